Source: an optimization exercise on an open RTL-to-GDS flow (aim: small area and a short achievable clock period). Production flows keep margins and buffers that such runs may drop.
Where RTL was checked, it was by simulation tests only, not by an equivalence proof against the original.
Order is by start time. A run may have started before the one above it ended, and the first run may already hold edits.
Some runs may be left out. An edit can pass the tests and still lose a function that they never use.
The RTL of runs 7 to 9 was laid out without a check of its function.
The clock cells of runs 7 to 18 come from the design's own scripts or RTL, not from TritonCTS.
No driver is modelled on the clock port, so clock power and skew are understated where the tree is cut down; a real chip needs a root buffer or a tree.
No activity file was given, so power comes from the tool's default toggle rates.

--- flow/config.mk ---
export PLATFORM = sky130hd
export DESIGN_NAME = vga_top
export DESIGN_NICKNAME = vga_top
export VERILOG_FILES = /design/flow/design.v
export SDC_FILE = /design/flow/constraint.sdc
export NUM_CORES = 4
export LEC_CHECK = 0
export CAP_MARGIN = 20
export CORE_MARGIN = 2
export CORE_UTILIZATION = 25
export PLACE_DENSITY = 0.45
export SLEW_MARGIN = 20
--- flow/constraint.sdc ---
create_clock -name core_clock -period 6.5 [get_ports {clk_vga}]
set_input_delay 1.3000 -clock core_clock [delete_from_list [all_inputs] [get_ports {clk_vga}]]
set_output_delay 1.3000 -clock core_clock [all_outputs]
set_load 0.01 [all_outputs]
--- flow/design.v ---
package vga_pkg;
  localparam int HSIZE = 64;
  localparam int HFP   = 68;
  localparam int HSP   = 72;
  localparam int HMAX  = 80;
  localparam int VSIZE = 24;
  localparam int VFP   = 25;
  localparam int VSP   = 27;
  localparam int VMAX  = 30;
  localparam logic HSPP = 1'b1;
  localparam logic VSPP = 1'b1;
  localparam int FRAME_LEFT   = 8;
  localparam int FRAME_RIGHT  = 56;
  localparam int FRAME_TOP    = 6;
  localparam int FRAME_BOTTOM = 18;
  localparam int FRAME_W      = FRAME_RIGHT - FRAME_LEFT;
  localparam int FRAME_H      = FRAME_BOTTOM - FRAME_TOP;
  localparam int PART_SIZE = FRAME_W * FRAME_H;
  localparam int RAM_DEPTH = 2 * PART_SIZE;
  localparam int SCAN_DELAY      = 4;
  localparam int RST_SCREEN_COLS = 16;
  localparam int SWAP_COL        = 8;
  typedef logic [11:0] coord_t;
  typedef logic [10:0] ram_addr_t;
  typedef logic [2:0]  pal_idx_t;
  typedef logic [5:0]  night_t;
  typedef logic [7:0]  chan_t;
  typedef logic [23:0] rgb_t;
endpackage
`timescale 1ns/1ps
import vga_pkg::*;
module scan_timing (
  input  logic            clk_vga,
  input  logic            rst_n,
  output logic [11:0] read_x,
  output logic [11:0] read_y,
  output logic [11:0] out_x,
  output logic [11:0] out_y,
  output logic            read_part,
  output logic            rst_screen,
  output logic            hsync,
  output logic            vsync,
  output logic            data_enable
);
  logic [11:0] line_x [0:SCAN_DELAY-1];
  logic [11:0] line_y [0:SCAN_DELAY-1];
  assign read_x = line_x[0];
  assign read_y = line_y[0];
  assign out_x  = line_x[SCAN_DELAY-1];
  assign out_y  = line_y[SCAN_DELAY-1];
  always_ff @(posedge clk_vga) begin
    if (!rst_n) begin
      for (int i = 0; i < SCAN_DELAY; i++) begin
        line_x[i] <= '0;
        line_y[i] <= '0;
      end
    end else begin
      if (line_x[0] == 12'(HMAX - 1)) begin
        line_x[0] <= '0;
        if (line_y[0] == 12'(VMAX - 1)) line_y[0] <= '0;
        else line_y[0] <= line_y[0] + 1'b1;
      end else begin
        line_x[0] <= line_x[0] + 1'b1;
      end
      for (int i = 1; i < SCAN_DELAY; i++) begin
        line_x[i] <= line_x[i-1];
        line_y[i] <= line_y[i-1];
      end
    end
  end
  assign rst_screen = (read_y == 12'(VSIZE)) && (read_x < 12'(RST_SCREEN_COLS));
  always_ff @(posedge clk_vga) begin
    if (!rst_n) begin
      hsync       <= !HSPP;
      vsync       <= !VSPP;
      data_enable <= 1'b0;
      read_part   <= 1'b0;
    end else begin
      hsync <= (out_x >= 12'(HFP) && out_x < 12'(HSP)) ? HSPP : !HSPP;
      vsync <= (out_y >= 12'(VFP) && out_y < 12'(VSP)) ? VSPP : !VSPP;
      data_enable <= (out_x < 12'(HSIZE)) && (out_y < 12'(VSIZE));
      if (read_y == 12'(VSIZE) && read_x == 12'(SWAP_COL)) read_part <= ~read_part;
    end
  end
endmodule
`timescale 1ns/1ps
import vga_pkg::*;
module pixel_writer (
  input  logic               clk_vga,
  input  logic               rst_n,
  input  logic               write_strobe,
  input  logic [11:0]    write_x,
  input  logic [11:0]    write_y,
  input  logic [2:0]  write_palette,
  input  logic               read_part,
  input  logic               rst_screen,
  input  logic               write_grant,
  output logic [10:0] wr_addr,
  output logic [2:0]  wr_data,
  output logic               write_busy
);
  logic      take;
  logic [10:0] back_base;
  logic [10:0] next_addr;
  assign take = write_strobe && !write_busy && !rst_screen
             && (write_palette != '0)
             && (write_x < 12'(FRAME_W))
             && (write_y < 12'(FRAME_H));
  assign back_base = read_part ? 11'(0) : 11'(PART_SIZE);
  assign next_addr = back_base + 11'(write_y * FRAME_W) + 11'(write_x);
  always_ff @(posedge clk_vga) begin
    if (!rst_n) begin
      write_busy <= 1'b0;
    end else if (take) begin
      write_busy <= 1'b1;
    end else if (write_grant) begin
      write_busy <= 1'b0;
    end
  end
  always_ff @(posedge clk_vga) begin
    if (take) begin
      wr_addr <= next_addr;
      wr_data <= write_palette;
    end
  end
endmodule
`timescale 1ns/1ps
import vga_pkg::*;
module frame_arbiter (
  input  logic               clk_vga,
  input  logic               rst_n,
  input  logic [11:0]    read_x,
  input  logic [11:0]    read_y,
  input  logic               read_part,
  input  logic               write_busy,
  input  logic [10:0] wr_addr,
  input  logic [2:0]  wr_data,
  output logic               write_grant,
  output logic [10:0] ram_addr,
  output logic [2:0]  ram_wdata,
  output logic               ram_we,
  output logic               read_valid
);
  logic      read_req;
  logic [11:0]    win_col;
  logic [11:0]    win_row;
  logic [10:0] rd_addr;
  assign read_req = (read_x >= 12'(FRAME_LEFT)) && (read_x < 12'(FRAME_RIGHT))
                 && (read_y >= 12'(FRAME_TOP)) && (read_y < 12'(FRAME_BOTTOM));
  assign win_col = read_x - 12'(FRAME_LEFT);
  assign win_row = read_y - 12'(FRAME_TOP);
  assign rd_addr = (read_part ? 11'(PART_SIZE) : 11'(0))
                 + 11'(win_row * FRAME_W) + 11'(win_col);
  assign write_grant = write_busy && !read_req;
  assign ram_addr    = read_req ? rd_addr : wr_addr;
  assign ram_wdata   = wr_data;
  assign ram_we      = write_grant;
  always_ff @(posedge clk_vga) begin
    if (!rst_n) read_valid <= 1'b0;
    else read_valid <= read_req;
  end
endmodule
`timescale 1ns/1ps
import vga_pkg::*;
module frame_ram (
  input  logic               clk_vga,
  input  logic [10:0] ram_addr,
  input  logic [2:0]  ram_wdata,
  input  logic               ram_we,
  output logic [2:0]  ram_rdata
);
  logic [2:0] mem [0:RAM_DEPTH-1];
  always_ff @(posedge clk_vga) begin
    if (ram_we) begin
      mem[ram_addr] <= ram_wdata;
    end
    ram_rdata <= mem[ram_addr];
  end
endmodule
`timescale 1ns/1ps
import vga_pkg::*;
module palette_shader (
  input  logic              clk_vga,
  input  logic              rst_n,
  input  logic [2:0] ram_rdata,
  input  logic              read_valid,
  input  logic [11:0]   out_x,
  input  logic [11:0]   out_y,
  input  logic [5:0]   night_rate,
  output logic [7:0]    red,
  output logic [7:0]    green,
  output logic [7:0]    blue
);
  logic [23:0] base_rgb;
  logic [23:0] win_rgb;
  logic [23:0] bg_rgb;
  logic in_window;
  logic visible;
  function automatic [23:0] palette(input [2:0] idx);
    case (idx)
      3'd0:    palette = 24'h000000;
      3'd1:    palette = 24'hFF0000;
      3'd2:    palette = 24'h00FF00;
      3'd3:    palette = 24'h0000FF;
      3'd4:    palette = 24'hFFFF00;
      3'd5:    palette = 24'h00FFFF;
      3'd6:    palette = 24'hFF00FF;
      default: palette = 24'hFFFFFF;
    endcase
  endfunction
  function automatic [7:0] dim_chan(input [7:0] c, input [5:0] n);
    reg [13:0] prod;
    begin
      prod = c * n;
      dim_chan = c - prod[13:6];
    end
  endfunction
  function automatic [23:0] dim_rgb(input [23:0] c, input [5:0] n);
    dim_rgb = {dim_chan(c[23:16], n), dim_chan(c[15:8], n), dim_chan(c[7:0], n)};
  endfunction
  always_ff @(posedge clk_vga) begin
    base_rgb <= read_valid ? palette(ram_rdata) : palette(3'd0);
  end
  always_ff @(posedge clk_vga) begin
    win_rgb <= dim_rgb(base_rgb, night_rate);
    bg_rgb  <= dim_rgb(palette(3'd7), night_rate);
  end
  assign in_window = (out_x >= 12'(FRAME_LEFT)) && (out_x < 12'(FRAME_RIGHT))
                  && (out_y >= 12'(FRAME_TOP)) && (out_y < 12'(FRAME_BOTTOM));
  assign visible   = (out_x < 12'(HSIZE)) && (out_y < 12'(VSIZE));
  always_ff @(posedge clk_vga) begin
    if (!rst_n) begin
      {red, green, blue} <= '0;
    end else if (in_window) begin
      {red, green, blue} <= win_rgb;
    end else if (visible) begin
      {red, green, blue} <= bg_rgb;
    end else begin
      {red, green, blue} <= '0;
    end
  end
endmodule
`timescale 1ns/1ps
import vga_pkg::*;
module vga_top (
  input  logic              clk_vga,
  input  logic              rst_n,
  input  logic              write_strobe,
  input  logic [11:0]   write_x,
  input  logic [11:0]   write_y,
  input  logic [2:0] write_palette,
  input  logic [5:0]   night_rate,
  output logic              write_busy,
  output logic              rst_screen,
  output logic              hsync,
  output logic              vsync,
  output logic              data_enable,
  output logic [7:0]    red,
  output logic [7:0]    green,
  output logic [7:0]    blue
);
  logic [11:0]    read_x;
  logic [11:0]    read_y;
  logic [11:0]    out_x;
  logic [11:0]    out_y;
  logic      read_part;
  logic      write_grant;
  logic      ram_we;
  logic      read_valid;
  logic [10:0] wr_addr;
  logic [10:0] ram_addr;
  logic [2:0]  wr_data;
  logic [2:0]  ram_wdata;
  logic [2:0]  ram_rdata;
  scan_timing u_scan (
    .clk_vga     (clk_vga),
    .rst_n       (rst_n),
    .read_x      (read_x),
    .read_y      (read_y),
    .out_x       (out_x),
    .out_y       (out_y),
    .read_part   (read_part),
    .rst_screen  (rst_screen),
    .hsync       (hsync),
    .vsync       (vsync),
    .data_enable (data_enable)
  );
  pixel_writer u_writer (
    .clk_vga       (clk_vga),
    .rst_n         (rst_n),
    .write_strobe  (write_strobe),
    .write_x       (write_x),
    .write_y       (write_y),
    .write_palette (write_palette),
    .read_part     (read_part),
    .rst_screen    (rst_screen),
    .write_grant   (write_grant),
    .wr_addr       (wr_addr),
    .wr_data       (wr_data),
    .write_busy    (write_busy)
  );
  frame_arbiter u_arb (
    .clk_vga     (clk_vga),
    .rst_n       (rst_n),
    .read_x      (read_x),
    .read_y      (read_y),
    .read_part   (read_part),
    .write_busy  (write_busy),
    .wr_addr     (wr_addr),
    .wr_data     (wr_data),
    .write_grant (write_grant),
    .ram_addr    (ram_addr),
    .ram_wdata   (ram_wdata),
    .ram_we      (ram_we),
    .read_valid  (read_valid)
  );
  frame_ram u_ram (
    .clk_vga   (clk_vga),
    .ram_addr  (ram_addr),
    .ram_wdata (ram_wdata),
    .ram_we    (ram_we),
    .ram_rdata (ram_rdata)
  );
  palette_shader u_shader (
    .clk_vga    (clk_vga),
    .rst_n      (rst_n),
    .ram_rdata  (ram_rdata),
    .read_valid (read_valid),
    .out_x      (out_x),
    .out_y      (out_y),
    .night_rate (night_rate),
    .red        (red),
    .green      (green),
    .blue       (blue)
  );
endmodule
--- flow/run.sh ---
#!/bin/bash
# synth_recipe.tcl (not shown) runs the flow's synth.tcl, then flattens the netlist and writes it again
# the make line also repeats each setting of config.mk as NAME=value (left out here)
make -C /OpenROAD-flow-scripts/flow DESIGN_CONFIG=/design/flow/config.mk WORK_HOME=/design/flow/orfs CLKGATE_MAP_FILE= SYNTH_SCRIPT=/design/flow/synth_recipe.tcl finish
==> results.py, run 1 <==
metrics = {
    "pwr": {
        "ir_drop_uv": 250.8,
        "p_int_w": 0.03807,
        "power.total_w": 0.04850,
        "pwr-share-comb_pct": 2.2,
        "clkPwrFrac_pct": 45.6,
        "swShare_pct": 21.50,
        "power_frac_seq_pct": 52.2,
        "net-switching-power_w": 0.01043,
        "p_leak_nw": 59.39,
        "p_per_area_mw_per_mm2": 258.1,
    },
    "sta": {
        "finalSetupViolations": 0,
        "clock.fmax_mhz": 159.5,
        "worst_pin_slew_ns": 1.252,
        "slew_headroom_pct": 16.47,
        "finalHoldViolCount": 0,
        "fin_crit_ns": 6.268,
        "fin_skew_ns": 0.03593,
        "whs_ns": 0.4314,
        "setup_slack_ns": 0.2318,
        "rsz0062_at_grt": "no",
        "fin_crit_sh_pct": 96.43,
        "report.final.slew_viol_count": 0,
    },
    "floorplanning": {
        "ios": 65,
        "die-area_mm2": 0.6536,
        "rows": 295,
        "start_util_pct": 25.08,
        "coreArea_mm2": 0.6452,
        "die_x_um": 808.5,
        "die_y_um": 808.5,
    },
    "synthesis": {
        "synthArstFlopShare_pct": 0,
        "syn_nets": 13080,
        "synth_warnings": 7,
        "synth_edf_count": 3470,
        "avgSynthCellArea_um2": 12.60,
        "synth-seq-cells": 3628,
        "synth_area_mm2": 0.1618,
        "netlist_instances": 12840,
        "yosysSeqAreaShare_pct": 66.36,
        "ys_types": 71,
        "ys.flop_type": "edfxtp_1",
    },
    "layout": {
        "finish.net_count": 13120,
        "drive_gt1_share_pct": 9.317,
        "synthToLayoutAreaGrowth_pct": 16.14,
        "final_util_pct": 29.12,
    },
    "global_routing": {
        "grt_pass1_wl_um": 812600,
        "track_usage_pct": 16.90,
        "antenna_found_initial": 50,
        "grt_max_degree": 183,
        "grt_overflow": 0,
        "grt_pass1_vias": 105300,
    },
    "drt": {
        "drt_iter0_drc": 11930,
        "wl_um": 577200,
        "firstDrtPassIters": 9,
        "viasPerCell": 4.945,
        "drc": 0,
        "wire_per_inst_um": 26.45,
        "vias": 107900,
        "drtAntennaViolNets": 0,
    },
    "worst_setup_path": {
        "end_kind": "flop",
        "critPathArrivalTime_ns": 7.17,
        "path_class": "reg -> reg",
        "worst_setup_path_start_kind": "flop",
        "path_max_fanout": 61,
        "cp.required_ns": 7.40,
    },
    "cts": {
        "clk_path_buf_depth": 4,
        "cts_sinks": 3628,
        "clk_latency_ns": 1.02,
        "h-tree-depth": 5,
        "cts.clk_slew.worst_paths_ns": 0.06,
        "cts_tree": "built",
        "cts-buffers-inserted": 390,
        "cts-root-buf": "clkbuf_16",
        "hold_buffers": 0,
    },
    "placed_design": {
        "dp_slack_ns": 0.06231,
        "gp_congestion": 0.7902,
        "post-dp-hpwl_um": 331200,
        "numPortBuffers": 64,
    },
    "status": {
        "status": "finished clean",
    },
    "min_path": {
        "hp-class": "reg -> reg",
    },
    "run": {
        "cap_viol_max_count": 0,
    },
}
cells in the mapped netlist, drive strengths merged (158+ instances only):
| cell | count | area (um^2) |
|---|---|---|
| dfxtp | 158 | 3163 |
| a22oi | 700 | 5255 |
| o22ai | 217 | 1358 |
| a22o | 182 | 1594 |
| clkbuf | 614 | 2305 |
| buf | 399 | 2260 |
| nand2 | 2685 | 10080 |
| nor2 | 1213 | 4553 |
| a21oi | 415 | 2081 |
| mux2i | 1271 | 12730 |
| nor4 | 300 | 1892 |
| edfxtp | 3470 | 104200 |
| a221oi | 183 | 1609 |
final timing paths:
path / depth (start not counted) / slack [ns] / from / to
worst max-delay path: 18 / 0.23 / u_scan.line_y[0][1] / u_ram.ram_rdata[0]
worst min-delay path: 1 / 0.43 / u_scan.line_y[1][6] / u_scan.line_y[2][6]
worst max register to register: 18 / 0.23 / u_scan.line_y[0][1] / u_ram.ram_rdata[0]
worst min register to register: 1 / 0.43 / u_scan.line_y[1][6] / u_scan.line_y[2][6]
registers in the layout, indices dropped and copies added (netlist names), 3 cells and up:
register           cells
u_ram.ram_rdata        3
u_writer.wr_addr      11
u_shader.bg_rgb        8
u_writer.wr_data       3
u_shader.blue          8
u_scan.line_x         42
u_ram.mem           3456
u_scan.line_y         48
u_shader.base_rgb      3
u_shader.green         8
u_shader.win_rgb      24
u_shader.red           8
power by group through the flow:
stage	logic, W	registers (W)	clock network [W]
3_3_place_gp	0.00106	0.0258	0
4_1_cts	0.00108	0.0253	0.0225
6_report	0.00106	0.0253	0.0221
5_1_grt	0.00117	0.0253	0.0234
3_5_place_dp	0.00107	0.0258	0
2_1_floorplan	0.000608	0.0258	0
cell families (layout without fill, tap and decap cells):
family,count (synthesis),count (layout),share of synthesized area (%)
multiplexers,1278,1278,7.919
buffers and inverters,1170,1531,3.185
AO/OA/AOI/OAI,2039,2039,9.091
adder cells (fa/ha/maj),198,198,1.782
XOR/XNOR,113,113,0.6117
flip-flops,3628,3628,66.36
AND/OR/NAND/NOR,4415,4415,11.05
other,0,4,0
repair_timing:
item,in CTS,in global routing
endpoints found under the setup margin,0,1
gates resized for setup,0,1
hold endpoints to repair,0,0
setup buffers,0,0
per-stage QoR:
| step | area (um^2) | instances | TNS [ns] |
|---|---|---|---|
| 2_1_floorplan | 161800 | 12840 | - |
| 5_1_grt | 187900 | 21820 | 0 |
| 3_3_place_gp | 175600 | 21110 | -0.01488 |
| 6_report | 187900 | 21820 | 0 |
| 4_1_cts | 187900 | 21820 | 0 |
| 3_5_place_dp | 175600 | 21110 | 0 |
layout by cell type, fill, tap and decap left out, types with 24 or more instances in the layout:
| master | netlist | layout |
|---|---|---|
| buf_4 | 77 | 453 |
| ha_1 | 144 | 144 |
| xor2_1 | 42 | 42 |
| a22o_1 | 182 | 182 |
| inv_1 | 157 | 157 |
| fa_1 | 54 | 54 |
| a21oi_1 | 414 | 413 |
| clkdlybuf4s50_1 | 0 | 63 |
| buf_12 | 5 | 147 |
| o41ai_1 | 106 | 106 |
| mux2i_1 | 1269 | 1263 |
| a21o_1 | 31 | 31 |
| nand3_1 | 29 | 25 |
| clkbuf_16 | 0 | 405 |
| nor4_1 | 299 | 293 |
| and2_1 | 86 | 85 |
| edfxtp_1 | 3470 | 3470 |
| nand2_4 | 0 | 24 |
| bufinv_16 | 0 | 25 |
| a2111oi_0 | 63 | 63 |
| dfxtp_1 | 158 | 158 |
| a21boi_0 | 32 | 32 |
| clkbuf_1 | 614 | 77 |
| or4_1 | 26 | 26 |
| a221oi_1 | 182 | 182 |
| nand2_1 | 2683 | 2657 |
| nor2_1 | 1213 | 1206 |
| clkinv_2 | 0 | 75 |
| o22ai_1 | 217 | 217 |
| xnor2_1 | 71 | 71 |
| clkinv_1 | 0 | 92 |
| a22oi_1 | 700 | 700 |
| o2111ai_1 | 36 | 35 |
layout make-up:
type	instances	area [um^2]
diodes	4	10.01
clock buffers	487	10480
clock inverters	221	1800
fillers	65530	457300
inverters	157	589.3
multi-input cells	8043	49880
flip-flops and latches	3628	107400
well taps	8613	10780
repair buffers	666	7005
layer usage:
metal | global-route usage (%) | routed length [um] | up-vias | part of all wire, %
li1 | - | - | 47900 | -
met1 | 24.32 | 263400 | 55560 | 46
met2 | 27.07 | 263300 | 3763 | 46
met3 | 2.145 | 36220 | 671 | 6.3
met4 | 3.984 | 14330 | 2 | 2.5
met5 | 0 | 13 | - | 0.0023
worst max-delay path, cell delays in order, from the launching register on:
cell and delay, ns:
dfxtp_1 0.54, ha_1 0.35, nand2b_1 0.08, a21oi_1 0.36, o2111a_4 0.51, buf_12 0.22
buf_12 0.37, buf_4 0.52, mux2i_1 0.14, nor4_1 0.34, o22ai_1 0.20, nor4_1 0.68
o22ai_1 0.47, nor4_1 0.33, buf_4 0.20, o22ai_1 0.11, buf_12 0.18, a2111o_1 0.30
buf_4 0.14
==> inputs of run 2 (changes only) <==
==> flow/design.v (replaced) <==
package vga_pkg;
  localparam int HSIZE = 64;
  localparam int HFP   = 68;
  localparam int HSP   = 72;
  localparam int HMAX  = 80;
  localparam int VSIZE = 24;
  localparam int VFP   = 25;
  localparam int VSP   = 27;
  localparam int VMAX  = 30;
  localparam logic HSPP = 1'b1;
  localparam logic VSPP = 1'b1;
  localparam int FRAME_LEFT   = 8;
  localparam int FRAME_RIGHT  = 56;
  localparam int FRAME_TOP    = 6;
  localparam int FRAME_BOTTOM = 18;
  localparam int FRAME_W      = FRAME_RIGHT - FRAME_LEFT;
  localparam int FRAME_H      = FRAME_BOTTOM - FRAME_TOP;
  localparam int PART_SIZE = FRAME_W * FRAME_H;
  localparam int RAM_DEPTH = 2 * PART_SIZE;
  localparam int SCAN_DELAY      = 4;
  localparam int RST_SCREEN_COLS = 16;
  localparam int SWAP_COL        = 8;
  typedef logic [11:0] coord_t;
  typedef logic [10:0] ram_addr_t;
  typedef logic [2:0]  pal_idx_t;
  typedef logic [5:0]  night_t;
  typedef logic [7:0]  chan_t;
  typedef logic [23:0] rgb_t;
endpackage
`timescale 1ns/1ps
import vga_pkg::*;
module vga_top (
  input  logic              clk_vga,
  input  logic              rst_n,
  input  logic              write_strobe,
  input  logic [11:0]   write_x,
  input  logic [11:0]   write_y,
  input  logic [2:0] write_palette,
  input  logic [5:0]   night_rate,
  output logic              write_busy,
  output logic              rst_screen,
  output logic              hsync,
  output logic              vsync,
  output logic              data_enable,
  output logic [7:0]    red,
  output logic [7:0]    green,
  output logic [7:0]    blue
);
  logic [6:0] px;
  logic [4:0] py;
  logic [5:0] ph;
  logic       shown;
  always_ff @(posedge clk_vga) begin
    if (!rst_n) begin
      px    <= '0;
      py    <= '0;
      ph    <= '0;
      shown <= 1'b0;
    end else begin
      if (px == 7'(HMAX - 1)) begin
        px <= '0;
        py <= (py == 5'(VMAX - 1)) ? 5'd0 : py + 5'd1;
      end else begin
        px <= px + 7'd1;
      end
      ph <= (ph == 6'd47) ? 6'd0 : ph + 6'd1;
      if (py == 5'(VSIZE) && px == 7'(SWAP_COL)) shown <= ~shown;
    end
  end
  always_ff @(posedge clk_vga) begin
    if (!rst_n) rst_screen <= 1'b0;
    else rst_screen <= (py == 5'(VSIZE) && px < 7'(RST_SCREEN_COLS - 1))
                    || (py == 5'(VSIZE - 1) && px == 7'(HMAX - 1));
  end
  logic f_hs, f_vs, f_de, f_win;
  assign f_hs  = (px >= 7'(HFP)) && (px < 7'(HSP));
  assign f_vs  = (py >= 5'(VFP)) && (py < 5'(VSP));
  assign f_de  = (px < 7'(HSIZE)) && (py < 5'(VSIZE));
  assign f_win = (px >= 7'(FRAME_LEFT)) && (px < 7'(FRAME_RIGHT))
              && (py >= 5'(FRAME_TOP)) && (py < 5'(FRAME_BOTTOM));
  logic [2:0] d_hs, d_vs, d_de, d_win;
  always_ff @(posedge clk_vga) begin
    if (!rst_n) begin
      d_hs  <= '0;
      d_vs  <= '0;
      d_de  <= '1;    
      d_win <= '0;
    end else begin
      d_hs  <= {d_hs[1:0],  f_hs};
      d_vs  <= {d_vs[1:0],  f_vs};
      d_de  <= {d_de[1:0],  f_de};
      d_win <= {d_win[1:0], f_win};
    end
  end
  always_ff @(posedge clk_vga) begin
    if (!rst_n) begin
      hsync       <= !HSPP;
      vsync       <= !VSPP;
      data_enable <= 1'b0;
    end else begin
      hsync       <= d_hs[2] ? HSPP : !HSPP;
      vsync       <= d_vs[2] ? VSPP : !VSPP;
      data_enable <= d_de[2];
    end
  end
  logic take;
  assign take = write_strobe && !write_busy && !rst_screen
             && (write_palette != 3'd0)
             && (write_x < 12'(FRAME_W))
             && (write_y < 12'(FRAME_H));
  always_ff @(posedge clk_vga) begin
    if (!rst_n) write_busy <= 1'b0;
    else write_busy <= take || (write_busy && f_win);
  end
  logic       v1;
  logic [5:0] w1_x;
  logic [3:0] w1_y;
  logic [2:0] w1_p;
  always_ff @(posedge clk_vga) begin
    v1   <= rst_n && take;
    w1_x <= write_x[5:0];
    w1_y <= write_y[3:0];
    w1_p <= write_palette;
  end
  logic [6:0] dif;
  logic [5:0] dpos;
  assign dif  = {1'b0, ph} - {1'b0, w1_x};
  assign dpos = dif[6] ? 6'(dif + 7'd48) : dif[5:0];
  logic [4:0] w2_slot;
  logic       w2_half;
  logic [3:0] w2_row;
  logic [2:0] w2_p;
  logic       c_early, c_late0, c_late1;
  always_ff @(posedge clk_vga) begin
    if (v1) begin
      w2_slot <= dpos[5:1];
      w2_half <= ~shown;
      w2_row  <= w1_y;
      w2_p    <= w1_p;
    end
    c_early <= rst_n && v1 && dpos[0];
    c_late0 <= rst_n && v1 && !dpos[0];
    c_late1 <= rst_n && c_late0;
  end
  logic commit;
  assign commit = c_early || c_late1;
  logic [71:0][47:0] q;
  logic [23:0]       ring_sel;
  logic [23:0]       slot_sel;
  always_comb begin
    for (int k = 0; k < 24; k++)
      ring_sel[k] = commit && (w2_half == 1'(k / 12)) && (w2_row == 4'(k % 12));
    for (int j = 0; j < 24; j++)
      slot_sel[j] = (w2_slot == 5'(j));
  end
  genvar gk, gb, gp;
  for (gk = 0; gk < 24; gk++) begin : g_ring
    for (gb = 0; gb < 3; gb++) begin : g_bit
      for (gp = 0; gp < 48; gp++) begin : g_pos
        if (gp % 2 == 1) begin : g_wr
          always_ff @(posedge clk_vga)
            q[gk*3+gb][gp] <= (ring_sel[gk] && slot_sel[((gp + 45) % 48) / 2])
                              ? w2_p[gb] : q[gk*3+gb][(gp + 47) % 48];
        end else begin : g_sh
          always_ff @(posedge clk_vga)
            q[gk*3+gb][gp] <= q[gk*3+gb][(gp + 47) % 48];
        end
      end
    end
  end
  logic [23:0][2:0] tap;
  for (gk = 0; gk < 24; gk++) begin : g_tap
    for (gb = 0; gb < 3; gb++) begin : g_tb
      assign tap[gk][gb] = q[gk*3+gb][(10 + 32 * (gk % 12)) % 48];
    end
  end
  logic [4:0] rrow;
  logic [2:0] ridx;
  assign rrow = py - 5'(FRAME_TOP);
  always_comb begin
    ridx = 3'd0;
    for (int r = 0; r < 12; r++)
      if (rrow == 5'(r)) ridx = shown ? tap[12 + r] : tap[r];
  end
  logic on_r, on_g, on_b;
  always_ff @(posedge clk_vga) begin
    on_r <= (ridx == 3'd1) || (ridx == 3'd4) || (ridx == 3'd6) || (ridx == 3'd7);
    on_g <= (ridx == 3'd2) || (ridx == 3'd4) || (ridx == 3'd5) || (ridx == 3'd7);
    on_b <= (ridx == 3'd3) || (ridx == 3'd5) || (ridx == 3'd6) || (ridx == 3'd7);
  end
  logic [5:0] nr;
  logic [5:0] nneg;
  logic [7:0] lvl;
  always_ff @(posedge clk_vga) nr <= night_rate;
  assign nneg = 6'd0 - nr;
  assign lvl  = (nr == 6'd0) ? 8'hFF : {nneg, 2'b00};
  logic e_r, e_g, e_b;
  assign e_r = d_win[2] ? on_r : d_de[2];
  assign e_g = d_win[2] ? on_g : d_de[2];
  assign e_b = d_win[2] ? on_b : d_de[2];
  always_ff @(posedge clk_vga) begin
    if (!rst_n) begin
      red   <= '0;
      green <= '0;
      blue  <= '0;
    end else begin
      red   <= e_r ? lvl : 8'd0;
      green <= e_g ? lvl : 8'd0;
      blue  <= e_b ? lvl : 8'd0;
    end
  end
endmodule
==> results.py, run 2 <==
metrics = {
    "status": {
        "status": "finished clean",
    },
    "cts": {
        "clk_latency_ns": 0.89,
        "cts-root-buf": "clkbuf_16",
        "hold_buffers": 0,
        "h-tree-depth": 5,
        "postCtsSetupBuffers": 0,
        "cts.clk_slew.worst_paths_ns": 0.06,
        "cts_tree": "built",
        "clk_path_buf_depth": 4,
        "cts-buffers-inserted": 352,
        "cts_resized": 0,
        "cts_sinks": 3552,
    },
    "sta": {
        "clock.fmax_mhz": 275.6,
        "fin_crit_ns": 3.629,
        "rsz0062_at_grt": "no",
        "finalHoldViolCount": 0,
        "slew_headroom_pct": 25.64,
        "finalSetupTns_ns": 0,
        "fin_crit_sh_pct": 55.83,
        "whs_ns": 0.2809,
        "fin_skew_ns": 0.05810,
        "worst_pin_slew_ns": 1.111,
        "report.final.slew_viol_count": 0,
        "finalSetupViolations": 0,
    },
    "layout": {
        "largest_reg_flops": 3456,
        "synthToLayoutAreaGrowth_pct": 19.47,
        "drive_gt1_share_pct": 34.22,
        "layout_common_cells": "3538 x dfxtp_1, 1741 x mux2_2, 357 x clkbuf_16, 354 x nor2_1, 351 x nand2_1",
        "max_flop_register": "q",
        "final_common_cell": "dfxtp_1",
        "finish.net_count": 6863,
        "final_util_pct": 30.00,
    },
    "synthesis": {
        "synthArstFlopShare_pct": 0,
        "ys_types": 65,
        "synth_most_common_cell": "dfxtp_1",
        "ys_top_cells_by_area": "dfxtp_1 73%, mux2_2 20%, nor2_1 1.5%",
        "syn_nets": 6674,
        "avgSynthCellArea_um2": 14.63,
        "synth_warnings": 1,
        "yosysTopAreaCellShare_pct": 73.17,
        "netlist_instances": 6620,
        "synth_common_cells": "3539 x dfxtp_1, 1741 x mux2_2, 376 x nor2_1",
        "ys.flop_type": "dfxtp_1",
        "synth_edf_count": 13,
        "synth-seq-cells": 3552,
        "synth_area_mm2": 0.09683,
        "yosysSeqAreaShare_pct": 73.57,
        "yosysTopAreaCell": "dfxtp_1",
    },
    "floorplanning": {
        "die_y_um": 626.4,
        "rows": 228,
        "start_util_pct": 25.11,
        "ios": 65,
        "coreArea_mm2": 0.3857,
        "die_x_um": 626.4,
        "die-area_mm2": 0.3923,
    },
    "worst_setup_path": {
        "end_kind": "output pin",
        "cpLargestDelayFamily": "flip-flops",
        "path_max_fanout": 2,
        "path_class": "reg -> out",
        "critPathArrivalTime_ns": 2.33,
        "crit_buf_inv": 1,
        "worst_setup_path_start_kind": "flop",
        "cpMaxStageDelayCell": "dfxtp_1",
        "cp.required_ns": 5.20,
        "critPathMaxStageDelay_ns": 0.79,
        "crit_chain": "clkdlybuf4s50_1",
    },
    "placed_design": {
        "numPortBuffers": 64,
        "post-dp-hpwl_um": 122900,
        "gp_congestion": 0.7656,
    },
    "global_routing": {
        "track_usage_pct": 10.97,
        "antenna_found_initial": 21,
        "grt_pass1_wl_um": 326700,
        "grt_pass1_vias": 50540,
        "grt_overflow": 0,
        "grt_max_degree": 161,
    },
    "drt": {
        "drt_iter0_drc": 1839,
        "wire_per_inst_um": 17.79,
        "viasPerCell": 3.810,
        "drtAntennaViolNets": 0,
        "firstDrtPassIters": 7,
        "drc": 0,
        "wl_um": 218200,
        "vias": 46750,
    },
    "run": {
        "cap_viol_max_count": 0,
    },
    "min_path": {
        "hp-class": "reg -> reg",
    },
}
run 2: cell types whose count changed after synthesis, moves of 207 or more:
cell,delta
a22oi_1,-693
mux2i_1,-1247
clkbuf_1,-343
a21oi_1,-399
nand2_1,-2319
nor4_1,-296
nor2_1,-837
edfxtp_1,-3457
dfxtp_1,+3381
o22ai_1,-207
mux2_2,+1735
run 2: area by class of cell:
cell class,count,area [um^2]
inverter,27,101.3
fill,38440,270000
multi-input combinational,2741,24500
clock buffer,512,10360
tap,5175,6475
clock inverter,119,1675
timing repair buffer,135,1319
antenna,9,22.52
sequential,3552,71240
run 2: metrics by stage:
stage	setup WS (ns)	instance area, um^2	std cells
finish	2.871	115700	12270
global route	2.819	115700	12260
CTS	2.739	115700	12260
detailed placement	3.017	103600	11630
global placement	3.142	103600	11630
floorplan	4.105	96830	6620
run 2: final timing paths:
path | from | endpoint | slack (ns) | cells after the start
min reg2reg | q[3299] | q[3300] | 0.28 | 0
max reg2reg | w2_slot[2] | q[1925] | 3.12 | 5
max | rst_screen | rst_screen | 2.87 | 1
min | q[3299] | q[3300] | 0.28 | 0
run 2: cell families (layout without fill, tap and decap cells):
family	after synthesis	in the layout	share of synthesized area, %
flops	3552	3552	73.57
mux	1764	1764	20.49
simple gates	858	858	3.645
buf+inv	327	793	1.318
compound gates	81	81	0.5556
fa+ha+maj	19	19	0.2520
xor+xnor	19	19	0.1719
other cells	0	9	0
run 2: metal layers:
metal	global-route usage, %	up-vias	part of all wire (%)	wire length (um)
met3	1.743	343	3.7	8010
met4	2.913	0	2.1	4625
met2	18.10	708	46	101000
li1	-	22520	-	-
met5	0	-	0	0
met1	14.82	23180	48	104600
Power of run 2 is not shown: the default activity estimate is doubtful for this run.
==> inputs of run 3 (changes only) <==
--- a/flow/design.v
+++ b/flow/design.v
@@ -160,6 +160,6 @@
         if (gp % 2 == 1) begin : g_wr
           always_ff @(posedge clk_vga)
-            q[gk*3+gb][gp] <= (ring_sel[gk] && slot_sel[((gp + 45) % 48) / 2])
-                              ? w2_p[gb] : q[gk*3+gb][(gp + 47) % 48];
+            q[gk*3+gb][gp] <= ~((ring_sel[gk] && slot_sel[((gp + 45) % 48) / 2])
+                                ? (w2_p[gb] ^ (gp % 4 == 1)) : q[gk*3+gb][(gp + 47) % 48]);
         end else begin : g_sh
           always_ff @(posedge clk_vga)
==> results.py, run 3 <==
metrics = {
    "status": {
        "status": "finished clean",
    },
    "worst_setup_path": {
        "cpMaxStageDelayCell": "dfxtp_1",
        "critPathMaxStageDelay_ns": 0.67,
        "r2r_end": "q[2877]",
        "worstRegToRegCells": 6,
        "crit_buf_inv": 1,
        "rrSetupSlack_ns": 3.42,
        "path_class": "reg -> out",
        "cp.required_ns": 5.20,
        "path_max_fanout": 3,
        "r2r_start": "w2_slot[2]",
        "critPathArrivalTime_ns": 2.24,
        "cpLargestDelayFamily": "flip-flops",
        "end_kind": "output pin",
        "worst_setup_path_start_kind": "flop",
        "worstSetupStartpoint": "write_busy",
        "crit_chain": "clkdlybuf4s50_1",
    },
    "floorplanning": {
        "die-area_mm2": 0.3791,
        "die_x_um": 615.7,
        "start_util_pct": 25.12,
        "die_y_um": 615.7,
        "coreArea_mm2": 0.3725,
        "ios": 65,
        "rows": 224,
    },
    "global_routing": {
        "antenna_found_initial": 22,
        "track_usage_pct": 11.39,
        "grt_pass1_vias": 51730,
        "grt_max_degree": 140,
        "grt_overflow": 0,
        "grt_pass1_wl_um": 329700,
    },
    "synthesis": {
        "yosysSeqAreaShare_pct": 76.14,
        "synthArstFlopShare_pct": 0,
        "synth_most_common_cell": "dfxtp_1",
        "synth_area_mm2": 0.09356,
        "synth_warnings": 1,
        "syn_nets": 7516,
        "avgSynthCellArea_um2": 12.54,
        "ys.flop_type": "dfxtp_1",
        "synth_edf_count": 13,
        "ys_types": 64,
        "synth-seq-cells": 3552,
        "netlist_instances": 7462,
        "yosysTopAreaCellShare_pct": 75.73,
        "synth_common_cells": "3539 x dfxtp_1, 1108 x nor2_1, 895 x mux2i_1",
        "yosysTopAreaCell": "dfxtp_1",
        "ys_top_cells_by_area": "dfxtp_1 76%, mux2i_1 9.6%, a21oi_1 4.7%",
    },
    "sta": {
        "finalSetupTns_ns": 0,
        "rsz0062_at_grt": "no",
        "finalHoldViolCount": 0,
        "fin_crit_sh_pct": 54.39,
        "fin_crit_ns": 3.535,
        "slew_headroom_pct": 24.16,
        "finalSetupViolations": 0,
        "whs_ns": 0.2919,
        "report.final.slew_viol_count": 0,
        "worst_pin_slew_ns": 1.133,
        "clock.fmax_mhz": 282.9,
        "fin_skew_ns": 0.04960,
    },
    "layout": {
        "fill_cells": 37020,
        "finish.net_count": 7718,
        "synthToLayoutAreaGrowth_pct": 20.77,
        "final_area_mm2": 0.1130,
        "layout_common_cells": "3538 x dfxtp_1, 1075 x nor2_1, 895 x mux2i_1, 878 x a21oi_1, 480 x nand2_1",
        "max_flop_register": "q",
        "final_common_cell": "dfxtp_1",
        "drive_gt1_share_pct": 9.358,
        "largest_reg_flops": 3456,
    },
    "placed_design": {
        "placed_cell_area_mm2": 0.1001,
        "numPortBuffers": 64,
        "gp_congestion": 0.7750,
        "post-dp-hpwl_um": 123200,
    },
    "cts": {
        "cts-buffers-inserted": 358,
        "postCtsSetupBuffers": 0,
        "clk_path_buf_depth": 4,
        "cts_resized": 0,
        "cts.clk_slew.worst_paths_ns": 0.07,
        "cts_sinks": 3552,
        "h-tree-depth": 5,
        "cts-root-buf": "clkbuf_16",
        "cts_tree": "built",
        "hold_buffers": 0,
        "clk_latency_ns": 0.92,
    },
    "min_path": {
        "worstHoldStart": "q[3003]",
        "hold_depth": 0,
        "hp-class": "reg -> reg",
        "min_to": "q[3004]",
    },
    "drt": {
        "vias": 50540,
        "drtAntennaViolNets": 0,
        "wire_per_inst_um": 17.08,
        "wl_um": 221200,
        "firstDrtPassIters": 5,
        "drt_iter0_drc": 2642,
        "viasPerCell": 3.903,
        "drc": 0,
    },
    "run": {
        "cap_viol_max_count": 0,
    },
}
## run 3: changes by cell type after synthesis, sizes merged, moves of 5 or more
cell,change
a21oi,+863
a22oi,-5
buf,+35
clkbuf,-38
mux2,-1736
mux2i,+873
nand2,+122
nand3,-6
nor2,+735
## run 3: kinds of logic after synthesis
group | after synthesis | synth area share [%]
AOI/OAI and AO/OA | 940 | 5.178
xor gates and xnor gates | 17 | 0.1592
DFF | 3552 | 76.14
adders and majority gates | 19 | 0.2594
muxes | 901 | 9.648
and+or+nand+nor | 1711 | 7.190
buffers and inverters | 322 | 1.422
## run 3: layout make-up
type | instances | area, um^2 | share of cell area [%]
flip-flops and latches | 3552 | 71240 | 63.05
multi-input cells | 3588 | 21220 | 18.78
clock buffers | 506 | 10560 | 9.342
well taps | 4972 | 6221 | 5.506
clock inverters | 151 | 2265 | 2.004
repair buffers | 139 | 1356 | 1.200
inverters | 25 | 93.84 | 0.08305
diodes | 15 | 37.54 | 0.03322
## run 3: worst max-delay path by stage
| stage | depth (start not counted) | endpoint | slack (ns) |
|---|---|---|---|
| 2_1_floorplan | 8 | on_b | 4.35 |
| 3_3_place_gp | 4 | write_busy | 2.51 |
| 3_5_place_dp | 5 | write_busy | 3.03 |
| 4_1_cts | 1 | write_busy | 2.82 |
| 5_1_grt | 1 | write_busy | 2.91 |
| 6_report | 1 | write_busy | 2.96 |
## run 3: per-layer routing
layer | wire, um | vias to the layer above | part of all wire (%) | GRT usage, %
li1 | - | 25030 | - | -
met1 | 104200 | 24330 | 47 | 15.00
met5 | 0 | - | 0 | 0
met2 | 102500 | 839 | 46 | 18.92
met4 | 5959 | 0 | 2.7 | 3.435
met3 | 8615 | 344 | 3.9 | 2.074
## run 3: through the flow
step | utilization [%] | instances | worst slack, ns
5_1_grt | 30.33 | 12940 | 2.909
3_5_place_dp | 26.88 | 12280 | 3.031
6_report | 30.34 | 12950 | 2.965
4_1_cts | 30.32 | 12930 | 2.819
3_3_place_gp | 26.87 | 12270 | 2.507
2_1_floorplan | - | 7462 | 4.354
Power of run 3 is not shown: the default activity estimate is doubtful for this run.
==> inputs of run 4 (changes only) <==
--- a/flow/config.mk
+++ b/flow/config.mk
@@ -8,5 +8,8 @@
 export CAP_MARGIN = 20
 export CORE_MARGIN = 2
-export CORE_UTILIZATION = 25
-export PLACE_DENSITY = 0.45
+export CORE_UTILIZATION = 60
+export CTS_CLUSTER_DIAMETER = 60
+export CTS_CLUSTER_SIZE = 30
+export PLACE_DENSITY = 0.7
+export SETUP_SLACK_MARGIN = 4.2
 export SLEW_MARGIN = 20
==> results.py, run 4 <==
metrics = {
    "status": {
        "status": "finished clean",
    },
    "floorplanning": {
        "die_y_um": 398.9,
        "start_util_pct": 60.59,
        "die_x_um": 398.9,
        "die-area_mm2": 0.1591,
        "ios": 65,
        "coreArea_mm2": 0.1544,
        "rows": 144,
    },
    "sta": {
        "finalSetupViolations": 0,
        "rsz0062_at_grt": "yes",
        "finalSetupTns_ns": 0,
        "slew_headroom_pct": 25.55,
        "worst_pin_slew_ns": 1.109,
        "fin_skew_ns": 0.04811,
        "fin_crit_ns": 2.641,
        "fin_crit_sh_pct": 40.62,
        "finalHoldViolCount": 0,
        "report.final.slew_viol_count": 0,
        "clock.fmax_mhz": 378.7,
    },
    "global_routing": {
        "grt_overflow": 0,
        "use_met2_pct": 37.18,
        "grt_pass1_vias": 49250,
        "track_usage_pct": 23.70,
        "grtUsageMet1_pct": 34.40,
        "busiest_layer": "met2",
        "met3_usage_pct": 3.535,
        "grt_pass1_wl_um": 289600,
        "antenna_found_initial": 4,
        "grt_max_degree": 170,
    },
    "drt": {
        "drt_iter0_drc": 3454,
        "wl_um": 191800,
        "drtAntennaViolNets": 0,
        "wire_per_inst_um": 19.79,
        "firstDrtPassIters": 5,
        "drc": 0,
        "vias": 50100,
        "viasPerCell": 5.169,
    },
    "synthesis": {
        "yosysTopAreaCell": "dfxtp_1",
        "syn_nets": 7516,
        "synth_area_mm2": 0.09356,
        "netlist_instances": 7462,
        "synth-seq-cells": 3552,
        "synth_most_common_cell": "dfxtp_1",
        "synthArstFlopShare_pct": 0,
        "yosysSeqAreaShare_pct": 76.14,
        "ys.flop_type": "dfxtp_1",
        "synth_warnings": 1,
        "yosysTopAreaCellShare_pct": 75.73,
        "synth_edf_count": 13,
        "ys_types": 64,
        "ys_top_cells_by_area": "dfxtp_1 76%, mux2i_1 9.6%, a21oi_1 4.7%",
        "avgSynthCellArea_um2": 12.54,
        "synth_common_cells": "3539 x dfxtp_1, 1108 x nor2_1, 895 x mux2i_1",
    },
    "worst_setup_path": {
        "cpMaxStageDelayCell": "dfxtp_4",
        "rrSetupSlack_ns": 4.11,
        "crit_buf_inv": 1,
        "crit_chain": "buf_6",
        "critPathArrivalTime_ns": 1.34,
        "cp.required_ns": 5.20,
        "critPathMaxStageDelay_ns": 0.41,
        "end_kind": "output pin",
        "worst_setup_path_start_kind": "flop",
        "path_class": "reg -> out",
        "cpLargestDelayFamily": "flip-flops",
        "path_max_fanout": 2,
    },
    "layout": {
        "fill_cells": 11080,
        "max_flop_register": "q",
        "synthToLayoutAreaGrowth_pct": 10.41,
        "finish.net_count": 7586,
        "final_common_cell": "dfxtp_1",
        "drive_gt1_share_pct": 7.900,
        "layout_common_cells": "3515 x dfxtp_1, 1042 x nor2_1, 894 x mux2i_1, 877 x a21oi_1, 460 x nand2_1",
        "largest_reg_flops": 3456,
    },
    "placed_design": {
        "post-dp-hpwl_um": 107900,
        "numPortBuffers": 64,
        "gp_congestion": 0.8567,
    },
    "cts": {
        "cts_sinks": 3552,
        "cts.clk_slew.worst_paths_ns": 0.10,
        "clk_path_buf_depth": 3,
        "cts_tree": "built",
        "hold_buffers": 0,
        "clk_latency_ns": 0.82,
        "cts-root-buf": "clkbuf_16",
        "cts-buffers-inserted": 159,
        "h-tree-depth": 4,
    },
    "min_path": {
        "hp-class": "reg -> reg",
    },
    "run": {
        "cap_viol_max_count": 0,
    },
}
run 4: cell count changes in the layout (fill, tap and decap cells not counted), moves of 16 or more:
cell             delta
nor2_1             -33
buf_4              +23
dfxtp_2            +19
clkinv_2           -57
bufinv_16          -35
nor2_2             +21
clkbuf_1           -41
nand2_2            +16
clkbuf_8           -77
clkbuf_16         -201
buf_6              +40
nand2_1            -20
dfxtp_1            -23
clkdlybuf4s50_1    -28
run 4: layer usage:
layer	part of all wire (%)	vias to the layer above
met1	48	24290
met2	44	940
li1	-	24590
met5	0	-
met4	2.5	0
met3	4.9	279
run 4: cell type report:
type	count	area [um^2]	area share, %
Antenna cell	2	5.005	0.004845
Clock buffer	184	4248	4.112
Sequential cell	3552	71280	69.00
Timing Repair Buffer	205	2241	2.169
Clock inverter	91	1245	1.205
Inverter	25	97.59	0.09448
Tap cell	2044	2557	2.476
Multi-Input combinational cell	3589	21620	20.93
run 4: worst paths after layout:
kind | startpoint | cells after the start | end
max | rst_screen | 1 | rst_screen
min | q[2801] | 0 | q[2802]
max reg2reg | w2_slot[2] | 6 | q[1063]
min reg2reg | q[2801] | 0 | q[2802]
run 4: kinds of logic after synthesis:
group	Yosys count	share of synthesized area [%]
flip-flops	3552	76.14
AND/OR/NAND/NOR	1711	7.190
AO/OA/AOI/OAI	940	5.178
multiplexers	901	9.648
buffers and inverters	322	1.422
adder cells (fa/ha/maj)	19	0.2594
XOR/XNOR	17	0.1592
run 4: through the flow:
step | utilization (%) | std cells | cell area [um^2] | setup WS, ns | hold slack [ns]
floorplan | - | 7462 | 93560 | 4.354 | 0.3096
global placement | 62.35 | 9340 | 96270 | 3.543 | 0.3097
detailed placement | 62.36 | 9340 | 96290 | 3.592 | 0.3121
CTS | 66.52 | 9667 | 102700 | 3.669 | 0.3055
global route | 66.90 | 9690 | 103300 | 3.821 | 0.3052
finish | 66.90 | 9692 | 103300 | 3.859 | 0.3043
run 4: repair_timing:
item                                    4_1_cts  5_1_grt
pin swaps                                    25        5
endpoints found under the setup margin     1497      853
endpoints found under the hold margin         0        0
setup buffers                                50       21
gates resized for setup                     240       95
gates cloned                                  2        2
Power of run 4 is not shown: the default activity estimate is doubtful for this run.
==> inputs of run 5 (changes only) <==
--- a/flow/config.mk
+++ b/flow/config.mk
@@ -8,8 +8,8 @@
 export CAP_MARGIN = 20
 export CORE_MARGIN = 2
-export CORE_UTILIZATION = 60
-export CTS_CLUSTER_DIAMETER = 60
-export CTS_CLUSTER_SIZE = 30
-export PLACE_DENSITY = 0.7
+export CORE_UTILIZATION = 70
+export CTS_CLUSTER_DIAMETER = 45
+export CTS_CLUSTER_SIZE = 35
+export PLACE_DENSITY = 0.8
 export SETUP_SLACK_MARGIN = 4.2
 export SLEW_MARGIN = 20
==> results.py, run 5 <==
metrics = {
    "cts": {
        "clk_path_buf_depth": 3,
        "cts-buffers-inserted": 183,
        "cts.clk_slew.worst_paths_ns": 0.11,
        "cts-root-buf": "clkbuf_16",
        "clk_latency_ns": 0.87,
        "cts_sinks": 3552,
        "h-tree-depth": 4,
        "cts_tree": "built",
    },
    "worst_setup_path": {
        "worst_setup_path_start_kind": "flop",
        "critPathArrivalTime_ns": 1.33,
        "cpMaxStageDelayCell": "dfxtp_2",
        "critPathMaxStageDelay_ns": 0.36,
        "crit_chain": "buf_6",
        "path_depth": 1,
        "path_max_fanout": 1,
        "crit_buf_inv": 1,
        "end_kind": "output pin",
        "worstRegToRegCells": 6,
        "path_class": "reg -> out",
        "cp.required_ns": 5.20,
        "cpLargestDelayFamily": "flip-flops",
    },
    "drt": {
        "drc": 0,
        "drtAntennaViolNets": 0,
        "viasPerCell": 5.416,
        "vias": 51350,
        "wl_um": 197200,
        "wire_per_inst_um": 20.80,
        "drt_iter0_drc": 4120,
        "firstDrtPassIters": 8,
    },
    "sta": {
        "whs_ns": 0.3003,
        "setup_slack_ns": 3.872,
        "fin_crit_ns": 2.628,
        "finalHoldViolCount": 0,
        "slew_headroom_pct": 24.34,
        "finalSetupTns_ns": 0,
        "fin_crit_sh_pct": 40.44,
        "finalSetupViolations": 0,
        "rsz0062_at_grt": "yes",
        "clock.fmax_mhz": 380.5,
        "worst_pin_slew_ns": 1.135,
        "report.final.slew_viol_count": 0,
        "fin_skew_ns": 0.04114,
    },
    "layout": {
        "layout_common_cells": "3518 x dfxtp_1, 1054 x nor2_1, 895 x mux2i_1, 877 x a21oi_1, 470 x nand2_1",
        "synthToLayoutAreaGrowth_pct": 11.59,
        "finish.net_count": 7603,
        "final_area_mm2": 0.1044,
        "max_flop_register": "q",
        "drive_gt1_share_pct": 8.519,
        "largest_reg_flops": 3456,
        "final_common_cell": "dfxtp_1",
    },
    "synthesis": {
        "avgSynthCellArea_um2": 12.54,
        "synth_most_common_cell": "dfxtp_1",
        "ys_top_cells_by_area": "dfxtp_1 76%, mux2i_1 9.6%, a21oi_1 4.7%",
        "yosysTopAreaCellShare_pct": 75.73,
        "synth_common_cells": "3539 x dfxtp_1, 1108 x nor2_1, 895 x mux2i_1",
        "yosysTopAreaCell": "dfxtp_1",
        "synth_area_mm2": 0.09356,
        "ys.flop_type": "dfxtp_1",
        "synth_warnings": 1,
        "netlist_instances": 7462,
        "yosysSeqAreaShare_pct": 76.14,
        "syn_nets": 7516,
        "synthArstFlopShare_pct": 0,
        "ys_types": 64,
        "synth-seq-cells": 3552,
        "synth_edf_count": 13,
    },
    "floorplanning": {
        "ios": 65,
        "die_x_um": 369.6,
        "start_util_pct": 70.28,
        "die_y_um": 369.6,
        "rows": 134,
        "coreArea_mm2": 0.1331,
        "die-area_mm2": 0.1366,
    },
    "placed_design": {
        "placed_cell_area_mm2": 0.09593,
        "gp_congestion": 0.8787,
        "dp_slack_ns": 3.506,
        "numPortBuffers": 64,
        "post-dp-hpwl_um": 105500,
    },
    "min_path": {
        "hold_depth": 0,
        "hp-class": "reg -> reg",
    },
    "global_routing": {
        "grt_overflow": 0,
        "track_usage_pct": 28.10,
        "grt_pass1_vias": 50520,
        "grt_pass1_wl_um": 295400,
        "antenna_found_initial": 5,
        "grt_max_degree": 166,
    },
    "status": {
        "status": "finished clean",
    },
    "run": {
        "cap_viol_max_count": 0,
    },
}
[run 5: cell counts after synthesis]
Identical to the previous run, type by type.
[run 5: layout make-up]
cell class | instances | area, um^2
Sequential cell | 3552 | 71270
Fill cell | 7530 | 28720
Multi-Input combinational cell | 3590 | 21590
Clock buffer | 194 | 4691
Clock inverter | 154 | 2447
Tap cell | 1768 | 2212
Timing Repair Buffer | 197 | 2090
Inverter | 25 | 100.1
Antenna cell | 1 | 2.502
[run 5: kinds of logic after synthesis]
kind of cell	count (synthesis)	share of synthesized area, %
buffers and inverters	322	1.422
AOI/OAI and AO/OA	940	5.178
muxes	901	9.648
xor gates and xnor gates	17	0.1592
adders and majority gates	19	0.2594
and+or+nand+nor	1711	7.190
DFF	3552	76.14
[run 5: per-layer routing]
layer | up-vias | part of all wire [%] | GRT usage [%]
li1 | 24670 | - | -
met4 | 0 | 3.2 | 8.920
met1 | 24970 | 45 | 39.52
met2 | 1361 | 47 | 45.45
met3 | 348 | 5.2 | 3.822
met5 | - | 0 | 0
[run 5: final timing paths]
path                            slack [ns]          end   startpoint
worst min register to register        0.30      q[2676]      q[2675]
worst max register to register        4.08         on_b        shown
worst min-delay path                  0.30      q[2676]      q[2675]
worst max-delay path                  3.87  data_enable  data_enable
[run 5: timing repair]
| action | in CTS | in global routing |
|---|---|---|
| hold buffers | 0 | 0 |
| setup buffers | 43 | 28 |
| gates cloned | 2 | 2 |
| pin swaps | 22 | 4 |
| setup endpoints to repair | 1509 | 1104 |
| resized for setup | 217 | 91 |
[run 5: stage by stage]
stage | cells | util, %
global placement | 9055 | 72.03
CTS | 9450 | 77.98
floorplan | 7462 | -
global route | 9480 | 78.42
detailed placement | 9057 | 72.06
finish | 9481 | 78.42
Power of run 5 is not shown: the default activity estimate is doubtful for this run.
==> inputs of run 6 (changes only) <==
--- a/flow/config.mk
+++ b/flow/config.mk
@@ -8,8 +8,8 @@
 export CAP_MARGIN = 20
 export CORE_MARGIN = 2
-export CORE_UTILIZATION = 70
-export CTS_CLUSTER_DIAMETER = 45
-export CTS_CLUSTER_SIZE = 35
-export PLACE_DENSITY = 0.8
-export SETUP_SLACK_MARGIN = 4.2
+export CORE_UTILIZATION = 45
+export CTS_CLUSTER_DIAMETER = 100
+export CTS_CLUSTER_SIZE = 30
+export PLACE_DENSITY = 0.6
+export SETUP_SLACK_MARGIN = 4.0
 export SLEW_MARGIN = 20
==> results.py, run 6 <==
metrics = {
    "status": {
        "status": "finished clean",
    },
    "synthesis": {
        "synthArstFlopShare_pct": 0,
        "yosysTopAreaCell": "dfxtp_1",
        "avgSynthCellArea_um2": 12.54,
        "synth_fa_ha_area_share_pct": 0.2594,
        "synth_common_cells": "3539 x dfxtp_1, 1108 x nor2_1, 895 x mux2i_1",
        "ys.flop_type": "dfxtp_1",
        "netlist_instances": 7462,
        "yosysSeqAreaShare_pct": 76.14,
        "yosysTopAreaCellShare_pct": 75.73,
        "synth_warnings": 1,
        "synth_compound_area_share_pct": 5.178,
        "synthXorXnorAreaFrac_pct": 0.1591,
        "yosys.area_share.simple_pct": 7.190,
        "synth_edf_count": 13,
        "syn_nets": 7516,
        "synth_most_common_cell": "dfxtp_1",
        "ys_types": 64,
        "muxShareOfSynthArea_pct": 9.648,
        "ys_top_cells_by_area": "dfxtp_1 76%, mux2i_1 9.6%, a21oi_1 4.7%",
        "synth-seq-cells": 3552,
        "synth_area_mm2": 0.09356,
        "synth_comb_area_leader": "multiplexers",
    },
    "worst_setup_path": {
        "end_kind": "output pin",
        "crit_chain": "buf_6",
        "path_class": "reg -> out",
        "r2r_start": "shown",
        "cpLargestDelayFamily": "flip-flops",
        "rrSetupSlack_ns": 3.98,
        "worstSetupEndpoint": "rst_screen",
        "path_max_fanout": 2,
        "r2r_end": "on_r",
        "worst_setup_path_start_kind": "flop",
        "worstSetupStartpoint": "rst_screen",
        "critPathArrivalTime_ns": 1.31,
        "cp.required_ns": 5.20,
        "cpMaxStageDelayCell": "dfxtp_4",
        "path_depth": 1,
        "worstRegToRegCells": 7,
        "crit_buf_inv": 1,
        "critPathMaxStageDelay_ns": 0.37,
    },
    "placed_design": {
        "gp_congestion": 0.8320,
        "numPortBuffers": 64,
        "post-dp-hpwl_um": 110300,
    },
    "sta": {
        "report.final.slew_viol_count": 0,
        "fin_crit_sh_pct": 40.13,
        "worst_pin_slew_ns": 1.066,
        "finalHoldViolCount": 0,
        "finalSetupViolations": 0,
        "rsz0062_at_grt": "yes",
        "fin_skew_ns": 0.03746,
        "clock.fmax_mhz": 383.4,
        "finalSetupTns_ns": 0,
        "slew_headroom_pct": 28.93,
        "fin_crit_ns": 2.608,
    },
    "cts": {
        "cts_sinks": 3552,
        "clk_latency_ns": 0.82,
        "cts-buffers-inserted": 136,
        "clk_path_buf_depth": 3,
        "cts.clk_slew.worst_paths_ns": 0.11,
        "h-tree-depth": 4,
        "cts-root-buf": "clkbuf_16",
        "cts_tree": "built",
    },
    "drt": {
        "drc": 0,
        "wire_per_inst_um": 19.20,
        "firstDrtPassIters": 5,
        "vias": 49100,
        "viasPerCell": 4.812,
        "drtAntennaViolNets": 0,
        "drt_iter0_drc": 3108,
        "wl_um": 195900,
    },
    "floorplanning": {
        "die-area_mm2": 0.2116,
        "start_util_pct": 45.23,
        "rows": 167,
        "ios": 65,
        "coreArea_mm2": 0.2069,
        "die_x_um": 460.0,
        "die_y_um": 460.0,
    },
    "layout": {
        "layout_common_cells": "3518 x dfxtp_1, 1067 x nor2_1, 894 x mux2i_1, 878 x a21oi_1, 471 x nand2_1",
        "max_flop_register": "q",
        "finish.net_count": 7527,
        "drive_gt1_share_pct": 5.404,
        "synthToLayoutAreaGrowth_pct": 8.654,
        "final_common_cell": "dfxtp_1",
        "largest_reg_flops": 3456,
    },
    "global_routing": {
        "antenna_found_initial": 12,
        "grt_pass1_vias": 48930,
        "grt_overflow": 0,
        "grt_max_degree": 163,
        "track_usage_pct": 18.30,
        "grt_pass1_wl_um": 297400,
    },
    "run": {
        "cap_viol_max_count": 0,
    },
    "min_path": {
        "hp-class": "reg -> reg",
    },
}
==> run 6: cell counts after synthesis <==
No cell type changed its count.
==> run 6: worst min path at each step <==
stage | from | to | slack [ns] | cells after the start
CTS | q[1657] | q[1658] | 0.32 | 0
detailed placement | q[1423] | q[1424] | 0.31 | 0
floorplan | q[47] | q[0] | 0.31 | 0
global route | q[707] | q[708] | 0.32 | 0
global placement | q[2883] | q[2884] | 0.31 | 0
finish | q[1657] | q[1658] | 0.32 | 0
==> run 6: final cells by class <==
cell class                      instances  area [um^2]
Tap cell                             2704         3383
Antenna cell                            4        10.01
Sequential cell                      3552        71270
Multi-Input combinational cell       3588        21390
Fill cell                           18070       105200
Timing Repair Buffer                  170         1752
Clock buffer                          152         3643
Inverter                               25        93.84
Clock inverter                          8        107.6
==> run 6: logic make-up after synthesis <==
logic type      Yosys count
flops                  3552
fa+ha+maj                19
buf+inv                 322
mux                     901
simple gates           1711
xor+xnor                 17
compound gates          940
==> run 6: what timing repair did <==
item | CTS | global route
resized for setup | 191 | 43
pin swaps | 16 | 8
setup endpoints to repair | 1212 | 301
setup buffers | 32 | 9
hold buffers | 0 | 0
==> run 6: per-stage QoR <==
| step | area [um^2] | util (%) | hold WS, ns | instances | worst slack [ns] |
|---|---|---|---|---|---|
| global route | 101600 | 49.14 | 0.3189 | 10200 | 3.826 |
| CTS | 101400 | 49.02 | 0.3153 | 10190 | 3.658 |
| detailed placement | 97140 | 46.96 | 0.3121 | 9998 | 3.381 |
| floorplan | 93560 | - | 0.3096 | 7462 | 4.354 |
| global placement | 97120 | 46.95 | 0.3095 | 9997 | 3.278 |
| finish | 101700 | 49.14 | 0.3167 | 10200 | 3.892 |
==> run 6: per-layer routing <==
layer | vias up | part of all wire (%) | global-route usage (%)
li1 | 24320 | - | -
met1 | 23780 | 48 | 25.67
met2 | 774 | 46 | 29.83
met3 | 220 | 3.9 | 2.483
met4 | 0 | 2.2 | 4.529
met5 | - | 0 | 0
Power of run 6 is not shown: the default activity estimate is doubtful for this run.
==> inputs of run 7 (changes only) <==
--- a/flow/design.v
+++ b/flow/design.v
@@ -105,11 +105,19 @@
   end
   logic take;
-  assign take = write_strobe && !write_busy && !rst_screen
+  logic busy_i;
+  logic rs_live;
+  assign rs_live = (py == 5'(VSIZE)) && (px < 7'(RST_SCREEN_COLS));
+  assign take = write_strobe && !busy_i && !rs_live
              && (write_palette != 3'd0)
              && (write_x < 12'(FRAME_W))
              && (write_y < 12'(FRAME_H));
   always_ff @(posedge clk_vga) begin
-    if (!rst_n) write_busy <= 1'b0;
-    else write_busy <= take || (write_busy && f_win);
+    if (!rst_n) begin
+      write_busy <= 1'b0;
+      busy_i     <= 1'b0;
+    end else begin
+      write_busy <= take || (write_busy && f_win);
+      busy_i     <= take || (busy_i && f_win);
+    end
   end
   logic       v1;
==> flow/flow/run.sh (new file) <==
#!/bin/bash
# Standard ORFS layout, except that the clock tree is built by flow/pre_cts.tcl
# (three levels of clkbuf_16: 4 roots on the clock port, 16 middle, 120 leaves over
# k-means clusters of the flip-flops) instead of TritonCTS.
set -euo pipefail
export PRE_CTS_TCL="$PWD/flow/pre_cts.tcl"
bash standard.sh > standard.log 2>&1
==> flow/flow/mycts.tcl (new file) <==
# manual two-level clock tree: NROOT root buffers on the clock port, each driving leaf buffers,
# each leaf driving a k-means cluster of flip-flop clock pins
proc kmeans {pts k iters} {
  # pts: list of {x y}; returns list of cluster index per point and centers
  set n [llength $pts]
  set centers {}
  set sorted [lsort -real -index 0 $pts]
  for {set i 0} {$i < $k} {incr i} { lappend centers [lindex $sorted [expr {int(($i + 0.5) * $n / $k)}]] }
  # better seed: grid over bbox
  set xs [lmap p $pts {lindex $p 0}]; set ys [lmap p $pts {lindex $p 1}]
  set x0 [tcl::mathfunc::min {*}$xs]; set x1 [tcl::mathfunc::max {*}$xs]
  set y0 [tcl::mathfunc::min {*}$ys]; set y1 [tcl::mathfunc::max {*}$ys]
  set gx [expr {int(ceil(sqrt($k * double($x1 - $x0 + 1) / double($y1 - $y0 + 1))))}]
  if {$gx < 1} {set gx 1}
  set gy [expr {int(ceil(double($k) / $gx))}]
  set centers {}
  for {set i 0} {$i < $k} {incr i} {
    set cx [expr {$i % $gx}]; set cy [expr {$i / $gx}]
    lappend centers [list [expr {$x0 + ($cx + 0.5) * ($x1 - $x0) / $gx}] [expr {$y0 + ($cy + 0.5) * ($y1 - $y0) / $gy}]]
  }
  set cap [expr {int(ceil(1.0 * $n / $k * 1.15))}]
  for {set it 0} {$it < $iters} {incr it} {
    set assign {}
    set cnt [lrepeat $k 0]
    foreach p $pts {
      lassign $p px py
      set best -1; set bd 1e30
      set j 0
      foreach c $centers {
        set d [expr {abs($px - [lindex $c 0]) + abs($py - [lindex $c 1])}]
        if {$d < $bd && [lindex $cnt $j] < $cap} {set bd $d; set best $j}
        incr j
      }
      lappend assign $best
      lset cnt $best [expr {[lindex $cnt $best] + 1}]
    }
    set sx [lrepeat $k 0.0]; set sy [lrepeat $k 0.0]
    foreach p $pts a $assign {
      lset sx $a [expr {[lindex $sx $a] + [lindex $p 0]}]
      lset sy $a [expr {[lindex $sy $a] + [lindex $p 1]}]
    }
    set nc {}
    for {set j 0} {$j < $k} {incr j} {
      set c [lindex $cnt $j]
      if {$c > 0} { lappend nc [list [expr {[lindex $sx $j] / $c}] [expr {[lindex $sy $j] / $c}]] } else { lappend nc [lindex $centers $j] }
    }
    set centers $nc
  }
  return [list $assign $centers]
}

proc manual_cts {nleaf nmid nroot} {
  set db [ord::get_db]
  set block [ord::get_db_block]
  set clk [$block findNet clk_vga]
  set bufm [$db findMaster sky130_fd_sc_hd__clkbuf_16]
  set rootm [$db findMaster sky130_fd_sc_hd__clkbuf_16]
  set sinks {}
  set pts {}
  foreach it [$clk getITerms] {
    set inst [$it getInst]
    set bb [$inst getBBox]
    lappend sinks $it
    lappend pts [list [expr {([$bb xMin] + [$bb xMax]) / 2}] [expr {([$bb yMin] + [$bb yMax]) / 2}]]
  }
  puts "manual_cts: [llength $sinks] sinks"
  lassign [kmeans $pts $nleaf 12] assign centers
  set leaves {}
  for {set j 0} {$j < $nleaf} {incr j} {
    set inst [odb::dbInst_create $block $bufm "ctsleaf_$j"]
    lassign [lindex $centers $j] cx cy
    $inst setLocation [expr {int($cx)}] [expr {int($cy)}]
    $inst setPlacementStatus PLACED
    set net [odb::dbNet_create $block "clknet_leaf_$j"]
    $net setSigType CLOCK
    [$inst findITerm X] connect $net
    lappend leaves $inst
  }
  foreach it $sinks a $assign {
    $it disconnect
    $it connect [$block findNet "clknet_leaf_$a"]
  }
  # optional middle level: nmid buffers, each driving a k-means group of leaves
  set tops $leaves
  set topc $centers
  if {$nmid > 0} {
    lassign [kmeans $centers $nmid 12] massign mcenters
    set mids {}
    for {set m 0} {$m < $nmid} {incr m} {
      set inst [odb::dbInst_create $block $rootm "ctsmid_$m"]
      lassign [lindex $mcenters $m] cx cy
      $inst setLocation [expr {int($cx)}] [expr {int($cy)}]
      $inst setPlacementStatus PLACED
      set net [odb::dbNet_create $block "clknet_mid_$m"]
      $net setSigType CLOCK
      [$inst findITerm X] connect $net
      lappend mids $inst
    }
    foreach leaf $leaves a $massign {
      [$leaf findITerm A] connect [$block findNet "clknet_mid_$a"]
    }
    set tops $mids
    set topc $mcenters
  }
  lassign [kmeans $topc $nroot 12] rassign rcenters
  for {set r 0} {$r < $nroot} {incr r} {
    set inst [odb::dbInst_create $block $rootm "ctsroot_$r"]
    lassign [lindex $rcenters $r] cx cy
    $inst setLocation [expr {int($cx)}] [expr {int($cy)}]
    $inst setPlacementStatus PLACED
    set net [odb::dbNet_create $block "clknet_root_$r"]
    $net setSigType CLOCK
    [$inst findITerm X] connect $net
    [$inst findITerm A] connect $clk
  }
  foreach t $tops a $rassign {
    [$t findITerm A] connect [$block findNet "clknet_root_$a"]
  }
}
==> flow/flow/pre_cts.tcl (new file) <==
# Runs before CTS (PRE_CTS_TCL): builds a balanced three-level clock tree by hand and
# makes the standard clock_tree_synthesis call a no-op; the rest of the CTS step
# (timing repair, legalisation) runs unchanged.
source [file join [file dirname [info script]] mycts.tcl]
manual_cts 120 16 4
global_connect
set_propagated_clock [all_clocks]
rename clock_tree_synthesis orfs_clock_tree_synthesis_unused
proc clock_tree_synthesis {args} {
  puts "clock tree already built by pre_cts.tcl; skipping clock_tree_synthesis $args"
}
==> flow/standard.sh (new file) <==
#!/bin/bash
# synth_recipe.tcl (not shown) runs the flow's synth.tcl, then flattens the netlist and writes it again
# the make line also repeats each setting of config.mk as NAME=value (left out here)
make -C /OpenROAD-flow-scripts/flow DESIGN_CONFIG=/design/flow/config.mk WORK_HOME=/design/flow/orfs CLKGATE_MAP_FILE= SYNTH_SCRIPT=/design/flow/synth_recipe.tcl "${@:-finish}"
--- a/flow/config.mk
+++ b/flow/config.mk
@@ -9,7 +9,5 @@
 export CORE_MARGIN = 2
 export CORE_UTILIZATION = 45
-export CTS_CLUSTER_DIAMETER = 100
-export CTS_CLUSTER_SIZE = 30
 export PLACE_DENSITY = 0.6
-export SETUP_SLACK_MARGIN = 4.0
+export SETUP_SLACK_MARGIN = 4.1
 export SLEW_MARGIN = 20
removed: flow/run.sh
==> results.py, run 7 <==
metrics = {
    "status": {
        "status": "finished clean",
    },
    "worst_setup_path": {
        "critPathArrivalTime_ns": 2.89,
        "end_kind": "flop",
        "path_max_fanout": 11,
        "crit_buf_inv": 0,
        "crit_chain": "o21bai_1, nor3_2, nand2_2, nor2_1, mux2i_1",
        "cpMaxStageDelayCell": "edfxtp_1",
        "cpLargestDelayFamily": "simple AND/OR/NAND/NOR gates",
        "worst_setup_path_start_kind": "flop",
        "cp.required_ns": 6.92,
        "path_class": "reg -> reg",
        "critPathMaxStageDelay_ns": 0.46,
    },
    "synthesis": {
        "synth_most_common_cell": "dfxtp_1",
        "synth_warnings": 1,
        "avgSynthCellArea_um2": 12.55,
        "syn_nets": 7526,
        "synthArstFlopShare_pct": 0,
        "ys.flop_type": "dfxtp_1",
        "ys_types": 66,
        "synth_common_cells": "3540 x dfxtp_1, 1077 x nor2_1, 887 x mux2i_1",
        "yosysSeqAreaShare_pct": 76.00,
        "yosysTopAreaCell": "dfxtp_1",
        "ys_top_cells_by_area": "dfxtp_1 76%, mux2i_1 9.5%, a21oi_1 4.7%",
        "synth-seq-cells": 3553,
        "netlist_instances": 7472,
        "yosysTopAreaCellShare_pct": 75.58,
        "synth_area_mm2": 0.09376,
        "synth_edf_count": 13,
    },
    "sta": {
        "clock.fmax_mhz": 404.3,
        "finalHoldViolCount": 0,
        "finalSetupTns_ns": 0,
        "fin_crit_sh_pct": 38.05,
        "report.final.slew_viol_count": 0,
        "fin_skew_ns": 0.1236,
        "slew_headroom_pct": 28.08,
        "fin_crit_ns": 2.474,
        "worst_pin_slew_ns": 1.072,
        "rsz0062_at_grt": "yes",
        "finalSetupViolations": 0,
    },
    "global_routing": {
        "grt_pass1_vias": 48140,
        "track_usage_pct": 17.89,
        "antenna_found_initial": 8,
        "grt_pass1_wl_um": 294300,
        "grt_overflow": 0,
        "grt_max_degree": 142,
    },
    "layout": {
        "final_common_cell": "dfxtp_1",
        "finish.net_count": 7581,
        "layout_common_cells": "3525 x dfxtp_1, 1030 x nor2_1, 887 x mux2i_1, 875 x a21oi_1, 465 x nand2_1",
        "antenna_cells": 0,
        "drive_gt1_share_pct": 6.498,
        "largest_reg_flops": 3456,
        "fill_cells": 18010,
        "synthToLayoutAreaGrowth_pct": 9.130,
        "max_flop_register": "q",
    },
    "floorplanning": {
        "coreArea_mm2": 0.2071,
        "die-area_mm2": 0.2120,
        "rows": 167,
        "die_y_um": 460.5,
        "die_x_um": 460.5,
        "start_util_pct": 45.28,
        "ios": 65,
    },
    "placed_design": {
        "numPortBuffers": 64,
        "gp_congestion": 0.8142,
        "post-dp-hpwl_um": 113000,
    },
    "cts": {
        "hold_buffers": 0,
        "clk_latency_ns": 0.63,
        "cts.clk_slew.worst_paths_ns": 0.11,
    },
    "drt": {
        "drt_iter0_drc": 3327,
        "wire_per_inst_um": 18.99,
        "wl_um": 195800,
        "viasPerCell": 4.782,
        "drtAntennaViolNets": 0,
        "drc": 0,
        "firstDrtPassIters": 5,
        "vias": 49310,
    },
    "min_path": {
        "hp-class": "reg -> reg",
    },
    "run": {
        "cap_viol_max_count": 0,
    },
}
==> run 7: cell count changes after synthesis, moves of 3 or more <==
cell	before	now
nand2_1	486	491
clkbuf_1	231	202
nor2_2	3	14
nor2_4	0	10
mux2_2	6	9
buf_2	55	65
o22ai_1	7	3
nor3_1	9	13
buf_1	2	24
mux2i_1	895	887
nor2_1	1108	1077
==> run 7: cell families after synthesis <==
logic type	Yosys count	synth area share [%]
compound gates	941	5.182
mux	899	9.621
simple gates	1716	7.325
buf+inv	327	1.453
fa+ha+maj	19	0.2602
flops	3553	76.00
xor+xnor	17	0.1588
==> run 7: area by class of cell <==
class / count / area, um^2 / area share, %
flip-flops and latches: 3553 / 71280 / 69.66
multi-input cells: 3593 / 21730 / 21.24
plain buffers: 140 / 3503 / 3.424
well taps: 2788 / 3488 / 3.409
repair buffers: 213 / 2227 / 2.177
inverters: 26 / 97.59 / 0.09538
==> run 7: path summary, 6_finish.rpt <==
path / startpoint / end / slack [ns] / cells past startpoint
worst max-delay path: w2_row[2] / q[219] / 4.03 / 5
worst min-delay path: q[117] / q[118] / 0.28 / 0
worst min register to register: q[117] / q[118] / 0.28 / 0
worst max register to register: w2_row[2] / q[219] / 4.03 / 5
==> run 7: repair_timing <==
item	CTS	global route
pin swaps	26	6
setup buffers	56	26
hold endpoints to repair	0	0
endpoints found under the setup margin	1536	497
resized for setup	214	53
cloned	1	0
==> run 7: metal layers <==
layer	vias up	part of all wire, %	global-route usage, %	routed length, um
met5	-	0.0066	0	13
met4	2	2.9	4.332	5657
met3	269	3.8	1.860	7465
met2	763	44	28.74	86630
met1	23870	49	25.85	96050
li1	24410	-	-	-
==> run 7: stage by stage <==
stage | hold WS [ns] | cell area (um^2) | utilization, % | setup WS, ns | instances
3_5_place_dp | 0.3121 | 97460 | 47.06 | 3.153 | 10090
4_1_cts | 0.2746 | 101900 | 49.19 | 3.997 | 10290
3_3_place_gp | 0.3095 | 97440 | 47.06 | 3.184 | 10090
6_report | 0.2764 | 102300 | 49.41 | 4.026 | 10310
2_1_floorplan | 0.3096 | 93760 | - | 4.216 | 7472
5_1_grt | 0.2800 | 102300 | 49.41 | 3.985 | 10310
==> run 7: worst register-to-register path, cell delays in order, from the launching register on <==
cell and delay (ns):
edfxtp_1 0.46, o21bai_1 0.22, nor3_2 0.42, nand2_2 0.39, nor2_1 0.38, mux2i_1 0.39
Power of run 7 is not shown: the default activity estimate is doubtful for this run.
==> inputs of run 8 (changes only) <==
--- a/flow/design.v
+++ b/flow/design.v
@@ -29,4 +29,14 @@
 endpackage
 `timescale 1ns/1ps
+module vga_aoi22 (
+  input  logic a1,
+  input  logic a2,
+  input  logic b1,
+  input  logic b2,
+  output logic y
+);
+  assign y = ~((a1 & a2) | (b1 & b2));
+endmodule
+`timescale 1ns/1ps
 import vga_pkg::*;
 module vga_top (
@@ -162,13 +172,31 @@
       slot_sel[j] = (w2_slot == 5'(j));
   end
+  logic [23:0][2:0] slot_dat;
+  always_comb begin
+    for (int j = 0; j < 24; j++)
+      for (int b = 0; b < 3; b++)
+        slot_dat[j][b] = slot_sel[j] && (w2_p[b] ^ ((((2 * j + 3) % 48) % 4) == 1));
+  end
   genvar gk, gb, gp;
   for (gk = 0; gk < 24; gk++) begin : g_ring
-    for (gb = 0; gb < 3; gb++) begin : g_bit
-      for (gp = 0; gp < 48; gp++) begin : g_pos
-        if (gp % 2 == 1) begin : g_wr
+    for (gp = 0; gp < 48; gp++) begin : g_pos
+      if (gp % 2 == 1) begin : g_wr
+        localparam int J = ((gp + 45) % 48) / 2;
+        logic       keep_n;
+        logic [2:0] d;
+        assign keep_n = ~(ring_sel[gk] && slot_sel[J]);
+        for (gb = 0; gb < 3; gb++) begin : g_bit
+          vga_aoi22 u_mux (
+            .a1 (q[gk*3+gb][(gp + 47) % 48]),
+            .a2 (keep_n),
+            .b1 (ring_sel[gk]),
+            .b2 (slot_dat[J][gb]),
+            .y  (d[gb])
+          );
           always_ff @(posedge clk_vga)
-            q[gk*3+gb][gp] <= ~((ring_sel[gk] && slot_sel[((gp + 45) % 48) / 2])
-                                ? (w2_p[gb] ^ (gp % 4 == 1)) : q[gk*3+gb][(gp + 47) % 48]);
-        end else begin : g_sh
+            q[gk*3+gb][gp] <= d[gb];
+        end
+      end else begin : g_sh
+        for (gb = 0; gb < 3; gb++) begin : g_bit
           always_ff @(posedge clk_vga)
             q[gk*3+gb][gp] <= q[gk*3+gb][(gp + 47) % 48];
==> flow/flow/run.sh (replaced) <==
#!/bin/bash
# Standard ORFS layout with two hooks:
#  - flow/post_floorplan.tcl sizes the frame store's write muxes down to a22oi_1;
#  - flow/pre_cts.tcl builds the clock tree by hand (three levels of clkbuf_16: 4 roots
#    on the clock port, 16 middle, 120 leaves over k-means clusters of the flip-flops)
#    in place of TritonCTS.
set -euo pipefail
export POST_FLOORPLAN_TCL="$PWD/flow/post_floorplan.tcl"
export PRE_CTS_TCL="$PWD/flow/pre_cts.tcl"
bash standard.sh > standard.log 2>&1
==> flow/flow/post_floorplan.tcl (new file) <==
# Runs after floorplan (POST_FLOORPLAN_TCL): synthesis maps the frame store's write
# muxes to a22oi_2; the _1 size drives their single flip-flop load, so use it. Later
# timing repair upsizes any that need it.
set db [ord::get_db]
set small [$db findMaster sky130_fd_sc_hd__a22oi_1]
set n 0
foreach inst [[ord::get_db_block] getInsts] {
  if {[[$inst getMaster] getName] eq "sky130_fd_sc_hd__a22oi_2"} {
    $inst swapMaster $small
    incr n
  }
}
puts "post_floorplan: a22oi_2 -> a22oi_1 on $n instances"
--- a/flow/config.mk
+++ b/flow/config.mk
@@ -12,2 +12,4 @@
 export SETUP_SLACK_MARGIN = 4.1
 export SLEW_MARGIN = 20
+export SYNTH_HIERARCHICAL = 1
+export SYNTH_MINIMUM_KEEP_SIZE = 0
==> results.py, run 8 <==
metrics = {
    "layout": {
        "final_area_mm2": 0.1013,
        "stdcell_count": 9709,
        "drive_gt1_share_pct": 9.620,
        "synthToLayoutAreaGrowth_pct": 2.784,
        "max_flop_register": "q",
        "finish.net_count": 6906,
        "final_util_pct": 46.59,
        "largest_reg_flops": 3456,
        "final_common_cell": "dfxtp_1",
        "fill_cells": 18930,
        "layout_common_cells": "3525 x dfxtp_1, 1711 x a22oi_1, 606 x nand2_1, 147 x buf_4, 142 x clkbuf_16",
    },
    "sta": {
        "slew_headroom_pct": 27.29,
        "rsz0062_at_grt": "yes",
        "finalSetupTns_ns": 0,
        "finalSetupViolations": 0,
        "fin_crit_sh_pct": 39.03,
        "fin_crit_ns": 2.537,
        "report.final.slew_viol_count": 0,
        "fin_skew_ns": 0.1383,
        "finalHoldViolCount": 0,
        "worst_pin_slew_ns": 1.089,
        "clock.fmax_mhz": 394.2,
    },
    "drt": {
        "drtAntennaViolNets": 0,
        "viasPerCell": 5.412,
        "drt_iter0_drc": 5507,
        "firstDrtPassIters": 8,
        "wire_per_inst_um": 26.27,
        "vias": 52550,
        "wl_um": 255100,
        "drc": 0,
    },
    "floorplanning": {
        "rows": 171,
        "die_y_um": 471.9,
        "die_x_um": 471.9,
        "die-area_mm2": 0.2227,
        "start_util_pct": 45.33,
        "ios": 65,
        "coreArea_mm2": 0.2174,
    },
    "synthesis": {
        "syn_nets": 6541,
        "avgSynthCellArea_um2": 15.19,
        "synth-seq-cells": 3553,
        "yosysSeqAreaShare_pct": 72.32,
        "yosysTopAreaCell": "dfxtp_1",
        "synth_edf_count": 13,
        "ys_top_cells_by_area": "dfxtp_1 72%, a22oi_2 22%, nand2_1 2.3%",
        "synth_area_mm2": 0.09853,
        "netlist_instances": 6487,
        "synth_common_cells": "3540 x dfxtp_1, 1728 x a22oi_2, 612 x nand2_1",
        "yosysTopAreaCellShare_pct": 71.92,
        "ys.flop_type": "dfxtp_1",
        "synth_most_common_cell": "dfxtp_1",
        "ys_types": 62,
        "synth_warnings": 7,
        "synthArstFlopShare_pct": 0,
    },
    "cts": {
        "clk_latency_ns": 0.67,
        "hold_buffers": 0,
        "cts.clk_slew.worst_paths_ns": 0.11,
    },
    "worst_setup_path": {
        "path_max_fanout": 24,
        "cpMaxStageDelayCell": "nor2_4",
        "critPathMaxStageDelay_ns": 0.83,
        "end_kind": "flop",
        "cp.required_ns": 6.90,
        "crit_chain": "nor2b_1, nand2_1, nor2_4, a22oi_1",
        "path_class": "reg -> reg",
        "worst_setup_path_start_kind": "flop",
        "critPathArrivalTime_ns": 2.93,
    },
    "min_path": {
        "hp-class": "reg -> reg",
    },
    "placed_design": {
        "numPortBuffers": 64,
        "post-dp-hpwl_um": 151100,
        "dp.cells": 9373,
        "gp_congestion": 0.8841,
        "placed_cell_area_mm2": 0.09492,
    },
    "global_routing": {
        "grt_overflow": 0,
        "antenna_found_initial": 12,
        "grt_pass1_vias": 50640,
        "grt_pass1_wl_um": 355500,
        "track_usage_pct": 21.62,
        "grt_max_degree": 97,
    },
    "run": {
        "cap_viol_max_count": 0,
    },
    "status": {
        "status": "finished clean",
    },
}
[run 8: final timing paths]
check	cells after the start	from	slack, ns	to
worst max register to register	4	w2_slot[1]	3.96	q[1733]
worst min-delay path	0	q[317]	0.24	q[318]
worst max-delay path	4	w2_slot[1]	3.96	q[1733]
worst min register to register	0	q[317]	0.24	q[318]
[run 8: repair_timing]
item                                    4_1_cts  5_1_grt
resized for setup                           299      101
pin swaps                                    43       31
gates cloned                                 32        9
endpoints found under the setup margin     1611      967
setup buffers                                87       63
[run 8: Yosys stat by module (local to each module, per instance)]
module	cells	area [um^2]
vga_top	4759	76910
vga_aoi22	1	12.51
[run 8: cells by family after synthesis]
family / after synthesis / synth area share [%]
buf+inv: 155 / 0.6413
xor+xnor: 20 / 0.1778
mux: 34 / 0.3594
simple gates: 905 / 3.817
flops: 3553 / 72.32
compound gates: 1801 / 22.44
fa+ha+maj: 19 / 0.2476
[run 8: layout make-up]
cell class | count | area, um^2 | share of cell area, %
diodes | 5 | 12.51 | 0.01235
flip-flops and latches | 3553 | 71290 | 70.39
multi-input cells | 2818 | 19320 | 19.08
repair buffers | 315 | 3488 | 3.444
well taps | 2854 | 3571 | 3.526
inverters | 24 | 93.84 | 0.09266
plain buffers | 140 | 3503 | 3.459
[run 8: routing by layer]
layer  vias up  GRT usage [%]  wire length [um]
met4         6          8.056             11840
met3       439          2.683             16280
met1     26140          29.75            111800
met5         -              0                35
met2      1947          34.90            115100
li1      24010              -                 -
[run 8: stage by stage]
stage,setup WS [ns],hold WS (ns)
floorplan,3.763,0.3096
global placement,3.325,0.3101
detailed placement,3.288,0.3121
CTS,3.864,0.2264
global route,3.896,0.2311
finish,3.963,0.2359
[run 8: critical path: cells and delay by family (launching register included)]
kind	cells	cell delay, ns
AND/OR/NAND/NOR	3	1.49
flip-flops	1	0.56
AO/OA/AOI/OAI	1	0.22
Power of run 8 is not shown: the default activity estimate is doubtful for this run.
==> inputs of run 9 (changes only) <==
--- a/flow/design.v
+++ b/flow/design.v
@@ -143,6 +143,6 @@
   logic [6:0] dif;
   logic [5:0] dpos;
-  assign dif  = {1'b0, ph} - {1'b0, w1_x};
-  assign dpos = dif[6] ? 6'(dif + 7'd48) : dif[5:0];
+  assign dif  = {1'b0, ph} + 7'd1 - {1'b0, w1_x};
+  assign dpos = dif[6] ? 6'(dif + 7'd48) : ((dif[5:0] == 6'd48) ? 6'd0 : dif[5:0]);
   logic [4:0] w2_slot;
   logic       w2_half;
@@ -161,20 +161,21 @@
     c_late1 <= rst_n && c_late0;
   end
-  logic commit;
-  assign commit = c_early || c_late1;
+  logic [23:0] ring_sel;
+  logic [23:0] slot_sel;
+  logic [2:0]  w3_p;
+  always_ff @(posedge clk_vga) begin
+    for (int k = 0; k < 24; k++)
+      ring_sel[k] <= rst_n && (c_early || c_late1)
+                  && (w2_half == 1'(k / 12)) && (w2_row == 4'(k % 12));
+    for (int j = 0; j < 24; j++)
+      slot_sel[j] <= (w2_slot == 5'(j));
+    w3_p <= w2_p;
+  end
   logic [71:0][47:0] q;
-  logic [23:0]       ring_sel;
-  logic [23:0]       slot_sel;
-  always_comb begin
-    for (int k = 0; k < 24; k++)
-      ring_sel[k] = commit && (w2_half == 1'(k / 12)) && (w2_row == 4'(k % 12));
-    for (int j = 0; j < 24; j++)
-      slot_sel[j] = (w2_slot == 5'(j));
-  end
   logic [23:0][2:0] slot_dat;
   always_comb begin
     for (int j = 0; j < 24; j++)
       for (int b = 0; b < 3; b++)
-        slot_dat[j][b] = slot_sel[j] && (w2_p[b] ^ ((((2 * j + 3) % 48) % 4) == 1));
+        slot_dat[j][b] = slot_sel[j] && (w3_p[b] ^ ((((2 * j + 3) % 48) % 4) == 1));
   end
   genvar gk, gb, gp;
@@ -211,11 +212,14 @@
     end
   end
-  logic [4:0] rrow;
+  logic [23:0] rd_sel;
+  always_ff @(posedge clk_vga) begin
+    for (int k = 0; k < 24; k++)
+      rd_sel[k] <= (shown == 1'(k / 12)) && (py == 5'(k % 12 + FRAME_TOP));
+  end
   logic [2:0] ridx;
-  assign rrow = py - 5'(FRAME_TOP);
   always_comb begin
     ridx = 3'd0;
-    for (int r = 0; r < 12; r++)
-      if (rrow == 5'(r)) ridx = shown ? tap[12 + r] : tap[r];
+    for (int k = 0; k < 24; k++)
+      ridx = ridx | (rd_sel[k] ? tap[k] : 3'd0);
   end
   logic on_r, on_g, on_b;
--- a/flow/config.mk
+++ b/flow/config.mk
@@ -10,5 +10,5 @@
 export CORE_UTILIZATION = 45
 export PLACE_DENSITY = 0.6
-export SETUP_SLACK_MARGIN = 4.1
+export SETUP_SLACK_MARGIN = 4.25
 export SLEW_MARGIN = 20
 export SYNTH_HIERARCHICAL = 1
==> results.py, run 9 <==
metrics = {
    "placed_design": {
        "dp.cells": 9496,
        "numPortBuffers": 64,
        "post-dp-hpwl_um": 148000,
        "gp_congestion": 0.9285,
    },
    "worst_setup_path": {
        "worst_setup_path_start_kind": "flop",
        "critPathMaxStageDelay_ns": 0.42,
        "cpMaxStageDelayCell": "or4_4",
        "cp.required_ns": 6.83,
        "critPathMostFrequentCell": "ha_4",
        "path_class": "reg -> reg",
        "crit_buf_inv": 3,
        "cpLargestDelayFamily": "simple AND/OR/NAND/NOR gates",
        "end_kind": "flop",
        "crit_chain": "inv_2, ha_4, inv_4, ha_4, inv_2, fa_2, nor2b_2, o21a_1, or3_4, and2_4, ha_4, nand2_1, or4_4, nand3_2, mux2i_1",
        "path_max_fanout": 2,
        "critPathArrivalTime_ns": 3.01,
    },
    "layout": {
        "drive_gt1_share_pct": 5.984,
        "layout_common_cells": "3560 x dfxtp_1, 1766 x a22oi_1, 601 x nand2_1, 140 x clkbuf_16, 95 x nor2_1",
        "stdcell_count": 9648,
        "final_common_cell": "dfxtp_1",
        "fill_cells": 19350,
        "finish.net_count": 6745,
        "largest_reg_flops": 3456,
        "max_flop_register": "q",
        "synthToLayoutAreaGrowth_pct": -0.09651,
    },
    "drt": {
        "drc": 0,
        "wl_um": 228000,
        "firstDrtPassIters": 6,
        "drtAntennaViolNets": 0,
        "viasPerCell": 5.280,
        "vias": 50940,
        "wire_per_inst_um": 23.63,
        "drt_iter0_drc": 5371,
    },
    "sta": {
        "fin_crit_ns": 2.677,
        "finalSetupViolations": 0,
        "whs_ns": 0.2477,
        "worst_pin_slew_ns": 1.049,
        "fin_crit_sh_pct": 41.18,
        "finalSetupTns_ns": 0,
        "report.final.slew_viol_count": 0,
        "finalHoldViolCount": 0,
        "clock.fmax_mhz": 373.6,
        "slew_headroom_pct": 29.89,
        "rsz0062_at_grt": "yes",
        "fin_skew_ns": 0.1340,
    },
    "synthesis": {
        "synth_edf_count": 13,
        "synth_warnings": 7,
        "synth_most_common_cell": "dfxtp_1",
        "yosysTopAreaCell": "dfxtp_1",
        "synth-seq-cells": 3628,
        "avgSynthCellArea_um2": 15.29,
        "ys_types": 54,
        "ys_top_cells_by_area": "dfxtp_1 72%, a22oi_2 22%, nand2_1 2.3%",
        "yosysTopAreaCellShare_pct": 72.49,
        "syn_nets": 6586,
        "yosysSeqAreaShare_pct": 72.88,
        "netlist_instances": 6528,
        "synthArstFlopShare_pct": 0,
        "synth_common_cells": "3615 x dfxtp_1, 1728 x a22oi_2, 601 x nand2_1",
        "synth_area_mm2": 0.09983,
        "ys.flop_type": "dfxtp_1",
    },
    "global_routing": {
        "grt_overflow": 0,
        "antenna_found_initial": 7,
        "grt_pass1_vias": 49340,
        "grt_max_degree": 97,
        "grt_pass1_wl_um": 328400,
        "track_usage_pct": 19.42,
    },
    "floorplanning": {
        "die-area_mm2": 0.2256,
        "start_util_pct": 45.34,
        "ios": 65,
        "die_y_um": 475,
        "rows": 172,
        "die_x_um": 475,
        "coreArea_mm2": 0.2202,
    },
    "cts": {
        "cts.clk_slew.worst_paths_ns": 0.12,
        "clk_latency_ns": 0.65,
        "hold_buffers": 0,
    },
    "min_path": {
        "hp-class": "reg -> reg",
    },
    "run": {
        "cap_viol_max_count": 0,
    },
    "status": {
        "status": "finished clean",
    },
}
## run 9: cell count changes after synthesis, moves of 9 or more
cell / change
nand2_1: -11
nand4_1: +10
mux2_2: -9
nor2b_1: +29
dfxtp_1: +75
nor2_1: -57
and2_1: +9
clkbuf_1: +17
mux2i_1: -20
and3_1: +14
a22oi_1: +35
## run 9: logic make-up after synthesis
group,share of synthesized area (%)
flip-flops,72.88
XOR/XNOR,0.1316
buffers and inverters,0.6655
adder cells (fa/ha/maj),0.2933
multiplexers,0.04136
AO/OA/AOI/OAI,22.11
AND/OR/NAND/NOR,3.873
## run 9: worst register-to-register path, cell delays in order, from the launching register on
cell and delay, ns:
dfxtp_2 0.33, inv_2 0.05, ha_4 0.24, inv_4 0.06, ha_4 0.13, inv_2 0.04
fa_2 0.34, nor2b_2 0.11, o21a_1 0.17, or3_4 0.13, and2_4 0.13, ha_4 0.11
nand2_1 0.05, or4_4 0.42, nand3_2 0.09, mux2i_1 0.06
## run 9: layer usage
layer / wire length, um / up-vias / global-route usage (%)
met3: 13930 / 345 / 2.207
li1: - / 23650 / -
met1: 104800 / 25280 / 28.02
met4: 7399 / 0 / 5.595
met2: 101900 / 1669 / 30.69
met5: 0 / - / 0
## run 9: path summary, 6_finish.rpt
kind / endpoint / slack [ns] / cells after the start / startpoint
setup / recovery: w2_slot[4] / 3.82 / 15 / ph[1]
hold / removal: q[1230] / 0.25 / 0 / q[1229]
setup reg to reg: w2_slot[4] / 3.82 / 15 / ph[1]
hold reg to reg: q[1230] / 0.25 / 0 / q[1229]
## run 9: through the flow
stage | util [%] | cell area (um^2) | setup WS [ns]
finish | 45.30 | 99730 | 3.823
global route | 45.29 | 99720 | 3.670
CTS | 45.24 | 99600 | 3.852
detailed placement | 43.58 | 95950 | 3.246
global placement | 43.58 | 95950 | 3.208
floorplan | - | 99890 | 3.850
## run 9: final cells by class
type	count	area [um^2]	area share [%]
diodes	5	12.51	0.01255
plain buffers	140	3503	3.513
inverters	26	105.1	0.1054
multi-input cells	2731	18090	18.13
flip-flops and latches	3628	72890	73.09
well taps	2958	3701	3.711
repair buffers	160	1433	1.436
## run 9: per-module statistics from Yosys, one instance, submodules excluded
| module | copies in the design | flip-flops and latches | cells | cell area, um^2 |
|---|---|---|---|---|
| vga_top | 1 | 3628 | 4800 | 78210 |
| vga_aoi22 | 1728 | 0 | 1 | 12.51 |
## run 9: what timing repair did
action | in CTS | in global routing
gates resized for setup | 189 | 28
cloned | 0 | 1
pin swaps | 3 | 2
setup buffers | 5 | 0
setup endpoints to repair | 135 | 58
Power of run 9 is not shown: the default activity estimate is doubtful for this run.
==> inputs of run 10 (changes only) <==
--- a/flow/design.v
+++ b/flow/design.v
@@ -65,5 +65,5 @@
       px    <= '0;
       py    <= '0;
-      ph    <= '0;
+      ph    <= 6'd1;
       shown <= 1'b0;
     end else begin
@@ -142,8 +142,6 @@
   end
   logic [6:0] dif;
-  logic [5:0] dpos;
-  assign dif  = {1'b0, ph} + 7'd1 - {1'b0, w1_x};
-  assign dpos = dif[6] ? 6'(dif + 7'd48) : ((dif[5:0] == 6'd48) ? 6'd0 : dif[5:0]);
-  logic [4:0] w2_slot;
+  assign dif = {1'b0, ph} - {1'b0, w1_x};
+  logic [6:0] w2_dif;
   logic       w2_half;
   logic [3:0] w2_row;
@@ -152,12 +150,12 @@
   always_ff @(posedge clk_vga) begin
     if (v1) begin
-      w2_slot <= dpos[5:1];
+      w2_dif  <= dif;
       w2_half <= ~shown;
       w2_row  <= w1_y;
       w2_p    <= w1_p;
     end
-    c_early <= rst_n && v1 && dpos[0];
-    c_late0 <= rst_n && v1 && !dpos[0];
-    c_late1 <= rst_n && c_late0;
+    c_early <= rst_n && v1 && dif[0];
+    c_late0 <= rst_n && v1 && !dif[0];
+    c_late1 <= c_late0;
   end
   logic [23:0] ring_sel;
@@ -166,8 +164,8 @@
   always_ff @(posedge clk_vga) begin
     for (int k = 0; k < 24; k++)
-      ring_sel[k] <= rst_n && (c_early || c_late1)
+      ring_sel[k] <= (c_early || c_late1)
                   && (w2_half == 1'(k / 12)) && (w2_row == 4'(k % 12));
     for (int j = 0; j < 24; j++)
-      slot_sel[j] <= (w2_slot == 5'(j));
+      slot_sel[j] <= (w2_dif[6:1] == 6'(j)) || (w2_dif[6:1] == 6'(j + 40));
     w3_p <= w2_p;
   end
@@ -240,13 +238,7 @@
   assign e_b = d_win[2] ? on_b : d_de[2];
   always_ff @(posedge clk_vga) begin
-    if (!rst_n) begin
-      red   <= '0;
-      green <= '0;
-      blue  <= '0;
-    end else begin
-      red   <= e_r ? lvl : 8'd0;
-      green <= e_g ? lvl : 8'd0;
-      blue  <= e_b ? lvl : 8'd0;
-    end
+    red   <= (rst_n && e_r) ? lvl : 8'd0;
+    green <= (rst_n && e_g) ? lvl : 8'd0;
+    blue  <= (rst_n && e_b) ? lvl : 8'd0;
   end
 endmodule
--- a/flow/flow/mycts.tcl
+++ b/flow/flow/mycts.tcl
@@ -19,5 +19,5 @@
     lappend centers [list [expr {$x0 + ($cx + 0.5) * ($x1 - $x0) / $gx}] [expr {$y0 + ($cy + 0.5) * ($y1 - $y0) / $gy}]]
   }
-  set cap [expr {int(ceil(1.0 * $n / $k * 1.15))}]
+  set cap [expr {int(ceil(1.0 * $n / $k * 1.02))}]
   for {set it 0} {$it < $iters} {incr it} {
     set assign {}
==> results.py, run 10 <==
metrics = {
    "status": {
        "status": "finished clean",
    },
    "layout": {
        "layout_common_cells": "3563 x dfxtp_1, 1764 x a22oi_1, 605 x nand2_1, 140 x clkbuf_16, 98 x nor2_1",
        "final_common_cell": "dfxtp_1",
        "largest_reg_flops": 3456,
        "final_util_pct": 45.25,
        "fill_cells": 19400,
        "drive_gt1_share_pct": 5.576,
        "synthToLayoutAreaGrowth_pct": -0.1755,
        "max_flop_register": "q",
        "final_area_mm2": 0.09962,
        "finish.net_count": 6743,
    },
    "worst_setup_path": {
        "r2r_end": "slot_sel[6]",
        "rrSetupSlack_ns": 4.25,
        "end_kind": "output pin",
        "cp.required_ns": 5.20,
        "critPathArrivalTime_ns": 1.15,
        "worstRegToRegCells": 3,
        "path_max_fanout": 2,
        "worst_setup_path_start_kind": "flop",
        "r2r_start": "w2_dif[4]",
        "path_class": "reg -> out",
    },
    "min_path": {
        "worstHoldStart": "q[817]",
        "hp-class": "reg -> reg",
        "hold_depth": 0,
        "min_to": "q[818]",
    },
    "floorplanning": {
        "ios": 65,
        "start_util_pct": 45.33,
        "coreArea_mm2": 0.2202,
        "rows": 172,
        "die-area_mm2": 0.2256,
        "die_y_um": 474.9,
        "die_x_um": 474.9,
    },
    "drt": {
        "wl_um": 230900,
        "vias": 50940,
        "firstDrtPassIters": 8,
        "drtAntennaViolNets": 0,
        "wire_per_inst_um": 23.93,
        "drc": 0,
        "viasPerCell": 5.279,
        "drt_iter0_drc": 4719,
    },
    "sta": {
        "finalSetupViolations": 0,
        "fin_crit_sh_pct": 37.72,
        "clock.fmax_mhz": 407.8,
        "worst_pin_slew_ns": 0.9806,
        "fin_skew_ns": 0.07814,
        "finalHoldViolCount": 0,
        "whs_ns": 0.3049,
        "fin_crit_ns": 2.452,
        "finalSetupTns_ns": 0,
        "report.final.slew_viol_count": 0,
        "rsz0062_at_grt": "yes",
        "slew_headroom_pct": 34.13,
    },
    "synthesis": {
        "ys_types": 49,
        "ys_top_cells_by_area": "dfxtp_1 73%, a22oi_2 22%, nand2_1 2.3%",
        "yosysSeqAreaShare_pct": 72.94,
        "synth_edf_count": 14,
        "yosysTopAreaCellShare_pct": 72.52,
        "synth-seq-cells": 3629,
        "synth_area_mm2": 0.09980,
        "synth_warnings": 7,
        "synth_common_cells": "3615 x dfxtp_1, 1728 x a22oi_2, 605 x nand2_1",
        "netlist_instances": 6529,
        "syn_nets": 6581,
        "synth_most_common_cell": "dfxtp_1",
        "avgSynthCellArea_um2": 15.29,
        "yosysTopAreaCell": "dfxtp_1",
        "synthArstFlopShare_pct": 0,
        "ys.flop_type": "dfxtp_1",
    },
    "run": {
        "cap_viol_max_count": 0,
    },
    "global_routing": {
        "grt_pass1_vias": 49000,
        "track_usage_pct": 19.69,
        "antenna_found_initial": 6,
        "grt_pass1_wl_um": 330800,
        "grt_max_degree": 97,
        "grt_overflow": 0,
    },
    "placed_design": {
        "numPortBuffers": 64,
        "gp_congestion": 0.8527,
        "placed_cell_area_mm2": 0.09594,
        "post-dp-hpwl_um": 149500,
    },
    "cts": {
        "hold_buffers": 0,
        "cts.clk_slew.worst_paths_ns": 0.11,
        "clk_latency_ns": 0.61,
    },
}
run 10: layer usage:
metal	vias to the layer above	share of wire [%]	GRT usage (%)
met5	-	0	0
met4	0	3.5	5.785
met3	349	6.1	2.407
met2	1635	46	32.26
met1	25290	44	27.29
li1	23660	-	-
run 10: repair_timing:
item | 4_1_cts | 5_1_grt
pin swaps | 1 | 8
setup buffers | 2 | 2
resized for setup | 145 | 41
gates cloned | 0 | 0
setup endpoints to repair | 146 | 51
run 10: cell families (layout without fill, tap and decap cells):
family          after synthesis  count (layout)  share of synthesized area, %
fa+ha+maj                    17              17                        0.2182
buf+inv                     164             324                        0.6407
simple gates                909             909                         3.939
compound gates             1794            1794                         22.12
other cells                   0               2                             0
flops                      3629            3629                         72.94
xor+xnor                     16              16                        0.1404
run 10: layout make-up:
cell class / instances / area, um^2 / area share (%)
diodes: 2 / 5.005 / 0.005024
plain buffers: 140 / 3503 / 3.517
inverters: 21 / 78.83 / 0.07912
multi-input cells: 2736 / 17970 / 18.03
flip-flops and latches: 3629 / 72920 / 73.19
well taps: 2958 / 3701 / 3.715
repair buffers: 163 / 1450 / 1.456
run 10: worst max-delay path by stage:
stage / to / slack (ns) / from / cells past startpoint
floorplan: busy_i / 4.18 / write_y[6] / 4
global placement: write_busy / 3.46 / write_x[8] / 5
detailed placement: busy_i / 3.51 / rst_n / 5
CTS: blue[1] / 3.95 / blue[1] / 1
global route: red[1] / 4.02 / red[1] / 2
finish: red[1] / 4.05 / red[1] / 2
run 10: critical path: stages, from the launching register on:
cell	delay, ns
dfxtp_2	0.35
buf_6	0.11
buf_6	0.11
run 10: Yosys stat by module, one instance, submodules excluded:
module / area, um^2 / times used / flip-flops and latches / cells inside
vga_top: 78180 / 1 / 3629 / 4801
vga_aoi22: 12.51 / 1728 / 0 / 1
run 10: per-stage QoR:
step	setup slack, ns	std cells
2_1_floorplan	4.181	6529
3_3_place_gp	3.465	9501
3_5_place_dp	3.509	9502
4_1_cts	3.955	9644
5_1_grt	4.023	9647
6_report	4.048	9649
Power of run 10 is not shown: the default activity estimate is doubtful for this run.
==> inputs of run 11 (changes only) <==
--- a/flow/design.v
+++ b/flow/design.v
@@ -83,24 +83,21 @@
                     || (py == 5'(VSIZE - 1) && px == 7'(HMAX - 1));
   end
-  logic f_hs, f_vs, f_de, f_win;
-  assign f_hs  = (px >= 7'(HFP)) && (px < 7'(HSP));
-  assign f_vs  = (py >= 5'(VFP)) && (py < 5'(VSP));
-  assign f_de  = (px < 7'(HSIZE)) && (py < 5'(VSIZE));
+  logic f_win;
   assign f_win = (px >= 7'(FRAME_LEFT)) && (px < 7'(FRAME_RIGHT))
               && (py >= 5'(FRAME_TOP)) && (py < 5'(FRAME_BOTTOM));
-  logic [2:0] d_hs, d_vs, d_de, d_win;
-  always_ff @(posedge clk_vga) begin
-    if (!rst_n) begin
-      d_hs  <= '0;
-      d_vs  <= '0;
-      d_de  <= '1;    
-      d_win <= '0;
-    end else begin
-      d_hs  <= {d_hs[1:0],  f_hs};
-      d_vs  <= {d_vs[1:0],  f_vs};
-      d_de  <= {d_de[1:0],  f_de};
-      d_win <= {d_win[1:0], f_win};
-    end
-  end
+  logic [1:0] age;
+  always_ff @(posedge clk_vga) begin
+    if (!rst_n) age <= 2'd0;
+    else if (age != 2'd3) age <= age + 2'd1;
+  end
+  logic old3;
+  logic p_hs, p_vs, p_de, p_win;
+  assign old3  = (age == 2'd3);
+  assign p_hs  = old3 && (px >= 7'(HFP + 3)) && (px < 7'(HSP + 3));
+  assign p_vs  = old3 && ((px >= 7'd3) ? ((py >= 5'(VFP)) && (py < 5'(VSP)))
+                                       : ((py >= 5'(VFP + 1)) && (py < 5'(VSP + 1))));
+  assign p_de  = !old3 || ((px >= 7'd3) && (px < 7'(HSIZE + 3)) && (py < 5'(VSIZE)));
+  assign p_win = old3 && (px >= 7'(FRAME_LEFT + 3)) && (px < 7'(FRAME_RIGHT + 3))
+              && (py >= 5'(FRAME_TOP)) && (py < 5'(FRAME_BOTTOM));
   always_ff @(posedge clk_vga) begin
     if (!rst_n) begin
@@ -109,7 +106,7 @@
       data_enable <= 1'b0;
     end else begin
-      hsync       <= d_hs[2] ? HSPP : !HSPP;
-      vsync       <= d_vs[2] ? VSPP : !VSPP;
-      data_enable <= d_de[2];
+      hsync       <= p_hs ? HSPP : !HSPP;
+      vsync       <= p_vs ? VSPP : !VSPP;
+      data_enable <= p_de;
     end
   end
@@ -228,13 +225,13 @@
   end
   logic [5:0] nr;
-  logic [5:0] nneg;
+  logic [6:0] m;
   logic [7:0] lvl;
   always_ff @(posedge clk_vga) nr <= night_rate;
-  assign nneg = 6'd0 - nr;
-  assign lvl  = (nr == 6'd0) ? 8'hFF : {nneg, 2'b00};
+  assign m   = 7'd64 - {1'b0, nr};
+  assign lvl = {m[5:0] | {6{m[6]}}, m[6], (nr == 6'd0)};
   logic e_r, e_g, e_b;
-  assign e_r = d_win[2] ? on_r : d_de[2];
-  assign e_g = d_win[2] ? on_g : d_de[2];
-  assign e_b = d_win[2] ? on_b : d_de[2];
+  assign e_r = p_win ? on_r : p_de;
+  assign e_g = p_win ? on_g : p_de;
+  assign e_b = p_win ? on_b : p_de;
   always_ff @(posedge clk_vga) begin
     red   <= (rst_n && e_r) ? lvl : 8'd0;
==> flow/flow/run.sh (replaced) <==
#!/bin/bash
# Standard ORFS layout with these changes:
#  - flow/post_floorplan.tcl sizes the frame store's write muxes down to a22oi_1;
#  - flow/pre_cts.tcl builds the clock tree by hand (three levels of clkbuf_16: 4 roots
#    on the clock port, 20 middle, about 136 leaves over k-means clusters of the flip-flops)
#    in place of TritonCTS;
#  - the port buffers are buf_2.
set -euo pipefail
export POST_FLOORPLAN_TCL="$PWD/flow/post_floorplan.tcl"
export PRE_CTS_TCL="$PWD/flow/pre_cts.tcl"
# port buffers as buf_2 rather than the default (a delay cell)
export BUFFER_PORTS_ARGS="-inputs -outputs -buffer_cell sky130_fd_sc_hd__buf_2"
bash standard.sh > standard.log 2>&1
--- a/flow/flow/mycts.tcl
+++ b/flow/flow/mycts.tcl
@@ -118,2 +118,88 @@
   }
 }
+
+# Split every leaf whose flip-flop clock pins see a slew above limit (ns, estimated from
+# placement) into two leaves over a 2-means split of its sinks; repeat a few rounds.
+proc split_slow_leaves {limit rounds} {
+  set db [ord::get_db]
+  set block [ord::get_db_block]
+  set bufm [$db findMaster sky130_fd_sc_hd__clkbuf_16]
+  set nextid 0
+  foreach inst [$block getInsts] {
+    if {[regexp {^ctsleaf_([0-9]+)$} [$inst getName] -> id] && $id >= $nextid} { set nextid [expr {$id + 1}] }
+  }
+  set_propagated_clock [all_clocks]
+  for {set round 0} {$round < $rounds} {incr round} {
+    estimate_parasitics -placement
+    set slew [dict create]
+    foreach p [get_pins -hierarchical */CLK] { dict set slew [string map {\\ {}} [get_full_name $p]] [get_property $p slew_max] }
+    set nsplit 0
+    foreach leaf [$block getInsts] {
+      if {![string match ctsleaf_* [$leaf getName]]} continue
+      set net [[$leaf findITerm X] getNet]
+      set sinks {}
+      set pts {}
+      set worst 0
+      foreach it [$net getITerms] {
+        if {[$it isOutputSignal]} continue
+        set inst [$it getInst]
+        set key [string map {\\ {}} "[$inst getName]/[[$it getMTerm] getName]"]
+        if {[dict exists $slew $key]} { set s [dict get $slew $key]; if {$s > $worst} { set worst $s } }
+        set bb [$inst getBBox]
+        lappend sinks $it
+        lappend pts [list [expr {([$bb xMin] + [$bb xMax]) / 2}] [expr {([$bb yMin] + [$bb yMax]) / 2}]]
+      }
+      if {$worst <= $limit || [llength $sinks] < 4} continue
+      lassign [kmeans2 $pts] assign centers
+      set parent [[$leaf findITerm A] getNet]
+      set nb [odb::dbInst_create $block $bufm "ctsleaf_$nextid"]
+      set nn [odb::dbNet_create $block "clknet_leaf_$nextid"]
+      incr nextid
+      $nn setSigType CLOCK
+      [$nb findITerm X] connect $nn
+      [$nb findITerm A] connect $parent
+      lassign [lindex $centers 1] cx cy
+      $nb setLocation [expr {int($cx)}] [expr {int($cy)}]
+      $nb setPlacementStatus PLACED
+      lassign [lindex $centers 0] cx cy
+      $leaf setLocation [expr {int($cx)}] [expr {int($cy)}]
+      foreach it $sinks a $assign {
+        if {$a == 1} { $it disconnect; $it connect $nn }
+      }
+      incr nsplit
+    }
+    puts "split_slow_leaves: round $round split $nsplit leaves"
+    if {$nsplit == 0} break
+  }
+}
+
+# plain 2-means (no size cap), seeded with the two points farthest apart along the longer side
+proc kmeans2 {pts} {
+  set xs [lmap p $pts {lindex $p 0}]; set ys [lmap p $pts {lindex $p 1}]
+  set dx [expr {[tcl::mathfunc::max {*}$xs] - [tcl::mathfunc::min {*}$xs]}]
+  set dy [expr {[tcl::mathfunc::max {*}$ys] - [tcl::mathfunc::min {*}$ys]}]
+  set ax [expr {$dx >= $dy ? 0 : 1}]
+  set s [lsort -real -index $ax $pts]
+  set centers [list [lindex $s 0] [lindex $s end]]
+  for {set it 0} {$it < 10} {incr it} {
+    set assign {}
+    set sx {0.0 0.0}; set sy {0.0 0.0}; set cnt {0 0}
+    foreach p $pts {
+      lassign $p px py
+      set d0 [expr {abs($px - [lindex $centers 0 0]) + abs($py - [lindex $centers 0 1])}]
+      set d1 [expr {abs($px - [lindex $centers 1 0]) + abs($py - [lindex $centers 1 1])}]
+      set a [expr {$d1 < $d0 ? 1 : 0}]
+      lappend assign $a
+      lset sx $a [expr {[lindex $sx $a] + $px}]
+      lset sy $a [expr {[lindex $sy $a] + $py}]
+      lset cnt $a [expr {[lindex $cnt $a] + 1}]
+    }
+    set nc {}
+    for {set j 0} {$j < 2} {incr j} {
+      set c [lindex $cnt $j]
+      if {$c > 0} { lappend nc [list [expr {[lindex $sx $j] / $c}] [expr {[lindex $sy $j] / $c}]] } else { lappend nc [lindex $centers $j] }
+    }
+    set centers $nc
+  }
+  return [list $assign $centers]
+}
--- a/flow/flow/post_floorplan.tcl
+++ b/flow/flow/post_floorplan.tcl
@@ -12,2 +12,3 @@
 }
 puts "post_floorplan: a22oi_2 -> a22oi_1 on $n instances"
+
==> flow/flow/pre_cts.tcl (replaced) <==
# Runs before CTS (PRE_CTS_TCL): builds a balanced three-level clock tree by hand, splits
# any leaf whose clock pins would see too slow a slew, and
# makes the standard clock_tree_synthesis call a no-op; the rest of the CTS step
# (timing repair, legalisation) runs unchanged.
source [file join [file dirname [info script]] mycts.tcl]
manual_cts 136 20 4
split_slow_leaves 0.105 3
global_connect
set_propagated_clock [all_clocks]
rename clock_tree_synthesis orfs_clock_tree_synthesis_unused
proc clock_tree_synthesis {args} {
  puts "clock tree already built by pre_cts.tcl; skipping clock_tree_synthesis $args"
}
==> results.py, run 11 <==
metrics = {
    "synthesis": {
        "yosysSeqAreaShare_pct": 72.82,
        "yosys.area_share.simple_pct": 3.869,
        "yosysTopAreaCell": "dfxtp_1",
        "avgSynthCellArea_um2": 15.28,
        "synthArstFlopShare_pct": 0,
        "synth_fa_ha_area_share_pct": 0.2308,
        "synth_comb_area_leader": "compound AO/OA/AOI/OAI gates",
        "synth_edf_count": 14,
        "muxShareOfSynthArea_pct": 0.02007,
        "synth_warnings": 7,
        "netlist_instances": 6531,
        "ys_top_cells_by_area": "dfxtp_1 72%, a22oi_2 22%, nand2_1 2.3%",
        "ys.flop_type": "dfxtp_1",
        "syn_nets": 6584,
        "synthXorXnorAreaFrac_pct": 0.1492,
        "ys_types": 53,
        "yosysTopAreaCellShare_pct": 72.40,
        "synth_most_common_cell": "dfxtp_1",
        "synth_area_mm2": 0.09977,
        "synth_compound_area_share_pct": 22.27,
        "synth_common_cells": "3608 x dfxtp_1, 1728 x a22oi_2, 603 x nand2_1",
        "synth-seq-cells": 3622,
    },
    "worst_setup_path": {
        "r2r_end": "q[849]",
        "critPathArrivalTime_ns": 1.05,
        "cp.required_ns": 5.20,
        "cpMaxStageDelayCell": "dfxtp_2",
        "rrSetupSlack_ns": 4.29,
        "path_class": "reg -> out",
        "r2r_start": "slot_sel[15]",
        "worstSetupEndpoint": "hsync",
        "path_max_fanout": 1,
        "end_kind": "output pin",
        "worst_setup_path_start_kind": "flop",
        "path_depth": 1,
        "crit_chain": "buf_6",
        "worstSetupStartpoint": "hsync",
        "critPathMaxStageDelay_ns": 0.37,
        "cpLargestDelayFamily": "flip-flops",
        "crit_buf_inv": 1,
        "worstRegToRegCells": 3,
    },
    "layout": {
        "finish.net_count": 6755,
        "fill_cells": 19560,
        "synthToLayoutAreaGrowth_pct": 0.02888,
        "largest_reg_flops": 3456,
        "final_common_cell": "dfxtp_1",
        "stdcell_count": 9661,
        "layout_common_cells": "3557 x dfxtp_1, 1764 x a22oi_1, 603 x nand2_1, 161 x clkbuf_16, 101 x nor2_1",
        "max_flop_register": "q",
        "drive_gt1_share_pct": 6.299,
    },
    "floorplanning": {
        "ios": 65,
        "coreArea_mm2": 0.2199,
        "die_y_um": 474.9,
        "die-area_mm2": 0.2255,
        "die_x_um": 474.9,
        "start_util_pct": 45.36,
        "rows": 172,
    },
    "global_routing": {
        "grt_overflow": 0,
        "grt_pass1_wl_um": 333800,
        "grt_max_degree": 97,
        "grt_pass1_vias": 49560,
        "antenna_found_initial": 5,
        "track_usage_pct": 19.87,
    },
    "sta": {
        "finalHoldViolCount": 0,
        "rsz0062_at_grt": "yes",
        "setup_slack_ns": 4.146,
        "clock.fmax_mhz": 424.7,
        "fin_crit_ns": 2.354,
        "finalSetupViolations": 0,
        "finalSetupTns_ns": 0,
        "slew_headroom_pct": 25.74,
        "report.final.slew_viol_count": 0,
        "fin_skew_ns": 0.07646,
        "worst_pin_slew_ns": 1.114,
        "fin_crit_sh_pct": 36.22,
    },
    "drt": {
        "drt_iter0_drc": 4887,
        "wire_per_inst_um": 24.17,
        "viasPerCell": 5.278,
        "wl_um": 233500,
        "firstDrtPassIters": 6,
        "drtAntennaViolNets": 0,
        "vias": 50990,
        "drc": 0,
    },
    "status": {
        "status": "finished clean",
    },
    "placed_design": {
        "gp_congestion": 0.8980,
        "post-dp-hpwl_um": 150200,
        "dp_slack_ns": 3.952,
        "numPortBuffers": 64,
        "dp.cells": 9494,
    },
    "run": {
        "cap_viol_max_count": 0,
    },
    "cts": {
        "clk_latency_ns": 0.57,
        "cts.clk_slew.worst_paths_ns": 0.10,
    },
    "min_path": {
        "worstHoldStart": "q[1339]",
        "hp-class": "reg -> reg",
    },
}
==> run 11: changes by cell type after synthesis, sizes merged, moves of 4 or more <==
cell	delta
and2	-10
dfxtp	-7
nor2	+4
o21ai	+8
a21oi	+5
==> run 11: worst min-delay path by stage <==
stage               to  slack [ns]  cells after the start
2_1_floorplan  c_late1        0.31                      0
3_3_place_gp   q[1974]        0.31                      0
3_5_place_dp   q[2082]        0.31                      0
4_1_cts        q[1340]        0.27                      0
5_1_grt        q[1340]        0.26                      0
6_report       q[1340]        0.26                      0
==> run 11: layer usage <==
layer	part of all wire (%)	wire length, um	track usage, %
met3	5.4	12720	2.193
met2	45	105500	31.77
met5	0	0	0
met1	45	105400	27.92
met4	4.2	9831	6.959
==> run 11: repair_timing <==
| item | in CTS | in global routing |
|---|---|---|
| hold buffers | 0 | 0 |
| pin swaps | 0 | 0 |
| setup endpoints to repair | 208 | 130 |
| resized for setup | 38 | 29 |
| setup buffers | 1 | 2 |
| gates cloned | 0 | 0 |
==> run 11: cells by family (layout without fill, tap and decap cells) <==
logic type                 count (synthesis)  count (layout)
DFF                                     3622            3622
AOI/OAI and AO/OA                       1809            1809
and+or+nand+nor                          899             899
buffers and inverters                    164             333
adders and majority gates                 18              18
xor gates and xnor gates                  17              17
muxes                                      2               2
other                                      0               3
==> run 11: modules after synthesis (local to each module, per instance) <==
module / cells / flops+latches
vga_top: 4803 / 3622
vga_aoi22: 1 / 0
==> run 11: layout make-up <==
type | count | area (um^2) | area share [%]
flip-flops and latches | 3622 | 72770 | 72.92
multi-input cells | 2745 | 18050 | 18.09
plain buffers | 161 | 4029 | 4.037
well taps | 2958 | 3701 | 3.709
repair buffers | 149 | 1144 | 1.146
inverters | 23 | 86.33 | 0.08651
diodes | 3 | 7.507 | 0.007523
==> run 11: per-stage QoR <==
stage / hold slack, ns / util [%] / cell area [um^2]
2_1_floorplan: 0.3096 / - / 99820
6_report: 0.2640 / 45.37 / 99790
4_1_cts: 0.2688 / 45.31 / 99660
3_5_place_dp: 0.3121 / 43.41 / 95480
3_3_place_gp: 0.3098 / 43.41 / 95470
5_1_grt: 0.2569 / 45.37 / 99790
Power of run 11 is not shown: the default activity estimate is doubtful for this run.
==> inputs of run 12 (changes only) <==
--- a/flow/config.mk
+++ b/flow/config.mk
@@ -8,7 +8,7 @@
 export CAP_MARGIN = 20
 export CORE_MARGIN = 2
-export CORE_UTILIZATION = 45
-export PLACE_DENSITY = 0.6
-export SETUP_SLACK_MARGIN = 4.25
+export CORE_UTILIZATION = 55
+export PLACE_DENSITY = 0.65
+export SETUP_SLACK_MARGIN = 4.3
 export SLEW_MARGIN = 20
 export SYNTH_HIERARCHICAL = 1
==> results.py, run 12 <==
metrics = {
    "min_path": {
        "min_to": "q[1442]",
        "hp-class": "reg -> reg",
        "worstHoldStart": "q[1441]",
        "hold_depth": 0,
    },
    "worst_setup_path": {
        "path_class": "reg -> out",
        "worst_setup_path_start_kind": "flop",
        "critPathMaxStageDelay_ns": 0.39,
        "r2r_end": "q[2021]",
        "cpMaxStageDelayCell": "dfxtp_4",
        "r2r_start": "slot_sel[1]",
        "crit_buf_inv": 1,
        "crit_chain": "buf_6",
        "path_max_fanout": 1,
        "cpLargestDelayFamily": "flip-flops",
        "worstRegToRegCells": 3,
        "end_kind": "output pin",
        "worstSetupStartpoint": "hsync",
        "rrSetupSlack_ns": 4.29,
        "critPathArrivalTime_ns": 1.10,
        "cp.required_ns": 5.20,
    },
    "layout": {
        "finish.net_count": 6775,
        "drive_gt1_share_pct": 6.682,
        "max_flop_register": "q",
        "layout_common_cells": "3558 x dfxtp_1, 1764 x a22oi_1, 603 x nand2_1, 161 x clkbuf_16, 101 x nor2_1",
        "final_util_pct": 55.04,
        "fill_cells": 14390,
        "largest_reg_flops": 3456,
        "synthToLayoutAreaGrowth_pct": -0.3950,
        "final_common_cell": "dfxtp_1",
    },
    "synthesis": {
        "synth_most_common_cell": "dfxtp_1",
        "muxShareOfSynthArea_pct": 0.02007,
        "ys_types": 53,
        "synth_compound_area_share_pct": 22.27,
        "netlist_instances": 6531,
        "synth_common_cells": "3608 x dfxtp_1, 1728 x a22oi_2, 603 x nand2_1",
        "synth_fa_ha_area_share_pct": 0.2308,
        "synth_warnings": 7,
        "synthXorXnorAreaFrac_pct": 0.1492,
        "synth-seq-cells": 3622,
        "yosys.area_share.simple_pct": 3.869,
        "ys_top_cells_by_area": "dfxtp_1 72%, a22oi_2 22%, nand2_1 2.3%",
        "ys.flop_type": "dfxtp_1",
        "yosysTopAreaCell": "dfxtp_1",
        "synth_comb_area_leader": "compound AO/OA/AOI/OAI gates",
        "synthArstFlopShare_pct": 0,
        "synth_area_mm2": 0.09977,
        "syn_nets": 6584,
        "synth_edf_count": 14,
        "avgSynthCellArea_um2": 15.28,
        "yosysSeqAreaShare_pct": 72.82,
        "yosysTopAreaCellShare_pct": 72.40,
    },
    "drt": {
        "vias": 51890,
        "viasPerCell": 5.705,
        "drtAntennaViolNets": 0,
        "drt_iter0_drc": 5670,
        "firstDrtPassIters": 6,
        "wire_per_inst_um": 25.65,
        "wl_um": 233200,
        "drc": 0,
    },
    "sta": {
        "whs_ns": 0.2557,
        "fin_skew_ns": 0.08372,
        "finalSetupViolations": 0,
        "fin_crit_sh_pct": 36.99,
        "finalSetupTns_ns": 0,
        "rsz0062_at_grt": "yes",
        "slew_headroom_pct": 30.66,
        "setup_slack_ns": 4.095,
        "worst_pin_slew_ns": 1.039,
        "finalHoldViolCount": 0,
        "clock.fmax_mhz": 415.9,
        "report.final.slew_viol_count": 0,
        "fin_crit_ns": 2.405,
    },
    "status": {
        "status": "finished clean",
    },
    "placed_design": {
        "numPortBuffers": 64,
        "gp_congestion": 0.9099,
        "post-dp-hpwl_um": 145200,
        "dp_slack_ns": 3.928,
    },
    "floorplanning": {
        "die_y_um": 429.9,
        "die-area_mm2": 0.1848,
        "die_x_um": 429.9,
        "rows": 156,
        "coreArea_mm2": 0.1805,
        "ios": 65,
        "start_util_pct": 55.26,
    },
    "global_routing": {
        "antenna_found_initial": 12,
        "grt_pass1_wl_um": 330700,
        "grt_pass1_vias": 49690,
        "grt_max_degree": 97,
        "track_usage_pct": 23.94,
        "grt_overflow": 0,
    },
    "cts": {
        "hold_buffers": 0,
        "cts.clk_slew.worst_paths_ns": 0.10,
        "clk_latency_ns": 0.63,
    },
    "run": {
        "cap_viol_max_count": 0,
    },
}
-- run 12: changes by cell type in the layout (fill, tap and decap cells not counted), moves of 4 or more --
cell | previous run | this run
nor2b_4 | 21 | 33
dfxtp_2 | 27 | 21
nor2b_1 | 16 | 10
dfxtp_4 | 24 | 29
buf_12 | 3 | 7
buf_2 | 44 | 48
buf_4 | 76 | 80
-- run 12: worst max path at each step --
stage / to / slack (ns) / depth (start not counted)
after floorplan: busy_i / 4.21 / 4
after global placement: v1 / 3.85 / 5
after detailed placement: write_busy / 3.93 / 4
after CTS: hsync / 4.07 / 1
after global routing: hsync / 4.05 / 1
final: hsync / 4.10 / 1
-- run 12: metal layers --
layer  vias to the layer above  routed length, um  GRT usage, %
met4                         6              10430         8.676
met1                     25720             104500         34.39
met5                         -                 37             0
met2                      1924             103000         37.36
li1                      23780                  -             -
met3                       456              15360         2.880
-- run 12: logic make-up after synthesis --
| group | Yosys count |
|---|---|
| compound gates | 1809 |
| xor+xnor | 17 |
| fa+ha+maj | 18 |
| buf+inv | 164 |
| flops | 3622 |
| mux | 2 |
| simple gates | 899 |
-- run 12: cell type report --
class	count	area, um^2	area share (%)
flip-flops and latches	3622	72780	73.25
multi-input cells	2754	18220	18.33
well taps	2370	2965	2.984
inverters	23	86.33	0.08688
diodes	5	12.51	0.01259
plain buffers	161	4029	4.054
repair buffers	160	1279	1.287
-- run 12: metrics by stage --
stage | cells | area [um^2]
2_1_floorplan | 6531 | 99970
3_3_place_gp | 8908 | 94800
3_5_place_dp | 8908 | 94810
4_1_cts | 9082 | 99120
5_1_grt | 9090 | 99360
6_report | 9095 | 99370
-- run 12: modules after synthesis, one instance, submodules excluded --
| module | flip-flops and latches | times used | area (um^2) | cells |
|---|---|---|---|---|
| vga_top | 3622 | 1 | 78140 | 4803 |
| vga_aoi22 | 0 | 1728 | 12.51 | 1 |
-- run 12: what timing repair did --
item,CTS,global route
setup buffers,4,6
gates cloned,9,0
hold endpoints to repair,0,0
setup endpoints to repair,297,233
pin swaps,3,1
gates resized for setup,34,35
Power of run 12 is not shown: the default activity estimate is doubtful for this run.
==> inputs of run 13 (changes only) <==
--- a/flow/design.v
+++ b/flow/design.v
@@ -140,14 +140,28 @@
   logic [6:0] dif;
   assign dif = {1'b0, ph} - {1'b0, w1_x};
-  logic [6:0] w2_dif;
+  logic [3:0] pd_lo;
+  logic [5:0] pd_hi;
+  logic [3:0] pr_lo;
+  logic [2:0] pr_hi;
+  always_comb begin
+    for (int i = 0; i < 4; i++) pd_lo[i] = (dif[2:1] == 2'(i));
+    for (int i = 0; i < 6; i++) pd_hi[i] = (dif[6:3] == 4'(i)) || (dif[6:3] == 4'(i + 10));
+    for (int i = 0; i < 4; i++) pr_lo[i] = (w1_y[1:0] == 2'(i));
+    for (int i = 0; i < 3; i++) pr_hi[i] = (w1_y[3:2] == 2'(i));
+  end
+  logic [3:0] w2_dlo;
+  logic [5:0] w2_dhi;
   logic       w2_half;
-  logic [3:0] w2_row;
+  logic [3:0] w2_rlo;
+  logic [2:0] w2_rhi;
   logic [2:0] w2_p;
   logic       c_early, c_late0, c_late1;
   always_ff @(posedge clk_vga) begin
     if (v1) begin
-      w2_dif  <= dif;
+      w2_dlo  <= pd_lo;
+      w2_dhi  <= pd_hi;
       w2_half <= ~shown;
-      w2_row  <= w1_y;
+      w2_rlo  <= pr_lo;
+      w2_rhi  <= pr_hi;
       w2_p    <= w1_p;
     end
@@ -161,8 +175,8 @@
   always_ff @(posedge clk_vga) begin
     for (int k = 0; k < 24; k++)
-      ring_sel[k] <= (c_early || c_late1)
-                  && (w2_half == 1'(k / 12)) && (w2_row == 4'(k % 12));
+      ring_sel[k] <= (c_early || c_late1) && (w2_half == 1'(k / 12))
+                  && w2_rlo[(k % 12) % 4] && w2_rhi[(k % 12) / 4];
     for (int j = 0; j < 24; j++)
-      slot_sel[j] <= (w2_dif[6:1] == 6'(j)) || (w2_dif[6:1] == 6'(j + 40));
+      slot_sel[j] <= w2_dlo[j % 4] && w2_dhi[j / 4];
     w3_p <= w2_p;
   end
--- a/flow/flow/run.sh
+++ b/flow/flow/run.sh
@@ -2,6 +2,7 @@
 # Standard ORFS layout with these changes:
 #  - flow/post_floorplan.tcl sizes the frame store's write muxes down to a22oi_1;
-#  - flow/pre_cts.tcl builds the clock tree by hand (three levels of clkbuf_16: 4 roots
-#    on the clock port, 20 middle, about 136 leaves over k-means clusters of the flip-flops)
+#  - flow/pre_cts.tcl builds the clock tree by hand (three levels: 4 clkinv_16 roots on
+#    the clock port, 20 clkinv_8, about 136 clkbuf_16 leaves over k-means clusters of
+#    the flip-flops)
 #    in place of TritonCTS;
 #  - the port buffers are buf_2.
--- a/flow/flow/mycts.tcl
+++ b/flow/flow/mycts.tcl
@@ -1,3 +1,5 @@
-# manual two-level clock tree: NROOT root buffers on the clock port, each driving leaf buffers,
+# output pin of a buffer or inverter
+proc outpin {inst} { foreach it [$inst getITerms] { if {[$it isOutputSignal]} { return $it } } }
+# manual clock tree: NROOT root cells on the clock port, an optional middle level, and leaf buffers,
 # each leaf driving a k-means cluster of flip-flop clock pins
 proc kmeans {pts k iters} {
@@ -50,10 +52,11 @@
 }
 
-proc manual_cts {nleaf nmid nroot} {
+proc manual_cts {nleaf nmid nroot rootcell midcell} {
   set db [ord::get_db]
   set block [ord::get_db_block]
   set clk [$block findNet clk_vga]
   set bufm [$db findMaster sky130_fd_sc_hd__clkbuf_16]
-  set rootm [$db findMaster sky130_fd_sc_hd__clkbuf_16]
+  set rootm [$db findMaster $rootcell]
+  set midm [$db findMaster $midcell]
   set sinks {}
   set pts {}
@@ -74,5 +77,5 @@
     set net [odb::dbNet_create $block "clknet_leaf_$j"]
     $net setSigType CLOCK
-    [$inst findITerm X] connect $net
+    [outpin $inst] connect $net
     lappend leaves $inst
   }
@@ -88,5 +91,5 @@
     set mids {}
     for {set m 0} {$m < $nmid} {incr m} {
-      set inst [odb::dbInst_create $block $rootm "ctsmid_$m"]
+      set inst [odb::dbInst_create $block $midm "ctsmid_$m"]
       lassign [lindex $mcenters $m] cx cy
       $inst setLocation [expr {int($cx)}] [expr {int($cy)}]
@@ -94,5 +97,5 @@
       set net [odb::dbNet_create $block "clknet_mid_$m"]
       $net setSigType CLOCK
-      [$inst findITerm X] connect $net
+      [outpin $inst] connect $net
       lappend mids $inst
     }
@@ -111,5 +114,5 @@
     set net [odb::dbNet_create $block "clknet_root_$r"]
     $net setSigType CLOCK
-    [$inst findITerm X] connect $net
+    [outpin $inst] connect $net
     [$inst findITerm A] connect $clk
   }
@@ -137,5 +140,5 @@
     foreach leaf [$block getInsts] {
       if {![string match ctsleaf_* [$leaf getName]]} continue
-      set net [[$leaf findITerm X] getNet]
+      set net [[outpin $leaf] getNet]
       set sinks {}
       set pts {}
@@ -157,5 +160,5 @@
       incr nextid
       $nn setSigType CLOCK
-      [$nb findITerm X] connect $nn
+      [outpin $nb] connect $nn
       [$nb findITerm A] connect $parent
       lassign [lindex $centers 1] cx cy
==> flow/flow/pre_cts.tcl (replaced) <==
# Runs before CTS (PRE_CTS_TCL): builds a balanced three-level clock tree by hand (4 root
# clkinv_16 on the clock port, 20 middle clkinv_8, clkbuf_16 leaves), splits
# any leaf whose clock pins would see too slow a slew, and
# makes the standard repair_clock_inverters and clock_tree_synthesis calls no-ops; the rest of the CTS step
# (timing repair, legalisation) runs unchanged.
source [file join [file dirname [info script]] mycts.tcl]
manual_cts 136 20 4 sky130_fd_sc_hd__clkinv_16 sky130_fd_sc_hd__clkinv_8
split_slow_leaves 0.105 3
global_connect
set_propagated_clock [all_clocks]
# the roots and middle level are inverters: keep the CTS step's repair_clock_inverters,
# which runs next, from cloning them onto the clock port
rename repair_clock_inverters orfs_repair_clock_inverters_unused
proc repair_clock_inverters {args} {
  puts "clock tree already built by pre_cts.tcl; skipping repair_clock_inverters $args"
}
rename clock_tree_synthesis orfs_clock_tree_synthesis_unused
proc clock_tree_synthesis {args} {
  puts "clock tree already built by pre_cts.tcl; skipping clock_tree_synthesis $args"
}
==> results.py, run 13 <==
metrics = {
    "sta": {
        "slew_headroom_pct": 24.16,
        "fin_skew_ns": 0.08715,
        "clock.fmax_mhz": 418.7,
        "report.final.slew_viol_count": 0,
        "fin_crit_ns": 2.388,
        "worst_pin_slew_ns": 1.132,
        "finalSetupViolations": 0,
        "fin_crit_sh_pct": 36.74,
        "finalHoldViolCount": 0,
        "rsz0062_at_grt": "yes",
        "finalSetupTns_ns": 0,
    },
    "global_routing": {
        "grt_pass1_wl_um": 329900,
        "grt_max_degree": 77,
        "grt_pass1_vias": 49970,
        "antenna_found_initial": 18,
        "grt_overflow": 0,
        "track_usage_pct": 23.75,
    },
    "floorplanning": {
        "ios": 65,
        "coreArea_mm2": 0.1807,
        "die_x_um": 430.7,
        "start_util_pct": 55.40,
        "die_y_um": 430.7,
        "die-area_mm2": 0.1855,
        "rows": 156,
    },
    "layout": {
        "largest_reg_flops": 3456,
        "finish.net_count": 6792,
        "max_flop_register": "q",
        "final_common_cell": "dfxtp_1",
        "synthToLayoutAreaGrowth_pct": -0.4073,
        "layout_common_cells": "3545 x dfxtp_1, 1764 x a22oi_1, 593 x nand2_1, 138 x clkbuf_16, 89 x buf_4",
        "fill_cells": 14540,
        "drive_gt1_share_pct": 7.125,
        "final_area_mm2": 0.09973,
        "stdcell_count": 9116,
    },
    "worst_setup_path": {
        "critPathArrivalTime_ns": 2.67,
        "end_kind": "flop",
        "worst_setup_path_start_kind": "flop",
        "critPathMaxStageDelay_ns": 1.04,
        "path_class": "reg -> reg",
        "worstRegToRegCells": 2,
        "path_max_fanout": 30,
        "cp.required_ns": 6.78,
        "r2r_start": "slot_sel[5]",
        "cpMaxStageDelayCell": "nor2b_2",
        "crit_chain": "nor2b_2, a22oi_1",
        "rrSetupSlack_ns": 4.11,
        "r2r_end": "q[2077]",
    },
    "synthesis": {
        "synth_most_common_cell": "dfxtp_1",
        "ys_top_cells_by_area": "dfxtp_1 72%, a22oi_2 22%, nand2_1 2.2%",
        "ys_types": 49,
        "synth_edf_count": 21,
        "synthArstFlopShare_pct": 0,
        "synth_area_mm2": 0.1001,
        "yosysTopAreaCell": "dfxtp_1",
        "synth_warnings": 7,
        "netlist_instances": 6537,
        "syn_nets": 6590,
        "ys.flop_type": "dfxtp_1",
        "yosysTopAreaCellShare_pct": 72.13,
        "avgSynthCellArea_um2": 15.32,
        "yosysSeqAreaShare_pct": 72.76,
        "synth_common_cells": "3608 x dfxtp_1, 1728 x a22oi_2, 593 x nand2_1",
        "synth-seq-cells": 3629,
    },
    "placed_design": {
        "post-dp-hpwl_um": 147300,
        "dp.cells": 8927,
        "numPortBuffers": 64,
        "placed_cell_area_mm2": 0.09523,
        "gp_congestion": 0.9152,
    },
    "drt": {
        "viasPerCell": 5.690,
        "drtAntennaViolNets": 0,
        "drt_iter0_drc": 5658,
        "drc": 0,
        "wl_um": 230000,
        "wire_per_inst_um": 25.23,
        "firstDrtPassIters": 7,
        "vias": 51870,
    },
    "cts": {
        "clk_latency_ns": 0.46,
        "cts.clk_slew.worst_paths_ns": 0.10,
        "hold_buffers": 0,
    },
    "min_path": {
        "hold_depth": 0,
        "hp-class": "reg -> reg",
        "min_to": "q[1182]",
        "worstHoldStart": "q[1181]",
    },
    "run": {
        "cap_viol_max_count": 0,
    },
    "status": {
        "status": "finished clean",
    },
}
run 13: logic make-up (layout without fill, tap and decap cells):
kind of cell	after synthesis	count (layout)	share of synthesized area, %
multiplexers	2	2	0.02124
XOR/XNOR	19	19	0.1662
adder cells (fa/ha/maj)	18	18	0.2299
AO/OA/AOI/OAI	1807	1807	22.21
other	0	9	0
flip-flops	3629	3629	72.76
AND/OR/NAND/NOR	902	908	4.003
buffers and inverters	160	354	0.6048
run 13: routing by layer:
metal / wire length, um / global-route usage, % / up-vias
met4: 8845 / 7.863 / 0
met3: 15250 / 2.777 / 380
met2: 103500 / 37.48 / 1892
li1: - / - / 23820
met5: 0 / 0 / -
met1: 102400 / 34.08 / 25780
run 13: worst max path at each step:
| stage | startpoint | end | slack, ns | cells after the start |
|---|---|---|---|---|
| 3_3_place_gp | rst_n | write_busy | 3.87 | 4 |
| 2_1_floorplan | write_y[8] | busy_i | 4.24 | 4 |
| 4_1_cts | slot_sel[19] | q[377] | 4.09 | 2 |
| 6_report | slot_sel[5] | q[2077] | 4.11 | 2 |
| 3_5_place_dp | rst_n | busy_i | 3.90 | 4 |
| 5_1_grt | slot_sel[5] | q[589] | 4.16 | 2 |
run 13: metrics by stage:
stage | util [%] | setup WS (ns) | hold WS, ns
after floorplan | - | 4.239 | 0.3096
after global placement | 52.68 | 3.869 | 0.3103
after detailed placement | 52.69 | 3.896 | 0.3121
after CTS | 54.99 | 4.092 | 0.2837
after global routing | 55.16 | 4.163 | 0.3012
final | 55.18 | 4.112 | 0.2917
run 13: repair_timing:
action | 4_1_cts | 5_1_grt
gates cloned | 3 | 3
setup buffers | 5 | 7
setup endpoints to repair | 358 | 215
pin swaps | 3 | 8
resized for setup | 61 | 42
run 13: Yosys stat by module (local to each module, per instance):
module,cell area [um^2],flops+latches,times used,cells
vga_aoi22,12.51,0,1728,1
vga_top,78520,3629,1,4809
run 13: critical path: cells and delay by family, from the launching register on:
kind | cells | cell delay (ns)
flops | 1 | 0.99
simple gates | 1 | 1.04
compound gates | 1 | 0.17
run 13: final cells by class:
cell class / instances / area, um^2 / share of cell area [%]
well taps: 2370 / 2965 / 2.973
inverters: 48 / 535.5 / 0.5370
repair buffers: 168 / 1378 / 1.381
multi-input cells: 2754 / 18370 / 18.42
plain buffers: 138 / 3453 / 3.463
flip-flops and latches: 3629 / 73010 / 73.21
diodes: 9 / 22.52 / 0.02258
Power of run 13 is not shown: the default activity estimate is doubtful for this run.
==> inputs of run 14 (changes only) <==
--- a/flow/design.v
+++ b/flow/design.v
@@ -171,5 +171,5 @@
   end
   logic [23:0] ring_sel;
-  logic [23:0] slot_sel;
+  logic [1:0][23:0] slot_sel;    
   logic [2:0]  w3_p;
   always_ff @(posedge clk_vga) begin
@@ -178,13 +178,15 @@
                   && w2_rlo[(k % 12) % 4] && w2_rhi[(k % 12) / 4];
     for (int j = 0; j < 24; j++)
-      slot_sel[j] <= w2_dlo[j % 4] && w2_dhi[j / 4];
+      for (int h = 0; h < 2; h++)
+        slot_sel[h][j] <= (w2_half == 1'(h)) && w2_dlo[j % 4] && w2_dhi[j / 4];
     w3_p <= w2_p;
   end
   logic [71:0][47:0] q;
-  logic [23:0][2:0] slot_dat;
+  logic [1:0][23:0][2:0] slot_dat;
   always_comb begin
     for (int j = 0; j < 24; j++)
       for (int b = 0; b < 3; b++)
-        slot_dat[j][b] = slot_sel[j] && (w3_p[b] ^ ((((2 * j + 3) % 48) % 4) == 1));
+        for (int h = 0; h < 2; h++)
+          slot_dat[h][j][b] = slot_sel[h][j] && (w3_p[b] ^ ((((2 * j + 3) % 48) % 4) == 1));
   end
   genvar gk, gb, gp;
@@ -195,5 +197,5 @@
         logic       keep_n;
         logic [2:0] d;
-        assign keep_n = ~(ring_sel[gk] && slot_sel[J]);
+        assign keep_n = ~(ring_sel[gk] && slot_sel[gk / 12][J]);
         for (gb = 0; gb < 3; gb++) begin : g_bit
           vga_aoi22 u_mux (
@@ -201,5 +203,5 @@
             .a2 (keep_n),
             .b1 (ring_sel[gk]),
-            .b2 (slot_dat[J][gb]),
+            .b2 (slot_dat[gk / 12][J][gb]),
             .y  (d[gb])
           );
==> results.py, run 14 <==
metrics = {
    "status": {
        "status": "finished clean",
    },
    "worst_setup_path": {
        "crit_buf_inv": 1,
        "cp.required_ns": 5.20,
        "cpMaxStageDelayCell": "dfxtp_1",
        "crit_chain": "buf_2",
        "critPathMaxStageDelay_ns": 0.35,
        "worst_setup_path_start_kind": "flop",
        "end_kind": "output pin",
        "path_class": "reg -> out",
        "critPathArrivalTime_ns": 0.98,
        "cpLargestDelayFamily": "flip-flops",
        "path_max_fanout": 1,
    },
    "synthesis": {
        "ys_types": 51,
        "synth_area_mm2": 0.1011,
        "synth_edf_count": 21,
        "yosysSeqAreaShare_pct": 72.51,
        "synth_warnings": 7,
        "ys_top_cells_by_area": "dfxtp_1 72%, a22oi_2 21%, nand2_1 2.2%",
        "yosys.area_share.simple_pct": 4.541,
        "syn_nets": 6699,
        "synth_most_common_cell": "dfxtp_1",
        "synth_compound_area_share_pct": 21.97,
        "muxShareOfSynthArea_pct": 0.04453,
        "avgSynthCellArea_um2": 15.22,
        "synth-seq-cells": 3653,
        "ys.flop_type": "dfxtp_1",
        "yosysTopAreaCellShare_pct": 71.89,
        "synth_comb_area_leader": "compound AO/OA/AOI/OAI gates",
        "synthArstFlopShare_pct": 0,
        "yosysTopAreaCell": "dfxtp_1",
        "synth_fa_ha_area_share_pct": 0.2276,
        "synth_common_cells": "3632 x dfxtp_1, 1728 x a22oi_2, 595 x nand2_1",
        "synthXorXnorAreaFrac_pct": 0.1645,
        "netlist_instances": 6646,
    },
    "placed_design": {
        "numPortBuffers": 64,
        "placed_cell_area_mm2": 0.09582,
        "post-dp-hpwl_um": 133500,
        "gp_congestion": 0.8601,
    },
    "drt": {
        "wl_um": 205100,
        "firstDrtPassIters": 8,
        "vias": 51040,
        "viasPerCell": 5.514,
        "drtAntennaViolNets": 0,
        "wire_per_inst_um": 22.16,
        "drt_iter0_drc": 4309,
        "drc": 0,
    },
    "sta": {
        "fin_crit_ns": 2.281,
        "fin_crit_sh_pct": 35.10,
        "fin_skew_ns": 0.08313,
        "clock.fmax_mhz": 438.3,
        "finalSetupViolations": 0,
        "slew_headroom_pct": 19.25,
        "finalHoldViolCount": 0,
        "worst_pin_slew_ns": 1.209,
        "finalSetupTns_ns": 0,
        "rsz0062_at_grt": "yes",
        "report.final.slew_viol_count": 0,
    },
    "layout": {
        "drive_gt1_share_pct": 5.301,
        "antenna_cells": 0,
        "finish.net_count": 6846,
        "layout_common_cells": "3583 x dfxtp_1, 1764 x a22oi_1, 595 x nand2_1, 136 x clkbuf_16, 128 x and2_1",
        "top_regs": "q: 3456 flops, slot_sel: 48 flops",
        "final_common_cell": "dfxtp_1",
        "synthToLayoutAreaGrowth_pct": -1.078,
        "final_area_mm2": 0.1001,
        "max_flop_register": "q",
        "largest_reg_flops": 3456,
    },
    "floorplanning": {
        "ios": 65,
        "coreArea_mm2": 0.1829,
        "die_x_um": 432.8,
        "die-area_mm2": 0.1874,
        "die_y_um": 432.8,
        "rows": 157,
        "start_util_pct": 55.31,
    },
    "global_routing": {
        "grt_pass1_wl_um": 306200,
        "grt_overflow": 0,
        "antenna_found_initial": 9,
        "track_usage_pct": 21.06,
        "grt_max_degree": 97,
        "grt_pass1_vias": 50960,
    },
    "cts": {
        "cts.clk_slew.worst_paths_ns": 0.10,
        "clk_latency_ns": 0.47,
        "hold_buffers": 0,
    },
    "min_path": {
        "hp-class": "reg -> reg",
    },
    "run": {
        "cap_viol_max_count": 0,
    },
}
==> run 14: per-module statistics from Yosys, one instance, submodules excluded <==
module | cells inside | cell area [um^2] | copies in the design | flops+latches
vga_top | 4918 | 79530 | 1 | 3653
vga_aoi22 | 1 | 12.51 | 1728 | 0
==> run 14: timing repair <==
| action | in CTS | in global routing |
|---|---|---|
| resized for setup | 35 | 29 |
| pin swaps | 0 | 9 |
| setup endpoints to repair | 60 | 56 |
| setup buffers | 0 | 7 |
==> run 14: cell families after synthesis <==
| group | Yosys count |
|---|---|
| buffers and inverters | 146 |
| AND/OR/NAND/NOR | 997 |
| AO/OA/AOI/OAI | 1809 |
| flip-flops | 3653 |
| multiplexers | 4 |
| XOR/XNOR | 19 |
| adder cells (fa/ha/maj) | 18 |
==> run 14: path summary, 6_finish.rpt <==
| kind | cells past startpoint | from | end | slack, ns |
|---|---|---|---|---|
| worst max-delay path | 1 | red[2] | red[2] | 4.22 |
| worst min-delay path | 0 | q[717] | q[718] | 0.27 |
| worst max register to register | 2 | w3_p[2] | q[1127] | 4.31 |
| worst min register to register | 0 | q[717] | q[718] | 0.27 |
==> run 14: through the flow <==
step	utilization [%]	hold WS, ns	setup slack (ns)	instances
final	54.71	0.2721	4.219	9255
after global routing	54.71	0.2911	4.193	9255
after CTS	54.58	0.2647	4.240	9243
after detailed placement	52.40	0.3121	4.028	9083
after global placement	52.39	0.3096	4.029	9083
after floorplan	-	0.3096	4.240	6646
==> run 14: cell type report <==
class	instances	area, um^2
multi-input cells	2847	18730
inverters	45	524.3
plain buffers	136	3403
flip-flops and latches	3653	73470
repair buffers	110	849.6
well taps	2464	3083
fillers	14650	82830
==> run 14: layer usage <==
metal | vias up | track usage (%) | part of all wire, %
li1 | 24080 | - | -
met1 | 25430 | 27.50 | 43
met2 | 1219 | 37.48 | 50
met3 | 314 | 1.895 | 3.8
met4 | 0 | 5.377 | 2.7
met5 | - | 0 | 0
Power of run 14 is not shown: the default activity estimate is doubtful for this run.
==> inputs of run 15 (changes only) <==
--- a/flow/design.v
+++ b/flow/design.v
@@ -172,5 +172,6 @@
   logic [23:0] ring_sel;
   logic [1:0][23:0] slot_sel;    
-  logic [2:0]  w3_p;
+  logic [1:0][2:0] w3_p;    
+  logic [1:0][2:0] w3_pn;   
   always_ff @(posedge clk_vga) begin
     for (int k = 0; k < 24; k++)
@@ -180,5 +181,8 @@
       for (int h = 0; h < 2; h++)
         slot_sel[h][j] <= (w2_half == 1'(h)) && w2_dlo[j % 4] && w2_dhi[j / 4];
-    w3_p <= w2_p;
+    for (int h = 0; h < 2; h++) begin
+      w3_p[h]  <= (w2_half == 1'(h)) ? w2_p  : 3'd0;
+      w3_pn[h] <= (w2_half == 1'(h)) ? ~w2_p : 3'd0;
+    end
   end
   logic [71:0][47:0] q;
@@ -188,5 +192,6 @@
       for (int b = 0; b < 3; b++)
         for (int h = 0; h < 2; h++)
-          slot_dat[h][j][b] = slot_sel[h][j] && (w3_p[b] ^ ((((2 * j + 3) % 48) % 4) == 1));
+          slot_dat[h][j][b] = slot_sel[h][j]
+                           && (((((2 * j + 3) % 48) % 4) == 1) ? w3_pn[h][b] : w3_p[h][b]);
   end
   genvar gk, gb, gp;
==> results.py, run 15 <==
metrics = {
    "status": {
        "status": "finished clean",
    },
    "sta": {
        "report.final.slew_viol_count": 0,
        "rsz0062_at_grt": "yes",
        "slew_headroom_pct": 25.69,
        "worst_pin_slew_ns": 1.115,
        "finalHoldViolCount": 0,
        "clock.fmax_mhz": 446.0,
        "finalSetupViolations": 0,
        "fin_skew_ns": 0.1176,
        "fin_crit_sh_pct": 34.49,
        "finalSetupTns_ns": 0,
        "fin_crit_ns": 2.242,
    },
    "synthesis": {
        "synth_area_mm2": 0.1014,
        "synth_most_common_cell": "dfxtp_1",
        "yosysSeqAreaShare_pct": 72.52,
        "synth-seq-cells": 3662,
        "ys.flop_type": "dfxtp_1",
        "avgSynthCellArea_um2": 15.20,
        "synth_edf_count": 21,
        "syn_nets": 6723,
        "ys_types": 51,
        "synth_common_cells": "3641 x dfxtp_1, 1728 x a22oi_2, 599 x nand2_1",
        "ys_top_cells_by_area": "dfxtp_1 72%, a22oi_2 21%, nand2_1 2.2%",
        "synthArstFlopShare_pct": 0,
        "netlist_instances": 6670,
        "yosysTopAreaCell": "dfxtp_1",
        "yosysTopAreaCellShare_pct": 71.90,
        "synth_warnings": 7,
    },
    "floorplanning": {
        "die-area_mm2": 0.1878,
        "die_x_um": 433.3,
        "coreArea_mm2": 0.1831,
        "rows": 157,
        "start_util_pct": 55.38,
        "die_y_um": 433.3,
        "ios": 65,
    },
    "global_routing": {
        "track_usage_pct": 21.16,
        "antenna_found_initial": 6,
        "grt_pass1_vias": 50790,
        "grt_pass1_wl_um": 307200,
        "grt_max_degree": 97,
        "grt_overflow": 0,
    },
    "drt": {
        "wire_per_inst_um": 22.29,
        "wl_um": 206600,
        "vias": 51350,
        "drt_iter0_drc": 4260,
        "drtAntennaViolNets": 0,
        "viasPerCell": 5.540,
        "firstDrtPassIters": 7,
        "drc": 0,
    },
    "placed_design": {
        "post-dp-hpwl_um": 135700,
        "numPortBuffers": 64,
        "gp_congestion": 0.8733,
    },
    "worst_setup_path": {
        "r2r_start": "w3_pn[5]",
        "cpLargestDelayFamily": "flip-flops",
        "worst_setup_path_start_kind": "flop",
        "end_kind": "output pin",
        "worstSetupStartpoint": "vsync",
        "path_class": "reg -> out",
        "cpMaxStageDelayCell": "dfxtp_2",
        "rrSetupSlack_ns": 4.37,
        "critPathArrivalTime_ns": 0.94,
        "cp.required_ns": 5.20,
        "path_max_fanout": 1,
        "crit_chain": "buf_6",
        "crit_buf_inv": 1,
        "critPathMaxStageDelay_ns": 0.36,
    },
    "layout": {
        "largest_reg_flops": 3456,
        "final_common_cell": "dfxtp_1",
        "top_regs": "q: 3456 flops, slot_sel: 48 flops",
        "layout_common_cells": "3594 x dfxtp_1, 1765 x a22oi_1, 599 x nand2_1, 198 x and2_1, 143 x clkbuf_16",
        "max_flop_register": "q",
        "drive_gt1_share_pct": 4.924,
        "finish.net_count": 6858,
        "fill_cells": 14990,
        "synthToLayoutAreaGrowth_pct": -1.106,
    },
    "cts": {
        "cts.clk_slew.worst_paths_ns": 0.10,
        "clk_latency_ns": 0.48,
        "hold_buffers": 0,
    },
    "run": {
        "cap_viol_max_count": 0,
    },
    "min_path": {
        "worstHoldStart": "q[1189]",
        "hp-class": "reg -> reg",
    },
}
==> run 15: cell count changes in the layout (fill, tap and decap cells not counted), sizes merged, moves of 4 or more <==
cell / delta
and2: +70
and3: +6
buf: -18
clkbuf: +7
dfxtp: +9
nand2: +4
nor2b: -71
nor3: +4
xnor2: +4
==> run 15: worst paths after layout <==
| kind | endpoint | cells past startpoint |
|---|---|---|
| setup / recovery | vsync | 1 |
| hold / removal | q[1190] | 0 |
| setup reg to reg | q[1985] | 2 |
| hold reg to reg | q[1190] | 0 |
==> run 15: per-stage QoR <==
step	cells	area, um^2	hold slack [ns]	setup slack, ns	util (%)
global placement	9096	95950	0.3097	3.997	52.41
floorplan	6670	101500	0.3096	4.240	-
global route	9267	100300	0.2597	4.219	54.76
detailed placement	9096	95950	0.3121	4.010	52.41
CTS	9264	100100	0.2278	4.227	54.70
finish	9269	100300	0.2407	4.258	54.76
==> run 15: per-module statistics from Yosys (local to each module, per instance) <==
module     area (um^2)  copies in the design
vga_top          79760                     1
vga_aoi22        12.51                  1728
==> run 15: cells by family (layout without fill, tap and decap cells) <==
kind of cell | count (synthesis) | in the layout | share of synthesized area [%]
AO/OA/AOI/OAI | 1812 | 1812 | 21.94
XOR/XNOR | 20 | 20 | 0.1728
adder cells (fa/ha/maj) | 18 | 18 | 0.2271
buffers and inverters | 150 | 283 | 0.5652
flip-flops | 3662 | 3662 | 72.52
multiplexers | 3 | 3 | 0.02962
other | 0 | 2 | 0
AND/OR/NAND/NOR | 1005 | 1005 | 4.544
==> run 15: metal layers <==
layer / global-route usage (%) / vias to the layer above / part of all wire, %
met1: 27.57 / 25590 / 43
met2: 36.72 / 1261 / 49
met5: 0 / - / 0.013
met4: 5.940 / 4 / 3.2
met3: 2.945 / 343 / 5.1
li1: - / 24150 / -
==> run 15: layout make-up <==
type	count	area (um^2)	share of cell area, %
flip-flops and latches	3662	73640	73.45
diodes	2	5.005	0.004992
multi-input cells	2858	18750	18.70
well taps	2464	3083	3.075
inverters	48	535.5	0.5341
repair buffers	92	669.4	0.6676
plain buffers	143	3578	3.569
==> run 15: timing repair <==
item | in CTS | in global routing
pin swaps | 2 | 4
resized for setup | 46 | 24
setup buffers | 1 | 3
setup endpoints to repair | 31 | 61
Power of run 15 is not shown: the default activity estimate is doubtful for this run.
==> inputs of run 16 (changes only) <==
--- a/flow/flow/run.sh
+++ b/flow/flow/run.sh
@@ -3,5 +3,5 @@
 #  - flow/post_floorplan.tcl sizes the frame store's write muxes down to a22oi_1;
 #  - flow/pre_cts.tcl builds the clock tree by hand (three levels: 4 clkinv_16 roots on
-#    the clock port, 20 clkinv_8, about 136 clkbuf_16 leaves over k-means clusters of
+#    the clock port, 12 clkinv_16, about 136 clkbuf_16 leaves over k-means clusters of
 #    the flip-flops)
 #    in place of TritonCTS;
--- a/flow/flow/pre_cts.tcl
+++ b/flow/flow/pre_cts.tcl
@@ -1,9 +1,9 @@
 # Runs before CTS (PRE_CTS_TCL): builds a balanced three-level clock tree by hand (4 root
-# clkinv_16 on the clock port, 20 middle clkinv_8, clkbuf_16 leaves), splits
+# clkinv_16 on the clock port, 12 middle clkinv_16, clkbuf_16 leaves), splits
 # any leaf whose clock pins would see too slow a slew, and
 # makes the standard repair_clock_inverters and clock_tree_synthesis calls no-ops; the rest of the CTS step
 # (timing repair, legalisation) runs unchanged.
 source [file join [file dirname [info script]] mycts.tcl]
-manual_cts 136 20 4 sky130_fd_sc_hd__clkinv_16 sky130_fd_sc_hd__clkinv_8
+manual_cts 136 12 4 sky130_fd_sc_hd__clkinv_16 sky130_fd_sc_hd__clkinv_16
 split_slow_leaves 0.105 3
 global_connect
==> results.py, run 16 <==
metrics = {
    "sta": {
        "slew_headroom_pct": 25.97,
        "clock.fmax_mhz": 441.1,
        "fin_skew_ns": 0.1353,
        "report.final.slew_viol_count": 0,
        "fin_crit_ns": 2.267,
        "finalSetupViolations": 0,
        "worst_pin_slew_ns": 1.110,
        "finalHoldViolCount": 0,
        "fin_crit_sh_pct": 34.88,
        "finalSetupTns_ns": 0,
        "whs_ns": 0.1995,
        "rsz0062_at_grt": "yes",
    },
    "worst_setup_path": {
        "crit_chain": "buf_6",
        "critPathArrivalTime_ns": 0.97,
        "cpMaxStageDelayCell": "dfxtp_2",
        "path_class": "reg -> out",
        "worstRegToRegCells": 3,
        "cpLargestDelayFamily": "flip-flops",
        "critPathMaxStageDelay_ns": 0.36,
        "path_max_fanout": 1,
        "cp.required_ns": 5.20,
        "end_kind": "output pin",
        "path_depth": 1,
        "worst_setup_path_start_kind": "flop",
        "crit_buf_inv": 1,
    },
    "layout": {
        "max_flop_register": "q",
        "drive_gt1_share_pct": 4.784,
        "stdcell_count": 9266,
        "layout_common_cells": "3590 x dfxtp_1, 1765 x a22oi_1, 599 x nand2_1, 198 x and2_1, 143 x clkbuf_16",
        "final_area_mm2": 0.1003,
        "finish.net_count": 6849,
        "final_common_cell": "dfxtp_1",
        "synthToLayoutAreaGrowth_pct": -1.061,
        "top_regs": "q: 3456 flops, slot_sel: 48 flops",
        "largest_reg_flops": 3456,
    },
    "synthesis": {
        "ys_top_cells_by_area": "dfxtp_1 72%, a22oi_2 21%, nand2_1 2.2%",
        "synth_warnings": 7,
        "synthXorXnorAreaFrac_pct": 0.1728,
        "muxShareOfSynthArea_pct": 0.02962,
        "synth_comb_area_leader": "compound AO/OA/AOI/OAI gates",
        "synthArstFlopShare_pct": 0,
        "yosysSeqAreaShare_pct": 72.52,
        "yosys.area_share.simple_pct": 4.544,
        "synth-seq-cells": 3662,
        "yosysTopAreaCellShare_pct": 71.90,
        "synth_fa_ha_area_share_pct": 0.2271,
        "synth_edf_count": 21,
        "synth_common_cells": "3641 x dfxtp_1, 1728 x a22oi_2, 599 x nand2_1",
        "ys_types": 51,
        "synth_area_mm2": 0.1014,
        "synth_most_common_cell": "dfxtp_1",
        "ys.flop_type": "dfxtp_1",
        "syn_nets": 6723,
        "synth_compound_area_share_pct": 21.94,
        "avgSynthCellArea_um2": 15.20,
        "yosysTopAreaCell": "dfxtp_1",
        "netlist_instances": 6670,
    },
    "drt": {
        "viasPerCell": 5.540,
        "drt_iter0_drc": 4328,
        "wl_um": 205900,
        "wire_per_inst_um": 22.22,
        "vias": 51330,
        "drtAntennaViolNets": 0,
        "firstDrtPassIters": 6,
        "drc": 0,
    },
    "global_routing": {
        "use_met2_pct": 36.77,
        "track_usage_pct": 21.12,
        "met3_usage_pct": 2.676,
        "busiest_layer": "met2",
        "grt_max_degree": 97,
        "grt_overflow": 0,
        "grtUsageMet1_pct": 27.64,
        "grt_pass1_wl_um": 306700,
        "grt_pass1_vias": 50680,
        "antenna_found_initial": 5,
    },
    "floorplanning": {
        "die_x_um": 433.3,
        "rows": 157,
        "die_y_um": 433.3,
        "ios": 65,
        "die-area_mm2": 0.1878,
        "start_util_pct": 55.38,
        "coreArea_mm2": 0.1831,
    },
    "cts": {
        "clk_latency_ns": 0.50,
        "cts.clk_slew.worst_paths_ns": 0.10,
    },
    "run": {
        "cap_viol_max_count": 0,
    },
    "placed_design": {
        "dp.cells": 9096,
        "numPortBuffers": 64,
        "placed_cell_area_mm2": 0.09595,
        "gp_congestion": 0.8733,
        "post-dp-hpwl_um": 135700,
    },
    "min_path": {
        "hp-class": "reg -> reg",
        "hold_depth": 0,
    },
    "status": {
        "status": "finished clean",
    },
}
## run 16: timing repair
item                       in CTS  in global routing
gates resized for setup        48                 24
setup buffers                   1                  2
pin swaps                       2                  1
hold buffers                    0                  0
setup endpoints to repair      34                 71
## run 16: metal layers
| metal | up-vias | wire length (um) |
|---|---|---|
| met3 | 337 | 10480 |
| li1 | 24150 | - |
| met2 | 1297 | 101200 |
| met4 | 0 | 6346 |
| met5 | - | 0 |
| met1 | 25550 | 87930 |
## run 16: stage by stage
stage	util, %	worst slack [ns]
after floorplan	-	4.240
after global placement	52.41	3.997
after detailed placement	52.41	4.010
after CTS	54.73	4.196
after global routing	54.78	4.190
final	54.79	4.233
## run 16: worst paths after layout
kind	from	endpoint	slack, ns
setup reg to reg	ring_sel[22]	q[3187]	4.40
hold / removal	q[1027]	q[1028]	0.20
setup / recovery	vsync	vsync	4.23
hold reg to reg	q[1027]	q[1028]	0.20
## run 16: kinds of logic after synthesis
family	count (synthesis)
adders and majority gates	18
buffers and inverters	150
xor gates and xnor gates	20
and+or+nand+nor	1005
AOI/OAI and AO/OA	1812
DFF	3662
muxes	3
## run 16: layout make-up
type                            count  area [um^2]
Inverter                           40        570.5
Buffer                            143         3578
Multi-Input combinational cell   2858        18730
Fill cell                       14990        82770
Antenna cell                        8        20.02
Timing Repair Buffer               91        680.7
Sequential cell                  3662        73640
Tap cell                         2464         3083
## run 16: per-module statistics from Yosys (local to each module, per instance)
module     cell area [um^2]  copies in the design
vga_top               79760                     1
vga_aoi22             12.51                  1728
Power of run 16 is not shown: the default activity estimate is doubtful for this run.
==> inputs of run 17 (changes only) <==
--- a/flow/flow/run.sh
+++ b/flow/flow/run.sh
@@ -3,5 +3,5 @@
 #  - flow/post_floorplan.tcl sizes the frame store's write muxes down to a22oi_1;
 #  - flow/pre_cts.tcl builds the clock tree by hand (three levels: 4 clkinv_16 roots on
-#    the clock port, 12 clkinv_16, about 136 clkbuf_16 leaves over k-means clusters of
+#    the clock port, 20 clkinv_8, about 136 clkbuf_16 leaves over k-means clusters of
 #    the flip-flops)
 #    in place of TritonCTS;
--- a/flow/flow/pre_cts.tcl
+++ b/flow/flow/pre_cts.tcl
@@ -1,9 +1,9 @@
 # Runs before CTS (PRE_CTS_TCL): builds a balanced three-level clock tree by hand (4 root
-# clkinv_16 on the clock port, 12 middle clkinv_16, clkbuf_16 leaves), splits
+# clkinv_16 on the clock port, 20 middle clkinv_8, clkbuf_16 leaves), splits
 # any leaf whose clock pins would see too slow a slew, and
 # makes the standard repair_clock_inverters and clock_tree_synthesis calls no-ops; the rest of the CTS step
 # (timing repair, legalisation) runs unchanged.
 source [file join [file dirname [info script]] mycts.tcl]
-manual_cts 136 12 4 sky130_fd_sc_hd__clkinv_16 sky130_fd_sc_hd__clkinv_16
+manual_cts 136 20 4 sky130_fd_sc_hd__clkinv_16 sky130_fd_sc_hd__clkinv_8
 split_slow_leaves 0.105 3
 global_connect
--- a/flow/config.mk
+++ b/flow/config.mk
@@ -8,6 +8,6 @@
 export CAP_MARGIN = 20
 export CORE_MARGIN = 2
-export CORE_UTILIZATION = 55
-export PLACE_DENSITY = 0.65
+export CORE_UTILIZATION = 65
+export PLACE_DENSITY = 0.72
 export SETUP_SLACK_MARGIN = 4.3
 export SLEW_MARGIN = 20
==> results.py, run 17 <==
metrics = {
    "floorplanning": {
        "die_y_um": 398.9,
        "ios": 65,
        "rows": 144,
        "die-area_mm2": 0.1591,
        "start_util_pct": 65.66,
        "coreArea_mm2": 0.1544,
        "die_x_um": 398.9,
    },
    "worst_setup_path": {
        "critPathArrivalTime_ns": 0.93,
        "cp.required_ns": 5.20,
        "path_class": "reg -> out",
        "end_kind": "output pin",
        "crit_buf_inv": 1,
        "cpMaxStageDelayCell": "dfxtp_4",
        "cpLargestDelayFamily": "flip-flops",
        "path_max_fanout": 1,
        "worst_setup_path_start_kind": "flop",
        "crit_chain": "buf_6",
        "critPathMaxStageDelay_ns": 0.41,
    },
    "synthesis": {
        "syn_nets": 6723,
        "ys_types": 51,
        "synth_most_common_cell": "dfxtp_1",
        "yosysSeqAreaShare_pct": 72.52,
        "synthArstFlopShare_pct": 0,
        "netlist_instances": 6670,
        "synth_common_cells": "3641 x dfxtp_1, 1728 x a22oi_2, 599 x nand2_1",
        "ys_top_cells_by_area": "dfxtp_1 72%, a22oi_2 21%, nand2_1 2.2%",
        "synth_warnings": 7,
        "synth-seq-cells": 3662,
        "ys.flop_type": "dfxtp_1",
        "avgSynthCellArea_um2": 15.20,
        "yosysTopAreaCellShare_pct": 71.90,
        "synth_area_mm2": 0.1014,
        "synth_edf_count": 21,
        "yosysTopAreaCell": "dfxtp_1",
    },
    "sta": {
        "finalSetupViolations": 0,
        "slew_headroom_pct": 24.34,
        "worst_pin_slew_ns": 1.135,
        "finalSetupTns_ns": 0,
        "clock.fmax_mhz": 448.1,
        "finalHoldViolCount": 0,
        "rsz0062_at_grt": "yes",
        "fin_crit_ns": 2.232,
        "setup_slack_ns": 4.268,
        "fin_skew_ns": 0.09695,
        "report.final.slew_viol_count": 0,
        "fin_crit_sh_pct": 34.33,
    },
    "layout": {
        "synthToLayoutAreaGrowth_pct": -1.719,
        "finish.net_count": 6855,
        "max_flop_register": "q",
        "top_regs": "q: 3456 flops, slot_sel: 48 flops",
        "final_common_cell": "dfxtp_1",
        "multi_input_area_mm2": 0.01872,
        "largest_reg_flops": 3456,
        "layout_common_cells": "3592 x dfxtp_1, 1765 x a22oi_1, 599 x nand2_1, 198 x and2_1, 137 x clkbuf_16",
        "fill_cells": 11060,
        "regArea_mm2": 0.07364,
        "drive_gt1_share_pct": 4.838,
    },
    "cts": {
        "hold_buffers": 0,
        "cts.clk_slew.worst_paths_ns": 0.10,
        "clk_latency_ns": 0.47,
    },
    "drt": {
        "drc": 0,
        "wire_per_inst_um": 22.98,
        "drtAntennaViolNets": 0,
        "drt_iter0_drc": 4589,
        "firstDrtPassIters": 6,
        "vias": 51670,
        "wl_um": 203300,
        "viasPerCell": 5.839,
    },
    "global_routing": {
        "grt_max_degree": 97,
        "grt_overflow": 0,
        "antenna_found_initial": 9,
        "track_usage_pct": 24.69,
        "grt_pass1_wl_um": 303300,
        "grt_pass1_vias": 50910,
    },
    "run": {
        "cap_viol_max_count": 0,
    },
    "placed_design": {
        "numPortBuffers": 64,
        "dp_slack_ns": 3.996,
        "post-dp-hpwl_um": 132600,
        "gp_congestion": 0.8677,
    },
    "status": {
        "status": "finished clean",
    },
    "min_path": {
        "hp-class": "reg -> reg",
    },
}
==> run 17: final cells by class <==
type / count / area share (%)
Inverter: 48 / 0.5375
Timing Repair Buffer: 95 / 0.7396
Antenna cell: 5 / 0.01256
Multi-Input combinational cell: 2858 / 18.79
Buffer: 137 / 3.441
Tap cell: 2044 / 2.567
Sequential cell: 3662 / 73.91
==> run 17: cells by family after synthesis <==
group,after synthesis,share of synthesized area [%]
adder cells (fa/ha/maj),18,0.2271
flip-flops,3662,72.52
XOR/XNOR,20,0.1728
multiplexers,3,0.02962
buffers and inverters,150,0.5652
AND/OR/NAND/NOR,1005,4.544
AO/OA/AOI/OAI,1812,21.94
==> run 17: routing by layer <==
layer / track usage [%] / share of wire, %
met2: 43.42 / 50
met1: 31.40 / 41
met5: 0 / 0.020
met4: 7.567 / 3.4
met3: 3.645 / 6.0
==> run 17: repair_timing <==
item | 4_1_cts | 5_1_grt
pin swaps | 1 | 5
endpoints found under the hold margin | 0 | 0
endpoints found under the setup margin | 33 | 40
gates resized for setup | 43 | 23
setup buffers | 1 | 3
==> run 17: path summary, 6_finish.rpt <==
kind | slack [ns] | startpoint | depth (start not counted) | to
worst max-delay path | 4.27 | vsync | 1 | vsync
worst min-delay path | 0.25 | q[1663] | 0 | q[1664]
worst max register to register | 4.35 | ph[0] | 9 | w2_dhi[1]
worst min register to register | 0.25 | q[1663] | 0 | q[1664]
==> run 17: modules after synthesis (local to each module, per instance) <==
module / cells inside / times used / flip-flops and latches / cell area [um^2]
vga_aoi22: 1 / 1728 / 0 / 12.51
vga_top: 4942 / 1 / 3662 / 79760
==> run 17: stage by stage <==
stage | area, um^2 | hold WS (ns) | utilization, % | instances
finish | 99640 | 0.2451 | 64.53 | 8849
global route | 99630 | 0.2579 | 64.52 | 8844
CTS | 99470 | 0.2350 | 64.42 | 8839
detailed placement | 95430 | 0.3121 | 61.80 | 8677
global placement | 95430 | 0.3099 | 61.80 | 8677
floorplan | 101500 | 0.3096 | - | 6670
Power of run 17 is not shown: the default activity estimate is doubtful for this run.
==> inputs of run 18 (changes only) <==
--- a/flow/config.mk
+++ b/flow/config.mk
@@ -8,7 +8,7 @@
 export CAP_MARGIN = 20
 export CORE_MARGIN = 2
-export CORE_UTILIZATION = 65
-export PLACE_DENSITY = 0.72
-export SETUP_SLACK_MARGIN = 4.3
+export CORE_UTILIZATION = 55
+export PLACE_DENSITY = 0.65
+export SETUP_SLACK_MARGIN = 4.45
 export SLEW_MARGIN = 20
 export SYNTH_HIERARCHICAL = 1
==> results.py, run 18 <==
metrics = {
    "sta": {
        "clock.fmax_mhz": 448.6,
        "worst_pin_slew_ns": 1.138,
        "fin_crit_sh_pct": 34.29,
        "report.final.slew_viol_count": 0,
        "slew_headroom_pct": 23.97,
        "fin_skew_ns": 0.06870,
        "fin_crit_ns": 2.229,
        "finalSetupTns_ns": 0,
        "finalSetupViolations": 0,
        "finalHoldViolCount": 0,
        "rsz0062_at_grt": "yes",
    },
    "global_routing": {
        "use_met2_pct": 36.70,
        "antenna_found_initial": 6,
        "grt_pass1_vias": 50230,
        "grtUsageMet1_pct": 27.44,
        "grt_max_degree": 97,
        "grt_overflow": 0,
        "met3_usage_pct": 2.969,
        "busiest_layer": "met2",
        "track_usage_pct": 21.13,
        "grt_pass1_wl_um": 306400,
    },
    "floorplanning": {
        "ios": 65,
        "coreArea_mm2": 0.1831,
        "die_x_um": 433.3,
        "start_util_pct": 55.38,
        "die_y_um": 433.3,
        "die-area_mm2": 0.1878,
        "rows": 157,
    },
    "synthesis": {
        "synth_fa_ha_area_share_pct": 0.2271,
        "ys.flop_type": "dfxtp_1",
        "synth_most_common_cell": "dfxtp_1",
        "ys_top_cells_by_area": "dfxtp_1 72%, a22oi_2 21%, nand2_1 2.2%",
        "yosysTopAreaCell": "dfxtp_1",
        "syn_nets": 6723,
        "synthArstFlopShare_pct": 0,
        "synth_warnings": 7,
        "synth_comb_area_leader": "compound AO/OA/AOI/OAI gates",
        "synth_common_cells": "3641 x dfxtp_1, 1728 x a22oi_2, 599 x nand2_1",
        "avgSynthCellArea_um2": 15.20,
        "synthXorXnorAreaFrac_pct": 0.1728,
        "muxShareOfSynthArea_pct": 0.02962,
        "yosysSeqAreaShare_pct": 72.52,
        "yosysTopAreaCellShare_pct": 71.90,
        "synth-seq-cells": 3662,
        "synth_edf_count": 21,
        "yosys.area_share.simple_pct": 4.544,
        "synth_compound_area_share_pct": 21.94,
        "netlist_instances": 6670,
        "ys_types": 51,
        "synth_area_mm2": 0.1014,
    },
    "layout": {
        "top_regs": "q: 3456 flops, slot_sel: 48 flops",
        "stdcell_count": 9265,
        "regArea_mm2": 0.07366,
        "fill_cells": 14820,
        "multi_input_area_mm2": 0.01881,
        "final_common_cell": "dfxtp_1",
        "antenna_cells": 0,
        "finish.net_count": 6856,
        "drive_gt1_share_pct": 5.146,
        "max_flop_register": "q",
        "layout_common_cells": "3582 x dfxtp_1, 1765 x a22oi_1, 599 x nand2_1, 195 x and2_1, 140 x clkbuf_16",
        "largest_reg_flops": 3456,
        "synthToLayoutAreaGrowth_pct": -1.053,
    },
    "drt": {
        "vias": 51120,
        "drc": 0,
        "wl_um": 206600,
        "viasPerCell": 5.518,
        "drt_iter0_drc": 4397,
        "wire_per_inst_um": 22.30,
        "drtAntennaViolNets": 0,
        "firstDrtPassIters": 6,
    },
    "worst_setup_path": {
        "path_max_fanout": 1,
        "path_class": "reg -> out",
        "crit_buf_inv": 1,
        "end_kind": "output pin",
        "critPathArrivalTime_ns": 0.93,
        "cp.required_ns": 5.20,
        "cpMaxStageDelayCell": "dfxtp_2",
        "critPathMaxStageDelay_ns": 0.37,
        "cpLargestDelayFamily": "flip-flops",
        "worst_setup_path_start_kind": "flop",
        "crit_chain": "buf_6",
    },
    "placed_design": {
        "dp.cells": 9097,
        "numPortBuffers": 64,
        "post-dp-hpwl_um": 134000,
        "gp_congestion": 0.8544,
    },
    "cts": {
        "cts.clk_slew.worst_paths_ns": 0.10,
        "clk_latency_ns": 0.48,
        "hold_buffers": 0,
    },
    "status": {
        "status": "finished clean",
    },
    "run": {
        "cap_viol_max_count": 0,
    },
    "min_path": {
        "hp-class": "reg -> reg",
    },
}
==> run 18: cell counts after synthesis <==
Identical to the previous run, type by type.
==> run 18: worst paths after layout <==
check / start / endpoint / slack, ns / cells past startpoint
worst max register to register: w3_p[4] / q[2243] / 4.46 / 2
worst min register to register: q[1193] / q[1194] / 0.29 / 0
worst min-delay path: q[1193] / q[1194] / 0.29 / 0
worst max-delay path: vsync / vsync / 4.27 / 1
==> run 18: metrics by stage <==
step	util [%]	instance area (um^2)	worst slack, ns	hold slack [ns]
floorplan	-	101500	4.240	0.3096
global placement	52.42	95960	4.008	0.3099
detailed placement	52.42	95960	4.009	0.3121
CTS	54.71	100200	4.246	0.2809
global route	54.79	100300	4.239	0.2877
finish	54.79	100300	4.271	0.2862
==> run 18: modules after synthesis, one instance, submodules excluded <==
module	area [um^2]	cells inside
vga_top	79760	4942
vga_aoi22	12.51	1
==> run 18: what timing repair did <==
action                     in CTS  in global routing
gates resized for setup        64                 35
setup buffers                   2                  2
pin swaps                       4                  6
setup endpoints to repair      54                102
==> run 18: metal layers <==
metal	wire [um]	vias up
met5	22	-
met4	6486	4
met3	11140	366
met2	100600	1291
met1	88370	25350
li1	-	24110
==> run 18: cell families after synthesis <==
kind of cell    count (synthesis)
xor+xnor                       20
flops                        3662
simple gates                 1005
mux                             3
compound gates               1812
fa+ha+maj                      18
buf+inv                       150
==> run 18: area by class of cell <==
type                    instances  area share (%)
flip-flops and latches       3662           73.43
multi-input cells            2858           18.75
repair buffers                 93          0.7222
well taps                    2464           3.073
plain buffers                 140           3.492
inverters                      48          0.5338
Power of run 18 is not shown: the default activity estimate is doubtful for this run.

re-timing with driven ports:
How much do the figures lean on ideal ports? The routed layouts below were timed once more, with nothing changed but the port constraints.
Step 1, drivers: a clkbuf_16 drives clk_vga and a buf_2 each remaining input, both assumed.
Step 2 adds t to the input delays and takes it off the output delays; t is the mean of the earliest and latest rising clock arrival at the registers after step 1. Input paths then give back, and output paths get back, about the clock's delay inside the block.
Slacks: no drivers / after step 1 / after step 2; pairs: no drivers / after step 1.
run	shift t [ns]	slack for setup (ns)	pins driven straight from the clock port
run 1	1.118	0.232 / 0.232 / 0.048	1
run 2	0.949	2.871 / 2.782 / 3.119	1
run 3	0.990	2.965 / 2.866 / 3.123	1
run 4	0.873	3.859 / 3.787 / 3.580	1
run 5	0.926	3.872 / 3.790 / 3.559	1
run 6	0.889	3.892 / 3.806 / 3.514	1
run 7	0.752	4.026 / 3.952 / 3.620	4
run 8	0.756	3.963 / 3.919 / 3.598	4
run 9	0.785	3.823 / 3.823 / 3.647	4
run 10	0.755	4.048 / 3.865 / 3.692	4
run 11	0.731	4.146 / 3.969 / 3.963	4
run 12	0.739	4.095 / 3.936 / 3.941	4
run 13	0.728	4.112 / 3.932 / 3.890	4
run 14	0.734	4.219 / 3.913 / 4.073	4
run 15	0.745	4.258 / 3.934 / 4.060	4
run 16	0.722	4.233 / 3.934 / 4.025	4
run 17	0.708	4.268 / 3.985 / 3.977	4
run 18	0.742	4.271 / 3.971 / 4.021	4
After both steps every run listed still meets setup and hold. For run 7, which loses most, drivers alone change the setup slack by -0.074 ns; drivers and shift together by -0.406 ns.
